This design comes from an exercise in tuning for small area, a short achievable clock period and few clock cycles per item on the open sky130 flow, not from production work. At most, simulation tests tie the RTL to the original design; equivalence was not proved. The runs stand in the order in which they began. Some may have run side by side, so a run need not build on the results above it, and the first need not be the original design. The series may have gaps, and a smaller design here may also do less where the tests do not look. Only the layout flow was run in run 2; the RTL was not checked for function there.

### flow/config.mk
export PLATFORM = sky130hd
export DESIGN_NAME = fc_top
export DESIGN_NICKNAME = fc_top
export VERILOG_FILES = /design/flow/design.v
export SDC_FILE = /design/flow/constraint.sdc
export NUM_CORES = 4
export LEC_CHECK = 0
export CAP_MARGIN = 20
export CORE_MARGIN = 2
export CORE_UTILIZATION = 40
export SLEW_MARGIN = 20
### flow/constraint.sdc
create_clock -name core_clock -period 10.0 [get_ports {clk}]
set_input_delay 2.0000 -clock core_clock [delete_from_list [all_inputs] [get_ports {clk}]]
set_output_delay 2.0000 -clock core_clock [all_outputs]
set_load 0.01 [all_outputs]
### flow/design.v
package fc_pkg;
    localparam int LANES = 4;
    localparam int ACC_SHIFT = 4;
    typedef logic signed [7:0] lane_t;
    typedef lane_t [LANES-1:0] word_t;
    typedef logic signed [23:0] acc_t;
    typedef struct packed {
        logic       en;
        logic       sel;
        logic [7:0] addr;
        word_t      data;
    } host_wr_t;
    typedef struct packed {
        logic       valid;
        logic       is_bias;
        logic [1:0] lane;
        logic       final_layer;
        logic [7:0] index;
        logic       last;
    } mac_tag_t;
    typedef struct packed {
        logic       valid;
        logic [7:0] index;
        lane_t      value;
        logic       last;
    } score_t;
    typedef struct packed {
        logic       en;
        logic [7:0] addr;
        word_t      data;
    } act_wr_t;
endpackage
`timescale 1ns/100ps
module word_ram #(
    parameter int AW = 4
) (
    input  logic            clk,
    input  logic            we,
    input  logic [AW-1:0]   waddr,
    input  fc_pkg::word_t   wdata,
    input  logic [AW-1:0]   raddr,
    output fc_pkg::word_t   rdata
);
    fc_pkg::word_t mem [2**AW];
    always_ff @(posedge clk) begin
        if (we) begin
            mem[waddr] <= wdata;
        end
        rdata <= mem[raddr];
    end
endmodule
`timescale 1ns/100ps
module layer_sequencer #(
    parameter int N_IN     = 16,
    parameter int N_HID    = 8,
    parameter int N_OUT    = 10,
    parameter int ACT_AW   = 4,
    parameter int PARAM_AW = 6
) (
    input  logic                clk,
    input  logic                rstn,
    input  logic                start,
    output logic [ACT_AW-1:0]   act_raddr,
    output logic [PARAM_AW-1:0] param_raddr,
    output fc_pkg::mac_tag_t    tag,
    output logic                busy
);
    localparam logic [7:0] IN_W  = 8'(N_IN / fc_pkg::LANES);
    localparam logic [7:0] HID_W = 8'(N_HID / fc_pkg::LANES);
    localparam logic [7:0] LAST_HID = 8'(N_HID - 1);
    localparam logic [7:0] LAST_OUT = 8'(N_OUT - 1);
    localparam logic [ACT_AW-1:0]   HID_BASE = ACT_AW'(N_IN / fc_pkg::LANES);
    localparam logic [PARAM_AW-1:0] B0_BASE  = PARAM_AW'(N_HID * N_IN / fc_pkg::LANES);
    localparam logic [PARAM_AW-1:0] W1_BASE  =
        PARAM_AW'(N_HID * N_IN / fc_pkg::LANES + N_HID / fc_pkg::LANES);
    localparam logic [PARAM_AW-1:0] B1_BASE  =
        W1_BASE + PARAM_AW'(N_OUT * N_HID / fc_pkg::LANES);
    localparam logic [1:0] DRAIN_LAST = 2'd2;
    typedef enum logic [1:0] {
        S_IDLE,
        S_L0,
        S_DRAIN,
        S_L1
    } state_t;
    state_t                state;
    logic [7:0]            neuron;
    logic [7:0]            word;
    logic [PARAM_AW-1:0]   w_ptr;
    logic [1:0]            drain_cnt;
    logic                  l1_done;
    logic                  l1;
    logic                  issue;
    logic                  bias_rd;
    logic [7:0]            words_per;
    logic [7:0]            last_neuron;
    fc_pkg::mac_tag_t      tag_next;
    always_comb begin
        l1          = state == S_L1;
        issue       = (state == S_L0) || l1;
        words_per   = l1 ? HID_W : IN_W;
        last_neuron = l1 ? LAST_OUT : LAST_HID;
        bias_rd     = word == words_per;
        act_raddr = (l1 ? HID_BASE : '0) + word[ACT_AW-1:0];
        if (bias_rd) begin
            param_raddr = (l1 ? B1_BASE : B0_BASE) + PARAM_AW'(neuron[7:2]);
        end else begin
            param_raddr = w_ptr;
        end
        tag_next.valid       = issue;
        tag_next.is_bias     = bias_rd;
        tag_next.lane        = neuron[1:0];
        tag_next.final_layer = l1;
        tag_next.index       = neuron;
        tag_next.last        = neuron == last_neuron;
    end
    assign busy = state != S_IDLE;
    always_ff @(posedge clk or negedge rstn) begin
        if (!rstn) begin
            state     <= S_IDLE;
            neuron    <= '0;
            word      <= '0;
            w_ptr     <= '0;
            drain_cnt <= '0;
            l1_done   <= 1'b0;
            tag       <= '0;
        end else begin
            tag <= tag_next;
            case (state)
                S_IDLE: begin
                    if (start) begin
                        state   <= S_L0;
                        neuron  <= '0;
                        word    <= '0;
                        w_ptr   <= '0;
                        l1_done <= 1'b0;
                    end
                end
                S_L0, S_L1: begin
                    if (bias_rd) begin
                        word <= '0;
                        if (neuron == last_neuron) begin
                            neuron    <= '0;
                            drain_cnt <= '0;
                            l1_done   <= l1;
                            w_ptr     <= W1_BASE;
                            state     <= S_DRAIN;
                        end else begin
                            neuron <= neuron + 8'd1;
                        end
                    end else begin
                        word  <= word + 8'd1;
                        w_ptr <= w_ptr + 1'b1;
                    end
                end
                S_DRAIN: begin
                    drain_cnt <= drain_cnt + 2'd1;
                    if (l1_done && drain_cnt == DRAIN_LAST - 2'd1) begin
                        state <= S_IDLE;
                    end else if (drain_cnt == DRAIN_LAST) begin
                        state <= S_L1;
                    end
                end
                default: begin
                    state <= S_IDLE;
                end
            endcase
        end
    end
endmodule
`timescale 1ns/100ps
module neuron_engine #(
    parameter int N_IN = 16
) (
    input  logic              clk,
    input  logic              rstn,
    input  fc_pkg::word_t     act_word,
    input  fc_pkg::word_t     param_word,
    input  fc_pkg::mac_tag_t  tag,
    output fc_pkg::act_wr_t   act_wr,
    output fc_pkg::score_t    score
);
    localparam logic [7:0] HID_BASE = 8'(N_IN / fc_pkg::LANES);
    fc_pkg::acc_t  acc;
    fc_pkg::acc_t  dot;
    fc_pkg::acc_t  sum;
    fc_pkg::acc_t  shifted;
    fc_pkg::acc_t  clamped;
    fc_pkg::lane_t result;
    fc_pkg::word_t pack;
    fc_pkg::word_t pack_next;
    logic [31:0]   act_flat;
    logic [31:0]   param_flat;
    logic [31:0]   pack_flat;
    logic signed [15:0] prod [fc_pkg::LANES];
    logic signed [7:0]  bias;
    always_comb begin
        act_flat   = act_word;
        param_flat = param_word;
        dot = '0;
        for (int i = 0; i < fc_pkg::LANES; i++) begin
            prod[i] = $signed(act_flat[8*i +: 8]) * $signed(param_flat[8*i +: 8]);
            dot = dot + {{8{prod[i][15]}}, prod[i]};
        end
        bias    = param_flat[8*tag.lane +: 8];
        sum     = acc + {{16{bias[7]}}, bias};
        shifted = sum >>> fc_pkg::ACC_SHIFT;
        if (!tag.final_layer && shifted < 0) begin
            clamped = '0;
        end else begin
            clamped = shifted;
        end
        if (clamped > 127) begin
            result = 8'sh7f;
        end else if (clamped < -128) begin
            result = 8'sh80;
        end else begin
            result = clamped[7:0];
        end
        pack_flat                 = pack;
        pack_flat[8*tag.lane +: 8] = result;
        pack_next                 = pack_flat;
    end
    always_ff @(posedge clk or negedge rstn) begin
        if (!rstn) begin
            acc    <= '0;
            act_wr <= '0;
            score  <= '0;
        end else begin
            act_wr.en   <= 1'b0;
            score.valid <= 1'b0;
            if (tag.valid) begin
                if (tag.is_bias) begin
                    acc <= '0;
                    if (tag.final_layer) begin
                        score.valid <= 1'b1;
                        score.index <= tag.index;
                        score.value <= result;
                        score.last  <= tag.last;
                    end else if (tag.lane == 2'd3) begin
                        act_wr.en   <= 1'b1;
                        act_wr.addr <= HID_BASE + {2'b00, tag.index[7:2]};
                        act_wr.data <= pack_next;
                    end
                end else begin
                    acc <= acc + dot;
                end
            end
        end
    end
    always_ff @(posedge clk) begin
        if (tag.valid && tag.is_bias && !tag.final_layer) begin
            pack <= pack_next;
        end
    end
endmodule
`timescale 1ns/100ps
module argmax_unit (
    input  logic            clk,
    input  logic            rstn,
    input  logic            start,
    input  fc_pkg::score_t  score,
    output logic            t_valid,
    output logic [3:0]      class_idx
);
    logic          run;
    logic          seen;
    logic          take;
    fc_pkg::lane_t max_val;
    assign take = score.valid && (!seen || score.value > max_val);
    always_ff @(posedge clk or negedge rstn) begin
        if (!rstn) begin
            t_valid   <= 1'b0;
            class_idx <= '0;
            run       <= 1'b0;
            seen      <= 1'b0;
        end else begin
            if (start && !run) begin
                t_valid <= 1'b0;
                run     <= 1'b1;
                seen    <= 1'b0;
            end
            if (score.valid) begin
                seen <= 1'b1;
                if (take) begin
                    class_idx <= score.index[3:0];
                end
                if (score.last) begin
                    t_valid <= 1'b1;
                    run     <= 1'b0;
                end
            end
        end
    end
    always_ff @(posedge clk) begin
        if (take) begin
            max_val <= score.value;
        end
    end
endmodule
`timescale 1ns/100ps
module fc_top #(
    parameter int N_IN     = 16,
    parameter int N_HID    = 8,
    parameter int N_OUT    = 10,
    parameter int ACT_AW   = 4,
    parameter int PARAM_AW = 6
) (
    input  logic             clk,
    input  logic             rstn,
    input  logic             host_en,
    input  logic             host_sel,
    input  logic [7:0]       host_addr,
    input  logic [31:0]      host_data,
    input  logic             start,
    output logic             t_valid,
    output logic [3:0]       class_idx
);
    fc_pkg::host_wr_t      host;
    logic                  busy;
    logic                  host_act_we;
    logic                  host_param_we;
    logic                  act_we;
    logic [ACT_AW-1:0]     act_waddr;
    fc_pkg::word_t         act_wdata;
    logic [ACT_AW-1:0]     act_raddr;
    logic [PARAM_AW-1:0]   param_raddr;
    fc_pkg::word_t         act_rdata;
    fc_pkg::word_t         param_rdata;
    fc_pkg::mac_tag_t      tag;
    fc_pkg::act_wr_t       act_wr;
    fc_pkg::score_t        score;
    assign host.en   = host_en;
    assign host.sel  = host_sel;
    assign host.addr = host_addr;
    assign host.data = host_data;
    assign host_act_we   = host.en && !busy && !host.sel;
    assign host_param_we = host.en && !busy && host.sel;
    assign act_we    = act_wr.en || host_act_we;
    assign act_waddr = act_wr.en ? act_wr.addr[ACT_AW-1:0] : host.addr[ACT_AW-1:0];
    assign act_wdata = act_wr.en ? act_wr.data : host.data;
    word_ram #(
        .AW (ACT_AW)
    ) i_act_ram (
        .clk   (clk),
        .we    (act_we),
        .waddr (act_waddr),
        .wdata (act_wdata),
        .raddr (act_raddr),
        .rdata (act_rdata)
    );
    word_ram #(
        .AW (PARAM_AW)
    ) i_param_ram (
        .clk   (clk),
        .we    (host_param_we),
        .waddr (host.addr[PARAM_AW-1:0]),
        .wdata (host.data),
        .raddr (param_raddr),
        .rdata (param_rdata)
    );
    layer_sequencer #(
        .N_IN     (N_IN),
        .N_HID    (N_HID),
        .N_OUT    (N_OUT),
        .ACT_AW   (ACT_AW),
        .PARAM_AW (PARAM_AW)
    ) i_seq (
        .clk         (clk),
        .rstn        (rstn),
        .start       (start),
        .act_raddr   (act_raddr),
        .param_raddr (param_raddr),
        .tag         (tag),
        .busy        (busy)
    );
    neuron_engine #(
        .N_IN (N_IN)
    ) i_engine (
        .clk        (clk),
        .rstn       (rstn),
        .act_word   (act_rdata),
        .param_word (param_rdata),
        .tag        (tag),
        .act_wr     (act_wr),
        .score      (score)
    );
    argmax_unit i_argmax (
        .clk       (clk),
        .rstn      (rstn),
        .start     (start),
        .score     (score),
        .t_valid   (t_valid),
        .class_idx (class_idx)
    );
endmodule
### flow/run.sh
#!/bin/bash
# synth_recipe.tcl (not shown) runs the flow's synth.tcl, then flattens the netlist and writes it again
# the make line also repeats each setting of config.mk as NAME=value (left out here)
make -C /OpenROAD-flow-scripts/flow DESIGN_CONFIG=/design/flow/config.mk WORK_HOME=/design/flow/orfs CLKGATE_MAP_FILE= SYNTH_SCRIPT=/design/flow/synth_recipe.tcl finish
==> reports/results.tsv, run 1 <==
stage	metric	value	unit
run_status	status	finished clean	
synth	count leader, synth	edfxtp_1	
route	DRC viols	0	
global_route	largest net degree at the start of global routing	172	
synth	synthesized cell area	122000	um2
timing	fin crit share	93.3	%
worst_hold_path	Hold Crit Class	reg -> reg	
placed_design	final RePlAce weighted congestion	0.838	
setup_path	CP most frequent cell	fa_1	
timing	Slew Viols, Final	0	
timing	Final min period	9.33	ns
route	initial drt markers	7560	
layout	Sequential Area	82300	um2
layout	filler instances	26658	
clocking	Setup Fix Bufs, Post-CTS	0	
synth	Most used DFF post-synth	edfxtp_1	
clocking	CTS hold repair buffers	0	
layout	area of the multi-input gates	36900	um2
setup_path	Worst EP arrival	10.03	ns
synth	post-synthesis sequential area ratio	67.3	%
setup_path	Crit Path Max Fanout	8	
route	Routed Antenna Nets	0	
synth	Synth area leaders	edfxtp_1 (64%), nand2_1 (6.8%), nand3_1 (5.7%)	
timing	setup TNS	0	ns
synth	number of unique standard cell types used by synthesis	77	
setup_path	Worst Path Required	10.70	ns
setup_path	r2r setup slk	0.67	ns
layout	layout cell share with drive strength beyond 1	10.5	%
setup_path	Max stage delay cell, worst path	fa_1	
synth	EDFF count, synth	2600	
global_route	total grt overflow	0	
timing	Final WS setup	0.665	ns
synth	synthesized flop and latch total	2783	
setup_path	FF-to-FF Start	i_act_ram.rdata[0]$_DFF_P_	
synth	area leader, netlist	edfxtp_1	
worst_hold_path	HP Start	i_engine.score[7]$_DFFE_PN0P_	
floorplanning	Core ar.	304000	um2
synth	fraction of registers with async set/reset	4.28	%
timing	worst clock skew	0.0711	ns
placed_design	PortBufs	47	
clocking	clock transition at the registers of the reported paths	0.06	ns
floorplanning	Die X	557	um
setup_path	CP Launch Type	register	
global_route	initial antenna violation count	29	
clocking	CTS tree	built	
global_route	first-pass GRT wire length	495000	um
floorplanning	Initial Utilization	40.3	%
timing	Setup Viol. Count Final	0	
clocking	total CTS buffers	294	
floorplanning	Top Ports	50	
setup_path	Register-to-Register Path Depth	33	
synth	simple-gate share of the synthesized area	14.9	%
synth	main combinational cell family by area after synthesis	simple AND/OR/NAND/NOR gates	
route	WL final	336000	um
layout	fin area	138000	um2
placed_design	worst slack, placed	0.306	ns
layout	Area growth syn-to-layout	12.6	%
global_route	vias in the first global route	75550	
synth	Synth top area share	63.9	%
floorplanning	row cnt	202	
clocking	htree depth	5	
layout	final layout net count	9908	
route	Pre-antenna DRT Iters	6	
synth	XOR/XNOR Fraction of Synth Area	0.738	%
synth	Synth Warn #	6	
route	detailed-route wire length per cell	24.5	um
synth	post-synthesis area per instance	13.1	um2
timing	measured slew at the worst slew-check pin	1.16	ns
synth	multiplexer area fraction after synthesis	3.78	%
clocking	clk sinks	2783	
timing	Max Freq	107	MHz
floorplanning	Die Ht	557	um
layout	Final Util	45.3	%
worst_hold_path	hold path depth	0	
worst_hold_path	WHS Endpoint	i_argmax.max_val[6]$_DFFE_PP_	
setup_path	Critical Path End Type	register	
global_route	gr usage total	21.5	%
layout	number of flip-flops under the largest register name	2048	
setup_path	Critical Path Max Stage Delay	0.55	ns
setup_path	FF-to-FF End	i_engine.acc[23]$_DFFE_PN0P_	
route	Via density	5.54	
flow_run	Max Cap Violations	0	
synth	post-synthesis compound-gate area fraction	3.48	%
timing	RSZ-0062 raised after global routing	no	
floorplanning	die area	310000	um2
clocking	Clock Path Buffers	4	
synth	Syn Inst Count	9339	
route	routed vias	75908	
placed_design	hpwl dp	189000	um
placed_design	area post-placement	129000	um2
synth	most instantiated cells after synthesis	edfxtp_1 (2600), nand2_1 (2231), nand3_1 (1383)	
synth	adder-cell share of the synthesized area	6.66	%
clocking	Root Driver	clkbuf_16	
timing	Hold Fails Final Rpt	0	
clocking	latest clock arrival within the worst-skew pair	0.89	ns
setup_path	Setup CP Type	reg -> reg	
timing	relative slew slack	21.9	%
layout	Top reg by flops	i_param_ram.mem	
layout	Largest regs	i_param_ram.mem: 2048 flops, i_act_ram.mem: 512 flops, i_engine.act_wr: 37 flops	
## cell usage in the layout, fill, tap and decap left out, types with 35 or more instances in the layout
| cell type | Yosys | final |
|---|---|---|
| a211oi_1 | 41 | 35 |
| a21oi_1 | 105 | 103 |
| a311oi_1 | 169 | 169 |
| a31oi_1 | 78 | 78 |
| and2_1 | 154 | 154 |
| and3_1 | 123 | 123 |
| buf_4 | 0 | 205 |
| clkbuf_1 | 438 | 69 |
| clkbuf_16 | 0 | 300 |
| clkinv_1 | 2 | 64 |
| clkinv_2 | 0 | 42 |
| dfrtp_1 | 119 | 116 |
| dfxtp_1 | 64 | 63 |
| edfxtp_1 | 2600 | 2600 |
| fa_1 | 294 | 294 |
| ha_1 | 180 | 179 |
| inv_1 | 468 | 468 |
| mux2_2 | 65 | 65 |
| mux4_2 | 161 | 161 |
| nand2_1 | 2231 | 2228 |
| nand3_1 | 1383 | 1383 |
| nor2_1 | 143 | 63 |
| nor2_4 | 0 | 80 |
| o21ai_0 | 76 | 75 |
| o22ai_1 | 40 | 40 |
| xnor2_1 | 79 | 79 |
## repair_timing
action,in CTS,in global routing
setup endpoints to repair,0,1
gates resized for setup,0,4
hold endpoints to repair,0,0
## stage by stage
step / cells / hold WS [ns]
floorplan: 9339 / 0.352
global placement: 13171 / 0.445
detailed placement: 13172 / 0.458
CTS: 13689 / 0.474
global route: 13695 / 0.498
finish: 13702 / 0.480
## layer usage
metal	routed length [um]	share of wire (%)	up-vias	global-route usage [%]
met1	139000	41	38873	28.9
met3	23000	6.8	592	2.85
met2	161000	48	2791	35.4
met5	13	0.0039	-	0
li1	-	-	33650	-
met4	13800	4.1	2	8.42
## final cells by class
type | count | share of cell area, %
Clock inverter | 142 | 0.834
Sequential cell | 2783 | 59.8
Tap cell | 4080 | 3.71
Inverter | 471 | 1.28
Antenna cell | 12 | 0.0218
Multi-Input combinational cell | 5557 | 26.8
Timing Repair Buffer | 282 | 1.80
Clock buffer | 375 | 5.70
## worst max-delay path, delay by kind of cell, from the launching register on
family / cells / cell delay, ns
xor gates and xnor gates: 1 / 0.17
and+or+nand+nor: 4 / 0.70
DFF: 1 / 0.53
adders and majority gates: 10 / 4.72
buffers and inverters: 5 / 0.35
AOI/OAI and AO/OA: 13 / 2.74
## logic make-up (layout without fill, tap and decap cells)
group / count (synthesis) / after routing
XOR/XNOR: 103 / 103
adder cells (fa/ha/maj): 474 / 474
buffers and inverters: 999 / 1270
multiplexers: 240 / 240
other: 0 / 12
AO/OA/AOI/OAI: 600 / 600
AND/OR/NAND/NOR: 4140 / 4140
flip-flops: 2783 / 2783
## how the worst max path moves through the flow
stage	from	cells past startpoint	end
after global routing	i_act_ram.rdata[0]$_DFF_P_	33	i_engine.acc[23]$_DFFE_PN0P_
after floorplan	i_act_ram.rdata[15]$_DFF_P_	33	i_engine.acc[23]$_DFFE_PN0P_
final	i_act_ram.rdata[0]$_DFF_P_	33	i_engine.acc[23]$_DFFE_PN0P_
after CTS	i_param_ram.rdata[6]$_DFF_P_	34	i_engine.acc[23]$_DFFE_PN0P_
after global placement	i_act_ram.rdata[0]$_DFF_P_	33	i_engine.acc[23]$_DFFE_PN0P_
after detailed placement	i_param_ram.rdata[6]$_DFF_P_	33	i_engine.acc[23]$_DFFE_PN0P_
Testbench counts, summed over its fixed seeds: cycles 30,720, items 384.
Power of run 1 is left out: the tool's default activity adds up to more than one toggle a clock period on the data nets, which glitch-free logic cannot reach.
==> inputs of run 2 (changes only) <==
==> flow/design.v (replaced) <==
package fc_pkg;
    localparam int LANES = 4;
    localparam int ACC_SHIFT = 4;
    typedef logic signed [7:0] lane_t;
    typedef lane_t [LANES-1:0] word_t;
    typedef logic signed [23:0] acc_t;
    typedef struct packed {
        logic       en;
        logic       sel;
        logic [7:0] addr;
        word_t      data;
    } host_wr_t;
    typedef struct packed {
        logic       valid;
        logic       is_bias;
        logic [1:0] lane;
        logic       final_layer;
        logic [7:0] index;
        logic       last;
    } mac_tag_t;
    typedef struct packed {
        logic       valid;
        logic [7:0] index;
        lane_t      value;
        logic       last;
    } score_t;
    typedef struct packed {
        logic       en;
        logic [7:0] addr;
        word_t      data;
    } act_wr_t;
endpackage
`timescale 1ns/100ps
module ntree (
    input  logic [8:0]  a0,
    input  logic [7:0]  b0,
    input  logic [8:0]  a1,
    input  logic [7:0]  b1,
    input  logic [8:0]  a2,
    input  logic [7:0]  b2,
    input  logic [8:0]  a3,
    input  logic [7:0]  b3,
    input  logic [7:0]  e,
    output logic [19:0] s,
    output logic [19:0] c
);
    logic t0, t1;
    logic t2, t3;
    logic t4, t5;
    logic t6, t7;
    logic t8, t9;
    logic t10, t11;
    logic t12, t13;
    logic t14, t15;
    logic t16, t17;
    logic t18, t19;
    logic t20, t21;
    logic t22, t23;
    logic t24, t25;
    logic t26, t27;
    logic t28, t29;
    logic t30, t31;
    logic t32, t33;
    logic t34, t35;
    logic t36, t37;
    logic t38, t39;
    logic t40, t41;
    logic t42, t43;
    logic t44, t45;
    logic t46, t47;
    logic t48, t49;
    logic t50, t51;
    logic t52, t53;
    logic t54, t55;
    logic t56, t57;
    logic t58, t59;
    logic t60, t61;
    logic t62, t63;
    logic t64, t65;
    logic t66, t67;
    logic t68, t69;
    logic t70, t71;
    logic t72, t73;
    logic t74, t75;
    logic t76, t77;
    logic t78, t79;
    logic t80, t81;
    logic t82, t83;
    logic t84, t85;
    logic t86, t87;
    logic t88, t89;
    logic t90, t91;
    logic t92, t93;
    logic t94, t95;
    logic t96, t97;
    logic t98, t99;
    logic t100, t101;
    logic t102, t103;
    logic t104, t105;
    logic t106, t107;
    logic t108, t109;
    logic t110, t111;
    logic t112, t113;
    logic t114, t115;
    logic t116, t117;
    logic t118, t119;
    logic t120, t121;
    logic t122, t123;
    logic t124, t125;
    logic t126, t127;
    logic t128, t129;
    logic t130, t131;
    logic t132, t133;
    logic t134, t135;
    logic t136, t137;
    logic t138, t139;
    logic t140, t141;
    logic t142, t143;
    logic t144, t145;
    logic t146, t147;
    logic t148, t149;
    logic t150, t151;
    logic t152, t153;
    logic t154, t155;
    logic t156, t157;
    logic t158, t159;
    logic t160, t161;
    logic t162, t163;
    logic t164, t165;
    logic t166, t167;
    logic t168, t169;
    logic t170, t171;
    logic t172, t173;
    logic t174, t175;
    logic t176, t177;
    logic t178, t179;
    logic t180, t181;
    logic t182, t183;
    logic t184, t185;
    logic t186, t187;
    logic t188, t189;
    logic t190, t191;
    logic t192, t193;
    logic t194, t195;
    logic t196, t197;
    logic t198, t199;
    logic t200, t201;
    logic t202, t203;
    logic t204, t205;
    logic t206, t207;
    logic t208, t209;
    logic t210, t211;
    logic t212, t213;
    logic t214, t215;
    logic t216, t217;
    logic t218, t219;
    logic t220, t221;
    logic t222, t223;
    logic t224, t225;
    logic t226, t227;
    logic t228, t229;
    logic t230, t231;
    logic t232, t233;
    logic t234, t235;
    logic t236, t237;
    logic t238, t239;
    logic t240, t241;
    logic t242, t243;
    logic t244, t245;
    logic t246, t247;
    logic t248, t249;
    logic t250, t251;
    logic t252, t253;
    logic t254, t255;
    logic t256, t257;
    logic t258, t259;
    logic t260, t261;
    logic t262, t263;
    logic t264, t265;
    logic t266, t267;
    logic t268, t269;
    logic t270, t271;
    logic t272, t273;
    logic t274, t275;
    logic t276, t277;
    logic t278, t279;
    logic t280, t281;
    logic t282, t283;
    logic t284, t285;
    logic t286, t287;
    logic t288, t289;
    logic t290, t291;
    logic t292, t293;
    logic t294, t295;
    logic t296, t297;
    logic t298, t299;
    logic t300, t301;
    logic t302, t303;
    logic t304, t305;
    logic t306, t307;
    logic t308, t309;
    logic t310, t311;
    logic t312, t313;
    logic t314, t315;
    logic t316, t317;
    logic t318, t319;
    logic t320, t321;
    logic t322, t323;
    logic t324, t325;
    logic t326, t327;
    logic t328, t329;
    logic t330, t331;
    logic t332, t333;
    logic t334, t335;
    logic t336, t337;
    logic t338, t339;
    logic t340, t341;
    logic t342, t343;
    logic t344, t345;
    logic t346, t347;
    logic t348, t349;
    logic t350, t351;
    logic t352, t353;
    logic t354, t355;
    logic t356, t357;
    logic t358, t359;
    logic t360, t361;
    logic t362, t363;
    logic t364, t365;
    logic t366, t367;
    logic t368, t369;
    logic t370, t371;
    logic t372, t373;
    logic t374, t375;
    logic t376, t377;
    logic t378, t379;
    logic t380, t381;
    logic t382, t383;
    logic t384, t385;
    logic t386, t387;
    logic t388, t389;
    logic t390, t391;
    logic t392, t393;
    logic t394, t395;
    logic t396, t397;
    logic t398, t399;
    logic t400, t401;
    logic t402, t403;
    logic t404, t405;
    logic t406, t407;
    logic t408, t409;
    logic t410, t411;
    logic t412, t413;
    logic t414, t415;
    logic t416, t417;
    logic t418, t419;
    logic t420, t421;
    logic t422, t423;
    logic t424, t425;
    logic t426, t427;
    logic t428, t429;
    logic t430, t431;
    logic t432, t433;
    logic t434, t435;
    logic t436, t437;
    logic t438, t439;
    logic t440, t441;
    logic t442, t443;
    logic t444, t445;
    logic t446, t447;
    logic t448, t449;
    logic t450, t451;
    logic t452, t453;
    logic t454, t455;
    logic t456, t457;
    logic t458, t459;
    logic t460, t461;
    logic t462, t463;
    logic t464, t465;
    logic t466, t467;
    logic t468, t469;
    logic t470, t471;
    logic t472, t473;
    logic t474, t475;
    logic t476, t477;
    logic t478, t479;
    logic t480, t481;
    logic t482, t483;
    logic t484, t485;
    logic t486, t487;
    logic t488, t489;
    logic t490, t491;
    logic t492, t493;
    logic t494, t495;
    logic t496, t497;
    logic t498, t499;
    logic t500, t501;
    logic t502, t503;
    logic t504, t505;
    logic t506, t507;
    logic t508, t509;
    logic t510, t511;
    logic t512, t513;
    logic t514, t515;
    logic t516, t517;
    logic t518, t519;
    logic t520, t521;
    logic t522, t523;
    logic t524, t525;
    logic t526, t527;
    logic t528, t529;
    logic t530, t531;
    logic t532, t533;
    logic t534, t535;
    logic t536, t537;
    logic t538, t539;
    logic t540, t541;
    logic t542, t543;
    logic t544, t545;
    logic t546, t547;
    logic t548, t549;
    logic t550, t551;
    logic t552, t553;
    logic t554, t555;
    hadd u0 (.a((a0[0] & b0[6])), .b((a0[1] & b0[5])), .s(t0), .co(t1));
    assign t2 = ~(~(a0[0] & b0[7]) ^ (a0[1] & b0[6]));
    assign t3 = ~(a0[0] & b0[7]) | (a0[1] & b0[6]);
    fadd u1 (.a((a0[2] & b0[5])), .b((a0[3] & b0[4])), .ci((a0[4] & b0[3])), .s(t4), .co(t5));
    fadd u2 (.a((a0[5] & b0[2])), .b((a0[6] & b0[1])), .ci((a0[7] & b0[0])), .s(t6), .co(t7));
    hadd u3 (.a(~(a1[0] & b1[7])), .b((a1[1] & b1[6])), .s(t8), .co(t9));
    assign t10 = ~(~(a0[1] & b0[7]) ^ (a0[2] & b0[6]));
    assign t11 = ~(a0[1] & b0[7]) | (a0[2] & b0[6]);
    fadd u4 (.a((a0[3] & b0[5])), .b((a0[4] & b0[4])), .ci((a0[5] & b0[3])), .s(t12), .co(t13));
    fadd u5 (.a((a0[6] & b0[2])), .b((a0[7] & b0[1])), .ci(~(a0[8] & b0[0])), .s(t14), .co(t15));
    fadd u6 (.a(~(a1[1] & b1[7])), .b((a1[2] & b1[6])), .ci((a1[3] & b1[5])), .s(t16), .co(t17));
    hadd u7 (.a((a1[4] & b1[4])), .b((a1[5] & b1[3])), .s(t18), .co(t19));
    fadd u8 (.a(~(a0[2] & b0[7])), .b((a0[3] & b0[6])), .ci((a0[4] & b0[5])), .s(t20), .co(t21));
    fadd u9 (.a((a0[5] & b0[4])), .b((a0[6] & b0[3])), .ci((a0[7] & b0[2])), .s(t22), .co(t23));
    hadd u10 (.a(~(a0[8] & b0[1])), .b(~(a1[2] & b1[7])), .s(t24), .co(t25));
    fadd u11 (.a((a0[0] & b0[4])), .b((a0[1] & b0[3])), .ci((a0[2] & b0[2])), .s(t26), .co(t27));
    fadd u12 (.a((a0[0] & b0[5])), .b((a0[1] & b0[4])), .ci((a0[2] & b0[3])), .s(t28), .co(t29));
    fadd u13 (.a((a0[3] & b0[2])), .b((a0[4] & b0[1])), .ci((a0[5] & b0[0])), .s(t30), .co(t31));
    fadd u14 (.a((a1[0] & b1[5])), .b((a1[1] & b1[4])), .ci((a1[2] & b1[3])), .s(t32), .co(t33));
    hadd u15 (.a((a1[3] & b1[2])), .b((a1[4] & b1[1])), .s(t34), .co(t35));
    fadd u16 (.a(t0), .b((a0[2] & b0[4])), .ci((a0[3] & b0[3])), .s(t36), .co(t37));
    fadd u17 (.a((a0[4] & b0[2])), .b((a0[5] & b0[1])), .ci((a0[6] & b0[0])), .s(t38), .co(t39));
    fadd u18 (.a((a1[0] & b1[6])), .b((a1[1] & b1[5])), .ci((a1[2] & b1[4])), .s(t40), .co(t41));
    fadd u19 (.a((a1[3] & b1[3])), .b((a1[4] & b1[2])), .ci((a1[5] & b1[1])), .s(t42), .co(t43));
    fadd u20 (.a((a1[6] & b1[0])), .b((a2[0] & b2[6])), .ci((a2[1] & b2[5])), .s(t44), .co(t45));
    fadd u21 (.a((a2[2] & b2[4])), .b((a2[3] & b2[3])), .ci((a2[4] & b2[2])), .s(t46), .co(t47));
    hadd u22 (.a((a2[5] & b2[1])), .b((a2[6] & b2[0])), .s(t48), .co(t49));
    fadd u23 (.a(t1), .b(t2), .ci(t4), .s(t50), .co(t51));
    fadd u24 (.a(t6), .b(t8), .ci((a1[2] & b1[5])), .s(t52), .co(t53));
    fadd u25 (.a((a1[3] & b1[4])), .b((a1[4] & b1[3])), .ci((a1[5] & b1[2])), .s(t54), .co(t55));
    fadd u26 (.a((a1[6] & b1[1])), .b((a1[7] & b1[0])), .ci(~(a2[0] & b2[7])), .s(t56), .co(t57));
    fadd u27 (.a((a2[1] & b2[6])), .b((a2[2] & b2[5])), .ci((a2[3] & b2[4])), .s(t58), .co(t59));
    fadd u28 (.a((a2[4] & b2[3])), .b((a2[5] & b2[2])), .ci((a2[6] & b2[1])), .s(t60), .co(t61));
    fadd u29 (.a((a2[7] & b2[0])), .b(~(a3[0] & b3[7])), .ci((a3[1] & b3[6])), .s(t62), .co(t63));
    fadd u30 (.a((a3[2] & b3[5])), .b((a3[3] & b3[4])), .ci((a3[4] & b3[3])), .s(t64), .co(t65));
    fadd u31 (.a(t3), .b(t5), .ci(t7), .s(t66), .co(t67));
    fadd u32 (.a(t9), .b(t10), .ci(t12), .s(t68), .co(t69));
    fadd u33 (.a(t14), .b(t16), .ci(t18), .s(t70), .co(t71));
    fadd u34 (.a((a1[6] & b1[2])), .b((a1[7] & b1[1])), .ci(~(a1[8] & b1[0])), .s(t72), .co(t73));
    fadd u35 (.a(~(a2[1] & b2[7])), .b((a2[2] & b2[6])), .ci((a2[3] & b2[5])), .s(t74), .co(t75));
    fadd u36 (.a((a2[4] & b2[4])), .b((a2[5] & b2[3])), .ci((a2[6] & b2[2])), .s(t76), .co(t77));
    fadd u37 (.a((a2[7] & b2[1])), .b(~(a2[8] & b2[0])), .ci(~(a3[1] & b3[7])), .s(t78), .co(t79));
    fadd u38 (.a((a3[2] & b3[6])), .b((a3[3] & b3[5])), .ci((a3[4] & b3[4])), .s(t80), .co(t81));
    hadd u39 (.a((a3[5] & b3[3])), .b((a3[6] & b3[2])), .s(t82), .co(t83));
    fadd u40 (.a(t11), .b(t13), .ci(t15), .s(t84), .co(t85));
    fadd u41 (.a(t17), .b(t19), .ci(t20), .s(t86), .co(t87));
    fadd u42 (.a(t22), .b(t24), .ci((a1[3] & b1[6])), .s(t88), .co(t89));
    fadd u43 (.a((a1[4] & b1[5])), .b((a1[5] & b1[4])), .ci((a1[6] & b1[3])), .s(t90), .co(t91));
    fadd u44 (.a((a1[7] & b1[2])), .b(~(a1[8] & b1[1])), .ci(~(a2[2] & b2[7])), .s(t92), .co(t93));
    fadd u45 (.a((a2[3] & b2[6])), .b((a2[4] & b2[5])), .ci((a2[5] & b2[4])), .s(t94), .co(t95));
    fadd u46 (.a((a2[6] & b2[3])), .b((a2[7] & b2[2])), .ci(~(a2[8] & b2[1])), .s(t96), .co(t97));
    fadd u47 (.a(~(a3[2] & b3[7])), .b((a3[3] & b3[6])), .ci((a3[4] & b3[5])), .s(t98), .co(t99));
    fadd u48 (.a((a3[5] & b3[4])), .b((a3[6] & b3[3])), .ci((a3[7] & b3[2])), .s(t100), .co(t101));
    assign t102 = ~(t21 ^ t23);
    assign t103 = t21 | t23;
    fadd u49 (.a(t25), .b(~(a0[3] & b0[7])), .ci((a0[4] & b0[6])), .s(t104), .co(t105));
    fadd u50 (.a((a0[5] & b0[5])), .b((a0[6] & b0[4])), .ci((a0[7] & b0[3])), .s(t106), .co(t107));
    fadd u51 (.a(~(a0[8] & b0[2])), .b(~(a1[3] & b1[7])), .ci((a1[4] & b1[6])), .s(t108), .co(t109));
    fadd u52 (.a((a1[5] & b1[5])), .b((a1[6] & b1[4])), .ci((a1[7] & b1[3])), .s(t110), .co(t111));
    fadd u53 (.a(~(a1[8] & b1[2])), .b(~(a2[3] & b2[7])), .ci((a2[4] & b2[6])), .s(t112), .co(t113));
    fadd u54 (.a((a2[5] & b2[5])), .b((a2[6] & b2[4])), .ci((a2[7] & b2[3])), .s(t114), .co(t115));
    fadd u55 (.a(~(a2[8] & b2[2])), .b(~(a3[3] & b3[7])), .ci((a3[4] & b3[6])), .s(t116), .co(t117));
    fadd u56 (.a((a3[5] & b3[5])), .b((a3[6] & b3[4])), .ci((a3[7] & b3[3])), .s(t118), .co(t119));
    fadd u57 (.a(~(a0[4] & b0[7])), .b((a0[5] & b0[6])), .ci((a0[6] & b0[5])), .s(t120), .co(t121));
    fadd u58 (.a((a0[7] & b0[4])), .b(~(a0[8] & b0[3])), .ci(~(a1[4] & b1[7])), .s(t122), .co(t123));
    fadd u59 (.a((a1[5] & b1[6])), .b((a1[6] & b1[5])), .ci((a1[7] & b1[4])), .s(t124), .co(t125));
    fadd u60 (.a(~(a1[8] & b1[3])), .b(~(a2[4] & b2[7])), .ci((a2[5] & b2[6])), .s(t126), .co(t127));
    fadd u61 (.a((a2[6] & b2[5])), .b((a2[7] & b2[4])), .ci(~(a2[8] & b2[3])), .s(t128), .co(t129));
    fadd u62 (.a(~(a0[5] & b0[7])), .b((a0[6] & b0[6])), .ci((a0[7] & b0[5])), .s(t130), .co(t131));
    fadd u63 (.a((a0[0] & b0[3])), .b((a0[1] & b0[2])), .ci((a0[2] & b0[1])), .s(t132), .co(t133));
    fadd u64 (.a((a0[3] & b0[0])), .b((a1[0] & b1[3])), .ci((a1[1] & b1[2])), .s(t134), .co(t135));
    fadd u65 (.a(t26), .b((a0[3] & b0[1])), .ci((a0[4] & b0[0])), .s(t136), .co(t137));
    fadd u66 (.a((a1[0] & b1[4])), .b((a1[1] & b1[3])), .ci((a1[2] & b1[2])), .s(t138), .co(t139));
    fadd u67 (.a((a1[3] & b1[1])), .b((a1[4] & b1[0])), .ci((a2[0] & b2[4])), .s(t140), .co(t141));
    fadd u68 (.a((a2[1] & b2[3])), .b((a2[2] & b2[2])), .ci((a2[3] & b2[1])), .s(t142), .co(t143));
    fadd u69 (.a(t27), .b(t28), .ci(t30), .s(t144), .co(t145));
    fadd u70 (.a(t32), .b(t34), .ci((a1[5] & b1[0])), .s(t146), .co(t147));
    fadd u71 (.a((a2[0] & b2[5])), .b((a2[1] & b2[4])), .ci((a2[2] & b2[3])), .s(t148), .co(t149));
    fadd u72 (.a((a2[3] & b2[2])), .b((a2[4] & b2[1])), .ci((a2[5] & b2[0])), .s(t150), .co(t151));
    fadd u73 (.a((a3[0] & b3[5])), .b((a3[1] & b3[4])), .ci((a3[2] & b3[3])), .s(t152), .co(t153));
    fadd u74 (.a(t29), .b(t31), .ci(t33), .s(t154), .co(t155));
    fadd u75 (.a(t35), .b(t36), .ci(t38), .s(t156), .co(t157));
    fadd u76 (.a(t40), .b(t42), .ci(t44), .s(t158), .co(t159));
    fadd u77 (.a(t46), .b(t48), .ci((a3[0] & b3[6])), .s(t160), .co(t161));
    fadd u78 (.a((a3[1] & b3[5])), .b((a3[2] & b3[4])), .ci((a3[3] & b3[3])), .s(t162), .co(t163));
    hadd u79 (.a((a3[4] & b3[2])), .b((a3[5] & b3[1])), .s(t164), .co(t165));
    fadd u80 (.a(t37), .b(t39), .ci(t41), .s(t166), .co(t167));
    fadd u81 (.a(t43), .b(t45), .ci(t47), .s(t168), .co(t169));
    fadd u82 (.a(t49), .b(t50), .ci(t52), .s(t170), .co(t171));
    fadd u83 (.a(t54), .b(t56), .ci(t58), .s(t172), .co(t173));
    fadd u84 (.a(t60), .b(t62), .ci(t64), .s(t174), .co(t175));
    fadd u85 (.a((a3[5] & b3[2])), .b((a3[6] & b3[1])), .ci((a3[7] & b3[0])), .s(t176), .co(t177));
    fadd u86 (.a(t51), .b(t53), .ci(t55), .s(t178), .co(t179));
    fadd u87 (.a(t57), .b(t59), .ci(t61), .s(t180), .co(t181));
    fadd u88 (.a(t63), .b(t65), .ci(t66), .s(t182), .co(t183));
    fadd u89 (.a(t68), .b(t70), .ci(t72), .s(t184), .co(t185));
    fadd u90 (.a(t74), .b(t76), .ci(t78), .s(t186), .co(t187));
    fadd u91 (.a(t80), .b(t82), .ci((a3[7] & b3[1])), .s(t188), .co(t189));
    fadd u92 (.a(t67), .b(t69), .ci(t71), .s(t190), .co(t191));
    fadd u93 (.a(t73), .b(t75), .ci(t77), .s(t192), .co(t193));
    fadd u94 (.a(t79), .b(t81), .ci(t83), .s(t194), .co(t195));
    fadd u95 (.a(t84), .b(t86), .ci(t88), .s(t196), .co(t197));
    fadd u96 (.a(t90), .b(t92), .ci(t94), .s(t198), .co(t199));
    fadd u97 (.a(t96), .b(t98), .ci(t100), .s(t200), .co(t201));
    fadd u98 (.a(t85), .b(t87), .ci(t89), .s(t202), .co(t203));
    fadd u99 (.a(t91), .b(t93), .ci(t95), .s(t204), .co(t205));
    fadd u100 (.a(t97), .b(t99), .ci(t101), .s(t206), .co(t207));
    fadd u101 (.a(t102), .b(t104), .ci(t106), .s(t208), .co(t209));
    fadd u102 (.a(t108), .b(t110), .ci(t112), .s(t210), .co(t211));
    fadd u103 (.a(t114), .b(t116), .ci(t118), .s(t212), .co(t213));
    fadd u104 (.a(t103), .b(t105), .ci(t107), .s(t214), .co(t215));
    fadd u105 (.a(t109), .b(t111), .ci(t113), .s(t216), .co(t217));
    fadd u106 (.a(t115), .b(t117), .ci(t119), .s(t218), .co(t219));
    fadd u107 (.a(t120), .b(t122), .ci(t124), .s(t220), .co(t221));
    fadd u108 (.a(t126), .b(t128), .ci(~(a3[4] & b3[7])), .s(t222), .co(t223));
    fadd u109 (.a((a3[5] & b3[6])), .b((a3[6] & b3[5])), .ci((a3[7] & b3[4])), .s(t224), .co(t225));
    fadd u110 (.a(t121), .b(t123), .ci(t125), .s(t226), .co(t227));
    fadd u111 (.a(t127), .b(t129), .ci(t130), .s(t228), .co(t229));
    fadd u112 (.a(~(a0[8] & b0[4])), .b(~(a1[5] & b1[7])), .ci((a1[6] & b1[6])), .s(t230), .co(t231));
    fadd u113 (.a((a1[7] & b1[5])), .b(~(a1[8] & b1[4])), .ci(~(a2[5] & b2[7])), .s(t232), .co(t233));
    fadd u114 (.a((a2[6] & b2[6])), .b((a2[7] & b2[5])), .ci(~(a2[8] & b2[4])), .s(t234), .co(t235));
    fadd u115 (.a(~(a3[5] & b3[7])), .b((a3[6] & b3[6])), .ci((a3[7] & b3[5])), .s(t236), .co(t237));
    fadd u116 (.a(t131), .b(~(a0[6] & b0[7])), .ci((a0[7] & b0[6])), .s(t238), .co(t239));
    fadd u117 (.a(~(a0[8] & b0[5])), .b(~(a1[6] & b1[7])), .ci((a1[7] & b1[6])), .s(t240), .co(t241));
    fadd u118 (.a(~(a1[8] & b1[5])), .b(~(a2[6] & b2[7])), .ci((a2[7] & b2[6])), .s(t242), .co(t243));
    fadd u119 (.a((a0[0] & b0[2])), .b((a0[1] & b0[1])), .ci((a0[2] & b0[0])), .s(t244), .co(t245));
    fadd u120 (.a((a1[0] & b1[2])), .b((a1[1] & b1[1])), .ci((a1[2] & b1[0])), .s(t246), .co(t247));
    fadd u121 (.a(t132), .b(t134), .ci((a1[2] & b1[1])), .s(t248), .co(t249));
    fadd u122 (.a((a1[3] & b1[0])), .b((a2[0] & b2[3])), .ci((a2[1] & b2[2])), .s(t250), .co(t251));
    fadd u123 (.a((a2[2] & b2[1])), .b((a2[3] & b2[0])), .ci((a3[0] & b3[3])), .s(t252), .co(t253));
    fadd u124 (.a(t133), .b(t135), .ci(t136), .s(t254), .co(t255));
    fadd u125 (.a(t138), .b(t140), .ci(t142), .s(t256), .co(t257));
    fadd u126 (.a((a2[4] & b2[0])), .b((a3[0] & b3[4])), .ci((a3[1] & b3[3])), .s(t258), .co(t259));
    hadd u127 (.a((a3[2] & b3[2])), .b((a3[3] & b3[1])), .s(t260), .co(t261));
    fadd u128 (.a(t137), .b(t139), .ci(t141), .s(t262), .co(t263));
    fadd u129 (.a(t143), .b(t144), .ci(t146), .s(t264), .co(t265));
    fadd u130 (.a(t148), .b(t150), .ci(t152), .s(t266), .co(t267));
    fadd u131 (.a((a3[3] & b3[2])), .b((a3[4] & b3[1])), .ci((a3[5] & b3[0])), .s(t268), .co(t269));
    fadd u132 (.a(t145), .b(t147), .ci(t149), .s(t270), .co(t271));
    fadd u133 (.a(t151), .b(t153), .ci(t154), .s(t272), .co(t273));
    fadd u134 (.a(t156), .b(t158), .ci(t160), .s(t274), .co(t275));
    fadd u135 (.a(t162), .b(t164), .ci((a3[6] & b3[0])), .s(t276), .co(t277));
    fadd u136 (.a(t155), .b(t157), .ci(t159), .s(t278), .co(t279));
    fadd u137 (.a(t161), .b(t163), .ci(t165), .s(t280), .co(t281));
    fadd u138 (.a(t166), .b(t168), .ci(t170), .s(t282), .co(t283));
    fadd u139 (.a(t172), .b(t174), .ci(t176), .s(t284), .co(t285));
    fadd u140 (.a(t167), .b(t169), .ci(t171), .s(t286), .co(t287));
    fadd u141 (.a(t173), .b(t175), .ci(t177), .s(t288), .co(t289));
    fadd u142 (.a(t178), .b(t180), .ci(t182), .s(t290), .co(t291));
    fadd u143 (.a(t184), .b(t186), .ci(t188), .s(t292), .co(t293));
    fadd u144 (.a(t179), .b(t181), .ci(t183), .s(t294), .co(t295));
    fadd u145 (.a(t185), .b(t187), .ci(t189), .s(t296), .co(t297));
    fadd u146 (.a(t190), .b(t192), .ci(t194), .s(t298), .co(t299));
    fadd u147 (.a(t196), .b(t198), .ci(t200), .s(t300), .co(t301));
    fadd u148 (.a(t191), .b(t193), .ci(t195), .s(t302), .co(t303));
    fadd u149 (.a(t197), .b(t199), .ci(t201), .s(t304), .co(t305));
    fadd u150 (.a(t202), .b(t204), .ci(t206), .s(t306), .co(t307));
    fadd u151 (.a(t208), .b(t210), .ci(t212), .s(t308), .co(t309));
    fadd u152 (.a(t203), .b(t205), .ci(t207), .s(t310), .co(t311));
    fadd u153 (.a(t209), .b(t211), .ci(t213), .s(t312), .co(t313));
    fadd u154 (.a(t214), .b(t216), .ci(t218), .s(t314), .co(t315));
    fadd u155 (.a(t220), .b(t222), .ci(t224), .s(t316), .co(t317));
    fadd u156 (.a(t215), .b(t217), .ci(t219), .s(t318), .co(t319));
    fadd u157 (.a(t221), .b(t223), .ci(t225), .s(t320), .co(t321));
    fadd u158 (.a(t226), .b(t228), .ci(t230), .s(t322), .co(t323));
    fadd u159 (.a(t232), .b(t234), .ci(t236), .s(t324), .co(t325));
    fadd u160 (.a(t227), .b(t229), .ci(t231), .s(t326), .co(t327));
    fadd u161 (.a(t233), .b(t235), .ci(t237), .s(t328), .co(t329));
    fadd u162 (.a(t238), .b(t240), .ci(t242), .s(t330), .co(t331));
    fadd u163 (.a(~(a2[8] & b2[5])), .b(~(a3[6] & b3[7])), .ci((a3[7] & b3[6])), .s(t332), .co(t333));
    fadd u164 (.a(t239), .b(t241), .ci(t243), .s(t334), .co(t335));
    fadd u165 (.a(~(a0[7] & b0[7])), .b(~(a0[8] & b0[6])), .ci(~(a1[7] & b1[7])), .s(t336), .co(t337));
    fadd u166 (.a(~(a1[8] & b1[6])), .b(~(a2[7] & b2[7])), .ci(~(a2[8] & b2[6])), .s(t338), .co(t339));
    fadd u167 (.a((a0[0] & b0[1])), .b((a0[1] & b0[0])), .ci((a1[0] & b1[1])), .s(t340), .co(t341));
    hadd u168 (.a((a1[1] & b1[0])), .b((a2[0] & b2[1])), .s(t342), .co(t343));
    fadd u169 (.a(t244), .b(t246), .ci((a2[0] & b2[2])), .s(t344), .co(t345));
    fadd u170 (.a((a2[1] & b2[1])), .b((a2[2] & b2[0])), .ci((a3[0] & b3[2])), .s(t346), .co(t347));
    hadd u171 (.a((a3[1] & b3[1])), .b((a3[2] & b3[0])), .s(t348), .co(t349));
    fadd u172 (.a(t245), .b(t247), .ci(t248), .s(t350), .co(t351));
    fadd u173 (.a(t250), .b(t252), .ci((a3[1] & b3[2])), .s(t352), .co(t353));
    fadd u174 (.a((a3[2] & b3[1])), .b((a3[3] & b3[0])), .ci(e[3]), .s(t354), .co(t355));
    fadd u175 (.a(t249), .b(t251), .ci(t253), .s(t356), .co(t357));
    fadd u176 (.a(t254), .b(t256), .ci(t258), .s(t358), .co(t359));
    fadd u177 (.a(t260), .b((a3[4] & b3[0])), .ci(e[4]), .s(t360), .co(t361));
    fadd u178 (.a(t255), .b(t257), .ci(t259), .s(t362), .co(t363));
    fadd u179 (.a(t261), .b(t262), .ci(t264), .s(t364), .co(t365));
    fadd u180 (.a(t266), .b(t268), .ci(e[5]), .s(t366), .co(t367));
    fadd u181 (.a(t263), .b(t265), .ci(t267), .s(t368), .co(t369));
    fadd u182 (.a(t269), .b(t270), .ci(t272), .s(t370), .co(t371));
    fadd u183 (.a(t274), .b(t276), .ci(e[6]), .s(t372), .co(t373));
    fadd u184 (.a(t271), .b(t273), .ci(t275), .s(t374), .co(t375));
    fadd u185 (.a(t277), .b(t278), .ci(t280), .s(t376), .co(t377));
    fadd u186 (.a(t282), .b(t284), .ci(~e[7]), .s(t378), .co(t379));
    fadd u187 (.a(t279), .b(t281), .ci(t283), .s(t380), .co(t381));
    fadd u188 (.a(t285), .b(t286), .ci(t288), .s(t382), .co(t383));
    fadd u189 (.a(t290), .b(t292), .ci(~(a3[8] & b3[0])), .s(t384), .co(t385));
    fadd u190 (.a(t287), .b(t289), .ci(t291), .s(t386), .co(t387));
    fadd u191 (.a(t293), .b(t294), .ci(t296), .s(t388), .co(t389));
    fadd u192 (.a(t298), .b(t300), .ci(~(a3[8] & b3[1])), .s(t390), .co(t391));
    fadd u193 (.a(t295), .b(t297), .ci(t299), .s(t392), .co(t393));
    fadd u194 (.a(t301), .b(t302), .ci(t304), .s(t394), .co(t395));
    fadd u195 (.a(t306), .b(t308), .ci(~(a3[8] & b3[2])), .s(t396), .co(t397));
    fadd u196 (.a(t303), .b(t305), .ci(t307), .s(t398), .co(t399));
    fadd u197 (.a(t309), .b(t310), .ci(t312), .s(t400), .co(t401));
    fadd u198 (.a(t314), .b(t316), .ci(~(a3[8] & b3[3])), .s(t402), .co(t403));
    fadd u199 (.a(t311), .b(t313), .ci(t315), .s(t404), .co(t405));
    fadd u200 (.a(t317), .b(t318), .ci(t320), .s(t406), .co(t407));
    fadd u201 (.a(t322), .b(t324), .ci(~(a3[8] & b3[4])), .s(t408), .co(t409));
    fadd u202 (.a(t319), .b(t321), .ci(t323), .s(t410), .co(t411));
    fadd u203 (.a(t325), .b(t326), .ci(t328), .s(t412), .co(t413));
    fadd u204 (.a(t330), .b(t332), .ci(~(a3[8] & b3[5])), .s(t414), .co(t415));
    fadd u205 (.a(t327), .b(t329), .ci(t331), .s(t416), .co(t417));
    fadd u206 (.a(t333), .b(t334), .ci(t336), .s(t418), .co(t419));
    fadd u207 (.a(t338), .b(~(a3[7] & b3[7])), .ci(~(a3[8] & b3[6])), .s(t420), .co(t421));
    fadd u208 (.a(t335), .b(t337), .ci(t339), .s(t422), .co(t423));
    fadd u209 (.a((a0[8] & b0[7])), .b((a1[8] & b1[7])), .ci((a2[8] & b2[7])), .s(t424), .co(t425));
    hadd u210 (.a((a0[0] & b0[0])), .b((a1[0] & b1[0])), .s(t426), .co(t427));
    fadd u211 (.a(t340), .b(t342), .ci((a2[1] & b2[0])), .s(t428), .co(t429));
    hadd u212 (.a((a3[0] & b3[1])), .b((a3[1] & b3[0])), .s(t430), .co(t431));
    fadd u213 (.a(t341), .b(t343), .ci(t344), .s(t432), .co(t433));
    fadd u214 (.a(t346), .b(t348), .ci(e[2]), .s(t434), .co(t435));
    fadd u215 (.a(t345), .b(t347), .ci(t349), .s(t436), .co(t437));
    fadd u216 (.a(t350), .b(t352), .ci(t354), .s(t438), .co(t439));
    fadd u217 (.a(t351), .b(t353), .ci(t355), .s(t440), .co(t441));
    fadd u218 (.a(t356), .b(t358), .ci(t360), .s(t442), .co(t443));
    fadd u219 (.a(t357), .b(t359), .ci(t361), .s(t444), .co(t445));
    fadd u220 (.a(t362), .b(t364), .ci(t366), .s(t446), .co(t447));
    fadd u221 (.a(t363), .b(t365), .ci(t367), .s(t448), .co(t449));
    fadd u222 (.a(t368), .b(t370), .ci(t372), .s(t450), .co(t451));
    fadd u223 (.a(t369), .b(t371), .ci(t373), .s(t452), .co(t453));
    fadd u224 (.a(t374), .b(t376), .ci(t378), .s(t454), .co(t455));
    fadd u225 (.a(t375), .b(t377), .ci(t379), .s(t456), .co(t457));
    fadd u226 (.a(t380), .b(t382), .ci(t384), .s(t458), .co(t459));
    fadd u227 (.a(t381), .b(t383), .ci(t385), .s(t460), .co(t461));
    fadd u228 (.a(t386), .b(t388), .ci(t390), .s(t462), .co(t463));
    fadd u229 (.a(t387), .b(t389), .ci(t391), .s(t464), .co(t465));
    fadd u230 (.a(t392), .b(t394), .ci(t396), .s(t466), .co(t467));
    fadd u231 (.a(t393), .b(t395), .ci(t397), .s(t468), .co(t469));
    fadd u232 (.a(t398), .b(t400), .ci(t402), .s(t470), .co(t471));
    fadd u233 (.a(t399), .b(t401), .ci(t403), .s(t472), .co(t473));
    fadd u234 (.a(t404), .b(t406), .ci(t408), .s(t474), .co(t475));
    fadd u235 (.a(t405), .b(t407), .ci(t409), .s(t476), .co(t477));
    fadd u236 (.a(t410), .b(t412), .ci(t414), .s(t478), .co(t479));
    fadd u237 (.a(t411), .b(t413), .ci(t415), .s(t480), .co(t481));
    fadd u238 (.a(t416), .b(t418), .ci(t420), .s(t482), .co(t483));
    fadd u239 (.a(t417), .b(t419), .ci(t421), .s(t484), .co(t485));
    fadd u240 (.a(t422), .b(t424), .ci((a3[8] & b3[7])), .s(t486), .co(t487));
    hadd u241 (.a(t426), .b((a2[0] & b2[0])), .s(t488), .co(t489));
    fadd u242 (.a(t427), .b(t428), .ci(t430), .s(t490), .co(t491));
    fadd u243 (.a(t429), .b(t431), .ci(t432), .s(t492), .co(t493));
    fadd u244 (.a(t433), .b(t435), .ci(t436), .s(t494), .co(t495));
    fadd u245 (.a(t437), .b(t439), .ci(t440), .s(t496), .co(t497));
    fadd u246 (.a(t441), .b(t443), .ci(t444), .s(t498), .co(t499));
    fadd u247 (.a(t445), .b(t447), .ci(t448), .s(t500), .co(t501));
    fadd u248 (.a(t449), .b(t451), .ci(t452), .s(t502), .co(t503));
    fadd u249 (.a(t453), .b(t455), .ci(t456), .s(t504), .co(t505));
    fadd u250 (.a(t457), .b(t459), .ci(t460), .s(t506), .co(t507));
    fadd u251 (.a(t461), .b(t463), .ci(t464), .s(t508), .co(t509));
    fadd u252 (.a(t465), .b(t467), .ci(t468), .s(t510), .co(t511));
    fadd u253 (.a(t469), .b(t471), .ci(t472), .s(t512), .co(t513));
    fadd u254 (.a(t473), .b(t475), .ci(t476), .s(t514), .co(t515));
    fadd u255 (.a(t477), .b(t479), .ci(t480), .s(t516), .co(t517));
    fadd u256 (.a(t481), .b(t483), .ci(t484), .s(t518), .co(t519));
    fadd u257 (.a(t485), .b(t487), .ci(t423), .s(t520), .co(t521));
    hadd u258 (.a(t488), .b((a3[0] & b3[0])), .s(t522), .co(t523));
    fadd u259 (.a(t489), .b(t490), .ci(e[1]), .s(t524), .co(t525));
    fadd u260 (.a(t491), .b(t492), .ci(t434), .s(t526), .co(t527));
    fadd u261 (.a(t493), .b(t494), .ci(t438), .s(t528), .co(t529));
    fadd u262 (.a(t495), .b(t496), .ci(t442), .s(t530), .co(t531));
    fadd u263 (.a(t497), .b(t498), .ci(t446), .s(t532), .co(t533));
    fadd u264 (.a(t499), .b(t500), .ci(t450), .s(t534), .co(t535));
    fadd u265 (.a(t501), .b(t502), .ci(t454), .s(t536), .co(t537));
    fadd u266 (.a(t503), .b(t504), .ci(t458), .s(t538), .co(t539));
    fadd u267 (.a(t505), .b(t506), .ci(t462), .s(t540), .co(t541));
    fadd u268 (.a(t507), .b(t508), .ci(t466), .s(t542), .co(t543));
    fadd u269 (.a(t509), .b(t510), .ci(t470), .s(t544), .co(t545));
    fadd u270 (.a(t511), .b(t512), .ci(t474), .s(t546), .co(t547));
    fadd u271 (.a(t513), .b(t514), .ci(t478), .s(t548), .co(t549));
    fadd u272 (.a(t515), .b(t516), .ci(t482), .s(t550), .co(t551));
    fadd u273 (.a(t517), .b(t518), .ci(t486), .s(t552), .co(t553));
    fadd u274 (.a(t519), .b(t520), .ci(t425), .s(t554), .co(t555));
    assign s[0] = t522;
    assign c[0] = e[0];
    assign s[1] = t523;
    assign c[1] = t524;
    assign s[2] = t525;
    assign c[2] = t526;
    assign s[3] = t527;
    assign c[3] = t528;
    assign s[4] = t529;
    assign c[4] = t530;
    assign s[5] = t531;
    assign c[5] = t532;
    assign s[6] = t533;
    assign c[6] = t534;
    assign s[7] = t535;
    assign c[7] = t536;
    assign s[8] = t537;
    assign c[8] = t538;
    assign s[9] = t539;
    assign c[9] = t540;
    assign s[10] = t541;
    assign c[10] = t542;
    assign s[11] = t543;
    assign c[11] = t544;
    assign s[12] = t545;
    assign c[12] = t546;
    assign s[13] = t547;
    assign c[13] = t548;
    assign s[14] = t549;
    assign c[14] = t550;
    assign s[15] = t551;
    assign c[15] = t552;
    assign s[16] = t553;
    assign c[16] = t554;
    assign s[17] = t555;
    assign c[17] = t521;
    assign s[18] = 1'b1;
    assign c[18] = 1'b0;
    assign s[19] = 1'b1;
    assign c[19] = 1'b0;
endmodule
`timescale 1ns/100ps
module fadd (
    input  logic a,
    input  logic b,
    input  logic ci,
    output logic s,
    output logic co
);
    assign s  = a ^ b ^ ci;
    assign co = (a & b) | (ci & (a ^ b));
endmodule
module hadd (
    input  logic a,
    input  logic b,
    output logic s,
    output logic co
);
    assign s  = a ^ b;
    assign co = a & b;
endmodule
`timescale 1ns/100ps
module fc_top (
    input  logic        clk,
    input  logic        rstn,
    input  logic        host_en,
    input  logic        host_sel,
    input  logic [7:0]  host_addr,
    input  logic [31:0] host_data,
    input  logic        start,
    output logic        t_valid,
    output logic [3:0]  class_idx
);
    logic [31:0] w0  [8][4];
    logic [7:0]  b0  [8];
    logic [31:0] w1  [10][2];
    logic [7:0]  b1  [10];
    logic [31:0] img [4];
    logic        running;
    logic        wr_ok;
    logic        img_we;
    logic        par_we;
    logic        w0b0_we;
    logic [5:0]  pa;
    assign wr_ok   = host_en && !running;
    assign img_we  = wr_ok && !host_sel;
    assign par_we  = wr_ok && host_sel;
    assign pa      = host_addr[5:0];
    assign w0b0_we = par_we && pa < 6'd34;
    always_ff @(posedge clk) begin
        for (int j = 0; j < 8; j++) begin
            for (int w = 0; w < 4; w++) begin
                if (par_we && pa == 6'(4 * j + w)) w0[j][w] <= host_data;
            end
        end
        for (int k = 0; k < 8; k++) begin
            if (par_we && pa == 6'(32 + k / 4)) b0[k] <= host_data[8*(k%4) +: 8];
        end
        for (int o = 0; o < 10; o++) begin
            for (int w = 0; w < 2; w++) begin
                if (par_we && pa == 6'(34 + 2 * o + w)) w1[o][w] <= host_data;
            end
        end
        for (int o = 0; o < 10; o++) begin
            if (par_we && pa == 6'(54 + o / 4)) b1[o] <= host_data[8*(o%4) +: 8];
        end
        for (int w = 0; w < 4; w++) begin
            if (img_we && host_addr[1:0] == 2'(w)) img[w] <= host_data;
        end
    end
    logic       dirty;       
    logic [1:0] rnext;       
    logic       ph_act;      
    logic [1:0] ph;          
    logic       op_v;
    logic       op_l1;       
    logic       op_init;     
    logic [3:0] nx_col;      
    logic [2:0] nx_ph;       
    logic [1:0] op_phb;
    logic [8:0] a_reg [2][4];
    logic        s2_v;
    logic        s2_l1;
    logic        s2_init;
    logic [1:0]  s2_phb;
    logic [19:0] s2_s [8];
    logic [19:0] s2_c [8];
    logic issue_delta;
    logic issue_rec;
    logic issue_l1;
    logic start_acc;
    assign start_acc   = start && !running;
    assign issue_delta = img_we;
    assign issue_rec   = !img_we && !w0b0_we && dirty;
    assign issue_l1    = running && ph_act && !dirty && !(op_v && !op_l1);
    logic signed [19:0] acc     [8];
    logic signed [19:0] acc_upd [8];
    logic        [6:0]  h_next  [8];
    logic               s2_l0;
    assign s2_l0 = s2_v && !s2_l1;
    logic [19:0] base  [8];
    logic [19:0] fa_s  [8];
    logic [19:0] fa_c  [8];
    always_comb begin
        for (int j = 0; j < 8; j++) begin
            base[j] = s2_init ? 20'($signed(b0[j])) : acc[j];
        end
    end
    for (genvar j = 0; j < 8; j++) begin : g_acc_fa
        for (genvar b = 0; b < 20; b++) begin : g_bit
            fadd u_fa (.a(base[j][b]), .b(s2_s[j][b]), .ci(s2_c[j][b]), .s(fa_s[j][b]), .co(fa_c[j][b]));
        end
    end
    always_comb begin
        for (int j = 0; j < 8; j++) begin
            if (s2_l0) begin
                acc_upd[j] = fa_s[j] + {fa_c[j][18:0], 1'b0};
            end else begin
                acc_upd[j] = acc[j];
            end
            if (acc_upd[j][19]) h_next[j] = 7'd0;
            else if (|acc_upd[j][18:11]) h_next[j] = 7'd127;
            else h_next[j] = acc_upd[j][10:4];
        end
    end
    always_ff @(posedge clk) begin
        for (int j = 0; j < 8; j++) acc[j] <= acc_upd[j];
    end
    logic [31:0] img_sel;
    logic [31:0] img_rec;
    assign img_sel = img[host_addr[1:0]];
    assign img_rec = img[rnext];
    always_ff @(posedge clk) begin
        for (int q = 0; q < 2; q++) begin
            for (int l = 0; l < 4; l++) begin
                if (issue_delta) begin
                    a_reg[q][l] <= {host_data[8*l+7], host_data[8*l +: 8]}
                                 - {img_sel[8*l+7], img_sel[8*l +: 8]};
                end else if (issue_rec) begin
                    a_reg[q][l] <= {img_rec[8*l+7], img_rec[8*l +: 8]};
                end else if (issue_l1 && ph == 2'd0) begin
                    a_reg[q][l] <= {2'b00, h_next[4*q+l]};
                end
            end
        end
        op_phb  <= ph;
        op_init <= issue_rec && rnext == 2'd0;
        op_l1   <= issue_l1;
    end
    logic [7:0]  opb [8][4];
    logic [7:0]  ex  [8];
    logic [19:0] t_s [8];
    logic [19:0] t_c [8];
    assign nx_col = issue_delta ? (4'b1 << host_addr[1:0]) :
                    issue_rec   ? (4'b1 << rnext) : 4'b0;
    assign nx_ph  = issue_l1 ? (3'b1 << ph) : 3'b0;
    always_ff @(posedge clk) begin
        for (int j = 0; j < 8; j++) begin
            for (int l = 0; l < 4; l++) begin
                logic [7:0] v;
                v = '0;
                for (int c = 0; c < 4; c++) begin
                    v = v | ({8{nx_col[c]}} & w0[j][c][8*l +: 8]);
                end
                for (int p = 0; p < 3; p++) begin
                    if (4 * p + j / 2 < 10) begin
                        v = v | ({8{nx_ph[p]}} & w1[4 * p + j / 2][j % 2][8*l +: 8]);
                    end
                end
                opb[j][l] <= v;
            end
            if (j % 2 == 0) begin
                logic [7:0] e;
                e = '0;
                for (int p = 0; p < 3; p++) begin
                    if (4 * p + j / 2 < 10) begin
                        e = e | ({8{nx_ph[p]}} & b1[4 * p + j / 2]);
                    end
                end
                ex[j] <= e;
            end else begin
                ex[j] <= '0;
            end
        end
    end
    for (genvar j = 0; j < 8; j++) begin : g_tree
        ntree u_tree (
            .a0 (a_reg[j%2][0]), .b0 (opb[j][0]),
            .a1 (a_reg[j%2][1]), .b1 (opb[j][1]),
            .a2 (a_reg[j%2][2]), .b2 (opb[j][2]),
            .a3 (a_reg[j%2][3]), .b3 (opb[j][3]),
            .e  (ex[j]),
            .s  (t_s[j]),
            .c  (t_c[j])
        );
    end
    always_ff @(posedge clk) begin
        for (int j = 0; j < 8; j++) begin
            s2_s[j] <= t_s[j];
            s2_c[j] <= t_c[j];
        end
        s2_init <= op_init;
        s2_l1   <= op_l1;
        s2_phb  <= op_phb;
    end
    logic [17:0]        u_s [4];
    logic [17:0]        u_c [4];
    logic [17:0]        v_s [4];
    logic [17:0]        v_c [4];
    logic signed [17:0] ssum [4];
    logic [17:0]        uc_sh [4];
    logic signed [7:0]  sc [4];
    logic signed [7:0]  best_val;
    logic signed [7:0]  vb;
    logic [3:0]         gv;       
    logic [3:0]         win;      
    logic [3:0]         gtb;      
    logic [1:0]         ib;
    logic               take;
    for (genvar g = 0; g < 4; g++) begin : g_sc_fa
        assign uc_sh[g] = {u_c[g][16:0], 1'b0};
        for (genvar b = 0; b < 18; b++) begin : g_bit
            fadd u_fa1 (.a(s2_s[2*g][b]), .b(s2_c[2*g][b]), .ci(s2_s[2*g+1][b]),
                        .s(u_s[g][b]), .co(u_c[g][b]));
            fadd u_fa2 (.a(u_s[g][b]), .b(uc_sh[g][b]), .ci(s2_c[2*g+1][b]),
                        .s(v_s[g][b]), .co(v_c[g][b]));
        end
    end
    always_comb begin
        for (int g = 0; g < 4; g++) begin
            ssum[g] = v_s[g] + {v_c[g][16:0], 1'b0};
            if (ssum[g][17] && !(&ssum[g][16:11])) sc[g] = 8'sh80;
            else if (!ssum[g][17] && (|ssum[g][16:11])) sc[g] = 8'sh7f;
            else sc[g] = ssum[g][11:4];
        end
        gv = (s2_phb == 2'd2) ? 4'b0011 : 4'b1111;
        for (int g = 0; g < 4; g++) begin
            win[g] = gv[g];
            for (int k = 0; k < 4; k++) begin
                if (k < g && gv[k] && !(sc[g] > sc[k])) win[g] = 1'b0;
                if (k > g && gv[k] && (sc[k] > sc[g])) win[g] = 1'b0;
            end
            gtb[g] = sc[g] > best_val;
        end
        vb = '0;
        for (int g = 0; g < 4; g++) vb = vb | ({8{win[g]}} & sc[g]);
        ib = {win[3] | win[2], win[3] | win[1]};
        take = s2_phb == 2'd0 || |(win & gtb);
    end
    always_ff @(posedge clk) begin
        if (s2_v && s2_l1 && take) best_val <= vb;
    end
    always_ff @(posedge clk or negedge rstn) begin
        if (!rstn) begin
            running   <= 1'b0;
            t_valid   <= 1'b0;
            class_idx <= '0;
            dirty     <= 1'b1;
            rnext     <= '0;
            ph_act    <= 1'b0;
            ph        <= '0;
            op_v      <= 1'b0;
            s2_v      <= 1'b0;
        end else begin
            op_v <= issue_delta || issue_rec || issue_l1;
            s2_v <= op_v;
            if (img_we || w0b0_we) begin
                rnext <= '0;
                if (w0b0_we) dirty <= 1'b1;
            end else if (issue_rec) begin
                rnext <= rnext + 2'd1;
                if (rnext == 2'd3) dirty <= 1'b0;
            end
            if (start_acc) begin
                running <= 1'b1;
                t_valid <= 1'b0;
                ph_act  <= 1'b1;
                ph      <= '0;
            end
            if (issue_l1) begin
                ph <= ph + 2'd1;
                if (ph == 2'd2) ph_act <= 1'b0;
            end
            if (s2_v && s2_l1) begin
                if (take) class_idx <= {s2_phb, ib};
                if (s2_phb == 2'd2) begin
                    t_valid <= 1'b1;
                    running <= 1'b0;
                end
            end
        end
    end
endmodule
--- a/flow/config.mk
+++ b/flow/config.mk
@@ -8,4 +8,7 @@
 export CAP_MARGIN = 20
 export CORE_MARGIN = 2
-export CORE_UTILIZATION = 40
+export CORE_UTILIZATION = 55
+export SETUP_SLACK_MARGIN = 5
 export SLEW_MARGIN = 20
+export SYNTH_HIERARCHICAL = 1
+export SYNTH_MINIMUM_KEEP_SIZE = 0
==> run 2 against run 1 <==
  * Highest routed layer unchanged
  * Fmax increased by 46%
  * First-iteration DRC count increased by 110%
  * Still clean on timing, DRC and antenna
  * Largest cell class is now multi-input gates
  * Critical path type unchanged
  * Routed wire length increased by 84%
  * Final cell count increased by 24%
==> reports/results.tsv, run 2 <==
stage	metric	value	unit
timing	fin crit share	63.9	%
placed_design	final RePlAce weighted congestion	0.982	
synth	area leader, netlist	edfxtp_1	
clocking	clock transition at the registers of the reported paths	0.06	ns
clocking	latest clock arrival within the worst-skew pair	0.94	ns
global_route	largest net degree at the start of global routing	126	
worst_hold_path	WHS Endpoint	s2_c[6][0]$_DFF_P_	
setup_path	FF-to-FF End	class_idx[3]$_DFFE_PN0P_	
worst_hold_path	hold path depth	0	
timing	Final min period	6.39	ns
global_route	met3 Track Usage GR	10.9	%
setup_path	Setup CP Type	reg -> reg	
placed_design	hpwl dp	406000	um
setup_path	CP Launch Type	register	
synth	fraction of registers with async set/reset	0.500	%
placed_design	cell total after placement	15988	
clocking	clk sinks	2798	
global_route	initial antenna violation count	117	
route	initial drt markers	16165	
layout	Non-Filler Instances	16966	
layout	most frequent cells in the layout	edfxtp_1 (2040), fa_1 (1940), and2_1 (1799)	
route	detailed-route wire length per cell	36.4	um
route	WL final	618000	um
clocking	htree depth	5	
worst_hold_path	Hold Crit Class	reg -> reg	
layout	final layout net count	15418	
setup_path	Crit Path Max Fanout	6	
timing	Max Freq	157	MHz
clocking	Root Driver	clkbuf_16	
setup_path	Critical Path Max Stage Delay	0.57	ns
clocking	Clock Path Buffers	4	
layout	number of flip-flops under the largest register name	1024	
run_status	status	finished clean	
global_route	total grt overflow	0	
global_route	vias in the first global route	114637	
timing	Setup Viol. Count Final	0	
global_route	met2 GRT Util	58.8	%
synth	number of unique standard cell types used by synthesis	97	
synth	Synth Warn #	49	
synth	synthesized flop and latch total	2798	
timing	setup TNS	0	ns
timing	relative slew slack	12.6	%
synth	Most used DFF post-synth	edfxtp_1	
synth	post-synthesis sequential area ratio	44.9	%
timing	worst clock skew	0.0801	ns
timing	measured slew at the worst slew-check pin	1.30	ns
setup_path	Worst Path Required	10.80	ns
route	DRC viols	0	
setup_path	FF-to-FF Start	s2_s[1][5]$_DFF_P_	
clocking	CTS tree	built	
layout	Top reg by flops	w0	
route	Routed Antenna Nets	0	
timing	Hold Fails Final Rpt	0	
layout	layout cell share with drive strength beyond 1	17.2	%
floorplanning	Top Ports	50	
floorplanning	Die Ht	560	um
setup_path	Register-to-Register Path Depth	27	
synth	post-synthesis area per instance	13.9	um2
global_route	first-pass GRT wire length	855000	um
synth	count leader, synth	fa_1	
layout	Largest regs	w0: 1024 flops, w1: 640 flops, opb: 256 flops	
timing	RSZ-0062 raised after global routing	yes	
placed_design	PortBufs	47	
global_route	gr usage total	39.1	%
layout	Area growth syn-to-layout	13.7	%
floorplanning	Core ar.	308000	um2
floorplanning	die area	314000	um2
worst_hold_path	HP Start	ex[6][0]$_DFF_P_	
route	Via density	6.52	
synth	Synth area leaders	edfxtp_1 (36%), fa_1 (28%), dfxtp_1 (8.8%)	
setup_path	Critical Path End Type	register	
global_route	met1 usage	50.7	%
synth	most instantiated cells after synthesis	fa_1 (2396), edfxtp_1 (2040), and2_1 (1851)	
flow_run	Max Cap Violations	0	
timing	Slew Viols, Final	0	
floorplanning	Initial Utilization	55.2	%
setup_path	r2r setup slk	3.61	ns
global_route	GR peak layer	met2	
setup_path	Max stage delay cell, worst path	fa_1	
synth	synthesized cell area	170000	um2
route	Pre-antenna DRT Iters	9	
synth	Synth top area share	36.0	%
layout	most common cell after layout, fill and taps aside	edfxtp_1	
floorplanning	Die X	560	um
setup_path	Worst EP arrival	7.18	ns
route	routed vias	110567	
synth	Syn Inst Count	12202	
clocking	total CTS buffers	302	
setup_path	Crit. Startpoint	s2_s[1][5]$_DFF_P_	
floorplanning	row cnt	204	
synth	EDFF count, synth	2040	
[run 2: what timing repair did]
action                                  CTS  global route
resized for setup                       608           396
gates cloned                             23             8
endpoints found under the setup margin  581           310
setup buffers                           192           114
hold buffers                              0             0
pin swaps                               267           334
[run 2: logic make-up (layout without fill, tap and decap cells)]
group,after synthesis,in the layout,share of synthesized area (%)
flip-flops,2798,2798,44.9
AND/OR/NAND/NOR,3599,3600,11.4
AO/OA/AOI/OAI,1656,1660,7.38
multiplexers,104,104,0.892
buffers and inverters,1012,1520,2.98
XOR/XNOR,152,152,0.782
other,17,148,0.0375
adder cells (fa/ha/maj),2864,2864,31.6
[run 2: Yosys stat by module, one instance, submodules excluded]
module / cells inside / flip-flops and latches / area, um2 / copies in the design
fc_top: 6930 / 2798 / 105000 / 1
ntree: 346 / 0 / 2050 / 8
fadd: 1 / 0 / 20.0 / 2384
hadd: 1 / 0 / 12.5 / 120
[run 2: critical path: cells and delay by family, from the launching register on]
family / cells / cell delay (ns)
xor gates and xnor gates: 1 / 0.20
DFF: 1 / 0.35
muxes: 1 / 0.33
adders and majority gates: 4 / 1.48
buffers and inverters: 4 / 0.64
AOI/OAI and AO/OA: 13 / 2.37
and+or+nand+nor: 4 / 0.87
[run 2: how the worst max path moves through the flow]
stage                                          end  slack [ns]  cells past startpoint
after detailed placement  class_idx[3]$_DFFE_PN0P_        2.28                     23
after floorplan           class_idx[1]$_DFFE_PN0P_        4.26                     23
after global placement    class_idx[1]$_DFFE_PN0P_        2.33                     23
after CTS                 class_idx[3]$_DFFE_PN0P_        3.58                     25
final                     class_idx[3]$_DFFE_PN0P_        3.61                     27
after global routing      class_idx[2]$_DFFE_PN0P_        3.43                     27
[run 2: layout make-up]
class                           count  area [um2]
Sequential cell                  2798       76600
Multi-Input combinational cell   8448       93500
Timing Repair Buffer              617        6680
Clock buffer                      408        8310
Antenna cell                       80         200
Fill cell                       23262      115000
Clock inverter                    153        1850
Inverter                          342        1290
Tap cell                         4120        5150
[run 2: metal layers]
layer  vias up  routed length [um]
li1      43669                   -
met1     57983              223000
met2      7268              275000
met3      1607               74500
met4        40               45000
met5         -                 570
[run 2: stage by stage]
stage | util, % | setup WS (ns) | instance area (um2) | hold slack [ns]
4_1_cts | 61.8 | 3.58 | 191000 | 0.324
3_5_place_dp | 57.0 | 2.28 | 176000 | 0.312
2_1_floorplan | - | 4.26 | 172000 | 0.310
6_report | 62.8 | 3.61 | 194000 | 0.327
3_3_place_gp | 57.0 | 2.33 | 176000 | 0.312
5_1_grt | 62.7 | 3.43 | 193000 | 0.334
Power of run 2 is left out for the same reason.
==> inputs of run 3 (changes only) <==
--- a/flow/design.v
+++ b/flow/design.v
@@ -743,5 +743,4 @@
     logic        [6:0]  h_next  [8];
     logic               s2_l0;
-    assign s2_l0 = s2_v && !s2_l1;
     logic [19:0] base  [8];
     logic [19:0] fa_s  [8];
@@ -749,5 +748,5 @@
     always_comb begin
         for (int j = 0; j < 8; j++) begin
-            base[j] = s2_init ? 20'($signed(b0[j])) : acc[j];
+            base[j] = acc[j];
         end
     end
@@ -770,5 +769,5 @@
     end
     always_ff @(posedge clk) begin
-        for (int j = 0; j < 8; j++) acc[j] <= acc_upd[j];
+        for (int j = 0; j < 8; j++) acc[j] <= (op_v && op_init) ? 20'd0 : acc_upd[j];
     end
     logic [31:0] img_sel;
@@ -784,5 +783,5 @@
                 end else if (issue_rec) begin
                     a_reg[q][l] <= {img_rec[8*l+7], img_rec[8*l +: 8]};
-                end else if (issue_l1 && ph == 2'd0) begin
+                end else begin
                     a_reg[q][l] <= {2'b00, h_next[4*q+l]};
                 end
@@ -815,15 +814,15 @@
                 opb[j][l] <= v;
             end
-            if (j % 2 == 0) begin
+            begin
                 logic [7:0] e;
-                e = '0;
-                for (int p = 0; p < 3; p++) begin
-                    if (4 * p + j / 2 < 10) begin
-                        e = e | ({8{nx_ph[p]}} & b1[4 * p + j / 2]);
+                e = (issue_rec && rnext == 2'd0) ? b0[j] : '0;
+                if (j % 2 == 0) begin
+                    for (int p = 0; p < 3; p++) begin
+                        if (4 * p + j / 2 < 10) begin
+                            e = e | ({8{nx_ph[p]}} & b1[4 * p + j / 2]);
+                        end
                     end
                 end
                 ex[j] <= e;
-            end else begin
-                ex[j] <= '0;
             end
         end
@@ -846,4 +845,5 @@
         end
         s2_init <= op_init;
+        s2_l0   <= op_v && !op_l1;
         s2_l1   <= op_l1;
         s2_phb  <= op_phb;
@@ -857,10 +857,12 @@
     logic signed [7:0]  sc [4];
     logic signed [7:0]  best_val;
+    logic [3:0]         best_idx;
+    logic               sq_v;
+    logic [1:0]         sq_ph;
+    logic signed [7:0]  sq [4];
     logic signed [7:0]  vb;
-    logic [3:0]         gv;       
     logic [3:0]         win;      
-    logic [3:0]         gtb;      
     logic [1:0]         ib;
-    logic               take;
+    logic               w8, w9;
     for (genvar g = 0; g < 4; g++) begin : g_sc_fa
         assign uc_sh[g] = {u_c[g][16:0], 1'b0};
@@ -879,27 +881,30 @@
             else sc[g] = ssum[g][11:4];
         end
-        gv = (s2_phb == 2'd2) ? 4'b0011 : 4'b1111;
+    end
+    always_comb begin
         for (int g = 0; g < 4; g++) begin
-            win[g] = gv[g];
+            win[g] = 1'b1;
             for (int k = 0; k < 4; k++) begin
-                if (k < g && gv[k] && !(sc[g] > sc[k])) win[g] = 1'b0;
-                if (k > g && gv[k] && (sc[k] > sc[g])) win[g] = 1'b0;
+                if (k < g && !(sq[g] > sq[k])) win[g] = 1'b0;
+                if (k > g && (sq[k] > sq[g])) win[g] = 1'b0;
             end
-            gtb[g] = sc[g] > best_val;
         end
         vb = '0;
-        for (int g = 0; g < 4; g++) vb = vb | ({8{win[g]}} & sc[g]);
+        for (int g = 0; g < 4; g++) vb = vb | ({8{win[g]}} & sq[g]);
         ib = {win[3] | win[2], win[3] | win[1]};
-        take = s2_phb == 2'd0 || |(win & gtb);
-    end
-    always_ff @(posedge clk) begin
-        if (s2_v && s2_l1 && take) best_val <= vb;
     end
+    assign w8 = (sq[0] > best_val) && !(sq[1] > sq[0]);
+    assign w9 = (sq[1] > best_val) && (sq[1] > sq[0]);
+    assign class_idx = w8 ? 4'd8 : w9 ? 4'd9 : best_idx;
     always_ff @(posedge clk or negedge rstn) begin
         if (!rstn) begin
             running   <= 1'b0;
             t_valid   <= 1'b0;
-            class_idx <= '0;
             dirty     <= 1'b1;
+            sq_v      <= 1'b0;
+            sq_ph     <= '0;
+            for (int g = 0; g < 4; g++) sq[g] <= '0;
+            best_val  <= '0;
+            best_idx  <= '0;
             rnext     <= '0;
             ph_act    <= 1'b0;
@@ -927,6 +932,14 @@
                 if (ph == 2'd2) ph_act <= 1'b0;
             end
+            sq_v <= s2_v && s2_l1;
+            if (s2_v && s2_l1) begin
+                sq_ph <= s2_phb;
+                for (int g = 0; g < 4; g++) sq[g] <= sc[g];
+            end
+            if (sq_v && sq_ph != 2'd2 && (sq_ph == 2'd0 || vb > best_val)) begin
+                best_val <= vb;
+                best_idx <= {sq_ph, ib};
+            end
             if (s2_v && s2_l1) begin
-                if (take) class_idx <= {s2_phb, ib};
                 if (s2_phb == 2'd2) begin
                     t_valid <= 1'b1;
--- a/flow/config.mk
+++ b/flow/config.mk
@@ -8,5 +8,7 @@
 export CAP_MARGIN = 20
 export CORE_MARGIN = 2
-export CORE_UTILIZATION = 55
+export CORE_UTILIZATION = 45
+export CTS_CLUSTER_DIAMETER = 100
+export CTS_CLUSTER_SIZE = 30
 export SETUP_SLACK_MARGIN = 5
 export SLEW_MARGIN = 20
==> run 3 against run 2 <==
  * Register-to-register slack better by 1.3 ns
  * Highest routed layer unchanged
  * Sequential share of layout area is 2.5 points higher
  * Critical path depth is 15 lower
  * Die area is 22% higher
  * Largest cell class unchanged
  * Count of clock-buffer cells in the layout is 210 lower
  * Final area is 5.1% lower
  * Still clean
==> reports/results.tsv, run 3 <==
stage	metric	value	unit
route	DRC viols	0	
global_route	met3 Track Usage GR	9.24	%
setup_path	Critical Path Max Stage Delay	0.41	ns
route	detailed-route wire length per cell	35.2	um
timing	relative slew slack	21.2	%
route	routed vias	108261	
synth	Syn Inst Count	12208	
layout	Top reg by flops	w0	
setup_path	Max stage delay cell, worst path	dfrtp_1	
setup_path	Critical Path End Type	output pin	
timing	Final min period	5.41	ns
timing	measured slew at the worst slew-check pin	1.18	ns
setup_path	CP Launch Type	register	
synth	fraction of registers with async set/reset	1.99	%
synth	synthesized cell area	171000	um2
timing	setup TNS	0	ns
global_route	initial antenna violation count	125	
setup_path	worst path cell trace	buf_6 -> ha_4 -> nor2b_4 -> o21a_1 -> o21a_1 -> o21a_1 -> o21a_1 -> o21ai_2 -> a21oi_2 -> o21a_2 -> or3_1 -> buf_6	
floorplanning	Die Ht	620	um
global_route	total grt overflow	0	
placed_design	hpwl dp	413000	um
placed_design	PortBufs	47	
worst_hold_path	Hold Crit Class	reg -> reg	
setup_path	Worst EP arrival	3.41	ns
synth	Synth top area share	34.1	%
flow_run	Max Cap Violations	0	
synth	post-synthesis sequential area ratio	45.1	%
worst_hold_path	HP Start	ex[2][0]$_DFF_P_	
clocking	clock transition at the registers of the reported paths	0.11	ns
layout	number of flip-flops under the largest register name	1024	
timing	fin crit share	54.1	%
layout	Non-Filler Instances	17299	
floorplanning	Core ar.	378000	um2
clocking	clk sinks	2865	
setup_path	CP bufs+invs	2	
timing	Max Freq	185	MHz
placed_design	area post-placement	176000	um2
synth	count leader, synth	fa_1	
clocking	Root Driver	clkbuf_16	
timing	RSZ-0062 raised after global routing	yes	
floorplanning	die area	384000	um2
clocking	total CTS buffers	140	
timing	WHS	0.324	ns
floorplanning	row cnt	226	
global_route	vias in the first global route	111798	
route	Routed Antenna Nets	0	
global_route	met2 GRT Util	47.0	%
synth	EDFF count, synth	1936	
setup_path	FF-to-FF Start	a_reg[4][7]$_DFF_P_	
global_route	gr usage total	31.5	%
setup_path	Crit Path Max Fanout	4	
layout	final layout net count	14999	
route	Pre-antenna DRT Iters	9	
clocking	CTS tree	built	
layout	most frequent cells in the layout	fa_1 (2189), edfxtp_1 (1936), and2_1 (1871)	
setup_path	family with the most delay on the worst path	compound AO/OA/AOI/OAI gates	
layout	fin area	184000	um2
synth	number of unique standard cell types used by synthesis	100	
layout	Largest regs	w0: 1024 flops, w1: 640 flops, opb: 256 flops	
layout	most common cell after layout, fill and taps aside	fa_1	
clocking	htree depth	4	
route	initial drt markers	15682	
floorplanning	Top Ports	50	
clocking	Clock Path Buffers	4	
synth	synthesized flop and latch total	2865	
floorplanning	Die X	620	um
synth	post-synthesis area per instance	14.0	um2
global_route	GR peak layer	met2	
timing	worst clock skew	0.0801	ns
route	WL final	610000	um
setup_path	Crit. Startpoint	sq[0][1]$_DFFE_PN0P_	
layout	layout cell share with drive strength beyond 1	9.38	%
setup_path	Setup CP Type	reg -> out	
timing	Hold Fails Final Rpt	0	
placed_design	cell total after placement	16870	
timing	Setup Viol. Count Final	0	
timing	Slew Viols, Final	0	
setup_path	CP most frequent cell	o21a_1	
global_route	largest net degree at the start of global routing	113	
route	Via density	6.26	
clocking	CTS hold repair buffers	0	
run_status	status	finished clean	
synth	Synth area leaders	edfxtp_1 (34%), fa_1 (28%), dfxtp_1 (10%)	
floorplanning	Initial Utilization	45.1	%
layout	Area growth syn-to-layout	7.66	%
clocking	latest clock arrival within the worst-skew pair	0.93	ns
global_route	met1 usage	41.5	%
setup_path	Worst Path Required	8.00	ns
synth	area leader, netlist	edfxtp_1	
global_route	first-pass GRT wire length	844000	um
placed_design	final RePlAce weighted congestion	1.01	
synth	most instantiated cells after synthesis	fa_1 (2396), edfxtp_1 (1936), and2_1 (1894)	
synth	Synth Warn #	51	
synth	Most used DFF post-synth	edfxtp_1	
## run 3: path summary, 6_finish.rpt
path / endpoint / slack (ns) / depth (start not counted)
min: s2_c[2][0]$_DFF_P_ / 0.32 / 0
min reg2reg: s2_c[2][0]$_DFF_P_ / 0.32 / 0
max in group asynchronous: sq[0][0]$_DFFE_PN0P_ / 8.03 / 1
max reg2reg: s2_s[7][10]$_DFF_P_ / 4.91 / 11
max: class_idx[3] / 4.59 / 12
min in group asynchronous: sq[3][5]$_DFFE_PN0P_ / 1.29 / 1
## run 3: final cells by class
| type | count | area (um2) |
|---|---|---|
| Sequential cell | 2865 | 77300 |
| Clock buffer | 198 | 3850 |
| Tap cell | 5016 | 6280 |
| Multi-Input combinational cell | 8452 | 90200 |
| Inverter | 241 | 907 |
| Timing Repair Buffer | 398 | 4140 |
| Clock inverter | 56 | 882 |
| Antenna cell | 73 | 183 |
| Fill cell | 32191 | 194000 |
## run 3: cell families (layout without fill, tap and decap cells)
group	count (synthesis)	count (layout)	share of synthesized area [%]
DFF	2865	2865	45.1
AOI/OAI and AO/OA	1439	1443	6.82
adders and majority gates	2856	2856	31.5
other	17	109	0.0374
muxes	129	129	1.00
xor gates and xnor gates	139	139	0.714
and+or+nand+nor	3849	3849	12.0
buffers and inverters	914	893	2.77
## run 3: Yosys stat by module, one instance, submodules excluded
| module | flops+latches | cell area [um2] |
|---|---|---|
| fadd | 0 | 20.0 |
| fc_top | 2865 | 105000 |
| ntree | 0 | 2050 |
| hadd | 0 | 12.5 |
## run 3: routing by layer
layer	routed length, um	share of wire (%)
met1	227000	37
met2	264000	43
met3	77200	13
met4	40300	6.6
met5	252	0.041
## run 3: what timing repair did
action	4_1_cts	5_1_grt
pin swaps	91	163
setup buffers	51	28
endpoints found under the hold margin	0	0
gates cloned	15	8
setup endpoints to repair	401	157
gates resized for setup	350	195
## run 3: through the flow
stage / utilization [%] / worst slack (ns)
2_1_floorplan: - / 5.00
3_3_place_gp: 46.5 / 3.63
3_5_place_dp: 46.6 / 3.62
4_1_cts: 48.3 / 4.55
5_1_grt: 48.6 / 4.47
6_report: 48.6 / 4.59
Testbench counts for the RTL of run 3, summed over its fixed seeds: cycles 3,840, items 384.
Power of run 3 is left out for the same reason.
==> inputs of run 4 (changes only) <==
==> flow/design.v (replaced) <==
package fc_pkg;
    localparam int LANES = 4;
    localparam int ACC_SHIFT = 4;
    typedef logic signed [7:0] lane_t;
    typedef lane_t [LANES-1:0] word_t;
    typedef logic signed [23:0] acc_t;
    typedef struct packed {
        logic       en;
        logic       sel;
        logic [7:0] addr;
        word_t      data;
    } host_wr_t;
    typedef struct packed {
        logic       valid;
        logic       is_bias;
        logic [1:0] lane;
        logic       final_layer;
        logic [7:0] index;
        logic       last;
    } mac_tag_t;
    typedef struct packed {
        logic       valid;
        logic [7:0] index;
        lane_t      value;
        logic       last;
    } score_t;
    typedef struct packed {
        logic       en;
        logic [7:0] addr;
        word_t      data;
    } act_wr_t;
endpackage
`timescale 1ns/100ps
module ntree (
    input  logic [8:0]  a0,
    input  logic [3:0]  neg0,
    input  logic [3:0]  one0,
    input  logic [3:0]  two0,
    input  logic [8:0]  a1,
    input  logic [3:0]  neg1,
    input  logic [3:0]  one1,
    input  logic [3:0]  two1,
    input  logic [8:0]  a2,
    input  logic [3:0]  neg2,
    input  logic [3:0]  one2,
    input  logic [3:0]  two2,
    input  logic [8:0]  a3,
    input  logic [3:0]  neg3,
    input  logic [3:0]  one3,
    input  logic [3:0]  two3,
    input  logic [7:0]  e,
    output logic [19:0] s,
    output logic [19:0] c
);
    logic t0, t1;
    logic t2, t3;
    logic t4, t5;
    logic t6, t7;
    logic t8, t9;
    logic t10, t11;
    logic t12, t13;
    logic t14, t15;
    logic t16, t17;
    logic t18, t19;
    logic t20, t21;
    logic t22, t23;
    logic t24, t25;
    logic t26, t27;
    logic t28, t29;
    logic t30, t31;
    logic t32, t33;
    logic t34, t35;
    logic t36, t37;
    logic t38, t39;
    logic t40, t41;
    logic t42, t43;
    logic t44, t45;
    logic t46, t47;
    logic t48, t49;
    logic t50, t51;
    logic t52, t53;
    logic t54, t55;
    logic t56, t57;
    logic t58, t59;
    logic t60, t61;
    logic t62, t63;
    logic t64, t65;
    logic t66, t67;
    logic t68, t69;
    logic t70, t71;
    logic t72, t73;
    logic t74, t75;
    logic t76, t77;
    logic t78, t79;
    logic t80, t81;
    logic t82, t83;
    logic t84, t85;
    logic t86, t87;
    logic t88, t89;
    logic t90, t91;
    logic t92, t93;
    logic t94, t95;
    logic t96, t97;
    logic t98, t99;
    logic t100, t101;
    logic t102, t103;
    logic t104, t105;
    logic t106, t107;
    logic t108, t109;
    logic t110, t111;
    logic t112, t113;
    logic t114, t115;
    logic t116, t117;
    logic t118, t119;
    logic t120, t121;
    logic t122, t123;
    logic t124, t125;
    logic t126, t127;
    logic t128, t129;
    logic t130, t131;
    logic t132, t133;
    logic t134, t135;
    logic t136, t137;
    logic t138, t139;
    logic t140, t141;
    logic t142, t143;
    logic t144, t145;
    logic t146, t147;
    logic t148, t149;
    logic t150, t151;
    logic t152, t153;
    logic t154, t155;
    logic t156, t157;
    logic t158, t159;
    logic t160, t161;
    logic t162, t163;
    logic t164, t165;
    logic t166, t167;
    logic t168, t169;
    logic t170, t171;
    logic t172, t173;
    logic t174, t175;
    logic t176, t177;
    logic t178, t179;
    logic t180, t181;
    logic t182, t183;
    logic t184, t185;
    logic t186, t187;
    logic t188, t189;
    logic t190, t191;
    logic t192, t193;
    logic t194, t195;
    logic t196, t197;
    logic t198, t199;
    logic t200, t201;
    logic t202, t203;
    logic t204, t205;
    logic t206, t207;
    logic t208, t209;
    logic t210, t211;
    logic t212, t213;
    logic t214, t215;
    logic t216, t217;
    logic t218, t219;
    logic t220, t221;
    logic t222, t223;
    logic t224, t225;
    logic t226, t227;
    logic t228, t229;
    logic t230, t231;
    logic t232, t233;
    logic t234, t235;
    logic t236, t237;
    logic t238, t239;
    logic t240, t241;
    logic t242, t243;
    logic t244, t245;
    logic t246, t247;
    logic t248, t249;
    logic t250, t251;
    logic t252, t253;
    logic t254, t255;
    logic t256, t257;
    logic t258, t259;
    logic t260, t261;
    logic t262, t263;
    logic t264, t265;
    logic t266, t267;
    logic t268, t269;
    logic t270, t271;
    logic t272, t273;
    logic t274, t275;
    logic t276, t277;
    logic t278, t279;
    logic t280, t281;
    logic t282, t283;
    logic t284, t285;
    logic t286, t287;
    logic t288, t289;
    logic t290, t291;
    logic t292, t293;
    logic t294, t295;
    logic t296, t297;
    logic t298, t299;
    logic t300, t301;
    fadd u0 (.a((((one0[0] & a0[6]) | (two0[0] & a0[5])) ^ neg0[0])), .b((((one0[1] & a0[4]) | (two0[1] & a0[3])) ^ neg0[1])), .ci((((one0[2] & a0[2]) | (two0[2] & a0[1])) ^ neg0[2])), .s(t0), .co(t1));
    fadd u1 (.a(((one0[3] & a0[0]) ^ neg0[3])), .b((((one1[0] & a1[6]) | (two1[0] & a1[5])) ^ neg1[0])), .ci((((one1[1] & a1[4]) | (two1[1] & a1[3])) ^ neg1[1])), .s(t2), .co(t3));
    assign t4 = ~((((one0[0] & a0[7]) | (two0[0] & a0[6])) ^ neg0[0]) ^ (((one0[1] & a0[5]) | (two0[1] & a0[4])) ^ neg0[1]));
    assign t5 = (((one0[0] & a0[7]) | (two0[0] & a0[6])) ^ neg0[0]) | (((one0[1] & a0[5]) | (two0[1] & a0[4])) ^ neg0[1]);
    fadd u2 (.a((((one0[2] & a0[3]) | (two0[2] & a0[2])) ^ neg0[2])), .b((((one0[3] & a0[1]) | (two0[3] & a0[0])) ^ neg0[3])), .ci((((one1[0] & a1[7]) | (two1[0] & a1[6])) ^ neg1[0])), .s(t6), .co(t7));
    fadd u3 (.a((((one1[1] & a1[5]) | (two1[1] & a1[4])) ^ neg1[1])), .b((((one1[2] & a1[3]) | (two1[2] & a1[2])) ^ neg1[2])), .ci((((one1[3] & a1[1]) | (two1[3] & a1[0])) ^ neg1[3])), .s(t8), .co(t9));
    hadd u4 (.a((((one2[0] & a2[7]) | (two2[0] & a2[6])) ^ neg2[0])), .b((((one2[1] & a2[5]) | (two2[1] & a2[4])) ^ neg2[1])), .s(t10), .co(t11));
    assign t12 = ~((((one0[0] & a0[8]) | (two0[0] & a0[7])) ^ neg0[0]) ^ (((one0[1] & a0[6]) | (two0[1] & a0[5])) ^ neg0[1]));
    assign t13 = (((one0[0] & a0[8]) | (two0[0] & a0[7])) ^ neg0[0]) | (((one0[1] & a0[6]) | (two0[1] & a0[5])) ^ neg0[1]);
    fadd u5 (.a((((one0[2] & a0[4]) | (two0[2] & a0[3])) ^ neg0[2])), .b((((one0[3] & a0[2]) | (two0[3] & a0[1])) ^ neg0[3])), .ci((((one1[0] & a1[8]) | (two1[0] & a1[7])) ^ neg1[0])), .s(t14), .co(t15));
    fadd u6 (.a((((one1[1] & a1[6]) | (two1[1] & a1[5])) ^ neg1[1])), .b((((one1[2] & a1[4]) | (two1[2] & a1[3])) ^ neg1[2])), .ci((((one1[3] & a1[2]) | (two1[3] & a1[1])) ^ neg1[3])), .s(t16), .co(t17));
    fadd u7 (.a((((one2[0] & a2[8]) | (two2[0] & a2[7])) ^ neg2[0])), .b((((one2[1] & a2[6]) | (two2[1] & a2[5])) ^ neg2[1])), .ci((((one2[2] & a2[4]) | (two2[2] & a2[3])) ^ neg2[2])), .s(t18), .co(t19));
    assign t20 = ~(~((a0[8] & (one0[0] | two0[0])) ^ neg0[0]) ^ (((one0[1] & a0[7]) | (two0[1] & a0[6])) ^ neg0[1]));
    assign t21 = ~((a0[8] & (one0[0] | two0[0])) ^ neg0[0]) | (((one0[1] & a0[7]) | (two0[1] & a0[6])) ^ neg0[1]);
    fadd u8 (.a((((one0[2] & a0[5]) | (two0[2] & a0[4])) ^ neg0[2])), .b((((one0[3] & a0[3]) | (two0[3] & a0[2])) ^ neg0[3])), .ci(~((a1[8] & (one1[0] | two1[0])) ^ neg1[0])), .s(t22), .co(t23));
    fadd u9 (.a((((one1[1] & a1[7]) | (two1[1] & a1[6])) ^ neg1[1])), .b((((one1[2] & a1[5]) | (two1[2] & a1[4])) ^ neg1[2])), .ci((((one1[3] & a1[3]) | (two1[3] & a1[2])) ^ neg1[3])), .s(t24), .co(t25));
    fadd u10 (.a(~((a2[8] & (one2[0] | two2[0])) ^ neg2[0])), .b((((one2[1] & a2[7]) | (two2[1] & a2[6])) ^ neg2[1])), .ci((((one2[2] & a2[5]) | (two2[2] & a2[4])) ^ neg2[2])), .s(t26), .co(t27));
    assign t28 = ~((((one0[1] & a0[8]) | (two0[1] & a0[7])) ^ neg0[1]) ^ (((one0[2] & a0[6]) | (two0[2] & a0[5])) ^ neg0[2]));
    assign t29 = (((one0[1] & a0[8]) | (two0[1] & a0[7])) ^ neg0[1]) | (((one0[2] & a0[6]) | (two0[2] & a0[5])) ^ neg0[2]);
    fadd u11 (.a((((one0[3] & a0[4]) | (two0[3] & a0[3])) ^ neg0[3])), .b((((one1[1] & a1[8]) | (two1[1] & a1[7])) ^ neg1[1])), .ci((((one1[2] & a1[6]) | (two1[2] & a1[5])) ^ neg1[2])), .s(t30), .co(t31));
    hadd u12 (.a(~((a0[8] & (one0[1] | two0[1])) ^ neg0[1])), .b((((one0[2] & a0[7]) | (two0[2] & a0[6])) ^ neg0[2])), .s(t32), .co(t33));
    fadd u13 (.a((((one0[0] & a0[4]) | (two0[0] & a0[3])) ^ neg0[0])), .b((((one0[1] & a0[2]) | (two0[1] & a0[1])) ^ neg0[1])), .ci(((one0[2] & a0[0]) ^ neg0[2])), .s(t34), .co(t35));
    fadd u14 (.a((((one1[0] & a1[4]) | (two1[0] & a1[3])) ^ neg1[0])), .b((((one1[1] & a1[2]) | (two1[1] & a1[1])) ^ neg1[1])), .ci(((one1[2] & a1[0]) ^ neg1[2])), .s(t36), .co(t37));
    fadd u15 (.a((((one0[0] & a0[5]) | (two0[0] & a0[4])) ^ neg0[0])), .b((((one0[1] & a0[3]) | (two0[1] & a0[2])) ^ neg0[1])), .ci((((one0[2] & a0[1]) | (two0[2] & a0[0])) ^ neg0[2])), .s(t38), .co(t39));
    fadd u16 (.a((((one1[0] & a1[5]) | (two1[0] & a1[4])) ^ neg1[0])), .b((((one1[1] & a1[3]) | (two1[1] & a1[2])) ^ neg1[1])), .ci((((one1[2] & a1[1]) | (two1[2] & a1[0])) ^ neg1[2])), .s(t40), .co(t41));
    fadd u17 (.a((((one2[0] & a2[5]) | (two2[0] & a2[4])) ^ neg2[0])), .b((((one2[1] & a2[3]) | (two2[1] & a2[2])) ^ neg2[1])), .ci((((one2[2] & a2[1]) | (two2[2] & a2[0])) ^ neg2[2])), .s(t42), .co(t43));
    fadd u18 (.a(t0), .b(t2), .ci((((one1[2] & a1[2]) | (two1[2] & a1[1])) ^ neg1[2])), .s(t44), .co(t45));
    fadd u19 (.a(((one1[3] & a1[0]) ^ neg1[3])), .b((((one2[0] & a2[6]) | (two2[0] & a2[5])) ^ neg2[0])), .ci((((one2[1] & a2[4]) | (two2[1] & a2[3])) ^ neg2[1])), .s(t46), .co(t47));
    fadd u20 (.a((((one2[2] & a2[2]) | (two2[2] & a2[1])) ^ neg2[2])), .b(((one2[3] & a2[0]) ^ neg2[3])), .ci((((one3[0] & a3[6]) | (two3[0] & a3[5])) ^ neg3[0])), .s(t48), .co(t49));
    hadd u21 (.a((((one3[1] & a3[4]) | (two3[1] & a3[3])) ^ neg3[1])), .b((((one3[2] & a3[2]) | (two3[2] & a3[1])) ^ neg3[2])), .s(t50), .co(t51));
    fadd u22 (.a(t1), .b(t3), .ci(t4), .s(t52), .co(t53));
    fadd u23 (.a(t6), .b(t8), .ci(t10), .s(t54), .co(t55));
    fadd u24 (.a((((one2[2] & a2[3]) | (two2[2] & a2[2])) ^ neg2[2])), .b((((one2[3] & a2[1]) | (two2[3] & a2[0])) ^ neg2[3])), .ci((((one3[0] & a3[7]) | (two3[0] & a3[6])) ^ neg3[0])), .s(t56), .co(t57));
    fadd u25 (.a((((one3[1] & a3[5]) | (two3[1] & a3[4])) ^ neg3[1])), .b((((one3[2] & a3[3]) | (two3[2] & a3[2])) ^ neg3[2])), .ci((((one3[3] & a3[1]) | (two3[3] & a3[0])) ^ neg3[3])), .s(t58), .co(t59));
    fadd u26 (.a(t5), .b(t7), .ci(t9), .s(t60), .co(t61));
    fadd u27 (.a(t11), .b(t12), .ci(t14), .s(t62), .co(t63));
    fadd u28 (.a(t16), .b(t18), .ci((((one2[3] & a2[2]) | (two2[3] & a2[1])) ^ neg2[3])), .s(t64), .co(t65));
    fadd u29 (.a((((one3[0] & a3[8]) | (two3[0] & a3[7])) ^ neg3[0])), .b((((one3[1] & a3[6]) | (two3[1] & a3[5])) ^ neg3[1])), .ci((((one3[2] & a3[4]) | (two3[2] & a3[3])) ^ neg3[2])), .s(t66), .co(t67));
    fadd u30 (.a(t13), .b(t15), .ci(t17), .s(t68), .co(t69));
    fadd u31 (.a(t19), .b(t20), .ci(t22), .s(t70), .co(t71));
    fadd u32 (.a(t24), .b(t26), .ci((((one2[3] & a2[3]) | (two2[3] & a2[2])) ^ neg2[3])), .s(t72), .co(t73));
    fadd u33 (.a(~((a3[8] & (one3[0] | two3[0])) ^ neg3[0])), .b((((one3[1] & a3[7]) | (two3[1] & a3[6])) ^ neg3[1])), .ci((((one3[2] & a3[5]) | (two3[2] & a3[4])) ^ neg3[2])), .s(t74), .co(t75));
    fadd u34 (.a(t21), .b(t23), .ci(t25), .s(t76), .co(t77));
    fadd u35 (.a(t27), .b(t28), .ci(t30), .s(t78), .co(t79));
    fadd u36 (.a((((one1[3] & a1[4]) | (two1[3] & a1[3])) ^ neg1[3])), .b((((one2[1] & a2[8]) | (two2[1] & a2[7])) ^ neg2[1])), .ci((((one2[2] & a2[6]) | (two2[2] & a2[5])) ^ neg2[2])), .s(t80), .co(t81));
    fadd u37 (.a((((one2[3] & a2[4]) | (two2[3] & a2[3])) ^ neg2[3])), .b((((one3[1] & a3[8]) | (two3[1] & a3[7])) ^ neg3[1])), .ci((((one3[2] & a3[6]) | (two3[2] & a3[5])) ^ neg3[2])), .s(t82), .co(t83));
    fadd u38 (.a(t29), .b(t31), .ci(t32), .s(t84), .co(t85));
    fadd u39 (.a((((one0[3] & a0[5]) | (two0[3] & a0[4])) ^ neg0[3])), .b(~((a1[8] & (one1[1] | two1[1])) ^ neg1[1])), .ci((((one1[2] & a1[7]) | (two1[2] & a1[6])) ^ neg1[2])), .s(t86), .co(t87));
    fadd u40 (.a((((one1[3] & a1[5]) | (two1[3] & a1[4])) ^ neg1[3])), .b(~((a2[8] & (one2[1] | two2[1])) ^ neg2[1])), .ci((((one2[2] & a2[7]) | (two2[2] & a2[6])) ^ neg2[2])), .s(t88), .co(t89));
    fadd u41 (.a((((one2[3] & a2[5]) | (two2[3] & a2[4])) ^ neg2[3])), .b(~((a3[8] & (one3[1] | two3[1])) ^ neg3[1])), .ci((((one3[2] & a3[7]) | (two3[2] & a3[6])) ^ neg3[2])), .s(t90), .co(t91));
    assign t92 = ~(t33 ^ (((one0[2] & a0[8]) | (two0[2] & a0[7])) ^ neg0[2]));
    assign t93 = t33 | (((one0[2] & a0[8]) | (two0[2] & a0[7])) ^ neg0[2]);
    fadd u42 (.a((((one0[3] & a0[6]) | (two0[3] & a0[5])) ^ neg0[3])), .b((((one1[2] & a1[8]) | (two1[2] & a1[7])) ^ neg1[2])), .ci((((one1[3] & a1[6]) | (two1[3] & a1[5])) ^ neg1[3])), .s(t94), .co(t95));
    hadd u43 (.a((((one2[2] & a2[8]) | (two2[2] & a2[7])) ^ neg2[2])), .b((((one2[3] & a2[6]) | (two2[3] & a2[5])) ^ neg2[3])), .s(t96), .co(t97));
    fadd u44 (.a(~((a0[8] & (one0[2] | two0[2])) ^ neg0[2])), .b((((one0[3] & a0[7]) | (two0[3] & a0[6])) ^ neg0[3])), .ci(~((a1[8] & (one1[2] | two1[2])) ^ neg1[2])), .s(t98), .co(t99));
    fadd u45 (.a((((one0[0] & a0[2]) | (two0[0] & a0[1])) ^ neg0[0])), .b(((one0[1] & a0[0]) ^ neg0[1])), .ci((((one1[0] & a1[2]) | (two1[0] & a1[1])) ^ neg1[0])), .s(t100), .co(t101));
    hadd u46 (.a(((one1[1] & a1[0]) ^ neg1[1])), .b((((one2[0] & a2[2]) | (two2[0] & a2[1])) ^ neg2[0])), .s(t102), .co(t103));
    fadd u47 (.a((((one0[0] & a0[3]) | (two0[0] & a0[2])) ^ neg0[0])), .b((((one0[1] & a0[1]) | (two0[1] & a0[0])) ^ neg0[1])), .ci((((one1[0] & a1[3]) | (two1[0] & a1[2])) ^ neg1[0])), .s(t104), .co(t105));
    fadd u48 (.a((((one1[1] & a1[1]) | (two1[1] & a1[0])) ^ neg1[1])), .b((((one2[0] & a2[3]) | (two2[0] & a2[2])) ^ neg2[0])), .ci((((one2[1] & a2[1]) | (two2[1] & a2[0])) ^ neg2[1])), .s(t106), .co(t107));
    hadd u49 (.a((((one3[0] & a3[3]) | (two3[0] & a3[2])) ^ neg3[0])), .b((((one3[1] & a3[1]) | (two3[1] & a3[0])) ^ neg3[1])), .s(t108), .co(t109));
    fadd u50 (.a(t34), .b(t36), .ci((((one2[0] & a2[4]) | (two2[0] & a2[3])) ^ neg2[0])), .s(t110), .co(t111));
    fadd u51 (.a((((one2[1] & a2[2]) | (two2[1] & a2[1])) ^ neg2[1])), .b(((one2[2] & a2[0]) ^ neg2[2])), .ci((((one3[0] & a3[4]) | (two3[0] & a3[3])) ^ neg3[0])), .s(t112), .co(t113));
    fadd u52 (.a((((one3[1] & a3[2]) | (two3[1] & a3[1])) ^ neg3[1])), .b(((one3[2] & a3[0]) ^ neg3[2])), .ci(e[4]), .s(t114), .co(t115));
    fadd u53 (.a(t35), .b(t37), .ci(t38), .s(t116), .co(t117));
    fadd u54 (.a(t40), .b(t42), .ci((((one3[0] & a3[5]) | (two3[0] & a3[4])) ^ neg3[0])), .s(t118), .co(t119));
    fadd u55 (.a((((one3[1] & a3[3]) | (two3[1] & a3[2])) ^ neg3[1])), .b((((one3[2] & a3[1]) | (two3[2] & a3[0])) ^ neg3[2])), .ci(e[5]), .s(t120), .co(t121));
    fadd u56 (.a(t39), .b(t41), .ci(t43), .s(t122), .co(t123));
    fadd u57 (.a(t44), .b(t46), .ci(t48), .s(t124), .co(t125));
    fadd u58 (.a(t50), .b(((one3[3] & a3[0]) ^ neg3[3])), .ci(e[6]), .s(t126), .co(t127));
    fadd u59 (.a(t45), .b(t47), .ci(t49), .s(t128), .co(t129));
    fadd u60 (.a(t51), .b(t52), .ci(t54), .s(t130), .co(t131));
    fadd u61 (.a(t56), .b(t58), .ci(~e[7]), .s(t132), .co(t133));
    fadd u62 (.a(t53), .b(t55), .ci(t57), .s(t134), .co(t135));
    fadd u63 (.a(t59), .b(t60), .ci(t62), .s(t136), .co(t137));
    fadd u64 (.a(t64), .b(t66), .ci((((one3[3] & a3[2]) | (two3[3] & a3[1])) ^ neg3[3])), .s(t138), .co(t139));
    fadd u65 (.a(t61), .b(t63), .ci(t65), .s(t140), .co(t141));
    fadd u66 (.a(t67), .b(t68), .ci(t70), .s(t142), .co(t143));
    fadd u67 (.a(t72), .b(t74), .ci((((one3[3] & a3[3]) | (two3[3] & a3[2])) ^ neg3[3])), .s(t144), .co(t145));
    fadd u68 (.a(t69), .b(t71), .ci(t73), .s(t146), .co(t147));
    fadd u69 (.a(t75), .b(t76), .ci(t78), .s(t148), .co(t149));
    fadd u70 (.a(t80), .b(t82), .ci((((one3[3] & a3[4]) | (two3[3] & a3[3])) ^ neg3[3])), .s(t150), .co(t151));
    fadd u71 (.a(t77), .b(t79), .ci(t81), .s(t152), .co(t153));
    fadd u72 (.a(t83), .b(t84), .ci(t86), .s(t154), .co(t155));
    fadd u73 (.a(t88), .b(t90), .ci((((one3[3] & a3[5]) | (two3[3] & a3[4])) ^ neg3[3])), .s(t156), .co(t157));
    fadd u74 (.a(t85), .b(t87), .ci(t89), .s(t158), .co(t159));
    fadd u75 (.a(t91), .b(t92), .ci(t94), .s(t160), .co(t161));
    fadd u76 (.a(t96), .b((((one3[2] & a3[8]) | (two3[2] & a3[7])) ^ neg3[2])), .ci((((one3[3] & a3[6]) | (two3[3] & a3[5])) ^ neg3[3])), .s(t162), .co(t163));
    fadd u77 (.a(t93), .b(t95), .ci(t97), .s(t164), .co(t165));
    fadd u78 (.a(t98), .b((((one1[3] & a1[7]) | (two1[3] & a1[6])) ^ neg1[3])), .ci(~((a2[8] & (one2[2] | two2[2])) ^ neg2[2])), .s(t166), .co(t167));
    fadd u79 (.a((((one2[3] & a2[7]) | (two2[3] & a2[6])) ^ neg2[3])), .b(~((a3[8] & (one3[2] | two3[2])) ^ neg3[2])), .ci((((one3[3] & a3[7]) | (two3[3] & a3[6])) ^ neg3[3])), .s(t168), .co(t169));
    assign t170 = ~(t99 ^ (((one0[3] & a0[8]) | (two0[3] & a0[7])) ^ neg0[3]));
    assign t171 = t99 | (((one0[3] & a0[8]) | (two0[3] & a0[7])) ^ neg0[3]);
    hadd u80 (.a((((one1[3] & a1[8]) | (two1[3] & a1[7])) ^ neg1[3])), .b((((one2[3] & a2[8]) | (two2[3] & a2[7])) ^ neg2[3])), .s(t172), .co(t173));
    hadd u81 (.a(((one0[0] & a0[0]) ^ neg0[0])), .b(((one1[0] & a1[0]) ^ neg1[0])), .s(t174), .co(t175));
    fadd u82 (.a((((one0[0] & a0[1]) | (two0[0] & a0[0])) ^ neg0[0])), .b((((one1[0] & a1[1]) | (two1[0] & a1[0])) ^ neg1[0])), .ci((((one2[0] & a2[1]) | (two2[0] & a2[0])) ^ neg2[0])), .s(t176), .co(t177));
    fadd u83 (.a(t100), .b(t102), .ci(((one2[1] & a2[0]) ^ neg2[1])), .s(t178), .co(t179));
    hadd u84 (.a((((one3[0] & a3[2]) | (two3[0] & a3[1])) ^ neg3[0])), .b(((one3[1] & a3[0]) ^ neg3[1])), .s(t180), .co(t181));
    fadd u85 (.a(t101), .b(t103), .ci(t104), .s(t182), .co(t183));
    fadd u86 (.a(t106), .b(t108), .ci(e[3]), .s(t184), .co(t185));
    fadd u87 (.a(t105), .b(t107), .ci(t109), .s(t186), .co(t187));
    fadd u88 (.a(t110), .b(t112), .ci(t114), .s(t188), .co(t189));
    fadd u89 (.a(t111), .b(t113), .ci(t115), .s(t190), .co(t191));
    fadd u90 (.a(t116), .b(t118), .ci(t120), .s(t192), .co(t193));
    fadd u91 (.a(t117), .b(t119), .ci(t121), .s(t194), .co(t195));
    fadd u92 (.a(t122), .b(t124), .ci(t126), .s(t196), .co(t197));
    fadd u93 (.a(t123), .b(t125), .ci(t127), .s(t198), .co(t199));
    fadd u94 (.a(t128), .b(t130), .ci(t132), .s(t200), .co(t201));
    fadd u95 (.a(t129), .b(t131), .ci(t133), .s(t202), .co(t203));
    fadd u96 (.a(t134), .b(t136), .ci(t138), .s(t204), .co(t205));
    fadd u97 (.a(t135), .b(t137), .ci(t139), .s(t206), .co(t207));
    fadd u98 (.a(t140), .b(t142), .ci(t144), .s(t208), .co(t209));
    fadd u99 (.a(t141), .b(t143), .ci(t145), .s(t210), .co(t211));
    fadd u100 (.a(t146), .b(t148), .ci(t150), .s(t212), .co(t213));
    fadd u101 (.a(t147), .b(t149), .ci(t151), .s(t214), .co(t215));
    fadd u102 (.a(t152), .b(t154), .ci(t156), .s(t216), .co(t217));
    fadd u103 (.a(t153), .b(t155), .ci(t157), .s(t218), .co(t219));
    fadd u104 (.a(t158), .b(t160), .ci(t162), .s(t220), .co(t221));
    fadd u105 (.a(t159), .b(t161), .ci(t163), .s(t222), .co(t223));
    fadd u106 (.a(t164), .b(t166), .ci(t168), .s(t224), .co(t225));
    fadd u107 (.a(t165), .b(t167), .ci(t169), .s(t226), .co(t227));
    fadd u108 (.a(t170), .b(t172), .ci((((one3[3] & a3[8]) | (two3[3] & a3[7])) ^ neg3[3])), .s(t228), .co(t229));
    fadd u109 (.a(t171), .b(t173), .ci(~((a0[8] & (one0[3] | two0[3])) ^ neg0[3])), .s(t230), .co(t231));
    fadd u110 (.a(~((a1[8] & (one1[3] | two1[3])) ^ neg1[3])), .b(~((a2[8] & (one2[3] | two2[3])) ^ neg2[3])), .ci(~((a3[8] & (one3[3] | two3[3])) ^ neg3[3])), .s(t232), .co(t233));
    hadd u111 (.a(t174), .b(((one2[0] & a2[0]) ^ neg2[0])), .s(t234), .co(t235));
    fadd u112 (.a(t175), .b(t176), .ci((((one3[0] & a3[1]) | (two3[0] & a3[0])) ^ neg3[0])), .s(t236), .co(t237));
    fadd u113 (.a(t177), .b(t178), .ci(t180), .s(t238), .co(t239));
    fadd u114 (.a(t179), .b(t181), .ci(t182), .s(t240), .co(t241));
    fadd u115 (.a(t183), .b(t185), .ci(t186), .s(t242), .co(t243));
    fadd u116 (.a(t187), .b(t189), .ci(t190), .s(t244), .co(t245));
    fadd u117 (.a(t191), .b(t193), .ci(t194), .s(t246), .co(t247));
    fadd u118 (.a(t195), .b(t197), .ci(t198), .s(t248), .co(t249));
    fadd u119 (.a(t199), .b(t201), .ci(t202), .s(t250), .co(t251));
    fadd u120 (.a(t203), .b(t205), .ci(t206), .s(t252), .co(t253));
    fadd u121 (.a(t207), .b(t209), .ci(t210), .s(t254), .co(t255));
    fadd u122 (.a(t211), .b(t213), .ci(t214), .s(t256), .co(t257));
    fadd u123 (.a(t215), .b(t217), .ci(t218), .s(t258), .co(t259));
    fadd u124 (.a(t219), .b(t221), .ci(t222), .s(t260), .co(t261));
    fadd u125 (.a(t223), .b(t225), .ci(t226), .s(t262), .co(t263));
    fadd u126 (.a(t227), .b(t229), .ci(t230), .s(t264), .co(t265));
    assign t266 = ~t231;
    assign t267 = t231;
    hadd u127 (.a(t234), .b(((one3[0] & a3[0]) ^ neg3[0])), .s(t268), .co(t269));
    fadd u128 (.a(t235), .b(t236), .ci(e[1]), .s(t270), .co(t271));
    fadd u129 (.a(t237), .b(t238), .ci(e[2]), .s(t272), .co(t273));
    fadd u130 (.a(t239), .b(t240), .ci(t184), .s(t274), .co(t275));
    fadd u131 (.a(t241), .b(t242), .ci(t188), .s(t276), .co(t277));
    fadd u132 (.a(t243), .b(t244), .ci(t192), .s(t278), .co(t279));
    fadd u133 (.a(t245), .b(t246), .ci(t196), .s(t280), .co(t281));
    fadd u134 (.a(t247), .b(t248), .ci(t200), .s(t282), .co(t283));
    fadd u135 (.a(t249), .b(t250), .ci(t204), .s(t284), .co(t285));
    fadd u136 (.a(t251), .b(t252), .ci(t208), .s(t286), .co(t287));
    fadd u137 (.a(t253), .b(t254), .ci(t212), .s(t288), .co(t289));
    fadd u138 (.a(t255), .b(t256), .ci(t216), .s(t290), .co(t291));
    fadd u139 (.a(t257), .b(t258), .ci(t220), .s(t292), .co(t293));
    fadd u140 (.a(t259), .b(t260), .ci(t224), .s(t294), .co(t295));
    fadd u141 (.a(t261), .b(t262), .ci(t228), .s(t296), .co(t297));
    fadd u142 (.a(t263), .b(t264), .ci(t232), .s(t298), .co(t299));
    fadd u143 (.a(t265), .b(t266), .ci(t233), .s(t300), .co(t301));
    assign s[0] = t268;
    assign c[0] = e[0];
    assign s[1] = t269;
    assign c[1] = t270;
    assign s[2] = t271;
    assign c[2] = t272;
    assign s[3] = t273;
    assign c[3] = t274;
    assign s[4] = t275;
    assign c[4] = t276;
    assign s[5] = t277;
    assign c[5] = t278;
    assign s[6] = t279;
    assign c[6] = t280;
    assign s[7] = t281;
    assign c[7] = t282;
    assign s[8] = t283;
    assign c[8] = t284;
    assign s[9] = t285;
    assign c[9] = t286;
    assign s[10] = t287;
    assign c[10] = t288;
    assign s[11] = t289;
    assign c[11] = t290;
    assign s[12] = t291;
    assign c[12] = t292;
    assign s[13] = t293;
    assign c[13] = t294;
    assign s[14] = t295;
    assign c[14] = t296;
    assign s[15] = t297;
    assign c[15] = t298;
    assign s[16] = t299;
    assign c[16] = t300;
    assign s[17] = t301;
    assign c[17] = t267;
    assign s[18] = 1'b1;
    assign c[18] = 1'b0;
    assign s[19] = 1'b1;
    assign c[19] = 1'b0;
endmodule
`timescale 1ns/100ps
module fadd (
    input  logic a,
    input  logic b,
    input  logic ci,
    output logic s,
    output logic co
);
    assign s  = a ^ b ^ ci;
    assign co = (a & b) | (ci & (a ^ b));
endmodule
module hadd (
    input  logic a,
    input  logic b,
    output logic s,
    output logic co
);
    assign s  = a ^ b;
    assign co = a & b;
endmodule
`timescale 1ns/100ps
module fc_top (
    input  logic        clk,
    input  logic        rstn,
    input  logic        host_en,
    input  logic        host_sel,
    input  logic [7:0]  host_addr,
    input  logic [31:0] host_data,
    input  logic        start,
    output logic        t_valid,
    output logic [3:0]  class_idx
);
    logic [31:0] w0  [8][4];
    logic [7:0]  b0  [8];
    logic [31:0] w1  [10][2];
    logic [7:0]  b1  [10];
    logic [31:0] img [4];
    logic        running;
    logic        wr_ok;
    logic        img_we;
    logic        par_we;
    logic        w0b0_we;
    logic [5:0]  pa;
    assign wr_ok   = host_en && !running;
    assign img_we  = wr_ok && !host_sel;
    assign par_we  = wr_ok && host_sel;
    assign pa      = host_addr[5:0];
    assign w0b0_we = par_we && pa < 6'd34;
    always_ff @(posedge clk) begin
        for (int j = 0; j < 8; j++) begin
            for (int w = 0; w < 4; w++) begin
                if (par_we && pa == 6'(4 * j + w)) w0[j][w] <= host_data;
            end
        end
        for (int k = 0; k < 8; k++) begin
            if (par_we && pa == 6'(32 + k / 4)) b0[k] <= host_data[8*(k%4) +: 8];
        end
        for (int o = 0; o < 10; o++) begin
            for (int w = 0; w < 2; w++) begin
                if (par_we && pa == 6'(34 + 2 * o + w)) w1[o][w] <= host_data;
            end
        end
        for (int o = 0; o < 10; o++) begin
            if (par_we && pa == 6'(54 + o / 4)) b1[o] <= host_data[8*(o%4) +: 8];
        end
        for (int w = 0; w < 4; w++) begin
            if (img_we && host_addr[1:0] == 2'(w)) img[w] <= host_data;
        end
    end
    logic       dirty;       
    logic [1:0] rnext;       
    logic       ph_act;      
    logic [1:0] ph;          
    logic       op_v;
    logic       op_l1;       
    logic       op_init;     
    logic [3:0] nx_col;      
    logic [2:0] nx_ph;       
    logic [1:0] op_phb;
    logic [8:0] a_reg [2][4];
    logic        s2_v;
    logic        s2_l1;
    logic        s2_init;
    logic [1:0]  s2_phb;
    logic [19:0] s2_s [8];
    logic [19:0] s2_c [8];
    logic [8:0]  s2_nc [8];
    logic issue_delta;
    logic issue_rec;
    logic issue_rec_op;
    logic issue_l1;
    logic start_acc;
    assign start_acc   = start && !running;
    assign issue_delta = img_we;
    assign issue_rec   = !img_we && !w0b0_we && dirty;
    assign issue_rec_op = !img_we && dirty;
    assign issue_l1    = running && ph_act && !dirty && !(op_v && !op_l1);
    logic signed [19:0] acc     [8];
    logic signed [19:0] acc_upd [8];
    logic        [6:0]  h_next  [8];
    logic               s2_l0;
    logic [19:0] fa_s  [8];
    logic [19:0] fa_c  [8];
    logic [19:0] fa_csh [8];
    logic [19:0] nc20  [8];
    logic [19:0] fb_s  [8];
    logic [19:0] fb_c  [8];
    for (genvar j = 0; j < 8; j++) begin : g_acc_fa
        assign fa_csh[j] = {fa_c[j][18:0], 1'b0};
        assign nc20[j]   = {11'd0, s2_nc[j]};
        for (genvar b = 0; b < 20; b++) begin : g_bit
            fadd u_fa (.a(acc[j][b]), .b(s2_s[j][b]), .ci(s2_c[j][b]), .s(fa_s[j][b]), .co(fa_c[j][b]));
            if (b < 9) begin : g_lo
                fadd u_fb (.a(fa_s[j][b]), .b(fa_csh[j][b]), .ci(nc20[j][b]), .s(fb_s[j][b]), .co(fb_c[j][b]));
            end else begin : g_hi
                hadd u_hb (.a(fa_s[j][b]), .b(fa_csh[j][b]), .s(fb_s[j][b]), .co(fb_c[j][b]));
            end
        end
    end
    always_comb begin
        for (int j = 0; j < 8; j++) begin
            if (s2_l0) begin
                acc_upd[j] = fb_s[j] + {fb_c[j][18:0], 1'b0};
            end else begin
                acc_upd[j] = acc[j];
            end
            if (acc_upd[j][19]) h_next[j] = 7'd0;
            else if (|acc_upd[j][18:11]) h_next[j] = 7'd127;
            else h_next[j] = acc_upd[j][10:4];
        end
    end
    always_ff @(posedge clk) begin
        for (int j = 0; j < 8; j++) acc[j] <= (op_v && op_init) ? 20'd0 : acc_upd[j];
    end
    logic [31:0] img_sel;
    logic [31:0] img_rec;
    assign img_sel = img[host_addr[1:0]];
    assign img_rec = img[rnext];
    always_ff @(posedge clk) begin
        for (int q = 0; q < 2; q++) begin
            for (int l = 0; l < 4; l++) begin
                if (issue_delta) begin
                    a_reg[q][l] <= {host_data[8*l+7], host_data[8*l +: 8]}
                                 - {img_sel[8*l+7], img_sel[8*l +: 8]};
                end else if (issue_rec_op) begin
                    a_reg[q][l] <= {img_rec[8*l+7], img_rec[8*l +: 8]};
                end else begin
                    a_reg[q][l] <= {2'b00, h_next[4*q+l]};
                end
            end
        end
        op_phb  <= ph;
        op_init <= issue_rec_op && rnext == 2'd0;
        op_l1   <= issue_l1;
    end
    logic [3:0]  bneg [8][4];
    logic [3:0]  bone [8][4];
    logic [3:0]  btwo [8][4];
    logic [7:0]  ex  [8];
    logic [19:0] t_s [8];
    logic [19:0] t_c [8];
    assign nx_col = issue_delta ? (4'b1 << host_addr[1:0]) :
                    issue_rec_op ? (4'b1 << rnext) : 4'b0;
    assign nx_ph  = issue_l1 ? (3'b1 << ph) : 3'b0;
    always_ff @(posedge clk) begin
        for (int j = 0; j < 8; j++) begin
            for (int l = 0; l < 4; l++) begin
                logic [7:0] v;
                v = '0;
                for (int c = 0; c < 4; c++) begin
                    v = v | ({8{nx_col[c]}} & w0[j][c][8*l +: 8]);
                end
                for (int p = 0; p < 3; p++) begin
                    if (4 * p + j / 2 < 10) begin
                        v = v | ({8{nx_ph[p]}} & w1[4 * p + j / 2][j % 2][8*l +: 8]);
                    end
                end
                for (int i = 0; i < 4; i++) begin
                    logic hi, mid, lo;
                    hi  = v[2*i+1];
                    mid = v[2*i];
                    lo  = (i == 0) ? 1'b0 : v[2*i-1];
                    bneg[j][l][i] <= hi;
                    bone[j][l][i] <= mid ^ lo;
                    btwo[j][l][i] <= (hi & ~mid & ~lo) | (~hi & mid & lo);
                end
            end
            begin
                logic [7:0] e;
                e = (issue_rec_op && rnext == 2'd0) ? b0[j] : '0;
                if (j % 2 == 0) begin
                    for (int p = 0; p < 3; p++) begin
                        if (4 * p + j / 2 < 10) begin
                            e = e | ({8{nx_ph[p]}} & b1[4 * p + j / 2]);
                        end
                    end
                end
                ex[j] <= e;
            end
        end
    end
    for (genvar j = 0; j < 8; j++) begin : g_tree
        ntree u_tree (
            .a0 (a_reg[j%2][0]), .neg0 (bneg[j][0]), .one0 (bone[j][0]), .two0 (btwo[j][0]),
            .a1 (a_reg[j%2][1]), .neg1 (bneg[j][1]), .one1 (bone[j][1]), .two1 (btwo[j][1]),
            .a2 (a_reg[j%2][2]), .neg2 (bneg[j][2]), .one2 (bone[j][2]), .two2 (btwo[j][2]),
            .a3 (a_reg[j%2][3]), .neg3 (bneg[j][3]), .one3 (bone[j][3]), .two3 (btwo[j][3]),
            .e  (ex[j]),
            .s  (t_s[j]),
            .c  (t_c[j])
        );
    end
    logic [8:0] nc [8];
    always_comb begin
        for (int j = 0; j < 8; j++) begin
            nc[j] = '0;
            for (int l = 0; l < 4; l++) begin
                nc[j] = nc[j] + {2'b00, bneg[j][l][3], 1'b0, bneg[j][l][2], 1'b0,
                                 bneg[j][l][1], 1'b0, bneg[j][l][0]};
            end
        end
    end
    always_ff @(posedge clk) begin
        for (int j = 0; j < 8; j++) begin
            s2_s[j]  <= t_s[j];
            s2_c[j]  <= t_c[j];
            s2_nc[j] <= nc[j];
        end
        s2_init <= op_init;
        s2_l0   <= op_v && !op_l1;
        s2_l1   <= op_l1;
        s2_phb  <= op_phb;
    end
    logic [17:0]        u_s [4];
    logic [17:0]        u_c [4];
    logic [17:0]        v_s [4];
    logic [17:0]        v_c [4];
    logic signed [17:0] ssum [4];
    logic [17:0]        uc_sh [4];
    logic signed [7:0]  sc [4];
    logic signed [7:0]  best_val;
    logic [3:0]         best_idx;
    logic               sq_v;
    logic [1:0]         sq_ph;
    logic signed [7:0]  sq [4];
    logic signed [7:0]  vb;
    logic [3:0]         win;      
    logic [3:0]         gtb;      
    logic               take;
    logic [1:0]         ib;
    logic               w8, w9;
    logic [17:0]        w_s [4];
    logic [17:0]        w_c [4];
    logic [17:0]        wc_sh [4];
    logic [17:0]        x_s [4];
    logic [17:0]        x_c [4];
    logic [17:0]        xc_sh [4];
    for (genvar g = 0; g < 4; g++) begin : g_sc_fa
        assign uc_sh[g] = {u_c[g][16:0], 1'b0};
        assign wc_sh[g] = {w_c[g][16:0], 1'b0};
        assign xc_sh[g] = {x_c[g][16:0], 1'b0};
        for (genvar b = 0; b < 18; b++) begin : g_bit
            fadd u_fa1 (.a(s2_s[2*g][b]), .b(s2_c[2*g][b]), .ci(s2_s[2*g+1][b]),
                        .s(u_s[g][b]), .co(u_c[g][b]));
            if (b < 9) begin : g_lo
                fadd u_fa2 (.a(s2_c[2*g+1][b]), .b(s2_nc[2*g][b]), .ci(s2_nc[2*g+1][b]),
                            .s(w_s[g][b]), .co(w_c[g][b]));
            end else begin : g_hi
                assign w_s[g][b] = s2_c[2*g+1][b];
                assign w_c[g][b] = 1'b0;
            end
            fadd u_fa3 (.a(u_s[g][b]), .b(uc_sh[g][b]), .ci(w_s[g][b]),
                        .s(x_s[g][b]), .co(x_c[g][b]));
            if (b < 10) begin : g_lo4
                fadd u_fa4 (.a(x_s[g][b]), .b(xc_sh[g][b]), .ci(wc_sh[g][b]),
                            .s(v_s[g][b]), .co(v_c[g][b]));
            end else begin : g_hi4
                hadd u_ha4 (.a(x_s[g][b]), .b(xc_sh[g][b]), .s(v_s[g][b]), .co(v_c[g][b]));
            end
        end
    end
    always_comb begin
        for (int g = 0; g < 4; g++) begin
            ssum[g] = v_s[g] + {v_c[g][16:0], 1'b0};
            if (ssum[g][17] && !(&ssum[g][16:11])) sc[g] = 8'sh80;
            else if (!ssum[g][17] && (|ssum[g][16:11])) sc[g] = 8'sh7f;
            else sc[g] = ssum[g][11:4];
        end
    end
    always_comb begin
        for (int g = 0; g < 4; g++) begin
            win[g] = 1'b1;
            for (int k = 0; k < 4; k++) begin
                if (k < g && !(sq[g] > sq[k])) win[g] = 1'b0;
                if (k > g && (sq[k] > sq[g])) win[g] = 1'b0;
            end
        end
        vb = '0;
        for (int g = 0; g < 4; g++) vb = vb | ({8{win[g]}} & sq[g]);
        for (int g = 0; g < 4; g++) gtb[g] = sq[g] > best_val;
        take = sq_ph == 2'd0 || |(win & gtb);
        ib = {win[3] | win[2], win[3] | win[1]};
    end
    assign w8 = (sq[0] > best_val) && !(sq[1] > sq[0]);
    assign w9 = (sq[1] > best_val) && (sq[1] > sq[0]);
    assign class_idx = w8 ? 4'd8 : w9 ? 4'd9 : best_idx;
    always_ff @(posedge clk or negedge rstn) begin
        if (!rstn) begin
            running   <= 1'b0;
            t_valid   <= 1'b0;
            dirty     <= 1'b1;
            sq_v      <= 1'b0;
            sq_ph     <= '0;
            for (int g = 0; g < 4; g++) sq[g] <= '0;
            best_val  <= '0;
            best_idx  <= '0;
            rnext     <= '0;
            ph_act    <= 1'b0;
            ph        <= '0;
            op_v      <= 1'b0;
            s2_v      <= 1'b0;
        end else begin
            op_v <= issue_delta || issue_rec_op || issue_l1;
            s2_v <= op_v;
            if (img_we || w0b0_we) begin
                rnext <= '0;
                if (w0b0_we) dirty <= 1'b1;
            end else if (issue_rec) begin
                rnext <= rnext + 2'd1;
                if (rnext == 2'd3) dirty <= 1'b0;
            end
            if (start_acc) begin
                running <= 1'b1;
                t_valid <= 1'b0;
                ph_act  <= 1'b1;
                ph      <= '0;
            end
            if (issue_l1) begin
                ph <= ph + 2'd1;
                if (ph == 2'd2) ph_act <= 1'b0;
            end
            sq_v <= s2_v && s2_l1;
            if (s2_v && s2_l1) begin
                sq_ph <= s2_phb;
                for (int g = 0; g < 4; g++) sq[g] <= sc[g];
            end
            if (sq_v && sq_ph != 2'd2 && take) begin
                best_val <= vb;
                best_idx <= {sq_ph, ib};
            end
            if (s2_v && s2_l1) begin
                if (s2_phb == 2'd2) begin
                    t_valid <= 1'b1;
                    running <= 1'b0;
                end
            end
        end
    end
endmodule
==> run 4 against run 3 <==
  * The layout now fails its checks (antenna rules)
  * First-iteration DRC count up 17%
  * Die area up 3.1%
  * Worst hold slack improved by 0.0060 ns
  * Sequential share of layout area up 2.1 points
  * Critical path depth rose by 1
  * Routed wire length is 2.8% higher
  * Register-to-register slack better by 0.09 ns
  * Critical path type unchanged
==> reports/results.tsv, run 4 <==
stage	metric	value	unit
run_status	status	complete, but fails checks	
run_status	Failed Checks	antenna rules	
route	routed vias	113487	
timing	setup TNS	0	ns
setup_path	CP most frequent cell	o21a_1	
layout	Largest regs	w0: 1024 flops, w1: 640 flops	
layout	most common cell after layout, fill and taps aside	edfxtp_1	
timing	worst clock skew	0.0583	ns
floorplanning	Initial Utilization	45.2	%
placed_design	cell total after placement	17512	
setup_path	Setup CP Type	reg -> out	
setup_path	Crit. Startpoint	best_val[1]$_DFFE_PN0P_	
global_route	vias in the first global route	112334	
layout	most frequent cells in the layout	edfxtp_1 (1936), fa_1 (1549), a22oi_1 (1256)	
global_route	largest net degree at the start of global routing	129	
worst_hold_path	Hold Crit Class	reg -> reg	
layout	layout cell share with drive strength beyond 1	7.92	%
layout	final layout net count	14766	
setup_path	FF-to-FF Start	a_reg[1][1]$_DFF_P_	
clocking	Root Driver	clkbuf_16	
clocking	CTS hold repair buffers	0	
layout	Area growth syn-to-layout	4.44	%
clocking	clock transition at the registers of the reported paths	0.11	ns
flow_run	Max Cap Violations	0	
synth	Synth Warn #	73	
synth	fraction of registers with async set/reset	1.86	%
synth	post-synthesis sequential area ratio	46.0	%
placed_design	final RePlAce weighted congestion	1.01	
clocking	htree depth	4	
clocking	latest clock arrival within the worst-skew pair	0.97	ns
layout	Non-Filler Instances	17850	
route	Routed Antenna Nets	1	
route	initial drt markers	18391	
setup_path	Worst Path Required	8.00	ns
route	Via density	6.36	
synth	most instantiated cells after synthesis	edfxtp_1 (1936), fa_1 (1560), a22oi_1 (1268)	
clocking	CTS tree	built	
route	WL final	627000	um
floorplanning	Core ar.	389000	um2
synth	number of unique standard cell types used by synthesis	107	
setup_path	r2r setup slk	5.00	ns
route	detailed-route wire length per cell	35.1	um
setup_path	FF-to-FF End	s2_c[0][10]$_DFF_P_	
synth	count leader, synth	edfxtp_1	
clocking	clk sinks	3065	
setup_path	Crit Path Max Fanout	3	
floorplanning	Top Ports	50	
timing	fin crit share	52.1	%
floorplanning	die area	396000	um2
placed_design	PortBufs	47	
timing	RSZ-0062 raised after global routing	yes	
layout	filler instances	34124	
timing	measured slew at the worst slew-check pin	1.27	ns
floorplanning	row cnt	229	
timing	Slew Viols, Final	0	
setup_path	worst path cell trace	inv_2 -> ha_4 -> nor2b_4 -> o21a_1 -> o21a_1 -> o21a_1 -> o21ai_2 -> a21oi_2 -> o21ai_2 -> nor2b_4 -> buf_6 -> and2_4 -> buf_6	
route	DRC viols	0	
synth	EDFF count, synth	1936	
worst_hold_path	hold path depth	0	
setup_path	Critical Path Sink	class_idx[1]	
timing	Hold Fails Final Rpt	0	
timing	Setup Viol. Count Final	0	
layout	Top reg by flops	w0	
synth	Syn Inst Count	13248	
global_route	gr usage total	31.0	%
layout	number of flip-flops under the largest register name	1024	
setup_path	CP Launch Type	register	
floorplanning	Die X	629	um
synth	post-synthesis area per instance	13.3	um2
route	Pre-antenna DRT Iters	10	
timing	relative slew slack	15.1	%
timing	Max Freq	192	MHz
setup_path	Critical Path End Type	output pin	
placed_design	hpwl dp	437000	um
synth	Most used DFF post-synth	edfxtp_1	
clocking	total CTS buffers	149	
synth	Synth top area share	33.0	%
setup_path	Worst EP arrival	3.21	ns
synth	Synth area leaders	edfxtp_1 (33%), fa_1 (18%), dfxtp_1 (12%)	
timing	Final min period	5.21	ns
setup_path	Critical Path Max Stage Delay	0.40	ns
synth	area leader, netlist	edfxtp_1	
floorplanning	Die Ht	629	um
global_route	initial antenna violation count	77	
global_route	total grt overflow	0	
synth	synthesized cell area	176000	um2
clocking	Clock Path Buffers	4	
setup_path	Register-to-Register Path Depth	9	
setup_path	Max stage delay cell, worst path	dfrtp_1	
synth	synthesized flop and latch total	3065	
global_route	first-pass GRT wire length	869000	um
==> run 4: cell families after synthesis <==
kind of cell               share of synthesized area [%]
DFF                                                 46.0
AOI/OAI and AO/OA                                   12.7
adders and majority gates                           22.4
and+or+nand+nor                                     4.94
buffers and inverters                               5.28
xor gates and xnor gates                            7.73
muxes                                              0.893
other                                             0.0363
==> run 4: stage by stage <==
step	util (%)	cell area (um2)	hold WS [ns]	setup slack, ns
after global routing	47.2	184000	0.343	4.65
after global placement	45.6	177000	0.311	3.05
after CTS	47.1	183000	0.339	4.73
final	47.2	184000	0.330	4.79
after detailed placement	45.6	177000	0.313	3.00
after floorplan	-	176000	0.310	5.08
==> run 4: what timing repair did <==
item	in CTS	in global routing
setup endpoints to repair	582	190
pin swaps	14	13
gates cloned	6	1
setup buffers	23	11
resized for setup	148	93
==> run 4: critical path, delay by kind of cell, from the launching register on <==
kind	cells	cell delay [ns]
compound gates	6	0.88
simple gates	3	0.42
flops	1	0.40
buf+inv	3	0.32
fa+ha+maj	1	0.22
==> run 4: metal layers <==
metal / global-route usage, % / routed length [um]
met5: 0.290 / 308
met4: 14.9 / 36000
met3: 8.18 / 73900
met2: 45.8 / 270000
met1: 42.3 / 247000
==> run 4: final cells by class <==
type                       instances  area [um2]  share of cell area, %
inverter                         271        1020                  0.555
timing repair buffer             356        3180                   1.73
multi-input combinational       8666       86900                   47.3
clock inverter                    58         996                  0.542
sequential                      3065       81100                   44.1
tap                             5197        6500                   3.54
antenna                           26        65.1                 0.0354
clock buffer                     211        4050                   2.20
==> run 4: worst min-delay path by stage <==
stage,start,slack (ns),endpoint
3_5_place_dp,ex[0][0]$_DFF_P_,0.31,s2_c[0][0]$_DFF_P_
4_1_cts,ex[3][0]$_SDFF_PN0_,0.34,s2_c[3][0]$_DFF_P_
3_3_place_gp,ex[3][0]$_SDFF_PN0_,0.31,s2_c[3][0]$_DFF_P_
2_1_floorplan,op_phb[0]$_DFF_P_,0.31,s2_phb[0]$_DFF_P_
6_report,ex[3][0]$_SDFF_PN0_,0.33,s2_c[3][0]$_DFF_P_
5_1_grt,ex[3][0]$_SDFF_PN0_,0.34,s2_c[3][0]$_DFF_P_
==> run 4: modules after synthesis (local to each module, per instance) <==
module | flops+latches | cells inside | copies in the design | area [um2]
fc_top | 3065 | 7812 | 1 | 115000
ntree | 0 | 464 | 8 | 3560
fadd | 0 | 1 | 1516 | 20.0
hadd | 0 | 1 | 208 | 12.5
Testbench counts for the RTL of run 4, summed over its fixed seeds: cycles 3,840, items 384.
Power of run 4 is left out for the same reason.
==> inputs of run 5 (changes only) <==
--- a/flow/design.v
+++ b/flow/design.v
@@ -435,4 +435,22 @@
     output logic [3:0]  class_idx
 );
+    function automatic logic sgt8(input logic [7:0] a, input logic [7:0] b);
+        logic [7:0] ua, ub, g, e;
+        logic [3:0] g1, e1;
+        logic [1:0] g2, e2;
+        ua = {~a[7], a[6:0]};
+        ub = {~b[7], b[6:0]};
+        g  = ua & ~ub;
+        e  = ~(ua ^ ub);
+        for (int k = 0; k < 4; k++) begin
+            g1[k] = g[2*k+1] | (e[2*k+1] & g[2*k]);
+            e1[k] = e[2*k+1] & e[2*k];
+        end
+        for (int k = 0; k < 2; k++) begin
+            g2[k] = g1[2*k+1] | (e1[2*k+1] & g1[2*k]);
+            e2[k] = e1[2*k+1] & e1[2*k];
+        end
+        sgt8 = g2[1] | (e2[1] & g2[0]);
+    endfunction
     logic [31:0] w0  [8][4];
     logic [7:0]  b0  [8];
@@ -537,14 +555,22 @@
         for (int j = 0; j < 8; j++) acc[j] <= (op_v && op_init) ? 20'd0 : acc_upd[j];
     end
-    logic [31:0] img_sel;
     logic [31:0] img_rec;
-    assign img_sel = img[host_addr[1:0]];
+    logic [8:0]  dxw [4][4];     
+    logic [8:0]  dx_in [4];
     assign img_rec = img[rnext];
+    always_comb begin
+        for (int w = 0; w < 4; w++) begin
+            for (int l = 0; l < 4; l++) begin
+                dxw[w][l] = {host_data[8*l+7], host_data[8*l +: 8]}
+                          - {img[w][8*l+7], img[w][8*l +: 8]};
+            end
+        end
+        for (int l = 0; l < 4; l++) dx_in[l] = dxw[host_addr[1:0]][l];
+    end
     always_ff @(posedge clk) begin
         for (int q = 0; q < 2; q++) begin
             for (int l = 0; l < 4; l++) begin
                 if (issue_delta) begin
-                    a_reg[q][l] <= {host_data[8*l+7], host_data[8*l +: 8]}
-                                 - {img_sel[8*l+7], img_sel[8*l +: 8]};
+                    a_reg[q][l] <= dx_in[l];
                 end else if (issue_rec_op) begin
                     a_reg[q][l] <= {img_rec[8*l+7], img_rec[8*l +: 8]};
@@ -696,16 +722,16 @@
             win[g] = 1'b1;
             for (int k = 0; k < 4; k++) begin
-                if (k < g && !(sq[g] > sq[k])) win[g] = 1'b0;
-                if (k > g && (sq[k] > sq[g])) win[g] = 1'b0;
+                if (k < g && !sgt8(sq[g], sq[k])) win[g] = 1'b0;
+                if (k > g && sgt8(sq[k], sq[g])) win[g] = 1'b0;
             end
         end
         vb = '0;
         for (int g = 0; g < 4; g++) vb = vb | ({8{win[g]}} & sq[g]);
-        for (int g = 0; g < 4; g++) gtb[g] = sq[g] > best_val;
+        for (int g = 0; g < 4; g++) gtb[g] = sgt8(sq[g], best_val);
         take = sq_ph == 2'd0 || |(win & gtb);
         ib = {win[3] | win[2], win[3] | win[1]};
     end
-    assign w8 = (sq[0] > best_val) && !(sq[1] > sq[0]);
-    assign w9 = (sq[1] > best_val) && (sq[1] > sq[0]);
+    assign w8 = sgt8(sq[0], best_val) && !sgt8(sq[1], sq[0]);
+    assign w9 = sgt8(sq[1], best_val) && sgt8(sq[1], sq[0]);
     assign class_idx = w8 ? 4'd8 : w9 ? 4'd9 : best_idx;
     always_ff @(posedge clk or negedge rstn) begin
--- a/flow/config.mk
+++ b/flow/config.mk
@@ -8,7 +8,7 @@
 export CAP_MARGIN = 20
 export CORE_MARGIN = 2
-export CORE_UTILIZATION = 45
+export CORE_UTILIZATION = 55
 export CTS_CLUSTER_DIAMETER = 100
-export CTS_CLUSTER_SIZE = 30
+export CTS_CLUSTER_SIZE = 24
 export SETUP_SLACK_MARGIN = 5
 export SLEW_MARGIN = 20
==> run 5 against run 4 <==
  * The run now finishes clean
  * Flip-flop and latch count unchanged
  * Largest cell class unchanged
  * Final cell count decreased by 5.6%
  * Via count increased by 0.17%
==> reports/results.tsv, run 5 <==
stage	metric	value	unit
layout	Top reg by flops	w0	
global_route	first-pass GRT wire length	879000	um
global_route	largest net degree at the start of global routing	109	
timing	setup TNS	0	ns
floorplanning	Initial Utilization	55.3	%
layout	Final Util	57.4	%
worst_hold_path	Hold Crit Class	reg -> reg	
global_route	total grt overflow	0	
synth	number of unique standard cell types used by synthesis	108	
clocking	Clock Path Buffers	4	
timing	Hold Fails Final Rpt	0	
layout	Area growth syn-to-layout	3.79	%
synth	Most used DFF post-synth	edfxtp_1	
placed_design	hpwl dp	455000	um
synth	Syn Inst Count	13190	
synth	synthesized flop and latch total	3065	
clocking	CTS hold repair buffers	0	
clocking	CTS tree	built	
clocking	clock transition at the registers of the reported paths	0.10	ns
worst_hold_path	HP Start	ex[3][0]$_SDFF_PN0_	
global_route	initial antenna violation count	81	
setup_path	Critical Path End Type	output pin	
synth	most instantiated cells after synthesis	edfxtp_1 (1936), fa_1 (1561), a22oi_1 (1258)	
timing	relative slew slack	17.4	%
timing	Final min period	5.22	ns
route	routed vias	113683	
synth	synthesized cell area	176000	um2
layout	layout cell share with drive strength beyond 1	7.55	%
synth	Synth Warn #	77	
floorplanning	Die Ht	569	um
timing	RSZ-0062 raised after global routing	yes	
route	DRC viols	0	
synth	Synth area leaders	edfxtp_1 (33%), fa_1 (18%), dfxtp_1 (12%)	
layout	number of flip-flops under the largest register name	1024	
synth	count leader, synth	edfxtp_1	
setup_path	Worst Path Required	8.00	ns
route	WL final	643000	um
timing	Slew Viols, Final	0	
synth	fraction of registers with async set/reset	1.86	%
layout	most frequent cells in the layout	edfxtp_1 (1936), fa_1 (1551), a22oi_1 (1254)	
timing	Setup Viol. Count Final	0	
floorplanning	Core ar.	318000	um2
timing	Max Freq	192	MHz
clocking	htree depth	4	
setup_path	Setup CP Type	reg -> out	
floorplanning	row cnt	207	
clocking	total CTS buffers	163	
setup_path	Worst EP arrival	3.22	ns
run_status	status	finished clean	
route	Routed Antenna Nets	0	
timing	WHS	0.335	ns
synth	area leader, netlist	edfxtp_1	
timing	worst clock skew	0.105	ns
layout	most common cell after layout, fill and taps aside	edfxtp_1	
setup_path	CP Launch Type	register	
layout	Largest regs	w0: 1024 flops, w1: 640 flops	
synth	EDFF count, synth	1936	
clocking	latest clock arrival within the worst-skew pair	0.95	ns
clocking	Root Driver	clkbuf_16	
timing	fin crit share	52.2	%
global_route	vias in the first global route	111569	
floorplanning	Die X	569	um
setup_path	Crit. Startpoint	sq[0][1]$_DFFE_PN0P_	
floorplanning	Top Ports	50	
setup_path	Crit Path Max Fanout	5	
placed_design	final RePlAce weighted congestion	1.01	
layout	final layout net count	14719	
timing	measured slew at the worst slew-check pin	1.24	ns
route	initial drt markers	18130	
route	Pre-antenna DRT Iters	12	
floorplanning	die area	324000	um2
synth	post-synthesis sequential area ratio	46.1	%
synth	Synth top area share	33.1	%
flow_run	Max Cap Violations	0	
placed_design	PortBufs	47	
clocking	clk sinks	3065	
route	Via density	6.75	
setup_path	FF-to-FF Start	a_reg[2][5]$_DFF_P_	
synth	post-synthesis area per instance	13.3	um2
global_route	gr usage total	39.1	%
route	detailed-route wire length per cell	38.2	um
==> run 5: cell count changes after synthesis, sizes merged, moves of 26 or more <==
cell and change:
xor2 +27, o21ai -53, and2 -28, clkbuf -71
buf +79, nor2 +84, mux2i +30, a32oi -35
a2bb2oi +26
==> run 5: final cells by class <==
class,count,area (um2)
clock buffers,248,4400
inverters,263,990
flip-flops and latches,3065,81100
well taps,4180,5230
clock inverters,48,693
fillers,25487,136000
multi-input cells,8608,86200
diodes,75,188
repair buffers,362,3450
==> run 5: per-layer routing <==
layer	wire length [um]	GRT usage [%]
met1	247000	52.8
met2	273000	56.6
met3	89000	14.0
met4	34400	17.7
met5	277	0
==> run 5: worst max-delay path: stages, from the launching register on <==
cell,delay (ns)
dfrtp_2,0.50
inv_2,0.11
ha_4,0.20
and3b_1,0.15
o21a_1,0.17
o21a_1,0.18
o211ai_1,0.21
a21oi_2,0.13
a221o_1,0.38
and3_1,0.18
buf_2,0.13
==> run 5: metrics by stage <==
stage	setup WS (ns)	std cells	area, um2
2_1_floorplan	5.05	13225	176000
3_3_place_gp	3.10	16425	176000
3_5_place_dp	3.09	16441	176000
4_1_cts	4.69	16766	182000
5_1_grt	4.70	16793	182000
6_report	4.78	16849	182000
==> run 5: modules after synthesis, one instance, submodules excluded <==
module,times used,cell area (um2),flip-flops and latches
hadd,208,12.5,0
fadd,1516,20.0,0
fc_top,1,114000,3065
ntree,8,3560,0
==> run 5: logic make-up after synthesis <==
kind of cell    count (synthesis)  synth area share (%)
fa+ha+maj                    2211                  22.4
compound gates               2919                  12.8
simple gates                 1718                  4.56
other cells                    17                0.0363
xor+xnor                     1572                  7.84
buf+inv                      1557                  5.31
mux                           131                 0.925
flops                        3065                  46.1
==> run 5: path summary, 6_finish.rpt <==
path                                           end  slack (ns)  depth (start not counted)
min reg2reg                     s2_c[3][0]$_DFF_P_        0.33                          0
max reg2reg                    s2_c[4][12]$_DFF_P_        4.96                         10
min in group asynchronous  best_idx[2]$_DFFE_PN0P_        1.29                          2
max                                   class_idx[1]        4.78                         10
max in group asynchronous     sq[1][1]$_DFFE_PN0P_        8.14                          2
min                             s2_c[3][0]$_DFF_P_        0.33                          0
==> run 5: repair_timing <==
action / CTS / global route
setup buffers: 23 / 5
setup endpoints to repair: 505 / 158
resized for setup: 95 / 71
pin swaps: 11 / 9
cloned: 6 / 2
Testbench counts for the RTL of run 5, summed over its fixed seeds: cycles 3,840, items 384.
Power of run 5 is left out for the same reason.
==> inputs of run 6 (changes only) <==
==> flow/flow/run.sh (new file) <==
#!/bin/bash
set -euo pipefail
bash standard.sh finish SETUP_SLACK_MARGIN=6 > standard_flow.log 2>&1
==> flow/standard.sh (new file) <==
#!/bin/bash
# synth_recipe.tcl (not shown) runs the flow's synth.tcl, then flattens the netlist and writes it again
# the make line also repeats each setting of config.mk as NAME=value (left out here)
make -C /OpenROAD-flow-scripts/flow DESIGN_CONFIG=/design/flow/config.mk WORK_HOME=/design/flow/orfs CLKGATE_MAP_FILE= SYNTH_SCRIPT=/design/flow/synth_recipe.tcl "${@:-finish}"
removed: flow/run.sh
==> run 6 against run 5 <==
  * Still clean
  * Via count up 3.6%
  * Flip-flop and latch count unchanged
  * Worst hold slack got worse by 0.0069 ns
  * Fmax decreased by 2.0%
  * Register-to-register slack better by 0.50 ns
  * First-iteration DRC count rose by 4.8%
  * Setup slack lost 0.11 ns
  * Clock skew grew 0.0053 ns
==> reports/results.tsv, run 6 <==
stage	metric	value	unit
synth	number of unique standard cell types used by synthesis	108	
synth	Synth top area share	33.1	%
global_route	first-pass GRT wire length	913000	um
timing	Slew Viols, Final	0	
floorplanning	Die Ht	569	um
layout	most frequent cells in the layout	edfxtp_1 (1936), xnor2_1 (1146), fa_1 (1061)	
setup_path	Setup CP Type	reg -> out	
synth	synthesized cell area	176000	um2
placed_design	final RePlAce weighted congestion	1.07	
synth	Synth area leaders	edfxtp_1 (33%), fa_1 (18%), dfxtp_1 (12%)	
placed_design	worst slack, placed	3.65	ns
synth	area leader, netlist	edfxtp_1	
timing	worst clock skew	0.111	ns
setup_path	FF-to-FF End	s2_c[3][10]$_DFF_P_	
layout	Top reg by flops	w0	
synth	synthesized flop and latch total	3065	
floorplanning	row cnt	207	
route	routed vias	117792	
worst_hold_path	hold path depth	0	
setup_path	Register-to-Register Path Depth	11	
route	DRC viols	0	
route	Via density	6.79	
global_route	gr usage total	40.6	%
setup_path	Worst Path Required	8.00	ns
layout	Final Util	61.7	%
setup_path	FF-to-FF Start	a_reg[4][5]$_DFF_P_	
floorplanning	Top Ports	50	
layout	Largest regs	w0: 1024 flops, w1: 640 flops	
timing	Setup Viol. Count Final	0	
global_route	vias in the first global route	115516	
placed_design	PortBufs	47	
layout	fin area	196000	um2
clocking	clock transition at the registers of the reported paths	0.10	ns
timing	fin crit share	53.3	%
worst_hold_path	Hold Crit Class	reg -> reg	
synth	count leader, synth	edfxtp_1	
synth	Synth Warn #	77	
synth	Syn Inst Count	13190	
route	initial drt markers	19002	
timing	RSZ-0062 raised after global routing	yes	
layout	Area growth syn-to-layout	11.6	%
route	Pre-antenna DRT Iters	10	
timing	relative slew slack	17.0	%
floorplanning	Initial Utilization	55.3	%
setup_path	Critical Path End Type	output pin	
setup_path	r2r setup slk	5.46	ns
timing	Hold Fails Final Rpt	0	
placed_design	hpwl dp	448000	um
global_route	initial antenna violation count	101	
synth	post-synthesis area per instance	13.3	um2
floorplanning	Die X	569	um
timing	Final min period	5.33	ns
setup_path	Crit Path Max Fanout	3	
global_route	largest net degree at the start of global routing	124	
synth	EDFF count, synth	1936	
clocking	Clock Path Buffers	4	
synth	fraction of registers with async set/reset	1.86	%
route	Routed Antenna Nets	0	
floorplanning	die area	324000	um2
clocking	CTS tree	built	
route	detailed-route wire length per cell	38.8	um
floorplanning	Core ar.	318000	um2
timing	setup TNS	0	ns
clocking	total CTS buffers	164	
timing	Final WS setup	4.67	ns
route	WL final	673000	um
timing	Max Freq	188	MHz
clocking	clk sinks	3065	
clocking	latest clock arrival within the worst-skew pair	0.95	ns
global_route	total grt overflow	0	
run_status	status	finished clean	
setup_path	CP Launch Type	register	
clocking	htree depth	4	
layout	number of flip-flops under the largest register name	1024	
clocking	Root Driver	clkbuf_16	
placed_design	area post-placement	177000	um2
worst_hold_path	WHS Endpoint	s2_c[3][0]$_DFF_P_	
setup_path	Worst EP arrival	3.33	ns
layout	final layout net count	15213	
layout	most common cell after layout, fill and taps aside	edfxtp_1	
synth	post-synthesis sequential area ratio	46.1	%
layout	layout cell share with drive strength beyond 1	23.3	%
flow_run	Max Cap Violations	0	
clocking	CTS hold repair buffers	0	
synth	most instantiated cells after synthesis	edfxtp_1 (1936), fa_1 (1561), a22oi_1 (1258)	
worst_hold_path	HP Start	ex[3][0]$_SDFF_PN0_	
synth	Most used DFF post-synth	edfxtp_1	
timing	measured slew at the worst slew-check pin	1.25	ns
-- run 6: cell counts after synthesis --
Identical to the previous run, type by type.
-- run 6: area by class of cell --
type,count,area (um2)
multi-input combinational,8614,92100
inverter,263,990
antenna,78,195
timing repair buffer,849,10500
clock inverter,41,644
clock buffer,259,4510
tap,4180,5230
fill,24209,122000
sequential,3065,81800
-- run 6: what timing repair did --
action / 4_1_cts / 5_1_grt
setup endpoints to repair: 2081 / 587
cloned: 50 / 11
setup buffers: 362 / 117
pin swaps: 652 / 489
resized for setup: 1655 / 542
-- run 6: how the worst max path moves through the flow --
stage | start | end | slack, ns | cells past startpoint
after floorplan | host_en | w0[16][0]$_DFFE_PP_ | 5.48 | 7
after global placement | host_en | btwo[25][3]$_DFF_P_ | 3.70 | 12
after detailed placement | host_en | btwo[25][3]$_DFF_P_ | 3.65 | 12
after CTS | sq[0][1]$_DFFE_PN0P_ | class_idx[1] | 4.55 | 11
after global routing | sq[0][1]$_DFFE_PN0P_ | class_idx[1] | 4.56 | 11
final | sq[0][1]$_DFFE_PN0P_ | class_idx[1] | 4.67 | 11
-- run 6: logic make-up after synthesis --
logic type | synth area share [%]
flip-flops | 46.1
AND/OR/NAND/NOR | 4.56
adder cells (fa/ha/maj) | 22.4
other | 0.0363
multiplexers | 0.925
AO/OA/AOI/OAI | 12.8
buffers and inverters | 5.31
XOR/XNOR | 7.84
-- run 6: critical path, cell delays in order, from the launching register on --
cell,delay (ns)
dfrtp_2,0.48
inv_2,0.11
ha_4,0.19
and3b_1,0.15
o21a_1,0.19
o21a_1,0.18
o211ai_1,0.23
a21oi_2,0.14
a221o_1,0.34
buf_4,0.16
and3_4,0.16
buf_6,0.11
-- run 6: metal layers --
layer | GRT usage (%) | part of all wire (%) | routed length (um)
met1 | 54.5 | 38 | 254000
met2 | 57.9 | 42 | 281000
met3 | 14.4 | 14 | 94900
met4 | 21.4 | 6.4 | 43200
met5 | 0 | 0.067 | 448
-- run 6: per-module statistics from Yosys (local to each module, per instance) --
| module | times used | cells | flops+latches |
|---|---|---|---|
| fc_top | 1 | 7754 | 3065 |
| fadd | 1516 | 1 | 0 |
| hadd | 208 | 1 | 0 |
| ntree | 8 | 464 | 0 |
-- run 6: through the flow --
| step | hold WS (ns) | instances |
|---|---|---|
| after floorplan | 0.310 | 13225 |
| after global placement | 0.311 | 16425 |
| after detailed placement | 0.313 | 16431 |
| after CTS | 0.330 | 17143 |
| after global routing | 0.343 | 17307 |
| final | 0.328 | 17349 |
Power of run 6 is left out for the same reason.
==> inputs of run 7 (changes only) <==
==> flow/design.v: back to that of run 4 <==
==> flow/run.sh (new file) <==
#!/bin/bash
# synth_recipe.tcl (not shown) runs the flow's synth.tcl, then flattens the netlist and writes it again
# the make line also repeats each setting of config.mk as NAME=value (left out here)
make -C /OpenROAD-flow-scripts/flow DESIGN_CONFIG=/design/flow/config.mk WORK_HOME=/design/flow/orfs CLKGATE_MAP_FILE= SYNTH_SCRIPT=/design/flow/synth_recipe.tcl finish
removed: flow/flow/run.sh
removed: flow/standard.sh
==> run 7 against run 6 <==
  * Still clean on timing, DRC and antenna
  * Critical path depth rose by 1
  * Final cell count fell by 2.6%
  * Setup slack improved by 0.19 ns
  * First-iteration DRC count fell by 8.2%
  * Clock skew fell by 0.037 ns
  * Non-clock buffer count fell by 478
  * Via count fell by 3.5%
  * Routed wire length fell by 8.2%
  * Core utilization fell by 4.2 points
  * Worst hold slack improved by 0.0049 ns
  * Critical path type unchanged
  * Highest routed layer unchanged
==> reports/results.tsv, run 7 <==
stage	metric	value	unit
setup_path	Register-to-Register Path Depth	9	
setup_path	Worst EP arrival	3.14	ns
floorplanning	Die X	570	um
worst_hold_path	hold path depth	0	
placed_design	final RePlAce weighted congestion	1.07	
synth	count leader, synth	edfxtp_1	
route	Via density	6.73	
route	Routed Antenna Nets	0	
timing	Final WS setup	4.86	ns
route	initial drt markers	17436	
floorplanning	die area	324000	um2
layout	filler instances	25711	
synth	synthesized flop and latch total	3065	
placed_design	worst slack, placed	3.40	ns
synth	Most used DFF post-synth	edfxtp_1	
layout	Top reg by flops	w0	
global_route	gr usage total	37.6	%
layout	Final Util	57.4	%
placed_design	cell total after placement	16491	
route	routed vias	113713	
route	DRC viols	0	
timing	relative slew slack	16.5	%
route	WL met3	77200	um
synth	most instantiated cells after synthesis	edfxtp_1 (1936), fa_1 (1560), a22oi_1 (1268)	
timing	measured slew at the worst slew-check pin	1.25	ns
global_route	initial antenna violation count	90	
worst_hold_path	Hold Crit Class	reg -> reg	
layout	number of flip-flops under the largest register name	1024	
layout	Largest regs	w0: 1024 flops, w1: 640 flops	
synth	post-synthesis area per instance	13.3	um2
synth	EDFF count, synth	1936	
layout	layout cell share with drive strength beyond 1	8.10	%
setup_path	Setup CP Type	reg -> out	
placed_design	PortBufs	47	
layout	most frequent cells in the layout	edfxtp_1 (1936), fa_1 (1542), a22oi_1 (1253)	
clocking	Root Driver	clkbuf_16	
route	Max Used Layer	met5	
synth	Syn Inst Count	13248	
layout	Non-Filler Instances	16897	
clocking	clock transition at the registers of the reported paths	0.08	ns
clocking	CTS hold repair buffers	0	
timing	Final min period	5.14	ns
layout	most common cell after layout, fill and taps aside	edfxtp_1	
layout	Area growth syn-to-layout	3.88	%
setup_path	CP bufs+invs	2	
worst_hold_path	HP Start	ex[1][0]$_SDFF_PN0_	
setup_path	CP Launch Type	register	
floorplanning	Top Ports	50	
setup_path	r2r setup slk	4.92	ns
route	WL met2	267000	um
flow_run	Max Cap Violations	0	
floorplanning	row cnt	207	
setup_path	Max stage delay cell, worst path	dfrtp_1	
setup_path	worst path cell trace	inv_4 -> ha_4 -> nor2b_4 -> o21a_1 -> o21a_1 -> o21a_1 -> o21ai_2 -> a21oi_2 -> o21ai_2 -> nor2b_4 -> and2_1 -> buf_2	
route	met1 wire length	236000	um
timing	setup TNS	0	ns
clocking	clk sinks	3065	
timing	fin crit share	51.4	%
setup_path	CP most frequent cell	o21a_1	
timing	RSZ-0062 raised after global routing	yes	
synth	area leader, netlist	edfxtp_1	
synth	post-synthesis sequential area ratio	46.0	%
synth	Synth Warn #	73	
route	detailed-route wire length per cell	36.6	um
setup_path	Worst Path Required	8.00	ns
global_route	total grt overflow	0	
timing	Slew Viols, Final	0	
global_route	first-pass GRT wire length	855000	um
clocking	total CTS buffers	164	
synth	Synth top area share	33.0	%
synth	synthesized cell area	176000	um2
timing	Max Freq	195	MHz
synth	number of unique standard cell types used by synthesis	107	
global_route	vias in the first global route	112998	
timing	worst clock skew	0.0734	ns
clocking	CTS tree	built	
clocking	Clock Path Buffers	4	
route	WL final	618000	um
synth	fraction of registers with async set/reset	1.86	%
placed_design	hpwl dp	430000	um
run_status	status	finished clean	
floorplanning	Initial Utilization	55.3	%
clocking	htree depth	4	
timing	Setup Viol. Count Final	0	
clocking	latest clock arrival within the worst-skew pair	0.94	ns
synth	Synth area leaders	edfxtp_1 (33%), fa_1 (18%), dfxtp_1 (12%)	
floorplanning	Core ar.	318000	um2
setup_path	Critical Path End Type	output pin	
setup_path	FF-to-FF Start	a_reg[1][2]$_DFF_P_	
setup_path	Critical Path Max Stage Delay	0.42	ns
route	Pre-antenna DRT Iters	11	
setup_path	FF-to-FF End	s2_c[6][9]$_DFF_P_	
setup_path	family with the most delay on the worst path	compound AO/OA/AOI/OAI gates	
layout	final layout net count	14796	
global_route	largest net degree at the start of global routing	135	
setup_path	Crit Path Max Fanout	4	
timing	Hold Fails Final Rpt	0	
worst_hold_path	WHS Endpoint	s2_c[1][0]$_DFF_P_	
floorplanning	Die Ht	570	um
## run 7: worst max path at each step
stage          slack, ns                    start  cells past startpoint             endpoint
2_1_floorplan       5.08                  host_en                     12  btwo[30][0]$_DFF_P_
3_3_place_gp        3.41                  host_en                     13   btwo[0][2]$_DFF_P_
3_5_place_dp        3.40                  host_en                     12  btwo[28][1]$_DFF_P_
4_1_cts             4.79  best_val[1]$_DFFE_PN0P_                     12         class_idx[1]
5_1_grt             4.76  best_val[1]$_DFFE_PN0P_                     12         class_idx[1]
6_report            4.86  best_val[1]$_DFFE_PN0P_                     12         class_idx[1]
## run 7: cells by family (layout without fill, tap and decap cells)
group,count (synthesis),count (layout),synth area share [%]
adders and majority gates,2212,2212,22.4
AOI/OAI and AO/OA,2928,2932,12.7
muxes,115,115,0.893
xor gates and xnor gates,1554,1554,7.73
DFF,3065,3065,46.0
buffers and inverters,1558,943,5.28
and+or+nand+nor,1799,1801,4.94
other,17,95,0.0363
## run 7: per-module statistics from Yosys, one instance, submodules excluded
module  area (um2)  cells inside  flip-flops and latches  copies in the design
hadd          12.5             1                       0                   208
ntree         3560           464                       0                     8
fc_top      115000          7812                    3065                     1
fadd          20.0             1                       0                  1516
## run 7: metrics by stage
step	instance area (um2)	hold WS [ns]
global placement	176000	0.312
detailed placement	176000	0.312
floorplan	176000	0.310
global route	183000	0.341
finish	183000	0.333
CTS	182000	0.332
## run 7: routing by layer
metal / global-route usage [%] / vias to the layer above
li1: - / 46558
met3: 11.0 / 1367
met5: 0 / -
met4: 19.1 / 54
met1: 50.5 / 58602
met2: 55.5 / 7132
## run 7: layout make-up
| class | count | area (um2) | share of cell area (%) |
|---|---|---|---|
| antenna | 43 | 108 | 0.0589 |
| clock buffer | 256 | 4470 | 2.44 |
| clock inverter | 45 | 689 | 0.377 |
| inverter | 271 | 1020 | 0.559 |
| multi-input combinational | 8666 | 86800 | 47.5 |
| sequential | 3065 | 81100 | 44.4 |
| tap | 4180 | 5230 | 2.86 |
| timing repair buffer | 371 | 3350 | 1.83 |
## run 7: timing repair
item / CTS / global route
pin swaps: 13 / 18
cloned: 7 / 3
gates resized for setup: 136 / 75
setup buffers: 30 / 21
setup endpoints to repair: 497 / 166
Testbench counts for the RTL of run 7, summed over its fixed seeds: cycles 3,840, items 384.
Power of run 7 is left out for the same reason.

afterwards: timing with drivers on the ports:
No port has a modelled driver above. Below, the same layouts with a new extraction and two added sets of constraints.
Step 1: set_driving_cell puts a clkbuf_16 on clk and a buf_2 on each other input, an assumption about the parent block.
Step 2, shift: input delay + t, output delay - t, t = (earliest + latest rising clock arrival at the registers) / 2. This alone moves slack from input paths to output paths.
a / b / c = ideal ports / drivers / drivers and shift; a / b = the first two.
run	t, ns	setup WS [ns]	clock arrival spread, ns	worst data-port slew with drivers (ns)	cell pins on the clock port's net
run 1	0.951	0.665 / 0.665 / 0.665	0.082 / 0.081	0.14	1
run 2	1.014	3.614 / 3.614 / 3.614	0.085 / 0.085	0.23	1
run 3	1.007	4.592 / 4.482 / 4.057	0.096 / 0.096	0.22	1
run 4	1.042	4.791 / 4.688 / 4.018	0.073 / 0.073	0.10	1
run 5	1.008	4.780 / 4.667 / 4.121	0.116 / 0.117	0.10	1
run 6	1.000	4.671 / 4.562 / 4.759	0.112 / 0.111	0.23	1
run 7	1.029	4.865 / 4.746 / 4.166	0.087 / 0.086	0.13	1
The setup slack of run 4, which loses most, moves by -0.103 ns with the drivers and by -0.773 ns with both steps.
